This is an optimization exercise on Yosys and OpenROAD, whose aim is small area, not a production implementation.
Function was checked by simulation only, so behaviour that the tests miss may differ from the original.
Order is by start time. A run may have started before the one above it ended, and the first run may already hold edits.
The series may have gaps, and a smaller design here may also do less where the tests do not look.
In runs 7 to 13 the design's own scripts or RTL, not TritonCTS, make the clock network.
The flow treats the clock pin as an ideal source. Dropping or thinning the clock tree relies on that and would not hold on a real chip.
Power and IR drop assume default switching activity.

===== design/flow/design.v =====
`timescale 1ns/100ps
module keypad_calc_top (
    input  logic       clk_i,
    input  logic       reset_i,
    input  logic [3:0] key_code_i,
    input  logic       key_detect_i,
    output logic       key_error_o,
    output logic [7:0] result_o,
    output logic       result_valid_o,
    output logic [4:0] result_addr_o
);
    logic [3:0] state;
    logic       rd_pend, wr_pend;
    logic [3:0] key_q, a_q, b_q;
    logic [2:0] op_q;
    logic waiting, checking, key_ok;
    logic [7:0] alu_out;
    assign waiting  = !state[3] && !state[0];
    assign checking = !state[3] && state[0];
    always_comb begin
        case (state[2:1])
            2'd0, 2'd2: key_ok = !key_q[3] || (!key_q[2] && !key_q[1]);
            2'd1:       key_ok = key_q[3] && (key_q[2] || key_q[1]) && !(key_q[2] && key_q[1] && key_q[0]);
            default:    key_ok = &key_q;
        endcase
    end
    always_comb begin
        case (op_q)
            3'b010:  alu_out = {4'd0, a_q} + {4'd0, b_q};
            3'b011:  alu_out = {4'd0, a_q} - {4'd0, b_q};
            3'b100:  alu_out = {4'd0, a_q & b_q};
            3'b101:  alu_out = {4'd0, a_q | b_q};
            3'b110:  alu_out = {4'd0, a_q} * {4'd0, b_q};
            default: alu_out = 8'd0;
        endcase
    end
    always_ff @(posedge clk_i, posedge reset_i) begin
        if (reset_i) begin
            state          <= 4'd0;
            rd_pend        <= 1'b0;
            wr_pend        <= 1'b0;
            key_error_o    <= 1'b0;
            result_valid_o <= 1'b0;
            result_o       <= 8'd0;
            result_addr_o  <= 5'd0;
        end else begin
            key_error_o    <= checking && !key_ok;
            rd_pend        <= state == 4'd9;
            wr_pend        <= rd_pend;
            result_valid_o <= wr_pend;
            if (waiting) begin
                if (key_detect_i) state <= state | 4'd1;
            end else if (checking) begin
                if (key_ok) state <= state + 4'd1;
                else        state <= state & 4'b1110;
            end else if (state[0]) begin
                state <= 4'd0;
            end else begin
                state <= 4'd9;
            end
            if (wr_pend) begin
                result_o      <= alu_out;
                result_addr_o <= (result_addr_o == 5'd0 || result_addr_o == 5'd30) ? 5'd3
                                 : result_addr_o + 5'd3;
            end
        end
    end
    always_ff @(posedge clk_i) begin
        if (waiting && key_detect_i) key_q <= key_code_i;
        if (state == 4'd1) a_q <= key_q;
        if (state == 4'd3) op_q <= key_q[2:0];
        if (state == 4'd5) b_q <= key_q;
    end
endmodule

===== design/flow/run.sh =====
#!/bin/bash
# synth_recipe.tcl (not shown) runs the flow's synth.tcl, then flattens the netlist and writes it again
# the make line also repeats each setting of config.mk as NAME=value (left out here)
make -C /OpenROAD-flow-scripts/flow DESIGN_CONFIG=/design/flow/config.mk WORK_HOME=/design/flow/orfs CLKGATE_MAP_FILE= SYNTH_SCRIPT=/design/flow/synth_recipe.tcl finish

===== design/flow/config.mk =====
export PLATFORM = sky130hd
export DESIGN_NAME = keypad_calc_top
export DESIGN_NICKNAME = keypad_calc_top
export VERILOG_FILES = /design/flow/design.v
export SDC_FILE = /design/flow/constraint.sdc
export NUM_CORES = 4
export LEC_CHECK = 0
export CAP_MARGIN = 20
export CORE_MARGIN = 2
export CORE_UTILIZATION = 40
export SLEW_MARGIN = 20

===== design/flow/constraint.sdc =====
create_clock -name core_clock -period 10.0 [get_ports {clk_i}]
set_input_delay 2.0000 -clock core_clock [delete_from_list [all_inputs] [get_ports {clk_i}]]
set_output_delay 2.0000 -clock core_clock [all_outputs]
set_load 0.01 [all_outputs]

==> results_tabular.tex, run 1 <==
\begin{tabular}{lr}
\hline
Metric & Value \\
\hline
\multicolumn{2}{l}{\textbf{Setup path}} \\
\quad End of the worst register-to-register path & result\_o[4] \\
\quad Reg2reg path depth & 11 \\
\quad Type of origin of the critical path & flop \\
\quad Worst-path maximum fanout & 8 \\
\quad Beginning of the worst register-to-register path & a\_q[1] \\
\quad Critical path capture point type & output pin \\
\quad Crit path launch & result\_addr\_o[2] \\
\quad Category of the most critical setup path & flop to output pin \\
\quad Critical path arrival & 1.34 ns \\
\quad Maximum single-stage delay on the critical path & 0.58 ns \\
\quad Top delay family on crit path & buffers and inverters \\
\quad Reg2Reg Setup Slack & 6.93 ns \\
\quad Chain of cells forming the critical path & clkdlybuf4s50\_1 \\
\quad Required time at the endpoint of the critical path & 8.00 ns \\
\quad Critical path buffers and inverters & 1 \\
\quad Critical-path cell with the highest stage delay & sky130\_fd\_sc\_hd\_\_clkdlybuf4s50\_1 \\
\multicolumn{2}{l}{\textbf{Detailed routing}} \\
\quad Initial DRC count & 111 \\
\quad Remaining design rule violation count & 0 \\
\quad Routed wirelength normalized by instance count & 13.0 um \\
\quad Number of antenna-violating nets in the routed design & 0 \\
\quad Detailed-route via count & 1,621 \\
\quad Routed Wire Length & 4.15 mm \\
\quad Drt pass-1 iters & 4 \\
\quad Vias per std cell & 5.10 \\
\multicolumn{2}{l}{\textbf{Global routing}} \\
\quad Pin count of the biggest net entering global routing & 22 \\
\quad Antenna violations before repair & 0 \\
\quad Global-route total usage across every layer & 0.142 \\
\quad Final global-route overflow total & 0 \\
\quad Global-route wire length before repair & 7.07 mm \\
\quad Vias in the first global route & 1,589 \\
\multicolumn{2}{l}{\textbf{Yosys}} \\
\quad Avg Cell Area, Syn & 10.4 um\^{}2 \\
\quad Count of state elements after synthesis & 36 \\
\quad Async set-or-reset flop fraction in the synthesized netlist & 0.583 \\
\quad Warnings from Yosys & 1 \\
\quad Cell count after synthesis & 226 \\
\quad Distinct cells, synth & 45 \\
\quad Post-synthesis cell type with the largest combined area & sky130\_fd\_sc\_hd\_\_dfrtp\_1 \\
\quad Number of enable flip-flop cells after synthesis & 15 \\
\quad Net Count, Synth & 267 \\
\quad Largest cells by area after synthesis & sky130\_fd\_sc\_hd\_\_dfrtp\_1 (22\%), sky130\_fd\_sc\_hd\_\_edfxtp\_1 (19\%), sky130\_fd\_sc\_hd\_\_ha\_1 (15\%) \\
\quad Synth top area share & 0.223 \\
\quad Sequential area share after synthesis & 0.415 \\
\quad Mapped cell area & 2350 um\^{}2 \\
\quad Dominant register cell in the synthesized netlist & sky130\_fd\_sc\_hd\_\_dfrtp\_1 \\
\multicolumn{2}{l}{\textbf{Clock tree}} \\
\quad CTS tree & done \\
\quad Clock tree buffer depth & 2 \\
\quad CTS hold repair buffers & 0 \\
\quad Worst-skew pair later-pin latency & 0.29 ns \\
\quad Number of clock buffers inserted by TritonCTS & 5 \\
\quad Total of cells resized after clock tree synthesis & 0 \\
\quad Clock sink total & 36 \\
\quad Post-CTS setup buffer count & 0 \\
\quad Clock-pin slew of the registers on the worst-case setup and hold paths & 0.08 ns \\
\quad Number of H-tree branching levels & 2 \\
\quad Library cell used as clock root buffer & sky130\_fd\_sc\_hd\_\_clkbuf\_8 \\
\multicolumn{2}{l}{\textbf{STA}} \\
\quad Peak Freq & 299 MHz \\
\quad Worst slew margin relative to its limit & 0.468 \\
\quad Crit share post-route & 0.334 \\
\quad Number of endpoints failing setup at the final stage & 0 \\
\quad Total negative slack for setup checks & 0 ns \\
\quad Post-route worst setup slack & 6.66 ns \\
\quad Maximum clock skew at final layout & 0.00634 ns \\
\quad Setup repair after global routing missed its margin & false \\
\quad Final Max Slew Viols & 0 \\
\quad Number of hold violations in the final report & 0 \\
\quad Worst hold slack & 0.356 ns \\
\quad Tightest Pin Transition & 0.798 ns \\
\quad Period minus WS final & 3.34 ns \\
\multicolumn{2}{l}{\textbf{Cells and area}} \\
\quad Antenna Diode Count & 0 \\
\quad Post-layout util & 0.481 \\
\quad \# nets final & 286 \\
\quad Fraction of layout instances using a drive strength above 1 & 0.0528 \\
\quad Most common cell after layout, fill and taps aside & sky130\_fd\_sc\_hd\_\_inv\_1 \\
\quad Layout overhead on the synthesized area & 14.5\% \\
\quad Top library cells by usage in the layout, fill and taps aside & sky130\_fd\_sc\_hd\_\_inv\_1 (29), sky130\_fd\_sc\_hd\_\_ha\_1 (28), sky130\_fd\_sc\_hd\_\_clkdlybuf4s50\_1 (21), sky130\_fd\_sc\_hd\_\_dfrtp\_1 (21), sky130\_fd\_sc\_hd\_\_nor2\_1 (18) \\
\multicolumn{2}{l}{\textbf{Placement}} \\
\quad Placed wire-length estimate after detailed placement & 3.19 mm \\
\quad Final weighted congestion in routability-driven placement & 0.787 \\
\quad Port Buffers & 21 \\
\quad Pre-CTS WS & 6.67 ns \\
\multicolumn{2}{l}{\textbf{Worst hold path}} \\
\quad Worst Min Path Start & rd\_pend \\
\quad Cell depth of the worst min-delay path & 0 \\
\quad Hold endpoint & wr\_pend \\
\quad Worst Hold Class & flop to flop \\
\multicolumn{2}{l}{\textbf{Pwr}} \\
\quad Pwr dens & 168 nW/um\^{}2 \\
\quad Worst IR Drop VDD & 0.0813 mV \\
\quad Static leakage & 1.21 nW \\
\multicolumn{2}{l}{\textbf{Run status}} \\
\quad Outcome & complete, no violations \\
\multicolumn{2}{l}{\textbf{Floorplanning}} \\
\quad Area of the placeable core & 5610 um\^{}2 \\
\quad Horizontal die dimension & 80.7 um \\
\quad Starting density of the core & 0.420 \\
\quad Floorplan die area & 6510 um\^{}2 \\
\quad Floorplan row count & 27 \\
\quad Die H & 80.7 um \\
\quad I/O pin total & 22 \\
\multicolumn{2}{l}{\textbf{Flow run}} \\
\quad Number of violations of the max-capacitance limit & 0 \\
\hline
\end{tabular}
==> flip-flops by register name (all words and copies together) (netlist names) <==
| name | flops |
|---|---|
| result_o | 8 |
| result_addr_o | 5 |
| a_q | 4 |
| b_q | 4 |
| key_q | 4 |
| state | 4 |
| op_q | 3 |
| key_error_o | 1 |
| rd_pend | 1 |
| result_valid_o | 1 |
| wr_pend | 1 |
==> cells in the mapped netlist, types with 4 or more instances <==
library cell and number:
sky130_fd_sc_hd__o31ai_1 4, sky130_fd_sc_hd__inv_1 29, sky130_fd_sc_hd__o21ai_0 8, sky130_fd_sc_hd__fa_1 6, sky130_fd_sc_hd__xnor2_1 4, sky130_fd_sc_hd__a21oi_1 17, sky130_fd_sc_hd__clkbuf_1 4, sky130_fd_sc_hd__dfrtp_1 21
sky130_fd_sc_hd__ha_1 28, sky130_fd_sc_hd__nand2_1 10, sky130_fd_sc_hd__and3_1 4, sky130_fd_sc_hd__edfxtp_1 15, sky130_fd_sc_hd__nor2_1 18, sky130_fd_sc_hd__nor3b_1 5
==> routing by layer <==
layer	part of all wire	global-route usage
met1	0.48	0.180
met2	0.47	0.239
met3	0.034	0.0371
met4	0.010	0.0407
met5	0	0
==> cell type report <==
cell class,instances,area (um^2)
Inverter,29,109
Sequential cell,36,976
Timing Repair Buffer,21,210
Multi-Input combinational cell,152,1220
Clock buffer,5,68.8
Clock inverter,3,18.8
Fill cell,549,2910
Tap cell,72,90.1
==> worst max path at each step <==
stage,end,slack (ns),depth (start not counted)
after floorplan,result_o[6],7.08,10
after global placement,key_q[1],6.69,2
after detailed placement,key_q[1],6.67,2
after CTS,result_addr_o[2],6.65,1
after global routing,result_addr_o[2],6.59,1
final,result_addr_o[2],6.66,1
==> cells by family (layout without fill, tap and decap cells) <==
family / after synthesis / after routing / synth area share
flops: 36 / 36 / 0.415
xor+xnor: 7 / 7 / 0.0261
mux: 3 / 3 / 0.0149
fa+ha+maj: 34 / 34 / 0.200
simple gates: 49 / 49 / 0.104
buf+inv: 38 / 58 / 0.0659
compound gates: 59 / 59 / 0.174
==> report_power, final <==
group | internal (mW) | total (mW) | switching (mW)
logic | 0.0729 | 0.158 | 0.0848
registers | 0.172 | 0.193 | 0.0209
clock network | 0.0485 | 0.101 | 0.0524
total | 0.293 | 0.451 | 0.158
==> metrics by stage <==
stage / cell area (um^2) / cells / total power, mW
finish: 2700 / 318 / 0.451
global route: 2700 / 318 / 0.486
CTS: 2700 / 318 / 0.457
detailed placement: 2610 / 310 / 0.355
global placement: 2610 / 310 / 0.353
floorplan: 2350 / 226 / 0.315
==> worst register-to-register path, cell delays in order (launching register included) <==
cell,delay (ns)
sky130_fd_sc_hd__edfxtp_1,0.49
sky130_fd_sc_hd__nand2_1,0.12
sky130_fd_sc_hd__fa_1,0.51
sky130_fd_sc_hd__inv_1,0.05
sky130_fd_sc_hd__fa_1,0.55
sky130_fd_sc_hd__inv_1,0.06
sky130_fd_sc_hd__fa_1,0.46
sky130_fd_sc_hd__xnor2_1,0.16
sky130_fd_sc_hd__nand2_1,0.06
sky130_fd_sc_hd__o21ai_0,0.08
sky130_fd_sc_hd__and3_1,0.20
sky130_fd_sc_hd__a211o_1,0.21
==> inputs of run 2 (changes only) <==
--- a/design/flow/design.v
+++ b/design/flow/design.v
@@ -15,4 +15,4 @@
     logic [2:0] op_q;
+    logic [6:0] res_q;
     logic waiting, checking, key_ok;
-    logic [7:0] alu_out;
     assign waiting  = !state[3] && !state[0];
@@ -26,12 +26,29 @@
     end
+    logic       sub;
+    logic [4:0] sum;
+    assign sub = op_q[0];
+    assign sum = {1'b0, a_q} + {1'b0, b_q ^ {4{sub}}} + {4'd0, sub};
+    logic p, q, r, s, t;
+    logic [6:0] prod;
+    assign p = (a_q[3] & b_q[0]) | (a_q[1] & b_q[2]);
+    assign q = (a_q[0] & b_q[3]) | (a_q[2] & b_q[1]);
+    assign r = (a_q[3] & b_q[1]) | (a_q[1] & b_q[3]) | (a_q[2] & b_q[2]);
+    assign s = (a_q[3] & b_q[2]) | (a_q[2] & b_q[3]);
+    assign t = a_q[3] & b_q[3];
+    assign prod = {6'd0, a_q[0] & b_q[0]}
+                + {5'd0, a_q[1] & b_q[0], 1'b0} + {5'd0, a_q[0] & b_q[1], 1'b0}
+                + {4'd0, a_q[2] & b_q[0], 2'b0} + {4'd0, a_q[1] & b_q[1], 2'b0}
+                + {4'd0, a_q[0] & b_q[2], 2'b0}
+                + {3'd0, p, 3'b0} + {3'd0, q, 3'b0} + {t, s, r, 4'b0};
+    logic [6:0] alu_out;
     always_comb begin
         case (op_q)
-            3'b010:  alu_out = {4'd0, a_q} + {4'd0, b_q};
-            3'b011:  alu_out = {4'd0, a_q} - {4'd0, b_q};
-            3'b100:  alu_out = {4'd0, a_q & b_q};
-            3'b101:  alu_out = {4'd0, a_q | b_q};
-            3'b110:  alu_out = {4'd0, a_q} * {4'd0, b_q};
-            default: alu_out = 8'd0;
+            3'b010, 3'b011: alu_out = {{2{sub & ~sum[4]}}, sum[4] ^ sub, sum[3:0]};
+            3'b100:  alu_out = {3'd0, a_q & b_q};
+            3'b101:  alu_out = {3'd0, a_q | b_q};
+            3'b110:  alu_out = prod;
+            default: alu_out = 7'd0;
         endcase
     end
+    assign result_o = {res_q[6] & res_q[5], res_q};
     always_ff @(posedge clk_i, posedge reset_i) begin
@@ -43,3 +60,3 @@
             result_valid_o <= 1'b0;
-            result_o       <= 8'd0;
+            res_q          <= 7'd0;
             result_addr_o  <= 5'd0;
@@ -61,3 +78,3 @@
             if (wr_pend) begin
-                result_o      <= alu_out;
+                res_q         <= alu_out;
                 result_addr_o <= (result_addr_o == 5'd0 || result_addr_o == 5'd30) ? 5'd3
@@ -68,3 +85,3 @@
     always_ff @(posedge clk_i) begin
-        if (waiting && key_detect_i) key_q <= key_code_i;
+        key_q <= key_code_i;
         if (state == 4'd1) a_q <= key_q;
==> results_tabular.tex, run 2 <==
\begin{tabular}{lr}
\hline
Metric & Value \\
\hline
\multicolumn{2}{l}{\textbf{Floorplanning}} \\
\quad Floorplan die area & 5430 um\^{}2 (was 6510 um\^{}2) \\
\quad Starting density of the core & 0.414 (was 0.420) \\
\quad I/O pin total & 22 (unchanged) \\
\quad Die H & 73.7 um (was 80.7 um) \\
\quad Area of the placeable core & 4690 um\^{}2 (was 5610 um\^{}2) \\
\quad Floorplan row count & 25 (was 27) \\
\quad Horizontal die dimension & 73.7 um (was 80.7 um) \\
\multicolumn{2}{l}{\textbf{Cells and area}} \\
\quad Max reg flops & 7 (was 8) \\
\quad Register containing the most flip-flops in the final layout & res\_q (was result\_o) \\
\quad Fraction of layout instances using a drive strength above 1 & 0.0569 (was 0.0528) \\
\quad Layout overhead on the synthesized area & 19.1\% (was 14.5\%) \\
\quad Most common cell after layout, fill and taps aside & sky130\_fd\_sc\_hd\_\_inv\_1 (unchanged) \\
\quad Antenna Diode Count & 0 (unchanged) \\
\quad Top library cells by usage in the layout, fill and taps aside & sky130\_fd\_sc\_hd\_\_inv\_1 (22), sky130\_fd\_sc\_hd\_\_clkdlybuf4s50\_1 (21), sky130\_fd\_sc\_hd\_\_dfrtp\_1 (20), sky130\_fd\_sc\_hd\_\_ha\_1 (13), sky130\_fd\_sc\_hd\_\_nor2\_1 (12) (was sky130\_fd\_sc\_hd\_\_inv\_1 (29), sky130\_fd\_sc\_hd\_\_ha\_1 (28), sky130\_fd\_sc\_hd\_\_clkdlybuf4s50\_1 (21), sky130\_fd\_sc\_hd\_\_dfrtp\_1 (21), sky130\_fd\_sc\_hd\_\_nor2\_1 (18)) \\
\quad Count of filler cells inserted in the layout & 428 (was 549) \\
\quad Filler-free cell count of the finished design & 265 (was 318) \\
\quad \# nets final & 233 (was 286) \\
\quad Largest registers & res\_q (7), result\_addr\_o (5) (was result\_o (8), result\_addr\_o (5)) \\
\multicolumn{2}{l}{\textbf{Global routing}} \\
\quad Antenna violations before repair & 0 (unchanged) \\
\quad Vias in the first global route & 1,493 (was 1,589) \\
\quad Pin count of the biggest net entering global routing & 21 (was 22) \\
\quad Met3 usage & 0.0508 (was 0.0371) \\
\quad GR met1 Demand/Resource & 0.207 (was 0.180) \\
\quad Layer carrying the most global-route usage & met2 (unchanged) \\
\quad Global-route total usage across every layer & 0.157 (was 0.142) \\
\quad Final global-route overflow total & 0 (unchanged) \\
\quad GRT met2 Usage & 0.247 (was 0.239) \\
\quad Global-route wire length before repair & 6.64 mm (was 7.07 mm) \\
\multicolumn{2}{l}{\textbf{Yosys}} \\
\quad Avg Cell Area, Syn & 10.4 um\^{}2 (about the same) \\
\quad Sequential area share after synthesis & 0.469 (was 0.415) \\
\quad Post-synthesis cell type with the largest combined area & sky130\_fd\_sc\_hd\_\_dfrtp\_1 (unchanged) \\
\quad Cell count after synthesis & 187 (was 226) \\
\quad Most frequent cells after synthesis & sky130\_fd\_sc\_hd\_\_inv\_1 (22), sky130\_fd\_sc\_hd\_\_dfrtp\_1 (20), sky130\_fd\_sc\_hd\_\_ha\_1 (13) (was sky130\_fd\_sc\_hd\_\_inv\_1 (29), sky130\_fd\_sc\_hd\_\_ha\_1 (28), sky130\_fd\_sc\_hd\_\_dfrtp\_1 (21)) \\
\quad Warnings from Yosys & 1 (unchanged) \\
\quad Synth top area share & 0.258 (was 0.223) \\
\quad Async set-or-reset flop fraction in the synthesized netlist & 0.571 (was 0.583) \\
\quad Distinct cells, synth & 47 (was 45) \\
\quad Number of enable flip-flop cells after synthesis & 11 (was 15) \\
\quad Count of state elements after synthesis & 35 (was 36) \\
\quad Dominant register cell in the synthesized netlist & sky130\_fd\_sc\_hd\_\_dfrtp\_1 (unchanged) \\
\quad Largest cells by area after synthesis & sky130\_fd\_sc\_hd\_\_dfrtp\_1 (26\%), sky130\_fd\_sc\_hd\_\_edfxtp\_1 (17\%), sky130\_fd\_sc\_hd\_\_ha\_1 (8.4\%) (was sky130\_fd\_sc\_hd\_\_dfrtp\_1 (22\%), sky130\_fd\_sc\_hd\_\_edfxtp\_1 (19\%), sky130\_fd\_sc\_hd\_\_ha\_1 (15\%)) \\
\quad Most frequently used cell type in the post-synthesis netlist & sky130\_fd\_sc\_hd\_\_inv\_1 (unchanged) \\
\quad Net Count, Synth & 210 (was 267) \\
\quad Mapped cell area & 1940 um\^{}2 (was 2350 um\^{}2) \\
\multicolumn{2}{l}{\textbf{STA}} \\
\quad Total negative slack for setup checks & 0 ns (unchanged) \\
\quad Crit share post-route & 0.333 (was 0.334) \\
\quad Peak Freq & 300 MHz (was 299 MHz) \\
\quad Worst slew margin relative to its limit & 0.502 (was 0.468) \\
\quad Setup repair after global routing missed its margin & false (unchanged) \\
\quad Number of endpoints failing setup at the final stage & 0 (unchanged) \\
\quad Final Max Slew Viols & 0 (unchanged) \\
\quad Period minus WS final & 3.33 ns (was 3.34 ns) \\
\quad Maximum clock skew at final layout & 0.00679 ns (was 0.00634 ns) \\
\quad Number of hold violations in the final report & 0 (unchanged) \\
\quad Tightest Pin Transition & 0.746 ns (was 0.798 ns) \\
\multicolumn{2}{l}{\textbf{Clock tree}} \\
\quad Clock-pin slew of the registers on the worst-case setup and hold paths & 0.07 ns (was 0.08 ns) \\
\quad Number of clock buffers inserted by TritonCTS & 5 (unchanged) \\
\quad Clock sink total & 35 (was 36) \\
\quad Library cell used as clock root buffer & sky130\_fd\_sc\_hd\_\_clkbuf\_8 (unchanged) \\
\quad CTS hold repair buffers & 0 (unchanged) \\
\quad Clock tree buffer depth & 2 (unchanged) \\
\quad Worst-skew pair later-pin latency & 0.28 ns (was 0.29 ns) \\
\quad Post-CTS setup buffer count & 0 (unchanged) \\
\quad Number of H-tree branching levels & 2 (unchanged) \\
\quad Total of cells resized after clock tree synthesis & 0 (unchanged) \\
\quad CTS tree & done (unchanged) \\
\multicolumn{2}{l}{\textbf{Worst hold path}} \\
\quad Worst Hold Class & flop to flop (unchanged) \\
\multicolumn{2}{l}{\textbf{Setup path}} \\
\quad Maximum single-stage delay on the critical path & 0.58 ns (about the same) \\
\quad Critical-path cell with the highest stage delay & sky130\_fd\_sc\_hd\_\_clkdlybuf4s50\_1 (unchanged) \\
\quad Category of the most critical setup path & flop to output pin (unchanged) \\
\quad Critical path buffers and inverters & 1 (unchanged) \\
\quad Worst-path maximum fanout & 8 (unchanged) \\
\quad Critical path arrival & 1.33 ns (was 1.34 ns) \\
\quad Critical path capture point type & output pin (unchanged) \\
\quad Chain of cells forming the critical path & clkdlybuf4s50\_1 (unchanged) \\
\quad Top delay family on crit path & buffers and inverters (unchanged) \\
\quad Type of origin of the critical path & flop (unchanged) \\
\quad Required time at the endpoint of the critical path & 8.00 ns (about the same) \\
\multicolumn{2}{l}{\textbf{Placement}} \\
\quad Placed wire-length estimate after detailed placement & 2.88 mm (was 3.19 mm) \\
\quad Port Buffers & 21 (unchanged) \\
\quad Final weighted congestion in routability-driven placement & 0.868 (was 0.787) \\
\quad Number of placed cells counting well taps & 257 (was 310) \\
\multicolumn{2}{l}{\textbf{Detailed routing}} \\
\quad Routed wirelength normalized by instance count & 14.3 um (was 13.0 um) \\
\quad Remaining design rule violation count & 0 (unchanged) \\
\quad Vias per std cell & 5.48 (was 5.10) \\
\quad Detailed-route via count & 1,452 (was 1,621) \\
\quad Drt pass-1 iters & 4 (unchanged) \\
\quad Routed Wire Length & 3.80 mm (was 4.15 mm) \\
\quad Initial DRC count & 37 (was 111) \\
\quad Number of antenna-violating nets in the routed design & 0 (unchanged) \\
\multicolumn{2}{l}{\textbf{Pwr}} \\
\quad Worst IR Drop VDD & 0.0912 mV (was 0.0813 mV) \\
\quad Static leakage & 0.997 nW (was 1.21 nW) \\
\quad Pwr dens & 207 nW/um\^{}2 (was 168 nW/um\^{}2) \\
\multicolumn{2}{l}{\textbf{Flow run}} \\
\quad Number of violations of the max-capacitance limit & 0 (unchanged) \\
\multicolumn{2}{l}{\textbf{Run status}} \\
\quad Outcome & complete, no violations (unchanged) \\
\hline
\end{tabular}
[run 2: metrics by stage]
step / hold WS, ns / worst slack, ns / cell area [um^2] / power (mW) / util
finish: 0.359 / 6.67 / 2310 / 0.479 / 0.493
global route: 0.369 / 6.60 / 2310 / 0.512 / 0.493
CTS: 0.362 / 6.66 / 2310 / 0.483 / 0.493
detailed placement: 0.335 / 6.97 / 2200 / 0.354 / 0.469
global placement: 0.335 / 7.01 / 2200 / 0.345 / 0.469
floorplan: 0.331 / 7.41 / 1940 / 0.300 / -
[run 2: report_power, final]
group / internal (mW) / switching [mW]
combinational: 0.0732 / 0.0736
clock: 0.0755 / 0.0519
sequential: 0.172 / 0.0324
[run 2: layer usage]
metal  up-vias  share of wire
met5         -              0
met4         0         0.0024
met3         2          0.057
met2        43           0.48
met1       692           0.46
li1        715              -
[run 2: worst paths after layout]
| path | from | end | slack, ns | depth (start not counted) |
|---|---|---|---|---|
| worst min-delay path | rd_pend | wr_pend | 0.36 | 0 |
| min in group asynchronous | reset_i | state[2] | 2.14 | 2 |
| worst min register to register | rd_pend | wr_pend | 0.36 | 0 |
| max in group asynchronous | reset_i | res_q[5] | 7.38 | 2 |
| worst max-delay path | result_addr_o[2] | result_addr_o[2] | 6.67 | 1 |
| worst max register to register | a_q[1] | res_q[6] | 7.42 | 9 |
[run 2: cell type report]
| type | count | area, um^2 | area share |
|---|---|---|---|
| Multi-Input combinational cell | 125 | 927 | 0.401 |
| Sequential cell | 35 | 911 | 0.394 |
| Timing Repair Buffer | 21 | 210 | 0.0908 |
| Inverter | 22 | 82.6 | 0.0357 |
| Clock buffer | 5 | 68.8 | 0.0297 |
| Tap cell | 54 | 67.6 | 0.0292 |
| Clock inverter | 3 | 47.5 | 0.0205 |
[run 2: worst reg2reg max path: stages (launching register included)]
cell	delay [ns]
sky130_fd_sc_hd__edfxtp_1	0.48
sky130_fd_sc_hd__nand2_1	0.14
sky130_fd_sc_hd__fa_1	0.52
sky130_fd_sc_hd__inv_1	0.04
sky130_fd_sc_hd__ha_1	0.21
sky130_fd_sc_hd__fa_1	0.41
sky130_fd_sc_hd__a21oi_1	0.20
sky130_fd_sc_hd__nor4b_1	0.07
sky130_fd_sc_hd__a211oi_1	0.25
sky130_fd_sc_hd__o22ai_1	0.10
[run 2: logic make-up (layout without fill, tap and decap cells)]
kind of cell / after synthesis / after routing / share of synthesized area
compound gates: 48 / 48 / 0.173
xor+xnor: 8 / 8 / 0.0361
fa+ha+maj: 17 / 17 / 0.120
buf+inv: 27 / 51 / 0.0541
flops: 35 / 35 / 0.469
mux: 4 / 4 / 0.0212
simple gates: 48 / 48 / 0.127
==> inputs of run 3 (changes only) <==
==> design/flow/flow/run.sh (new file) <==
#!/bin/bash
# Standard ORFS layout, with the port buffers and clock tree built from
# smaller cells. Each step's full output goes to a log file of its own here.
set -euo pipefail
cd "$(dirname "$0")/.."
bash standard.sh synth > flow_synth.log 2>&1
bash standard.sh \
    "BUFFER_PORTS_ARGS=-buffer_cell sky130_fd_sc_hd__buf_1" \
    "CTS_ARGS=-sink_clustering_enable -repair_clock_nets -dont_use_dummy_load -root_buf sky130_fd_sc_hd__clkbuf_4 -buf_list sky130_fd_sc_hd__clkbuf_4" \
    finish > flow_layout.log 2>&1
==> design/flow/standard.sh (new file) <==
#!/bin/bash
# synth_recipe.tcl (not shown) runs the flow's synth.tcl, then flattens the netlist and writes it again
# the make line also repeats each setting of config.mk as NAME=value (left out here)
make -C /OpenROAD-flow-scripts/flow DESIGN_CONFIG=/design/flow/config.mk WORK_HOME=/design/flow/orfs CLKGATE_MAP_FILE= SYNTH_SCRIPT=/design/flow/synth_recipe.tcl "${@:-finish}"
removed: design/flow/run.sh
==> results_tabular.tex, run 3 <==
\begin{tabular}{lr}
\hline
Metric & Value \\
\hline
\multicolumn{2}{l}{\textbf{Cells and area}} \\
\quad Top library cells by usage in the layout, fill and taps aside & sky130\_fd\_sc\_hd\_\_inv\_1 (22), sky130\_fd\_sc\_hd\_\_buf\_1 (21), sky130\_fd\_sc\_hd\_\_dfrtp\_1 (20), sky130\_fd\_sc\_hd\_\_ha\_1 (13), sky130\_fd\_sc\_hd\_\_nor2\_1 (12) (was sky130\_fd\_sc\_hd\_\_inv\_1 (22), sky130\_fd\_sc\_hd\_\_clkdlybuf4s50\_1 (21), sky130\_fd\_sc\_hd\_\_dfrtp\_1 (20), sky130\_fd\_sc\_hd\_\_ha\_1 (13), sky130\_fd\_sc\_hd\_\_nor2\_1 (12)) \\
\quad Layout overhead on the synthesized area & 8.31\% (was 19.1\%) \\
\quad Post-layout util & 0.449 (was 0.493) \\
\quad \# nets final & 233 (unchanged) \\
\quad Antenna Diode Count & 0 (unchanged) \\
\quad Register containing the most flip-flops in the final layout & res\_q (unchanged) \\
\quad Max reg flops & 7 (unchanged) \\
\quad Fraction of layout instances using a drive strength above 1 & 0.0433 (was 0.0569) \\
\quad Most common cell after layout, fill and taps aside & sky130\_fd\_sc\_hd\_\_inv\_1 (unchanged) \\
\quad Filler-free cell count of the finished design & 262 (was 265) \\
\quad Largest registers & res\_q (7), result\_addr\_o (5) (unchanged) \\
\multicolumn{2}{l}{\textbf{Global routing}} \\
\quad Vias in the first global route & 1,290 (was 1,493) \\
\quad Global-route total usage across every layer & 0.143 (was 0.157) \\
\quad Final global-route overflow total & 0 (unchanged) \\
\quad Global-route wire length before repair & 5.91 mm (was 6.64 mm) \\
\quad Antenna violations before repair & 0 (unchanged) \\
\quad Pin count of the biggest net entering global routing & 21 (unchanged) \\
\multicolumn{2}{l}{\textbf{STA}} \\
\quad Peak Freq & 335 MHz (was 300 MHz) \\
\quad Final Max Slew Viols & 0 (unchanged) \\
\quad Period minus WS final & 2.99 ns (was 3.33 ns) \\
\quad Worst hold slack & 0.353 ns (was 0.359 ns) \\
\quad Maximum clock skew at final layout & 0.0228 ns (was 0.00679 ns) \\
\quad Crit share post-route & 0.299 (was 0.333) \\
\quad Worst slew margin relative to its limit & 0.510 (was 0.502) \\
\quad Number of hold violations in the final report & 0 (unchanged) \\
\quad Setup repair after global routing missed its margin & false (unchanged) \\
\quad Number of endpoints failing setup at the final stage & 0 (unchanged) \\
\quad Total negative slack for setup checks & 0 ns (unchanged) \\
\quad Tightest Pin Transition & 0.734 ns (was 0.746 ns) \\
\multicolumn{2}{l}{\textbf{Detailed routing}} \\
\quad Amount of wire on met3 after detailed routing & 123 um (was 218 um) \\
\quad Wire length on met1 & 1.67 mm (was 1.74 mm) \\
\quad Met2 routed wirelength & 1.57 mm (was 1.83 mm) \\
\quad Drt pass-1 iters & 4 (unchanged) \\
\quad Remaining design rule violation count & 0 (unchanged) \\
\quad Routed Wire Length & 3.41 mm (was 3.80 mm) \\
\quad Highest layer used for signal routing & met4 (unchanged) \\
\quad Routed wirelength normalized by instance count & 13.0 um (was 14.3 um) \\
\quad Number of antenna-violating nets in the routed design & 0 (unchanged) \\
\quad Initial DRC count & 72 (was 37) \\
\quad Vias per std cell & 5.23 (was 5.48) \\
\quad Detailed-route via count & 1,370 (was 1,452) \\
\multicolumn{2}{l}{\textbf{Clock tree}} \\
\quad Clock tree buffer depth & 2 (unchanged) \\
\quad Clock-pin slew of the registers on the worst-case setup and hold paths & 0.08 ns (was 0.07 ns) \\
\quad Total of cells resized after clock tree synthesis & 0 (unchanged) \\
\quad Number of H-tree branching levels & 2 (unchanged) \\
\quad CTS hold repair buffers & 0 (unchanged) \\
\quad Post-CTS setup buffer count & 0 (unchanged) \\
\quad Library cell used as clock root buffer & sky130\_fd\_sc\_hd\_\_clkbuf\_4 (was sky130\_fd\_sc\_hd\_\_clkbuf\_8) \\
\quad CTS tree & done (unchanged) \\
\quad Clock sink total & 35 (unchanged) \\
\quad Number of clock buffers inserted by TritonCTS & 5 (unchanged) \\
\quad Worst-skew pair later-pin latency & 0.33 ns (was 0.28 ns) \\
\multicolumn{2}{l}{\textbf{Setup path}} \\
\quad Crit path launch & res\_q[6] (was result\_addr\_o[2]) \\
\quad Required time at the endpoint of the critical path & 8.00 ns (about the same) \\
\quad Type of origin of the critical path & flop (unchanged) \\
\quad Beginning of the worst register-to-register path & b\_q[0] (was a\_q[1]) \\
\quad Critical path capture point type & output pin (unchanged) \\
\quad Endpoint of the worst setup timing path & result\_o[7] (was result\_addr\_o[2]) \\
\quad Reg2Reg Setup Slack & 7.36 ns (was 7.42 ns) \\
\quad Reg2reg path depth & 9 (unchanged) \\
\quad Category of the most critical setup path & flop to output pin (unchanged) \\
\quad Worst-path maximum fanout & 3 (was 8) \\
\quad End of the worst register-to-register path & res\_q[6] (unchanged) \\
\quad Critical path arrival & 0.99 ns (was 1.33 ns) \\
\multicolumn{2}{l}{\textbf{Pwr}} \\
\quad Worst IR Drop VDD & 0.0794 mV (was 0.0912 mV) \\
\quad Overall power & 0.394 mW (was 0.479 mW) \\
\quad Pwr dens & 187 nW/um\^{}2 (was 207 nW/um\^{}2) \\
\quad Static leakage & 0.911 nW (was 0.997 nW) \\
\multicolumn{2}{l}{\textbf{Placement}} \\
\quad Placed wire-length estimate after detailed placement & 2.64 mm (was 2.88 mm) \\
\quad Number of placed cells counting well taps & 257 (unchanged) \\
\quad Final weighted congestion in routability-driven placement & 0.758 (was 0.868) \\
\quad Port Buffers & 21 (unchanged) \\
\multicolumn{2}{l}{\textbf{Worst hold path}} \\
\quad Worst Hold Class & flop to flop (unchanged) \\
\multicolumn{2}{l}{\textbf{Yosys}} \\
\quad Post-synthesis cell type with the largest combined area & sky130\_fd\_sc\_hd\_\_dfrtp\_1 (unchanged) \\
\quad Sequential area share after synthesis & 0.469 (unchanged) \\
\quad Count of state elements after synthesis & 35 (unchanged) \\
\quad Largest cells by area after synthesis & sky130\_fd\_sc\_hd\_\_dfrtp\_1 (26\%), sky130\_fd\_sc\_hd\_\_edfxtp\_1 (17\%), sky130\_fd\_sc\_hd\_\_ha\_1 (8.4\%) (unchanged) \\
\quad Most frequent cells after synthesis & sky130\_fd\_sc\_hd\_\_inv\_1 (22), sky130\_fd\_sc\_hd\_\_dfrtp\_1 (20), sky130\_fd\_sc\_hd\_\_ha\_1 (13) (unchanged) \\
\quad Mapped cell area & 1940 um\^{}2 (unchanged) \\
\quad Warnings from Yosys & 1 (unchanged) \\
\quad Cell count after synthesis & 187 (unchanged) \\
\quad Dominant register cell in the synthesized netlist & sky130\_fd\_sc\_hd\_\_dfrtp\_1 (unchanged) \\
\quad Net Count, Synth & 210 (unchanged) \\
\quad Number of enable flip-flop cells after synthesis & 11 (unchanged) \\
\quad Distinct cells, synth & 47 (unchanged) \\
\quad Async set-or-reset flop fraction in the synthesized netlist & 0.571 (unchanged) \\
\quad Synth top area share & 0.258 (unchanged) \\
\quad Most frequently used cell type in the post-synthesis netlist & sky130\_fd\_sc\_hd\_\_inv\_1 (unchanged) \\
\quad Avg Cell Area, Syn & 10.4 um\^{}2 (unchanged) \\
\multicolumn{2}{l}{\textbf{Floorplanning}} \\
\quad I/O pin total & 22 (unchanged) \\
\quad Floorplan die area & 5430 um\^{}2 (unchanged) \\
\quad Starting density of the core & 0.414 (unchanged) \\
\quad Floorplan row count & 25 (unchanged) \\
\quad Area of the placeable core & 4690 um\^{}2 (unchanged) \\
\quad Die H & 73.7 um (unchanged) \\
\quad Horizontal die dimension & 73.7 um (unchanged) \\
\multicolumn{2}{l}{\textbf{Flow run}} \\
\quad Number of violations of the max-capacitance limit & 0 (unchanged) \\
\multicolumn{2}{l}{\textbf{Run status}} \\
\quad Outcome & complete, no violations (unchanged) \\
\hline
\end{tabular}
## run 3: changes by cell type in the layout (fill, tap and decap cells not counted), sizes merged
cell,change
buf,+21
bufinv,-1
clkinv,-1
inv,-1
clkdlybuf4s50,-21
## run 3: worst min-delay path by stage
stage	endpoint	cells past startpoint	from
2_1_floorplan	wr_pend	0	rd_pend
3_3_place_gp	wr_pend	0	rd_pend
3_5_place_dp	wr_pend	0	rd_pend
4_1_cts	wr_pend	0	rd_pend
5_1_grt	wr_pend	0	rd_pend
6_report	wr_pend	0	rd_pend
## run 3: layout make-up
| class | instances | area, um^2 |
|---|---|---|
| Tap cell | 54 | 67.6 |
| Sequential cell | 35 | 911 |
| Timing Repair Buffer | 21 | 78.8 |
| Multi-Input combinational cell | 125 | 927 |
| Fill cell | 473 | 2590 |
| Inverter | 22 | 82.6 |
| Clock buffer | 5 | 37.5 |
## run 3: critical path: stages, from the launching register on
cell	delay, ns
sky130_fd_sc_hd__dfrtp_1	0.40
sky130_fd_sc_hd__and2_1	0.16
sky130_fd_sc_hd__buf_1	0.12
## run 3: metrics by stage
| step | setup WS (ns) | instance area (um^2) |
|---|---|---|
| after floorplan | 7.41 | 1940 |
| after global placement | 7.37 | 2070 |
| after detailed placement | 7.34 | 2070 |
| after CTS | 7.00 | 2100 |
| after global routing | 6.95 | 2100 |
| final | 7.01 | 2100 |
## run 3: logic make-up after synthesis
group / count (synthesis) / synth area share
and+or+nand+nor: 48 / 0.127
AOI/OAI and AO/OA: 48 / 0.173
xor gates and xnor gates: 8 / 0.0361
buffers and inverters: 27 / 0.0541
adders and majority gates: 17 / 0.120
muxes: 4 / 0.0212
DFF: 35 / 0.469
## run 3: per-layer routing
layer  vias to the layer above  track usage
li1                        713            -
met1                       624        0.189
met2                        25        0.225
met3                         8       0.0425
met4                         0       0.0424
met5                         -            0
## run 3: where the power goes
part	total, mW	leakage, nW	internal (mW)	switching [mW]
registers	0.203	0.404	0.172	0.0307
clock network	0.0622	0.0230	0.0234	0.0388
logic	0.128	0.484	0.0582	0.0702
total	0.394	0.911	0.254	0.140
==> inputs of run 4 (changes only) <==
--- a/design/flow/flow/run.sh
+++ b/design/flow/flow/run.sh
@@ -8,3 +8,3 @@
     "BUFFER_PORTS_ARGS=-buffer_cell sky130_fd_sc_hd__buf_1" \
-    "CTS_ARGS=-sink_clustering_enable -repair_clock_nets -dont_use_dummy_load -root_buf sky130_fd_sc_hd__clkbuf_4 -buf_list sky130_fd_sc_hd__clkbuf_4" \
+    "CTS_ARGS=-sink_clustering_enable -repair_clock_nets -dont_use_dummy_load -root_buf sky130_fd_sc_hd__clkbuf_8 -buf_list sky130_fd_sc_hd__clkbuf_8 -sink_clustering_size 40 -sink_clustering_max_diameter 500" \
     finish > flow_layout.log 2>&1
==> results_tabular.tex, run 4 <==
\begin{tabular}{lr}
\hline
Metric & Value \\
\hline
\multicolumn{2}{l}{\textbf{Yosys}} \\
\quad Synth top area share & 0.258 (unchanged) \\
\quad Distinct cells, synth & 47 (unchanged) \\
\quad Dominant register cell in the synthesized netlist & sky130\_fd\_sc\_hd\_\_dfrtp\_1 (unchanged) \\
\quad Async set-or-reset flop fraction in the synthesized netlist & 0.571 (unchanged) \\
\quad Most frequent cells after synthesis & sky130\_fd\_sc\_hd\_\_inv\_1 (22), sky130\_fd\_sc\_hd\_\_dfrtp\_1 (20), sky130\_fd\_sc\_hd\_\_ha\_1 (13) (unchanged) \\
\quad Multiplexer area fraction after synthesis & 0.0212 (unchanged) \\
\quad Synthesized-area fraction occupied by and/or/nand/nor cells & 0.127 (unchanged) \\
\quad Largest cells by area after synthesis & sky130\_fd\_sc\_hd\_\_dfrtp\_1 (26\%), sky130\_fd\_sc\_hd\_\_edfxtp\_1 (17\%), sky130\_fd\_sc\_hd\_\_ha\_1 (8.4\%) (unchanged) \\
\quad Post-synthesis share of cell area spent on xor and xnor gates & 0.0361 (unchanged) \\
\quad Post-synthesis cell type with the largest combined area & sky130\_fd\_sc\_hd\_\_dfrtp\_1 (unchanged) \\
\quad Warnings from Yosys & 1 (unchanged) \\
\quad Net Count, Synth & 210 (unchanged) \\
\quad Synthesized-area fraction occupied by ao, oa, aoi and oai cells & 0.173 (unchanged) \\
\quad Most frequently used cell type in the post-synthesis netlist & sky130\_fd\_sc\_hd\_\_inv\_1 (unchanged) \\
\quad Sequential area share after synthesis & 0.469 (unchanged) \\
\quad Avg Cell Area, Syn & 10.4 um\^{}2 (unchanged) \\
\quad Mapped cell area & 1940 um\^{}2 (unchanged) \\
\quad Synthesized-area fraction occupied by adder cells & 0.120 (unchanged) \\
\quad Combinational family with the most area after synthesis & compound AO/OA/AOI/OAI gates (unchanged) \\
\quad Number of enable flip-flop cells after synthesis & 11 (unchanged) \\
\quad Count of state elements after synthesis & 35 (unchanged) \\
\quad Cell count after synthesis & 187 (unchanged) \\
\multicolumn{2}{l}{\textbf{Floorplanning}} \\
\quad Floorplan die area & 5430 um\^{}2 (unchanged) \\
\quad Die H & 73.7 um (unchanged) \\
\quad Area of the placeable core & 4690 um\^{}2 (unchanged) \\
\quad Floorplan row count & 25 (unchanged) \\
\quad Starting density of the core & 0.414 (unchanged) \\
\quad I/O pin total & 22 (unchanged) \\
\quad Horizontal die dimension & 73.7 um (unchanged) \\
\multicolumn{2}{l}{\textbf{Clock tree}} \\
\quad CTS tree & done (unchanged) \\
\quad Clock sink total & 35 (unchanged) \\
\quad Library cell used as clock root buffer & sky130\_fd\_sc\_hd\_\_clkbuf\_8 (was sky130\_fd\_sc\_hd\_\_clkbuf\_4) \\
\quad Clock-pin slew of the registers on the worst-case setup and hold paths & 0.06 ns (was 0.08 ns) \\
\quad Total of cells resized after clock tree synthesis & 0 (unchanged) \\
\quad Number of clock buffers inserted by TritonCTS & 5 (unchanged) \\
\quad Worst-skew pair later-pin latency & 0.28 ns (was 0.33 ns) \\
\quad CTS hold repair buffers & 0 (unchanged) \\
\quad Post-CTS setup buffer count & 0 (unchanged) \\
\quad Clock tree buffer depth & 2 (unchanged) \\
\quad Number of H-tree branching levels & 2 (unchanged) \\
\multicolumn{2}{l}{\textbf{STA}} \\
\quad Total negative slack for setup checks & 0 ns (unchanged) \\
\quad Tightest Pin Transition & 0.741 ns (was 0.734 ns) \\
\quad Setup repair after global routing missed its margin & false (unchanged) \\
\quad Period minus WS final & 2.94 ns (was 2.99 ns) \\
\quad Peak Freq & 341 MHz (was 335 MHz) \\
\quad Number of endpoints failing setup at the final stage & 0 (unchanged) \\
\quad Final Max Slew Viols & 0 (unchanged) \\
\quad Worst slew margin relative to its limit & 0.505 (was 0.510) \\
\quad Number of hold violations in the final report & 0 (unchanged) \\
\quad Maximum clock skew at final layout & 0.0148 ns (was 0.0228 ns) \\
\quad Post-route worst setup slack & 7.06 ns (was 7.01 ns) \\
\quad Crit share post-route & 0.294 (was 0.299) \\
\multicolumn{2}{l}{\textbf{Cells and area}} \\
\quad Top library cells by usage in the layout, fill and taps aside & sky130\_fd\_sc\_hd\_\_inv\_1 (22), sky130\_fd\_sc\_hd\_\_buf\_1 (21), sky130\_fd\_sc\_hd\_\_dfrtp\_1 (20), sky130\_fd\_sc\_hd\_\_ha\_1 (13), sky130\_fd\_sc\_hd\_\_nor2\_1 (12) (unchanged) \\
\quad Largest registers & res\_q (7), result\_addr\_o (5) (unchanged) \\
\quad Area of the multi-input gates & 927 um\^{}2 (unchanged) \\
\quad Layout overhead on the synthesized area & 9.92\% (was 8.31\%) \\
\quad Max reg flops & 7 (unchanged) \\
\quad Most common cell after layout, fill and taps aside & sky130\_fd\_sc\_hd\_\_inv\_1 (unchanged) \\
\quad Register containing the most flip-flops in the final layout & res\_q (unchanged) \\
\quad Count of filler cells inserted in the layout & 462 (was 473) \\
\quad Fraction of layout instances using a drive strength above 1 & 0.0433 (unchanged) \\
\quad Register cell area after layout & 911 um\^{}2 (unchanged) \\
\quad \# nets final & 233 (unchanged) \\
\quad Antenna Diode Count & 0 (unchanged) \\
\multicolumn{2}{l}{\textbf{Global routing}} \\
\quad Vias in the first global route & 1,290 (unchanged) \\
\quad Global-route total usage across every layer & 0.143 (about the same) \\
\quad Final global-route overflow total & 0 (unchanged) \\
\quad Pin count of the biggest net entering global routing & 21 (unchanged) \\
\quad Antenna violations before repair & 0 (unchanged) \\
\quad Global-route wire length before repair & 5.92 mm (was 5.91 mm) \\
\multicolumn{2}{l}{\textbf{Detailed routing}} \\
\quad Number of antenna-violating nets in the routed design & 0 (unchanged) \\
\quad Initial DRC count & 70 (was 72) \\
\quad Vias per std cell & 5.21 (was 5.23) \\
\quad Detailed-route via count & 1,366 (was 1,370) \\
\quad Drt pass-1 iters & 4 (unchanged) \\
\quad Routed wirelength normalized by instance count & 13.2 um (was 13.0 um) \\
\quad Routed Wire Length & 3.45 mm (was 3.41 mm) \\
\quad Remaining design rule violation count & 0 (unchanged) \\
\multicolumn{2}{l}{\textbf{Run status}} \\
\quad Outcome & complete, no violations (unchanged) \\
\multicolumn{2}{l}{\textbf{Placement}} \\
\quad Port Buffers & 21 (unchanged) \\
\quad Final weighted congestion in routability-driven placement & 0.758 (unchanged) \\
\quad Pre-CTS WS & 7.34 ns (unchanged) \\
\quad Placed wire-length estimate after detailed placement & 2.64 mm (unchanged) \\
\multicolumn{2}{l}{\textbf{Pwr}} \\
\quad Pwr dens & 196 nW/um\^{}2 (was 187 nW/um\^{}2) \\
\quad Static leakage & 0.924 nW (was 0.911 nW) \\
\quad Worst IR Drop VDD & 0.0963 mV (was 0.0794 mV) \\
\multicolumn{2}{l}{\textbf{Setup path}} \\
\quad Crit path launch & res\_q[6] (unchanged) \\
\quad Required time at the endpoint of the critical path & 8.00 ns (about the same) \\
\quad Critical path arrival & 0.94 ns (was 0.99 ns) \\
\quad Critical path capture point type & output pin (unchanged) \\
\quad Chain of cells forming the critical path & and2\_1 -> buf\_1 (unchanged) \\
\quad Critical-path cell with the highest stage delay & sky130\_fd\_sc\_hd\_\_dfrtp\_1 (unchanged) \\
\quad Worst-path maximum fanout & 3 (unchanged) \\
\quad Top delay family on crit path & flip-flops (unchanged) \\
\quad Category of the most critical setup path & flop to output pin (unchanged) \\
\quad Critical path buffers and inverters & 1 (unchanged) \\
\quad Maximum single-stage delay on the critical path & 0.39 ns (was 0.40 ns) \\
\quad Type of origin of the critical path & flop (unchanged) \\
\quad Beginning of the worst register-to-register path & b\_q[0] (unchanged) \\
\multicolumn{2}{l}{\textbf{Worst hold path}} \\
\quad Worst Hold Class & flop to flop (unchanged) \\
\quad Worst Min Path Start & rd\_pend (unchanged) \\
\multicolumn{2}{l}{\textbf{Flow run}} \\
\quad Number of violations of the max-capacitance limit & 0 (unchanged) \\
\hline
\end{tabular}
## run 4: cell types whose count changed in the layout (fill, tap and decap cells not counted)
cell and delta:
sky130_fd_sc_hd__clkbuf_8 +5, sky130_fd_sc_hd__clkbuf_4 -5
## run 4: layout make-up
| type | instances | area share |
|---|---|---|
| timing repair buffer | 21 | 0.0369 |
| sequential | 35 | 0.426 |
| multi-input combinational | 125 | 0.434 |
| tap | 54 | 0.0316 |
| inverter | 22 | 0.0387 |
| clock buffer | 5 | 0.0322 |
## run 4: power breakdown
| group | switching [mW] | internal, mW | total, mW | leakage, nW |
|---|---|---|---|---|
| Combinational | 0.0702 | 0.0582 | 0.128 | 0.484 |
| Sequential | 0.0307 | 0.173 | 0.203 | 0.404 |
| Clock | 0.0419 | 0.0447 | 0.0866 | 0.0359 |
## run 4: path summary, 6_finish.rpt
kind	endpoint	slack, ns	cells past startpoint
worst max register to register	res_q[6]	7.38	9
worst min-delay path	wr_pend	0.35	0
worst max-delay path	result_o[7]	7.06	2
min in group asynchronous	result_valid_o	1.82	2
max in group asynchronous	res_q[0]	7.71	2
worst min register to register	wr_pend	0.35	0
## run 4: logic make-up (layout without fill, tap and decap cells)
group / Yosys count / after routing
AO/OA/AOI/OAI: 48 / 48
AND/OR/NAND/NOR: 48 / 48
flip-flops: 35 / 35
buffers and inverters: 27 / 48
adder cells (fa/ha/maj): 17 / 17
XOR/XNOR: 8 / 8
multiplexers: 4 / 4
## run 4: metal layers
metal,share of wire,track usage,wire length [um]
met4,0.013,0.0424,45
met5,0,0,0
met1,0.50,0.190,1720
met3,0.036,0.0425,124
met2,0.45,0.225,1560
## run 4: metrics by stage
step / hold WS [ns] / instance area (um^2) / utilization / power (mW) / cells
finish: 0.347 / 2140 / 0.455 / 0.418 / 262
global route: 0.357 / 2140 / 0.455 / 0.455 / 262
CTS: 0.349 / 2140 / 0.455 / 0.423 / 262
detailed placement: 0.335 / 2070 / 0.441 / 0.337 / 257
global placement: 0.333 / 2070 / 0.441 / 0.334 / 257
floorplan: 0.331 / 1940 / - / 0.300 / 187
==> inputs of run 5 (changes only) <==
==> design/flow/flow/run.sh (replaced) <==
#!/bin/bash
# Standard ORFS synthesis, then the combinational logic re-mapped for area
# with a longer ABC run (registers untouched), then the standard ORFS layout
# with small port buffers and a small clock tree. Each tool's full output is
# kept in a log file of its own in this folder's parent (the work folder).
set -euo pipefail
cd "$(dirname "$0")/.."
W=$(pwd)
R=$W/orfs/results/$FLOW_PLATFORM/keypad_calc_top/base
bash standard.sh synth > log_1_synth.log 2>&1
cp $R/1_2_yosys.v $R/1_2_yosys_standard.v
mkdir -p reopt
cp flow/reopt.ys flow/abc.script reopt/
cp $FLOW_HOME/platforms/$FLOW_PLATFORM/lib/sky130_fd_sc_hd__tt_025C_1v80.lib reopt/lib.lib
cp $R/1_2_yosys_standard.v reopt/in.v
sed -i "s/top_name/$FLOW_TOP/" reopt/reopt.ys
(cd reopt && yosys -s reopt.ys) > log_2_reopt.log 2>&1
cp reopt/out.v $R/1_2_yosys.v
rm -f $R/1_synth.odb $R/1_synth.sdc
bash standard.sh \
    "BUFFER_PORTS_ARGS=-buffer_cell sky130_fd_sc_hd__buf_1" \
    "CTS_ARGS=-sink_clustering_enable -repair_clock_nets -dont_use_dummy_load -root_buf sky130_fd_sc_hd__clkbuf_4 -buf_list sky130_fd_sc_hd__clkbuf_4" \
    finish > log_3_layout.log 2>&1
==> design/flow/flow/abc.script (new file) <==
strash
&get -n
&deepsyn -T 30
&put
dch -f
map -a
topo
==> design/flow/flow/reopt.ys (new file) <==
# Re-optimise the combinational logic of the standard synthesis netlist.
# Flip-flops are kept as black boxes, so every register keeps its instance
# name and cell type; only the gates between them are remapped.
read_liberty -ignore_miss_func lib.lib
blackbox sky130_fd_sc_hd__df* sky130_fd_sc_hd__edf* sky130_fd_sc_hd__sdf* sky130_fd_sc_hd__sed* sky130_fd_sc_hd__dl* sky130_fd_sc_hd__conb*
read_verilog in.v
hierarchy -top top_name
flatten
opt -purge
tee -o stat_before.txt stat -liberty lib.lib
abc -liberty lib.lib -dont_use sky130_fd_sc_hd__probe_p_8 -dont_use sky130_fd_sc_hd__probec_p_8 -dont_use sky130_fd_sc_hd__lpflow_* -script abc.script
opt_clean -purge
hilomap -singleton -hicell sky130_fd_sc_hd__conb_1 HI -locell sky130_fd_sc_hd__conb_1 LO
splitnets
insbuf -buf sky130_fd_sc_hd__buf_4 A X
opt_clean -purge
tee -o stat_after.txt stat -liberty lib.lib
write_verilog -noattr -noexpr -nohex -nodec out.v
==> results_tabular.tex, run 5 <==
\begin{tabular}{lr}
\hline
Metric & Value \\
\hline
\multicolumn{2}{l}{\textbf{Global routing}} \\
\quad Met3 usage & 0.0465 (was 0.0425) \\
\quad GRT met2 Usage & 0.199 (was 0.225) \\
\quad Final global-route overflow total & 0 (unchanged) \\
\quad GR met1 Demand/Resource & 0.168 (was 0.190) \\
\quad Global-route wire length before repair & 4.99 mm (was 5.92 mm) \\
\quad Vias in the first global route & 1,149 (was 1,290) \\
\quad Pin count of the biggest net entering global routing & 21 (unchanged) \\
\quad Layer carrying the most global-route usage & met2 (unchanged) \\
\quad Antenna violations before repair & 0 (unchanged) \\
\quad Global-route total usage across every layer & 0.131 (was 0.143) \\
\multicolumn{2}{l}{\textbf{Floorplanning}} \\
\quad Horizontal die dimension & 69.6 um (was 73.7 um) \\
\quad Die H & 69.6 um (was 73.7 um) \\
\quad Floorplan die area & 4850 um\^{}2 (was 5430 um\^{}2) \\
\quad I/O pin total & 22 (unchanged) \\
\quad Floorplan row count & 23 (was 25) \\
\quad Starting density of the core & 0.422 (was 0.414) \\
\quad Area of the placeable core & 4090 um\^{}2 (was 4690 um\^{}2) \\
\multicolumn{2}{l}{\textbf{Clock tree}} \\
\quad CTS tree & done (unchanged) \\
\quad Worst-skew pair later-pin latency & 0.33 ns (was 0.28 ns) \\
\quad Clock tree buffer depth & 2 (unchanged) \\
\quad Total of cells resized after clock tree synthesis & 0 (unchanged) \\
\quad CTS hold repair buffers & 0 (unchanged) \\
\quad Post-CTS setup buffer count & 0 (unchanged) \\
\quad Clock sink total & 35 (unchanged) \\
\quad Number of H-tree branching levels & 2 (unchanged) \\
\quad Number of clock buffers inserted by TritonCTS & 5 (unchanged) \\
\quad Clock-pin slew of the registers on the worst-case setup and hold paths & 0.10 ns (was 0.06 ns) \\
\quad Library cell used as clock root buffer & sky130\_fd\_sc\_hd\_\_clkbuf\_4 (was sky130\_fd\_sc\_hd\_\_clkbuf\_8) \\
\multicolumn{2}{l}{\textbf{Cells and area}} \\
\quad Count of filler cells inserted in the layout & 439 (was 462) \\
\quad Max reg flops & 7 (unchanged) \\
\quad Largest registers & res\_q (7), result\_addr\_o (5) (unchanged) \\
\quad Register cell area after layout & 911 um\^{}2 (unchanged) \\
\quad Register containing the most flip-flops in the final layout & res\_q (unchanged) \\
\quad \# nets final & 219 (was 233) \\
\quad Fraction of layout instances using a drive strength above 1 & 0.0381 (was 0.0433) \\
\quad Top library cells by usage in the layout, fill and taps aside & sky130\_fd\_sc\_hd\_\_nor2\_1 (34), sky130\_fd\_sc\_hd\_\_clkinv\_1 (31), sky130\_fd\_sc\_hd\_\_buf\_1 (21), sky130\_fd\_sc\_hd\_\_dfrtp\_1 (20), sky130\_fd\_sc\_hd\_\_nand2\_1 (17) (was sky130\_fd\_sc\_hd\_\_inv\_1 (22), sky130\_fd\_sc\_hd\_\_buf\_1 (21), sky130\_fd\_sc\_hd\_\_dfrtp\_1 (20), sky130\_fd\_sc\_hd\_\_ha\_1 (13), sky130\_fd\_sc\_hd\_\_nor2\_1 (12)) \\
\quad Most common cell after layout, fill and taps aside & sky130\_fd\_sc\_hd\_\_nor2\_1 (was sky130\_fd\_sc\_hd\_\_inv\_1) \\
\quad Antenna Diode Count & 0 (unchanged) \\
\quad Summed area of non-filler cells in the final layout & 1810 um\^{}2 (was 2140 um\^{}2) \\
\quad Area of the multi-input gates & 606 um\^{}2 (was 927 um\^{}2) \\
\quad Filler-free cell count of the finished design & 260 (was 262) \\
\quad Post-layout util & 0.443 (was 0.455) \\
\quad Layout overhead on the synthesized area & 5.16\% (was 9.92\%) \\
\multicolumn{2}{l}{\textbf{Pwr}} \\
\quad Combinational share of power & 0.343 (was 0.307) \\
\quad Net switching power figure & 0.160 mW (was 0.143 mW) \\
\quad Internal Power & 0.265 mW (was 0.276 mW) \\
\quad Seq pwr share & 0.509 (was 0.486) \\
\quad Power share of the clock group & 0.149 (was 0.207) \\
\quad Pwr dens & 235 nW/um\^{}2 (was 196 nW/um\^{}2) \\
\quad Worst IR Drop VDD & 0.119 mV (was 0.0963 mV) \\
\quad Switching share of power & 0.376 (was 0.341) \\
\quad Static leakage & 0.713 nW (was 0.924 nW) \\
\multicolumn{2}{l}{\textbf{Placement}} \\
\quad Number of placed cells counting well taps & 255 (was 257) \\
\quad Final weighted congestion in routability-driven placement & 0.927 (was 0.758) \\
\quad Placed wire-length estimate after detailed placement & 2.32 mm (was 2.64 mm) \\
\quad Port Buffers & 21 (unchanged) \\
\quad Placed cell areas & 1770 um\^{}2 (was 2070 um\^{}2) \\
\multicolumn{2}{l}{\textbf{Detailed routing}} \\
\quad Vias per std cell & 5.02 (was 5.21) \\
\quad Routed Wire Length & 2.95 mm (was 3.45 mm) \\
\quad Drt pass-1 iters & 4 (unchanged) \\
\quad Number of antenna-violating nets in the routed design & 0 (unchanged) \\
\quad Routed wirelength normalized by instance count & 11.3 um (was 13.2 um) \\
\quad Initial DRC count & 54 (was 70) \\
\quad Detailed-route via count & 1,306 (was 1,366) \\
\quad Remaining design rule violation count & 0 (unchanged) \\
\multicolumn{2}{l}{\textbf{Setup path}} \\
\quad Worst-path maximum fanout & 2 (was 3) \\
\quad Critical path arrival & 0.98 ns (was 0.94 ns) \\
\quad Required time at the endpoint of the critical path & 8.00 ns (about the same) \\
\quad Category of the most critical setup path & flop to output pin (unchanged) \\
\quad Critical path capture point type & output pin (unchanged) \\
\quad Reg2Reg Setup Slack & 7.48 ns (was 7.38 ns) \\
\quad Type of origin of the critical path & flop (unchanged) \\
\multicolumn{2}{l}{\textbf{Yosys}} \\
\quad Cell count after synthesis & 196 (was 187) \\
\quad Avg Cell Area, Syn & 8.79 um\^{}2 (was 10.4 um\^{}2) \\
\quad Net Count, Synth & 203 (was 210) \\
\quad Warnings from Yosys & 1 (unchanged) \\
\quad Mapped cell area & 1720 um\^{}2 (was 1940 um\^{}2) \\
\multicolumn{2}{l}{\textbf{STA}} \\
\quad Total negative slack for setup checks & 0 ns (unchanged) \\
\quad Setup repair after global routing missed its margin & false (unchanged) \\
\quad Number of hold violations in the final report & 0 (unchanged) \\
\quad Peak Freq & 336 MHz (was 341 MHz) \\
\quad Number of endpoints failing setup at the final stage & 0 (unchanged) \\
\quad Final Max Slew Viols & 0 (unchanged) \\
\quad Worst hold slack & 0.391 ns (was 0.347 ns) \\
\quad Tightest Pin Transition & 0.696 ns (was 0.741 ns) \\
\quad Worst slew margin relative to its limit & 0.533 (was 0.505) \\
\quad Crit share post-route & 0.298 (was 0.294) \\
\quad Maximum clock skew at final layout & 0.0219 ns (was 0.0148 ns) \\
\quad Period minus WS final & 2.98 ns (was 2.94 ns) \\
\multicolumn{2}{l}{\textbf{Worst hold path}} \\
\quad Worst Hold Class & flop to flop (unchanged) \\
\multicolumn{2}{l}{\textbf{Run status}} \\
\quad Outcome & complete, no violations (unchanged) \\
\multicolumn{2}{l}{\textbf{Flow run}} \\
\quad Number of violations of the max-capacitance limit & 0 (unchanged) \\
\hline
\end{tabular}
[run 5: cell count changes in the layout (fill, tap and decap cells not counted), sizes merged, moves of 7 or more]
| cell | previous run | this run |
|---|---|---|
| nand2 | 10 | 17 |
| nor2 | 12 | 34 |
| inv | 22 | 0 |
| clkinv | 0 | 31 |
| ha | 13 | 0 |
| nor3 | 0 | 7 |
[run 5: final timing paths]
kind	start	to	cells past startpoint
max	res_q[5]	result_o[7]	3
min	rd_pend	wr_pend	0
max reg2reg	a_q[1]	res_q[4]	12
min reg2reg	rd_pend	wr_pend	0
max in group asynchronous	reset_i	res_q[3]	2
min in group asynchronous	reset_i	key_error_o	2
[run 5: power by group through the flow]
| stage | combinational [mW] | sequential (mW) | clock [mW] |
|---|---|---|---|
| after floorplan | 0.137 | 0.215 | 0 |
| after global placement | 0.146 | 0.219 | 0 |
| after detailed placement | 0.146 | 0.220 | 0 |
| after CTS | 0.147 | 0.217 | 0.0656 |
| after global routing | 0.168 | 0.223 | 0.0709 |
| final | 0.146 | 0.216 | 0.0632 |
[run 5: critical path: stages, from the launching register on]
cell                       delay [ns]
sky130_fd_sc_hd__dfrtp_1         0.35
sky130_fd_sc_hd__clkinv_1        0.08
sky130_fd_sc_hd__nor2_1          0.10
sky130_fd_sc_hd__buf_1           0.15
[run 5: per-stage QoR]
step	power (mW)	worst slack, ns
after floorplan	0.352	7.43
after global placement	0.364	7.36
after detailed placement	0.366	7.34
after CTS	0.429	7.00
after global routing	0.461	6.95
final	0.425	7.02
[run 5: routing by layer]
layer  vias up  part of all wire
met5         -                 0
met4         0             0.019
met3         8             0.062
met2        33              0.45
met1       587              0.47
li1        678                 -
[run 5: cell type report]
type / count / share of cell area
sequential: 35 / 0.503
inverter: 31 / 0.0642
tap: 50 / 0.0345
clock buffer: 5 / 0.0207
multi-input combinational: 118 / 0.334
timing repair buffer: 21 / 0.0435
==> inputs of run 6 (changes only) <==
--- a/design/flow/design.v
+++ b/design/flow/design.v
@@ -11,4 +11,14 @@
 );
-    logic [3:0] state;
-    logic       rd_pend, wr_pend;
+    localparam logic [3:0] S_W0   = 4'b0000;   
+    localparam logic [3:0] S_C0   = 4'b0001;   
+    localparam logic [3:0] S_W1   = 4'b0010;   
+    localparam logic [3:0] S_W0V  = 4'b1000;   
+    localparam logic [3:0] S_C0V  = 4'b1001;   
+    localparam logic [3:0] S_W1V  = 4'b1010;   
+    localparam logic [3:0] S_W0R  = 4'b1011;   
+    localparam logic [3:0] S_W0W  = 4'b1100;   
+    localparam logic [3:0] S_C0W  = 4'b1101;   
+    localparam logic [3:0] S_R    = 4'b1110;   
+    localparam logic [3:0] S_L    = 4'b1111;   
+    logic [3:0] state, state_d;
     logic [3:0] key_q, a_q, b_q;
@@ -16,10 +26,29 @@
     logic [6:0] res_q;
-    logic waiting, checking, key_ok;
-    assign waiting  = !state[3] && !state[0];
-    assign checking = !state[3] && state[0];
+    logic checking, key_ok, digit_ok, wr;
+    assign digit_ok = !key_q[3] || (!key_q[2] && !key_q[1]);
     always_comb begin
-        case (state[2:1])
-            2'd0, 2'd2: key_ok = !key_q[3] || (!key_q[2] && !key_q[1]);
-            2'd1:       key_ok = key_q[3] && (key_q[2] || key_q[1]) && !(key_q[2] && key_q[1] && key_q[0]);
-            default:    key_ok = &key_q;
+        case (state)
+            4'b0011: key_ok = key_q[3] && (key_q[2] || key_q[1]) && !(key_q[2] && key_q[1] && key_q[0]);
+            4'b0111: key_ok = &key_q;
+            default: key_ok = digit_ok;
+        endcase
+    end
+    assign checking = (!state[3] && state[0]) || state == S_C0V || state == S_C0W;
+    assign wr       = state == S_W0W || state == S_C0W;
+    assign result_valid_o = state == S_W0V || state == S_C0V || state == S_W1V;
+    always_comb begin
+        case (state)
+            S_L:   state_d = S_R;
+            S_R:   state_d = S_W0R;
+            S_W0R: state_d = key_detect_i ? S_C0W : S_W0W;
+            S_W0W: state_d = key_detect_i ? S_C0V : S_W0V;
+            S_C0W: state_d = key_ok ? S_W1V : S_W0V;
+            S_W0V: state_d = key_detect_i ? S_C0 : S_W0;
+            S_C0V: state_d = key_ok ? S_W1 : S_W0;
+            S_W1V: state_d = key_detect_i ? 4'b0011 : S_W1;
+            4'b0111: state_d = key_ok ? S_L : 4'b0110;
+            default: begin
+                if (!state[0]) state_d = key_detect_i ? state | 4'd1 : state;
+                else           state_d = key_ok ? state + 4'd1 : state & 4'b1110;
+            end
         endcase
@@ -55,26 +84,11 @@
         if (reset_i) begin
-            state          <= 4'd0;
-            rd_pend        <= 1'b0;
-            wr_pend        <= 1'b0;
+            state          <= S_W0;
             key_error_o    <= 1'b0;
-            result_valid_o <= 1'b0;
             res_q          <= 7'd0;
-            result_addr_o  <= 5'd0;
+            result_addr_o <= 5'd0;
         end else begin
+            state          <= state_d;
             key_error_o    <= checking && !key_ok;
-            rd_pend        <= state == 4'd9;
-            wr_pend        <= rd_pend;
-            result_valid_o <= wr_pend;
-            if (waiting) begin
-                if (key_detect_i) state <= state | 4'd1;
-            end else if (checking) begin
-                if (key_ok) state <= state + 4'd1;
-                else        state <= state & 4'b1110;
-            end else if (state[0]) begin
-                state <= 4'd0;
-            end else begin
-                state <= 4'd9;
-            end
-            if (wr_pend) begin
-                res_q         <= alu_out;
+            if (wr) begin
+                res_q  <= alu_out;
                 result_addr_o <= (result_addr_o == 5'd0 || result_addr_o == 5'd30) ? 5'd3
@@ -86,5 +100,5 @@
         key_q <= key_code_i;
-        if (state == 4'd1) a_q <= key_q;
-        if (state == 4'd3) op_q <= key_q[2:0];
-        if (state == 4'd5) b_q <= key_q;
+        if (state == S_C0 || state == S_C0V || state == S_C0W) a_q <= key_q;
+        if (state == 4'b0011) op_q <= key_q[2:0];
+        if (state == 4'b0101) b_q <= key_q;
     end
==> results_tabular.tex, run 6 <==
\begin{tabular}{lr}
\hline
Metric & Value \\
\hline
\multicolumn{2}{l}{\textbf{Run status}} \\
\quad Outcome & complete, no violations (unchanged) \\
\multicolumn{2}{l}{\textbf{Setup path}} \\
\quad Chain of cells forming the critical path & clkinv\_1 -> nor2\_1 -> nor3\_1 -> buf\_1 (was clkinv\_1 -> nor2\_1 -> buf\_1) \\
\quad Critical path buffers and inverters & 2 (unchanged) \\
\quad Critical path capture point type & output pin (unchanged) \\
\quad Type of origin of the critical path & flop (unchanged) \\
\quad Critical path arrival & 1.27 ns (was 0.98 ns) \\
\quad Required time at the endpoint of the critical path & 8.00 ns (about the same) \\
\quad Top delay family on crit path & flip-flops (unchanged) \\
\quad Critical-path cell with the highest stage delay & sky130\_fd\_sc\_hd\_\_dfrtp\_1 (unchanged) \\
\quad Worst-path maximum fanout & 9 (was 2) \\
\quad Category of the most critical setup path & flop to output pin (unchanged) \\
\quad Maximum single-stage delay on the critical path & 0.49 ns (was 0.35 ns) \\
\multicolumn{2}{l}{\textbf{Cells and area}} \\
\quad Register containing the most flip-flops in the final layout & res\_q (unchanged) \\
\quad Most common cell after layout, fill and taps aside & sky130\_fd\_sc\_hd\_\_nor2\_1 (unchanged) \\
\quad Largest registers & res\_q (7), result\_addr\_o (5) (unchanged) \\
\quad Fraction of layout instances using a drive strength above 1 & 0.0433 (was 0.0381) \\
\quad Layout overhead on the synthesized area & 5.33\% (was 5.16\%) \\
\quad Count of filler cells inserted in the layout & 411 (was 439) \\
\quad Summed area of non-filler cells in the final layout & 1760 um\^{}2 (was 1810 um\^{}2) \\
\quad \# nets final & 217 (was 219) \\
\quad Top library cells by usage in the layout, fill and taps aside & sky130\_fd\_sc\_hd\_\_nor2\_1 (30), sky130\_fd\_sc\_hd\_\_clkinv\_1 (29), sky130\_fd\_sc\_hd\_\_nand2\_1 (24), sky130\_fd\_sc\_hd\_\_buf\_1 (21), sky130\_fd\_sc\_hd\_\_dfrtp\_1 (17) (was sky130\_fd\_sc\_hd\_\_nor2\_1 (34), sky130\_fd\_sc\_hd\_\_clkinv\_1 (31), sky130\_fd\_sc\_hd\_\_buf\_1 (21), sky130\_fd\_sc\_hd\_\_dfrtp\_1 (20), sky130\_fd\_sc\_hd\_\_nand2\_1 (17)) \\
\quad Max reg flops & 7 (unchanged) \\
\quad Antenna Diode Count & 0 (unchanged) \\
\multicolumn{2}{l}{\textbf{Clock tree}} \\
\quad Library cell used as clock root buffer & sky130\_fd\_sc\_hd\_\_clkbuf\_4 (unchanged) \\
\quad Post-CTS setup buffer count & 0 (unchanged) \\
\quad Clock sink total & 32 (was 35) \\
\quad Worst-skew pair later-pin latency & 0.33 ns (about the same) \\
\quad CTS tree & done (unchanged) \\
\quad CTS hold repair buffers & 0 (unchanged) \\
\quad Total of cells resized after clock tree synthesis & 0 (unchanged) \\
\quad Clock tree buffer depth & 2 (unchanged) \\
\quad Clock-pin slew of the registers on the worst-case setup and hold paths & 0.10 ns (about the same) \\
\quad Number of clock buffers inserted by TritonCTS & 5 (unchanged) \\
\quad Number of H-tree branching levels & 2 (unchanged) \\
\multicolumn{2}{l}{\textbf{Floorplanning}} \\
\quad Floorplan row count & 23 (unchanged) \\
\quad Floorplan die area & 4700 um\^{}2 (was 4850 um\^{}2) \\
\quad Starting density of the core & 0.417 (was 0.422) \\
\quad Die H & 68.6 um (was 69.6 um) \\
\quad Horizontal die dimension & 68.6 um (was 69.6 um) \\
\quad I/O pin total & 22 (unchanged) \\
\quad Area of the placeable core & 4000 um\^{}2 (was 4090 um\^{}2) \\
\multicolumn{2}{l}{\textbf{STA}} \\
\quad Crit share post-route & 0.327 (was 0.298) \\
\quad Number of hold violations in the final report & 0 (unchanged) \\
\quad Post-route worst setup slack & 6.73 ns (was 7.02 ns) \\
\quad Worst slew margin relative to its limit & 0.566 (was 0.533) \\
\quad Period minus WS final & 3.27 ns (was 2.98 ns) \\
\quad Worst hold slack & 0.475 ns (was 0.391 ns) \\
\quad Maximum clock skew at final layout & 0.0104 ns (was 0.0219 ns) \\
\quad Number of endpoints failing setup at the final stage & 0 (unchanged) \\
\quad Final Max Slew Viols & 0 (unchanged) \\
\quad Peak Freq & 306 MHz (was 336 MHz) \\
\quad Setup repair after global routing missed its margin & false (unchanged) \\
\quad Total negative slack for setup checks & 0 ns (unchanged) \\
\quad Tightest Pin Transition & 0.646 ns (was 0.696 ns) \\
\multicolumn{2}{l}{\textbf{Detailed routing}} \\
\quad Remaining design rule violation count & 0 (unchanged) \\
\quad Drt pass-1 iters & 4 (unchanged) \\
\quad Detailed-route via count & 1,279 (was 1,306) \\
\quad Routed wirelength normalized by instance count & 12.2 um (was 11.3 um) \\
\quad Vias per std cell & 4.96 (was 5.02) \\
\quad Number of antenna-violating nets in the routed design & 0 (unchanged) \\
\quad Routed Wire Length & 3.14 mm (was 2.95 mm) \\
\quad Initial DRC count & 46 (was 54) \\
\multicolumn{2}{l}{\textbf{Flow run}} \\
\quad Number of violations of the max-capacitance limit & 0 (unchanged) \\
\multicolumn{2}{l}{\textbf{Yosys}} \\
\quad Mapped cell area & 1670 um\^{}2 (was 1720 um\^{}2) \\
\quad Cell count after synthesis & 194 (was 196) \\
\quad Net Count, Synth & 201 (was 203) \\
\quad Warnings from Yosys & 1 (unchanged) \\
\quad Avg Cell Area, Syn & 8.59 um\^{}2 (was 8.79 um\^{}2) \\
\multicolumn{2}{l}{\textbf{Pwr}} \\
\quad Power share of the clock group & 0.167 (was 0.149) \\
\quad Static leakage & 0.683 nW (was 0.713 nW) \\
\quad Combinational share of power & 0.319 (was 0.343) \\
\quad Internal Power & 0.241 mW (was 0.265 mW) \\
\quad Seq pwr share & 0.515 (was 0.509) \\
\quad Pwr dens & 222 nW/um\^{}2 (was 235 nW/um\^{}2) \\
\quad Net switching power figure & 0.149 mW (was 0.160 mW) \\
\quad Worst IR Drop VDD & 0.153 mV (was 0.119 mV) \\
\quad Switching share of power & 0.382 (was 0.376) \\
\multicolumn{2}{l}{\textbf{Global routing}} \\
\quad Global-route total usage across every layer & 0.144 (was 0.131) \\
\quad Global-route wire length before repair & 4.84 mm (was 4.99 mm) \\
\quad Final global-route overflow total & 0 (unchanged) \\
\quad Antenna violations before repair & 0 (unchanged) \\
\quad Vias in the first global route & 1,111 (was 1,149) \\
\quad Pin count of the biggest net entering global routing & 18 (was 21) \\
\multicolumn{2}{l}{\textbf{Placement}} \\
\quad Final weighted congestion in routability-driven placement & 0.854 (was 0.927) \\
\quad Placed cell areas & 1720 um\^{}2 (was 1770 um\^{}2) \\
\quad Pre-CTS WS & 7.10 ns (was 7.34 ns) \\
\quad Placed wire-length estimate after detailed placement & 2.36 mm (was 2.32 mm) \\
\quad Port Buffers & 21 (unchanged) \\
\multicolumn{2}{l}{\textbf{Worst hold path}} \\
\quad Worst Hold Class & flop to flop (unchanged) \\
\hline
\end{tabular}
-- run 6: cell type report --
class	count	area [um^2]	area share
multi-input cells	121	632	0.360
flip-flops and latches	32	836	0.476
well taps	50	62.6	0.0356
inverters	29	109	0.0620
repair buffers	21	78.8	0.0449
clock buffers	5	37.5	0.0214
-- run 6: worst reg2reg max path, stage by stage, from the launching register on --
cell	delay, ns
sky130_fd_sc_hd__dfrtp_1	0.44
sky130_fd_sc_hd__clkinv_1	0.15
sky130_fd_sc_hd__nor2_1	0.16
sky130_fd_sc_hd__clkinv_1	0.09
sky130_fd_sc_hd__nor2_1	0.50
sky130_fd_sc_hd__clkinv_1	0.43
sky130_fd_sc_hd__nor3_1	0.38
sky130_fd_sc_hd__clkinv_1	0.24
sky130_fd_sc_hd__o22ai_1	0.14
sky130_fd_sc_hd__o21ai_0	0.11
sky130_fd_sc_hd__nand3_1	0.08
-- run 6: power by group through the flow --
stage	Sequential [mW]	Clock, mW	Combinational (mW)
6_report	0.200	0.0649	0.124
5_1_grt	0.206	0.0709	0.143
4_1_cts	0.200	0.0651	0.125
3_5_place_dp	0.204	0	0.124
3_3_place_gp	0.203	0	0.125
2_1_floorplan	0.197	0	0.118
-- run 6: per-stage QoR --
step | cells | total power, mW | util
2_1_floorplan | 194 | 0.315 | -
3_3_place_gp | 253 | 0.327 | 0.429
3_5_place_dp | 253 | 0.328 | 0.429
4_1_cts | 258 | 0.391 | 0.439
5_1_grt | 258 | 0.419 | 0.439
6_report | 258 | 0.389 | 0.439
-- run 6: path summary, 6_finish.rpt --
path / depth (start not counted) / to / slack (ns) / from
max: 4 / result_valid_o / 6.73 / state[1]
min: 0 / b_q[3] / 0.47 / key_q[3]
max reg2reg: 10 / res_q[0] / 7.21 / state[2]
min reg2reg: 0 / b_q[3] / 0.47 / key_q[3]
max in group asynchronous: 2 / res_q[1] / 8.05 / reset_i
min in group asynchronous: 2 / key_error_o / 1.63 / reset_i
-- run 6: routing by layer --
layer | vias up | track usage | part of all wire
met2 | 34 | 0.226 | 0.44
met4 | 0 | 0.0725 | 0.022
met3 | 9 | 0.0455 | 0.046
met1 | 563 | 0.178 | 0.49
met5 | - | 0 | 0
li1 | 673 | - | -
==> inputs of run 7 (changes only) <==
==> design/flow/flow/run.sh (replaced) <==
#!/bin/bash
# Standard ORFS synthesis; the combinational logic re-mapped for area with a
# longer ABC run (registers untouched); standard ORFS floorplan and placement
# with small port buffers; a clock tree of one buffer; then the standard ORFS
# routing and finishing. Each tool's full output goes to a log file of its
# own in the work folder.
set -euo pipefail
cd "$(dirname "$0")/.."
W=$(pwd)
export R=$W/orfs/results/$FLOW_PLATFORM/keypad_calc_top/base
KNOBS=("BUFFER_PORTS_ARGS=-buffer_cell sky130_fd_sc_hd__buf_1")
bash standard.sh synth > log_1_synth.log 2>&1
cp $R/1_2_yosys.v $R/1_2_yosys_standard.v
mkdir -p reopt
cp flow/reopt.ys flow/abc.script reopt/
cp $FLOW_HOME/platforms/$FLOW_PLATFORM/lib/sky130_fd_sc_hd__tt_025C_1v80.lib reopt/lib.lib
cp $R/1_2_yosys_standard.v reopt/in.v
sed -i "s/top_name/$FLOW_TOP/" reopt/reopt.ys
(cd reopt && yosys -s reopt.ys) > log_2_reopt.log 2>&1
cp reopt/out.v $R/1_2_yosys.v
rm -f $R/1_synth.odb $R/1_synth.sdc
bash standard.sh "${KNOBS[@]}" place > log_3_place.log 2>&1
CLKBUF=sky130_fd_sc_hd__clkbuf_16 CLKPORT=clk_i openroad -no_init -exit flow/clock_buffer.tcl > log_4_clock.log 2>&1
cp $R/4_1_cts.odb $R/4_cts.odb
sed '/^create_clock/a set_propagated_clock [get_clocks {core_clock}]' $R/3_place.sdc > $R/4_cts.sdc
bash standard.sh "${KNOBS[@]}" finish > log_5_finish.log 2>&1
==> design/flow/flow/abc.script (replaced) <==
strash
&get -n
&deepsyn -T 30
&put
dch -f
amap
topo
==> design/flow/flow/clock_buffer.tcl (new file) <==
# Clock tree of one buffer: the clock port drives a single clock buffer
# placed at the centre of the flip-flops, which drives every clock pin.
read_db $::env(R)/3_place.odb
set block [ord::get_db_block]
set master [[ord::get_db] findMaster $::env(CLKBUF)]
set clk [[$block findBTerm $::env(CLKPORT)] getNet]
set inst [odb::dbInst_create $block $master clkbuf_0_clk]
set net [odb::dbNet_create $block clknet_0_clk]
$net setSigType CLOCK
set sx 0
set sy 0
set n 0
foreach it [$clk getITerms] {
    set i [$it getInst]
    if {$i == $inst} { continue }
    set bb [$i getBBox]
    set sx [expr {$sx + ([$bb xMin] + [$bb xMax]) / 2}]
    set sy [expr {$sy + ([$bb yMin] + [$bb yMax]) / 2}]
    incr n
    $it disconnect
    $it connect $net
}
[$inst findITerm A] connect $clk
[$inst findITerm X] connect $net
$inst setLocation [expr {$sx / $n}] [expr {$sy / $n}]
$inst setPlacementStatus PLACED
global_connect
puts "clock buffer $::env(CLKBUF) drives $n clock pins"
detailed_placement
check_placement -verbose
write_db $::env(R)/4_1_cts.odb
==> results_tabular.tex, run 7 <==
\begin{tabular}{lr}
\hline
Metric & Value \\
\hline
\multicolumn{2}{l}{\textbf{Pwr}} \\
\quad Worst IR Drop VDD & 0.102 mV (was 0.153 mV) \\
\quad Switching share of power & 0.365 (was 0.382) \\
\quad Static leakage & 0.619 nW (was 0.683 nW) \\
\quad Combinational share of power & 0.323 (was 0.319) \\
\quad Internal Power & 0.229 mW (was 0.241 mW) \\
\quad Seq pwr share & 0.541 (was 0.515) \\
\quad Pwr dens & 211 nW/um\^{}2 (was 222 nW/um\^{}2) \\
\quad Power share of the clock group & 0.136 (was 0.167) \\
\quad Net switching power figure & 0.132 mW (was 0.149 mW) \\
\multicolumn{2}{l}{\textbf{Setup path}} \\
\quad Critical-path cell with the highest stage delay & sky130\_fd\_sc\_hd\_\_dfrtp\_1 (unchanged) \\
\quad Top delay family on crit path & flip-flops (unchanged) \\
\quad Required time at the endpoint of the critical path & 8.00 ns (about the same) \\
\quad Reg2reg path depth & 9 (was 10) \\
\quad Worst-path maximum fanout & 4 (was 9) \\
\quad Type of origin of the critical path & flop (unchanged) \\
\quad Reg2Reg Setup Slack & 7.20 ns (was 7.21 ns) \\
\quad Category of the most critical setup path & flop to output pin (unchanged) \\
\quad Critical path capture point type & output pin (unchanged) \\
\quad Critical path arrival & 1.10 ns (was 1.27 ns) \\
\quad Beginning of the worst register-to-register path & state[2] (unchanged) \\
\quad End of the worst register-to-register path & res\_q[5] (was res\_q[0]) \\
\quad Critical path buffers and inverters & 2 (unchanged) \\
\quad Logic depth of the worst path, buffers included & 3 (was 4) \\
\quad Chain of cells forming the critical path & clkinv\_1 -> nor3\_1 -> buf\_1 (was clkinv\_1 -> nor2\_1 -> nor3\_1 -> buf\_1) \\
\quad Crit path launch & state[3] (was state[1]) \\
\quad Maximum single-stage delay on the critical path & 0.42 ns (was 0.49 ns) \\
\quad Endpoint of the worst setup timing path & result\_valid\_o (unchanged) \\
\multicolumn{2}{l}{\textbf{Global routing}} \\
\quad Final global-route overflow total & 0 (unchanged) \\
\quad Global-route wire length before repair & 5.02 mm (was 4.84 mm) \\
\quad Global-route total usage across every layer & 0.137 (was 0.144) \\
\quad Pin count of the biggest net entering global routing & 33 (was 18) \\
\quad Antenna violations before repair & 0 (unchanged) \\
\quad Vias in the first global route & 1,119 (was 1,111) \\
\multicolumn{2}{l}{\textbf{Detailed routing}} \\
\quad Routed Wire Length & 3.03 mm (was 3.14 mm) \\
\quad Drt pass-1 iters & 4 (unchanged) \\
\quad Detailed-route via count & 1,281 (was 1,279) \\
\quad Number of antenna-violating nets in the routed design & 0 (unchanged) \\
\quad Initial DRC count & 142 (was 46) \\
\quad Vias per std cell & 5.25 (was 4.96) \\
\quad Routed wirelength normalized by instance count & 12.4 um (was 12.2 um) \\
\quad Remaining design rule violation count & 0 (unchanged) \\
\multicolumn{2}{l}{\textbf{Cells and area}} \\
\quad Max reg flops & 7 (unchanged) \\
\quad Layout overhead on the synthesized area & 4.67\% (was 5.33\%) \\
\quad Top library cells by usage in the layout, fill and taps aside & sky130\_fd\_sc\_hd\_\_nor2\_1 (28), sky130\_fd\_sc\_hd\_\_clkinv\_1 (26), sky130\_fd\_sc\_hd\_\_buf\_1 (21), sky130\_fd\_sc\_hd\_\_dfrtp\_1 (17), sky130\_fd\_sc\_hd\_\_nand2\_1 (14) (was sky130\_fd\_sc\_hd\_\_nor2\_1 (30), sky130\_fd\_sc\_hd\_\_clkinv\_1 (29), sky130\_fd\_sc\_hd\_\_nand2\_1 (24), sky130\_fd\_sc\_hd\_\_buf\_1 (21), sky130\_fd\_sc\_hd\_\_dfrtp\_1 (17)) \\
\quad Largest registers & res\_q (7), result\_addr\_o (5) (unchanged) \\
\quad Antenna Diode Count & 0 (unchanged) \\
\quad Post-layout util & 0.431 (was 0.439) \\
\quad Most common cell after layout, fill and taps aside & sky130\_fd\_sc\_hd\_\_nor2\_1 (unchanged) \\
\quad Fraction of layout instances using a drive strength above 1 & 0.00515 (was 0.0433) \\
\quad Register containing the most flip-flops in the final layout & res\_q (unchanged) \\
\quad \# nets final & 203 (was 217) \\
\multicolumn{2}{l}{\textbf{Clock tree}} \\
\quad Worst-skew pair later-pin latency & 0.17 ns (was 0.33 ns) \\
\quad Clock-pin slew of the registers on the worst-case setup and hold paths & 0.11 ns (was 0.10 ns) \\
\multicolumn{2}{l}{\textbf{Yosys}} \\
\quad Avg Cell Area, Syn & 8.88 um\^{}2 (was 8.59 um\^{}2) \\
\quad Warnings from Yosys & 1 (unchanged) \\
\quad Cell count after synthesis & 184 (was 194) \\
\quad Mapped cell area & 1630 um\^{}2 (was 1670 um\^{}2) \\
\quad Net Count, Synth & 191 (was 201) \\
\multicolumn{2}{l}{\textbf{Floorplanning}} \\
\quad I/O pin total & 22 (unchanged) \\
\quad Floorplan die area & 4610 um\^{}2 (was 4700 um\^{}2) \\
\quad Horizontal die dimension & 67.9 um (was 68.6 um) \\
\quad Floorplan row count & 23 (unchanged) \\
\quad Area of the placeable core & 3970 um\^{}2 (was 4000 um\^{}2) \\
\quad Die H & 67.9 um (was 68.6 um) \\
\quad Starting density of the core & 0.411 (was 0.417) \\
\multicolumn{2}{l}{\textbf{Worst hold path}} \\
\quad Cell depth of the worst min-delay path & 0 (unchanged) \\
\quad Worst Hold Class & flop to flop (unchanged) \\
\multicolumn{2}{l}{\textbf{Placement}} \\
\quad Placed wire-length estimate after detailed placement & 2.43 mm (was 2.36 mm) \\
\quad Final weighted congestion in routability-driven placement & 0.950 (was 0.854) \\
\quad Port Buffers & 21 (unchanged) \\
\multicolumn{2}{l}{\textbf{STA}} \\
\quad Worst hold slack & 0.468 ns (was 0.475 ns) \\
\quad Number of endpoints failing setup at the final stage & 0 (unchanged) \\
\quad Number of hold violations in the final report & 0 (unchanged) \\
\quad Tightest Pin Transition & 0.601 ns (was 0.646 ns) \\
\quad Final Max Slew Viols & 0 (unchanged) \\
\quad Peak Freq & 323 MHz (was 306 MHz) \\
\quad Crit share post-route & 0.310 (was 0.327) \\
\quad Setup repair after global routing missed its margin & false (unchanged) \\
\quad Total negative slack for setup checks & 0 ns (unchanged) \\
\quad Period minus WS final & 3.10 ns (was 3.27 ns) \\
\quad Worst slew margin relative to its limit & 0.597 (was 0.566) \\
\quad Maximum clock skew at final layout & 0.00740 ns (was 0.0104 ns) \\
\multicolumn{2}{l}{\textbf{Run status}} \\
\quad Outcome & complete, no violations (unchanged) \\
\multicolumn{2}{l}{\textbf{Flow run}} \\
\quad Number of violations of the max-capacitance limit & 0 (unchanged) \\
\hline
\end{tabular}
[run 7: worst min path at each step]
stage,start,endpoint,slack [ns]
finish,key_q[3],b_q[3],0.47
global route,key_q[3],b_q[3],0.50
detailed placement,key_q[3],a_q[3],0.44
global placement,key_q[3],a_q[3],0.43
floorplan,key_q[3],a_q[3],0.42
[run 7: layout make-up]
| cell class | count | area, um^2 |
|---|---|---|
| plain buffers | 1 | 25.0 |
| fillers | 401 | 2260 |
| inverters | 26 | 97.6 |
| multi-input cells | 114 | 611 |
| flip-flops and latches | 32 | 836 |
| well taps | 50 | 62.6 |
| repair buffers | 21 | 78.8 |
[run 7: power groups by stage]
stage	registers, mW	clock network, mW	logic [mW]
3_5_place_dp	0.198	0	0.117
5_1_grt	0.202	0.0572	0.135
6_report	0.195	0.0490	0.116
2_1_floorplan	0.192	0	0.109
3_3_place_gp	0.197	0	0.118
[run 7: routing by layer]
| layer | up-vias | routed length [um] | global-route usage |
|---|---|---|---|
| met5 | - | 0 | 0 |
| met2 | 39 | 1420 | 0.234 |
| met4 | 0 | 22 | 0.0100 |
| met1 | 575 | 1460 | 0.200 |
| met3 | 4 | 128 | 0.00658 |
| li1 | 663 | - | - |
[run 7: metrics by stage]
stage | cell area [um^2] | std cells | power, mW | setup slack [ns]
floorplan | 1630 | 184 | 0.301 | 7.22
global placement | 1690 | 243 | 0.315 | 7.13
detailed placement | 1690 | 243 | 0.315 | 7.13
global route | 1710 | 244 | 0.394 | 6.77
finish | 1710 | 244 | 0.361 | 6.90
==> inputs of run 8 (changes only) <==
--- a/design/flow/design.v
+++ b/design/flow/design.v
@@ -23,3 +23,3 @@
     logic [3:0] state, state_d;
-    logic [3:0] key_q, a_q, b_q;
+    logic [3:0] key_q, a_q;
     logic [2:0] op_q;
@@ -55,28 +55,14 @@
     end
-    logic       sub;
-    logic [4:0] sum;
-    assign sub = op_q[0];
-    assign sum = {1'b0, a_q} + {1'b0, b_q ^ {4{sub}}} + {4'd0, sub};
-    logic p, q, r, s, t;
-    logic [6:0] prod;
-    assign p = (a_q[3] & b_q[0]) | (a_q[1] & b_q[2]);
-    assign q = (a_q[0] & b_q[3]) | (a_q[2] & b_q[1]);
-    assign r = (a_q[3] & b_q[1]) | (a_q[1] & b_q[3]) | (a_q[2] & b_q[2]);
-    assign s = (a_q[3] & b_q[2]) | (a_q[2] & b_q[3]);
-    assign t = a_q[3] & b_q[3];
-    assign prod = {6'd0, a_q[0] & b_q[0]}
-                + {5'd0, a_q[1] & b_q[0], 1'b0} + {5'd0, a_q[0] & b_q[1], 1'b0}
-                + {4'd0, a_q[2] & b_q[0], 2'b0} + {4'd0, a_q[1] & b_q[1], 2'b0}
-                + {4'd0, a_q[0] & b_q[2], 2'b0}
-                + {3'd0, p, 3'b0} + {3'd0, q, 3'b0} + {t, s, r, 4'b0};
-    logic [6:0] alu_out;
-    always_comb begin
-        case (op_q)
-            3'b010, 3'b011: alu_out = {{2{sub & ~sum[4]}}, sum[4] ^ sub, sum[3:0]};
-            3'b100:  alu_out = {3'd0, a_q & b_q};
-            3'b101:  alu_out = {3'd0, a_q | b_q};
-            3'b110:  alu_out = prod;
-            default: alu_out = 7'd0;
-        endcase
-    end
+    logic mul, sub, lgc;
+    assign mul = op_q[2] & op_q[1];
+    assign sub = !op_q[2] & op_q[0];
+    assign lgc = op_q[2] & !op_q[1];
+    logic [6:0] row0, row1, row2, alu_out;
+    assign row0 = lgc ? {3'd0, op_q[0] ? (a_q ^ key_q) : (a_q & key_q)}
+                : (mul && !key_q[0]) ? 7'd0 : {3'd0, a_q};
+    assign row1 = (mul && key_q[1]) ? {2'd0, a_q, 1'b0} : 7'd0;
+    assign row2 = lgc ? {3'd0, op_q[0] ? (a_q & key_q) : 4'd0}
+                : mul ? (key_q[3] ? {a_q, 3'd0} : (key_q[2] ? {1'b0, a_q, 2'd0} : 7'd0))
+                      : ({3'd0, key_q} ^ {7{sub}});
+    assign alu_out = row0 + row1 + row2 + {6'd0, sub};
     assign result_o = {res_q[6] & res_q[5], res_q};
@@ -92,3 +78,3 @@
             if (wr) begin
-                res_q  <= alu_out;
+                res_q  <= {a_q, op_q};
                 result_addr_o <= (result_addr_o == 5'd0 || result_addr_o == 5'd30) ? 5'd3
@@ -100,5 +86,8 @@
         key_q <= key_code_i;
-        if (state == S_C0 || state == S_C0V || state == S_C0W) a_q <= key_q;
-        if (state == 4'b0011) op_q <= key_q[2:0];
-        if (state == 4'b0101) b_q <= key_q;
+        if (state == 4'b0101) begin
+            if (digit_ok) {a_q, op_q} <= alu_out;
+        end else begin
+            if (state == S_C0 || state == S_C0V || state == S_C0W) a_q <= key_q;
+            if (state == 4'b0011) op_q <= key_q[2:0];
+        end
     end
==> results_tabular.tex, run 8 <==
\begin{tabular}{lr}
\hline
Metric & Value \\
\hline
\multicolumn{2}{l}{\textbf{Run status}} \\
\quad Outcome & complete, no violations (unchanged) \\
\multicolumn{2}{l}{\textbf{Yosys}} \\
\quad Cell count after synthesis & 201 (was 184) \\
\quad Net Count, Synth & 208 (was 191) \\
\quad Mapped cell area & 1580 um\^{}2 (was 1630 um\^{}2) \\
\quad Warnings from Yosys & 1 (unchanged) \\
\quad Avg Cell Area, Syn & 7.86 um\^{}2 (was 8.88 um\^{}2) \\
\multicolumn{2}{l}{\textbf{Pwr}} \\
\quad Overall power & 0.379 mW (was 0.361 mW) \\
\quad Static leakage & 0.620 nW (was 0.619 nW) \\
\quad Worst IR Drop VDD & 0.106 mV (was 0.102 mV) \\
\quad Pwr dens & 229 nW/um\^{}2 (was 211 nW/um\^{}2) \\
\multicolumn{2}{l}{\textbf{Placement}} \\
\quad Number of placed cells counting well taps & 258 (was 243) \\
\quad Final weighted congestion in routability-driven placement & 0.918 (was 0.950) \\
\quad Placed wire-length estimate after detailed placement & 2.53 mm (was 2.43 mm) \\
\quad Pre-CTS WS & 6.59 ns (was 7.13 ns) \\
\quad Port Buffers & 21 (unchanged) \\
\multicolumn{2}{l}{\textbf{STA}} \\
\quad Setup repair after global routing missed its margin & false (unchanged) \\
\quad Post-route worst setup slack & 6.58 ns (was 6.90 ns) \\
\quad Number of hold violations in the final report & 0 (unchanged) \\
\quad Crit share post-route & 0.342 (was 0.310) \\
\quad Final Max Slew Viols & 0 (unchanged) \\
\quad Maximum clock skew at final layout & 0.00580 ns (was 0.00740 ns) \\
\quad Tightest Pin Transition & 0.684 ns (was 0.601 ns) \\
\quad Number of endpoints failing setup at the final stage & 0 (unchanged) \\
\quad Period minus WS final & 3.42 ns (was 3.10 ns) \\
\quad Worst slew margin relative to its limit & 0.541 (was 0.597) \\
\quad Peak Freq & 292 MHz (was 323 MHz) \\
\quad Total negative slack for setup checks & 0 ns (unchanged) \\
\multicolumn{2}{l}{\textbf{Cells and area}} \\
\quad Most common cell after layout, fill and taps aside & sky130\_fd\_sc\_hd\_\_nor2\_1 (unchanged) \\
\quad Layout overhead on the synthesized area & 4.67\% (about the same) \\
\quad Count of filler cells inserted in the layout & 409 (was 401) \\
\quad Antenna Diode Count & 0 (unchanged) \\
\quad Post-layout util & 0.445 (was 0.431) \\
\quad Fraction of layout instances using a drive strength above 1 & 0.00474 (was 0.00515) \\
\quad Register cell area after layout & 716 um\^{}2 (was 836 um\^{}2) \\
\quad Max reg flops & 7 (unchanged) \\
\quad Top library cells by usage in the layout, fill and taps aside & sky130\_fd\_sc\_hd\_\_nor2\_1 (38), sky130\_fd\_sc\_hd\_\_clkinv\_1 (31), sky130\_fd\_sc\_hd\_\_buf\_1 (21), sky130\_fd\_sc\_hd\_\_nand2\_1 (18) (was sky130\_fd\_sc\_hd\_\_nor2\_1 (28), sky130\_fd\_sc\_hd\_\_clkinv\_1 (26), sky130\_fd\_sc\_hd\_\_buf\_1 (21), sky130\_fd\_sc\_hd\_\_dfrtp\_1 (17), sky130\_fd\_sc\_hd\_\_nand2\_1 (14)) \\
\quad Largest registers & res\_q (7), result\_addr\_o (5) (unchanged) \\
\quad Register containing the most flip-flops in the final layout & res\_q (unchanged) \\
\quad \# nets final & 220 (was 203) \\
\quad Filler-free cell count of the finished design & 259 (was 244) \\
\quad Area of the multi-input gates & 658 um\^{}2 (was 611 um\^{}2) \\
\multicolumn{2}{l}{\textbf{Flow run}} \\
\quad Number of violations of the max-capacitance limit & 0 (unchanged) \\
\multicolumn{2}{l}{\textbf{Detailed routing}} \\
\quad Highest layer used for signal routing & met4 (unchanged) \\
\quad Amount of wire on met3 after detailed routing & 117 um (was 128 um) \\
\quad Vias per std cell & 5.16 (was 5.25) \\
\quad Met2 routed wirelength & 1.38 mm (was 1.42 mm) \\
\quad Initial DRC count & 77 (was 142) \\
\quad Number of antenna-violating nets in the routed design & 0 (unchanged) \\
\quad Routed wirelength normalized by instance count & 12.0 um (was 12.4 um) \\
\quad Routed Wire Length & 3.11 mm (was 3.03 mm) \\
\quad Wire length on met1 & 1.59 mm (was 1.46 mm) \\
\quad Remaining design rule violation count & 0 (unchanged) \\
\quad Detailed-route via count & 1,336 (was 1,281) \\
\quad Drt pass-1 iters & 4 (unchanged) \\
\multicolumn{2}{l}{\textbf{Global routing}} \\
\quad Pin count of the biggest net entering global routing & 29 (was 33) \\
\quad Global-route total usage across every layer & 0.152 (was 0.137) \\
\quad Global-route wire length before repair & 5.43 mm (was 5.02 mm) \\
\quad Antenna violations before repair & 0 (unchanged) \\
\quad Final global-route overflow total & 0 (unchanged) \\
\quad Vias in the first global route & 1,226 (was 1,119) \\
\multicolumn{2}{l}{\textbf{Floorplanning}} \\
\quad Starting density of the core & 0.425 (was 0.411) \\
\quad Area of the placeable core & 3720 um\^{}2 (was 3970 um\^{}2) \\
\quad I/O pin total & 22 (unchanged) \\
\quad Floorplan die area & 4470 um\^{}2 (was 4610 um\^{}2) \\
\quad Die H & 66.9 um (was 67.9 um) \\
\quad Floorplan row count & 22 (was 23) \\
\quad Horizontal die dimension & 66.9 um (was 67.9 um) \\
\multicolumn{2}{l}{\textbf{Clock tree}} \\
\quad Worst-skew pair later-pin latency & 0.16 ns (was 0.17 ns) \\
\quad Clock-pin slew of the registers on the worst-case setup and hold paths & 0.10 ns (was 0.11 ns) \\
\multicolumn{2}{l}{\textbf{Setup path}} \\
\quad Critical path capture point type & flop (was output pin) \\
\quad Critical path arrival & 3.34 ns (was 1.10 ns) \\
\quad Required time at the endpoint of the critical path & 9.91 ns (was 8.00 ns) \\
\quad Type of origin of the critical path & flop (unchanged) \\
\quad Worst-path maximum fanout & 6 (was 4) \\
\quad Category of the most critical setup path & flop to flop (was flop to output pin) \\
\multicolumn{2}{l}{\textbf{Worst hold path}} \\
\quad Worst Hold Class & flop to flop (unchanged) \\
\hline
\end{tabular}
[run 8: cell types whose count changed in the layout (fill, tap and decap cells not counted), sizes merged, moves of 5 or more]
cell    delta
nor2      +10
a21oi      +5
a22oi      -5
clkinv     +5
nor3       +5
o211ai     -5
[run 8: through the flow]
| stage | hold slack [ns] | instance area (um^2) |
|---|---|---|
| floorplan | 0.471 | 1580 |
| global placement | 0.489 | 1630 |
| detailed placement | 0.501 | 1630 |
| global route | 0.551 | 1650 |
| finish | 0.519 | 1650 |
[run 8: area by class of cell]
class                           instances  area share
Timing Repair Buffer                   21      0.0477
Tap cell                               48      0.0363
Inverter                               31      0.0703
Multi-Input combinational cell        130       0.398
Sequential cell                        28       0.433
Buffer                                  1      0.0151
[run 8: metal layers]
layer / track usage / vias to the layer above
met4: 0.0128 / 0
met5: 0 / -
met3: 0.00676 / 2
met1: 0.219 / 602
met2: 0.264 / 24
li1: - / 708
[run 8: power breakdown]
| group | leakage, nW | switching [mW] | internal, mW |
|---|---|---|---|
| Clock | 0.0123 | 0.0266 | 0.0185 |
| Sequential | 0.318 | 0.0216 | 0.152 |
| Combinational | 0.289 | 0.104 | 0.0560 |
| Total | 0.620 | 0.152 | 0.227 |
[run 8: path summary, 6_finish.rpt]
check,from,to,slack (ns),cells past startpoint
worst max register to register,op_q[2],a_q[3],6.58,20
min in group asynchronous,reset_i,state[3],1.79,2
worst min register to register,result_addr_o[1],result_addr_o[1],0.52,1
worst max-delay path,op_q[2],a_q[3],6.58,20
max in group asynchronous,reset_i,res_q[4],7.91,2
worst min-delay path,result_addr_o[1],result_addr_o[1],0.52,1
[run 8: critical path, cell delays in order (launching register included)]
cell,delay (ns)
sky130_fd_sc_hd__edfxtp_1,0.43
sky130_fd_sc_hd__clkinv_1,0.19
sky130_fd_sc_hd__nor2_1,0.22
sky130_fd_sc_hd__clkinv_1,0.13
sky130_fd_sc_hd__nor2_1,0.18
sky130_fd_sc_hd__nor2_1,0.10
sky130_fd_sc_hd__a32o_1,0.28
sky130_fd_sc_hd__nand2_1,0.08
sky130_fd_sc_hd__o21a_1,0.13
sky130_fd_sc_hd__nand2_1,0.06
sky130_fd_sc_hd__and2_0,0.17
sky130_fd_sc_hd__a21oi_1,0.18
sky130_fd_sc_hd__and2_0,0.18
sky130_fd_sc_hd__nor2_1,0.06
sky130_fd_sc_hd__nand2_1,0.08
sky130_fd_sc_hd__clkinv_1,0.08
sky130_fd_sc_hd__nor2_1,0.15
sky130_fd_sc_hd__o21ai_0,0.09
sky130_fd_sc_hd__o21a_1,0.12
sky130_fd_sc_hd__nor2_1,0.13
sky130_fd_sc_hd__o221ai_1,0.13
==> inputs of run 9 (changes only) <==
--- a/design/flow/design.v
+++ b/design/flow/design.v
@@ -59,9 +59,14 @@
     assign lgc = op_q[2] & !op_q[1];
+    logic [3:0] b;
+    assign b = key_q;
+    logic [6:0] m0, m1, m2;
+    assign m0 = {4'd0, a_q[2] & b[0], a_q[1] & b[0], a_q[0] & b[0]};
+    assign m1 = {3'd0, (a_q[2] & b[1]) | (a_q[3] & b[0]), a_q[1] & b[1], a_q[0] & b[1], 1'b0};
+    assign m2 = {a_q[3] & b[3], (a_q[3] & b[2]) | (a_q[2] & b[3]),
+                 (a_q[2] & b[2]) | (a_q[1] & b[3]) | (a_q[3] & b[1]),
+                 (a_q[1] & b[2]) | (a_q[0] & b[3]), a_q[0] & b[2], 2'b0};
     logic [6:0] row0, row1, row2, alu_out;
-    assign row0 = lgc ? {3'd0, op_q[0] ? (a_q ^ key_q) : (a_q & key_q)}
-                : (mul && !key_q[0]) ? 7'd0 : {3'd0, a_q};
-    assign row1 = (mul && key_q[1]) ? {2'd0, a_q, 1'b0} : 7'd0;
-    assign row2 = lgc ? {3'd0, op_q[0] ? (a_q & key_q) : 4'd0}
-                : mul ? (key_q[3] ? {a_q, 3'd0} : (key_q[2] ? {1'b0, a_q, 2'd0} : 7'd0))
-                      : ({3'd0, key_q} ^ {7{sub}});
+    assign row0 = lgc ? {3'd0, op_q[0] ? (a_q ^ b) : (a_q & b)} : mul ? m0 : {3'd0, a_q};
+    assign row1 = mul ? m1 : 7'd0;
+    assign row2 = lgc ? {3'd0, op_q[0] ? (a_q & b) : 4'd0} : mul ? m2 : ({3'd0, b} ^ {7{sub}});
     assign alu_out = row0 + row1 + row2 + {6'd0, sub};
@@ -79,4 +84,3 @@
                 res_q  <= {a_q, op_q};
-                result_addr_o <= (result_addr_o == 5'd0 || result_addr_o == 5'd30) ? 5'd3
-                                 : result_addr_o + 5'd3;
+                result_addr_o <= (result_addr_o + 5'd3) | {3'd0, &result_addr_o[4:2], 1'b0};
             end
==> results_tabular.tex, run 9 <==
\begin{tabular}{lr}
\hline
Metric & Value \\
\hline
\multicolumn{2}{l}{\textbf{Setup path}} \\
\quad Required time at the endpoint of the critical path & 9.92 ns (was 9.91 ns) \\
\quad Critical path capture point type & flop (unchanged) \\
\quad Type of origin of the critical path & flop (unchanged) \\
\quad Reg2Reg Setup Slack & 6.66 ns (was 6.58 ns) \\
\quad Critical path arrival & 3.27 ns (was 3.34 ns) \\
\quad Category of the most critical setup path & flop to flop (unchanged) \\
\quad Worst-path maximum fanout & 5 (was 6) \\
\multicolumn{2}{l}{\textbf{Detailed routing}} \\
\quad Number of antenna-violating nets in the routed design & 0 (unchanged) \\
\quad Amount of wire on met3 after detailed routing & 166 um (was 117 um) \\
\quad Detailed-route via count & 1,298 (was 1,336) \\
\quad Highest layer used for signal routing & met4 (unchanged) \\
\quad Initial DRC count & 105 (was 77) \\
\quad Routed Wire Length & 3.19 mm (was 3.11 mm) \\
\quad Routed wirelength normalized by instance count & 12.8 um (was 12.0 um) \\
\quad Remaining design rule violation count & 0 (unchanged) \\
\quad Met2 routed wirelength & 1.47 mm (was 1.38 mm) \\
\quad Vias per std cell & 5.21 (was 5.16) \\
\quad Drt pass-1 iters & 4 (unchanged) \\
\quad Wire length on met1 & 1.54 mm (was 1.59 mm) \\
\multicolumn{2}{l}{\textbf{Pwr}} \\
\quad Combinational share of power & 0.427 (was 0.422) \\
\quad Switching share of power & 0.415 (was 0.401) \\
\quad Net switching power figure & 0.173 mW (was 0.152 mW) \\
\quad Worst IR Drop VDD & 0.119 mV (was 0.106 mV) \\
\quad Seq pwr share & 0.458 (was 0.459) \\
\quad Static leakage & 0.602 nW (was 0.620 nW) \\
\quad Pwr dens & 259 nW/um\^{}2 (was 229 nW/um\^{}2) \\
\quad Internal Power & 0.244 mW (was 0.227 mW) \\
\quad Power share of the clock group & 0.114 (was 0.119) \\
\multicolumn{2}{l}{\textbf{Flow run}} \\
\quad Number of violations of the max-capacitance limit & 0 (unchanged) \\
\multicolumn{2}{l}{\textbf{Cells and area}} \\
\quad Top library cells by usage in the layout, fill and taps aside & sky130\_fd\_sc\_hd\_\_nor2\_1 (41), sky130\_fd\_sc\_hd\_\_clkinv\_1 (26), sky130\_fd\_sc\_hd\_\_buf\_1 (21), sky130\_fd\_sc\_hd\_\_dfrtp\_1 (17), sky130\_fd\_sc\_hd\_\_o21ai\_0 (16) (was sky130\_fd\_sc\_hd\_\_nor2\_1 (38), sky130\_fd\_sc\_hd\_\_clkinv\_1 (31), sky130\_fd\_sc\_hd\_\_buf\_1 (21), sky130\_fd\_sc\_hd\_\_nand2\_1 (18)) \\
\quad Largest registers & res\_q (7), result\_addr\_o (5) (unchanged) \\
\quad Layout overhead on the synthesized area & 4.81\% (was 4.67\%) \\
\quad Antenna Diode Count & 0 (unchanged) \\
\quad Most common cell after layout, fill and taps aside & sky130\_fd\_sc\_hd\_\_nor2\_1 (unchanged) \\
\quad Max reg flops & 7 (unchanged) \\
\quad Register containing the most flip-flops in the final layout & res\_q (unchanged) \\
\quad \# nets final & 210 (was 220) \\
\quad Fraction of layout instances using a drive strength above 1 & 0.00498 (was 0.00474) \\
\multicolumn{2}{l}{\textbf{STA}} \\
\quad Peak Freq & 299 MHz (was 292 MHz) \\
\quad Maximum clock skew at final layout & 0.00733 ns (was 0.00580 ns) \\
\quad Tightest Pin Transition & 0.762 ns (was 0.684 ns) \\
\quad Worst slew margin relative to its limit & 0.490 (was 0.541) \\
\quad Final Max Slew Viols & 0 (unchanged) \\
\quad Worst hold slack & 0.520 ns (was 0.519 ns) \\
\quad Period minus WS final & 3.34 ns (was 3.42 ns) \\
\quad Number of hold violations in the final report & 0 (unchanged) \\
\quad Total negative slack for setup checks & 0 ns (unchanged) \\
\quad Crit share post-route & 0.334 (was 0.342) \\
\quad Setup repair after global routing missed its margin & false (unchanged) \\
\quad Number of endpoints failing setup at the final stage & 0 (unchanged) \\
\multicolumn{2}{l}{\textbf{Floorplanning}} \\
\quad Die H & 66.0 um (was 66.9 um) \\
\quad Floorplan die area & 4350 um\^{}2 (was 4470 um\^{}2) \\
\quad Area of the placeable core & 3690 um\^{}2 (was 3720 um\^{}2) \\
\quad Floorplan row count & 22 (unchanged) \\
\quad Horizontal die dimension & 66.0 um (was 66.9 um) \\
\quad I/O pin total & 22 (unchanged) \\
\quad Starting density of the core & 0.416 (was 0.425) \\
\multicolumn{2}{l}{\textbf{Global routing}} \\
\quad Pin count of the biggest net entering global routing & 29 (unchanged) \\
\quad Vias in the first global route & 1,172 (was 1,226) \\
\quad Global-route wire length before repair & 5.38 mm (was 5.43 mm) \\
\quad Global-route total usage across every layer & 0.154 (was 0.152) \\
\quad Final global-route overflow total & 0 (unchanged) \\
\quad Antenna violations before repair & 0 (unchanged) \\
\multicolumn{2}{l}{\textbf{Yosys}} \\
\quad Net Count, Synth & 198 (was 208) \\
\quad Mapped cell area & 1540 um\^{}2 (was 1580 um\^{}2) \\
\quad Avg Cell Area, Syn & 8.04 um\^{}2 (was 7.86 um\^{}2) \\
\quad Warnings from Yosys & 1 (unchanged) \\
\quad Cell count after synthesis & 191 (was 201) \\
\multicolumn{2}{l}{\textbf{Clock tree}} \\
\quad Worst-skew pair later-pin latency & 0.17 ns (was 0.16 ns) \\
\quad Clock-pin slew of the registers on the worst-case setup and hold paths & 0.11 ns (was 0.10 ns) \\
\multicolumn{2}{l}{\textbf{Placement}} \\
\quad Port Buffers & 21 (unchanged) \\
\quad Final weighted congestion in routability-driven placement & 0.906 (was 0.918) \\
\quad Placed wire-length estimate after detailed placement & 2.52 mm (was 2.53 mm) \\
\multicolumn{2}{l}{\textbf{Run status}} \\
\quad Outcome & complete, no violations (unchanged) \\
\multicolumn{2}{l}{\textbf{Worst hold path}} \\
\quad Worst Hold Class & flop to flop (unchanged) \\
\hline
\end{tabular}
run 9: cell types whose count changed in the layout (fill, tap and decap cells not counted), moves of 2 or more:
cell	change
sky130_fd_sc_hd__o21a_1	-3
sky130_fd_sc_hd__nor3_1	-4
sky130_fd_sc_hd__a31oi_1	+3
sky130_fd_sc_hd__nand2_1	-6
sky130_fd_sc_hd__nor2b_1	+2
sky130_fd_sc_hd__clkinv_1	-5
sky130_fd_sc_hd__o211ai_1	+2
sky130_fd_sc_hd__a21oi_1	-2
sky130_fd_sc_hd__nor2_1	+3
sky130_fd_sc_hd__o22ai_1	-4
sky130_fd_sc_hd__o21ai_0	+3
run 9: power groups by stage:
stage / Sequential [mW] / Combinational [mW] / Clock [mW]
global route: 0.198 / 0.204 / 0.0526
floorplan: 0.187 / 0.163 / 0
detailed placement: 0.194 / 0.178 / 0
global placement: 0.193 / 0.177 / 0
finish: 0.191 / 0.178 / 0.0476
run 9: final timing paths:
check / end / from / depth (start not counted)
worst min register to register: state[0] / state[0] / 1
worst max-delay path: a_q[3] / key_q[0] / 14
max in group asynchronous: state[2] / reset_i / 2
worst min-delay path: state[0] / state[0] / 1
min in group asynchronous: res_q[5] / reset_i / 2
worst max register to register: a_q[3] / key_q[0] / 14
run 9: layer usage:
layer	vias to the layer above	global-route usage
met5	-	0
met4	0	0.00510
met3	2	0.00681
met2	35	0.263
met1	591	0.228
li1	670	-
run 9: worst max-delay path: stages, from the launching register on:
cell and delay (ns):
sky130_fd_sc_hd__dfxtp_1 0.42, sky130_fd_sc_hd__clkinv_1 0.15, sky130_fd_sc_hd__a2111oi_0 0.66, sky130_fd_sc_hd__and2_0 0.29, sky130_fd_sc_hd__nor2_1 0.08, sky130_fd_sc_hd__o32ai_1 0.17, sky130_fd_sc_hd__nor2_1 0.09, sky130_fd_sc_hd__and2_0 0.17
sky130_fd_sc_hd__or2_0 0.21, sky130_fd_sc_hd__o21ai_0 0.13, sky130_fd_sc_hd__o211ai_1 0.15, sky130_fd_sc_hd__nor2b_1 0.20, sky130_fd_sc_hd__clkinv_1 0.10, sky130_fd_sc_hd__nor2b_1 0.19, sky130_fd_sc_hd__a21oi_1 0.09
run 9: cell type report:
cell class,instances,area [um^2]
Tap cell,48,60.1
Sequential cell,28,716
Fill cell,405,2080
Multi-Input combinational cell,125,632
Buffer,1,25.0
Timing Repair Buffer,21,78.8
Inverter,26,97.6
run 9: stage by stage:
step           cell area, um^2  total power, mW  cells  setup WS (ns)   util
2_1_floorplan             1540            0.350    191           7.13      -
3_3_place_gp              1580            0.370    248           6.84  0.429
3_5_place_dp              1580            0.372    248           6.73  0.429
5_1_grt                   1610            0.454    249           6.20  0.436
6_report                  1610            0.417    249           6.66  0.436
==> inputs of run 10 (changes only) <==
--- a/design/flow/design.v
+++ b/design/flow/design.v
@@ -28,9 +28,5 @@
     assign digit_ok = !key_q[3] || (!key_q[2] && !key_q[1]);
-    always_comb begin
-        case (state)
-            4'b0011: key_ok = key_q[3] && (key_q[2] || key_q[1]) && !(key_q[2] && key_q[1] && key_q[0]);
-            4'b0111: key_ok = &key_q;
-            default: key_ok = digit_ok;
-        endcase
-    end
+    assign key_ok = !state[1] ? digit_ok
+                  : state[2]  ? &key_q
+                  : key_q[3] && (key_q[2] || key_q[1]) && !(key_q[2] && key_q[1] && key_q[0]);
     assign checking = (!state[3] && state[0]) || state == S_C0V || state == S_C0W;
@@ -93,4 +89,4 @@
         end else begin
-            if (state == S_C0 || state == S_C0V || state == S_C0W) a_q <= key_q;
-            if (state == 4'b0011) op_q <= key_q[2:0];
+            if ((!state[2] && !state[1]) || state == S_C0W) a_q <= key_q;
+            if (!state[3] && !state[2]) op_q <= key_q[2:0];
         end
==> results_tabular.tex, run 10 <==
\begin{tabular}{lr}
\hline
Metric & Value \\
\hline
\multicolumn{2}{l}{\textbf{Detailed routing}} \\
\quad Drt pass-1 iters & 4 (unchanged) \\
\quad Routed wirelength normalized by instance count & 12.5 um (was 12.8 um) \\
\quad Remaining design rule violation count & 0 (unchanged) \\
\quad Routed Wire Length & 2.90 mm (was 3.19 mm) \\
\quad Vias per std cell & 5.44 (was 5.21) \\
\quad Initial DRC count & 52 (was 105) \\
\quad Number of antenna-violating nets in the routed design & 0 (unchanged) \\
\quad Detailed-route via count & 1,261 (was 1,298) \\
\multicolumn{2}{l}{\textbf{STA}} \\
\quad Maximum clock skew at final layout & 0.00426 ns (was 0.00733 ns) \\
\quad Period minus WS final & 3.14 ns (was 3.34 ns) \\
\quad Crit share post-route & 0.314 (was 0.334) \\
\quad Final Max Slew Viols & 0 (unchanged) \\
\quad Worst slew margin relative to its limit & 0.393 (was 0.490) \\
\quad Peak Freq & 318 MHz (was 299 MHz) \\
\quad Setup repair after global routing missed its margin & false (unchanged) \\
\quad Number of endpoints failing setup at the final stage & 0 (unchanged) \\
\quad Number of hold violations in the final report & 0 (unchanged) \\
\quad Worst hold slack & 0.505 ns (was 0.520 ns) \\
\quad Tightest Pin Transition & 0.903 ns (was 0.762 ns) \\
\quad Total negative slack for setup checks & 0 ns (unchanged) \\
\multicolumn{2}{l}{\textbf{Floorplanning}} \\
\quad Starting density of the core & 0.409 (was 0.416) \\
\quad I/O pin total & 22 (unchanged) \\
\quad Area of the placeable core & 3610 um\^{}2 (was 3690 um\^{}2) \\
\quad Floorplan die area & 4190 um\^{}2 (was 4350 um\^{}2) \\
\quad Die H & 64.8 um (was 66.0 um) \\
\quad Floorplan row count & 22 (unchanged) \\
\quad Horizontal die dimension & 64.8 um (was 66.0 um) \\
\multicolumn{2}{l}{\textbf{Global routing}} \\
\quad Global-route total usage across every layer & 0.140 (was 0.154) \\
\quad Final global-route overflow total & 0 (unchanged) \\
\quad Vias in the first global route & 1,163 (was 1,172) \\
\quad Pin count of the biggest net entering global routing & 29 (unchanged) \\
\quad Antenna violations before repair & 0 (unchanged) \\
\quad Global-route wire length before repair & 4.92 mm (was 5.38 mm) \\
\multicolumn{2}{l}{\textbf{Setup path}} \\
\quad Type of origin of the critical path & flop (unchanged) \\
\quad Critical path capture point type & output pin (was flop) \\
\quad End of the worst register-to-register path & a\_q[3] (unchanged) \\
\quad Critical path arrival & 1.14 ns (was 3.27 ns) \\
\quad Beginning of the worst register-to-register path & op\_q[2] (was key\_q[0]) \\
\quad Worst-path maximum fanout & 6 (was 5) \\
\quad Reg2Reg Setup Slack & 7.02 ns (was 6.66 ns) \\
\quad Required time at the endpoint of the critical path & 8.00 ns (was 9.92 ns) \\
\quad Reg2reg path depth & 15 (was 14) \\
\quad Category of the most critical setup path & flop to output pin (was flop to flop) \\
\quad Endpoint of the worst setup timing path & result\_valid\_o (was a\_q[3]) \\
\quad Crit path launch & state[3] (was key\_q[0]) \\
\multicolumn{2}{l}{\textbf{Cells and area}} \\
\quad Post-layout util & 0.430 (was 0.436) \\
\quad Largest registers & res\_q (7), result\_addr\_o (5) (unchanged) \\
\quad Filler-free cell count of the finished design & 232 (was 249) \\
\quad Count of filler cells inserted in the layout & 364 (was 405) \\
\quad Antenna Diode Count & 0 (unchanged) \\
\quad Top library cells by usage in the layout, fill and taps aside & sky130\_fd\_sc\_hd\_\_nor2\_1 (31), sky130\_fd\_sc\_hd\_\_buf\_1 (21), sky130\_fd\_sc\_hd\_\_clkinv\_1 (19), sky130\_fd\_sc\_hd\_\_dfrtp\_1 (17), sky130\_fd\_sc\_hd\_\_o21ai\_0 (16) (was sky130\_fd\_sc\_hd\_\_nor2\_1 (41), sky130\_fd\_sc\_hd\_\_clkinv\_1 (26), sky130\_fd\_sc\_hd\_\_buf\_1 (21), sky130\_fd\_sc\_hd\_\_dfrtp\_1 (17), sky130\_fd\_sc\_hd\_\_o21ai\_0 (16)) \\
\quad Register containing the most flip-flops in the final layout & res\_q (unchanged) \\
\quad Layout overhead on the synthesized area & 5.00\% (was 4.81\%) \\
\quad Most common cell after layout, fill and taps aside & sky130\_fd\_sc\_hd\_\_nor2\_1 (unchanged) \\
\quad Summed area of non-filler cells in the final layout & 1550 um\^{}2 (was 1610 um\^{}2) \\
\quad \# nets final & 193 (was 210) \\
\quad Max reg flops & 7 (unchanged) \\
\quad Fraction of layout instances using a drive strength above 1 & 0.00543 (was 0.00498) \\
\multicolumn{2}{l}{\textbf{Flow run}} \\
\quad Number of violations of the max-capacitance limit & 0 (unchanged) \\
\multicolumn{2}{l}{\textbf{Pwr}} \\
\quad Pwr dens & 283 nW/um\^{}2 (was 259 nW/um\^{}2) \\
\quad Net switching power figure & 0.187 mW (was 0.173 mW) \\
\quad Worst IR Drop VDD & 0.105 mV (was 0.119 mV) \\
\quad Power share of the clock group & 0.105 (was 0.114) \\
\quad Static leakage & 0.600 nW (was 0.602 nW) \\
\quad Seq pwr share & 0.448 (was 0.458) \\
\quad Combinational share of power & 0.447 (was 0.427) \\
\quad Internal Power & 0.252 mW (was 0.244 mW) \\
\quad Switching share of power & 0.425 (was 0.415) \\
\multicolumn{2}{l}{\textbf{Placement}} \\
\quad Final weighted congestion in routability-driven placement & 0.951 (was 0.906) \\
\quad Number of placed cells counting well taps & 231 (was 248) \\
\quad Placed cell areas & 1530 um\^{}2 (was 1580 um\^{}2) \\
\quad Placed wire-length estimate after detailed placement & 2.33 mm (was 2.52 mm) \\
\quad Port Buffers & 21 (unchanged) \\
\multicolumn{2}{l}{\textbf{Yosys}} \\
\quad Avg Cell Area, Syn & 8.49 um\^{}2 (was 8.04 um\^{}2) \\
\quad Net Count, Synth & 181 (was 198) \\
\quad Mapped cell area & 1480 um\^{}2 (was 1540 um\^{}2) \\
\quad Warnings from Yosys & 1 (unchanged) \\
\quad Cell count after synthesis & 174 (was 191) \\
\multicolumn{2}{l}{\textbf{Worst hold path}} \\
\quad Worst Min Path Start & result\_addr\_o[0] (was state[0]) \\
\quad Worst Hold Class & flop to flop (unchanged) \\
\multicolumn{2}{l}{\textbf{Clock tree}} \\
\quad Clock-pin slew of the registers on the worst-case setup and hold paths & 0.10 ns (was 0.11 ns) \\
\quad Worst-skew pair later-pin latency & 0.16 ns (was 0.17 ns) \\
\multicolumn{2}{l}{\textbf{Run status}} \\
\quad Outcome & complete, no violations (unchanged) \\
\hline
\end{tabular}
-- run 10: worst min path at each step --
stage / end / slack (ns) / depth (start not counted)
3_5_place_dp: result_addr_o[0] / 0.49 / 2
2_1_floorplan: result_addr_o[0] / 0.46 / 2
5_1_grt: result_addr_o[1] / 0.55 / 1
6_report: result_addr_o[0] / 0.50 / 2
3_3_place_gp: result_addr_o[0] / 0.48 / 2
-- run 10: final cells by class --
cell class,count,area [um^2],share of cell area
Buffer,1,25.0,0.0161
Inverter,19,71.3,0.0460
Multi-Input combinational cell,115,599,0.387
Sequential cell,28,716,0.462
Tap cell,48,60.1,0.0387
Timing Repair Buffer,21,78.8,0.0508
-- run 10: worst max-delay path, stage by stage, from the launching register on --
cell and delay, ns:
sky130_fd_sc_hd__dfrtp_1 0.44, sky130_fd_sc_hd__clkinv_1 0.17, sky130_fd_sc_hd__a211oi_1 0.20, sky130_fd_sc_hd__buf_1 0.17
-- run 10: layer usage --
metal	share of wire	GRT usage	routed length (um)
met5	0	0	0
met4	0.013	0.0266	37
met3	0.049	0.0139	141
met2	0.47	0.250	1360
met1	0.47	0.185	1360
-- run 10: power by group through the flow --
stage	Combinational [mW]	Sequential [mW]	Clock, mW
detailed placement	0.195	0.198	0
global route	0.225	0.202	0.0523
finish	0.196	0.196	0.0459
floorplan	0.177	0.190	0
global placement	0.195	0.196	0
-- run 10: stage by stage --
step                      power [mW]  setup WS [ns]
final                          0.438           6.86
after global routing           0.479           6.74
after detailed placement       0.394           7.05
after global placement         0.391           7.06
after floorplan                0.366           7.15
==> inputs of run 11 (changes only) <==
--- a/design/flow/flow/run.sh
+++ b/design/flow/flow/run.sh
@@ -2,3 +2,4 @@
 # Standard ORFS synthesis; the combinational logic re-mapped for area with a
-# longer ABC run (registers untouched); standard ORFS floorplan and placement
+# longer ABC run from several seeds, keeping the smallest (registers
+# untouched); standard ORFS floorplan and placement
 # with small port buffers; a clock tree of one buffer; then the standard ORFS
@@ -14,8 +15,4 @@
 mkdir -p reopt
-cp flow/reopt.ys flow/abc.script reopt/
 cp $FLOW_HOME/platforms/$FLOW_PLATFORM/lib/sky130_fd_sc_hd__tt_025C_1v80.lib reopt/lib.lib
-cp $R/1_2_yosys_standard.v reopt/in.v
-sed -i "s/top_name/$FLOW_TOP/" reopt/reopt.ys
-(cd reopt && yosys -s reopt.ys) > log_2_reopt.log 2>&1
-cp reopt/out.v $R/1_2_yosys.v
+(cd reopt && bash ../flow/reopt.sh $R/1_2_yosys_standard.v $R/1_2_yosys.v $FLOW_TOP lib.lib) > log_2_reopt.log 2>&1
 rm -f $R/1_synth.odb $R/1_synth.sdc
==> design/flow/flow/abc.script (replaced) <==
strash
&get -n
&deepsyn -T 120 -J 200 -S SEED
&put
dch -f
amap
topo
==> design/flow/flow/reopt.sh (new file) <==
#!/bin/bash
# reopt.sh IN.v OUT.v TOP LIB: re-map the combinational logic of IN.v with
# ABC from several random seeds (flip-flops untouched) and keep the smallest.
set -euo pipefail
IN=$(readlink -f $1); OUT=$(readlink -f $2); TOP=$3; LIB=$(readlink -f $4)
HERE=$(dirname "$(readlink -f "$0")")
for S in 0 1 2 3 4 5 6 7; do
    mkdir -p s$S
    sed "s/SEED/$S/" $HERE/abc.script > s$S/abc.script
    sed "s#top_name#$TOP#; s#lib\.lib#$LIB#g; s#in\.v#$IN#" $HERE/reopt.ys > s$S/reopt.ys
done
printf '%s\n' 0 1 2 3 4 5 6 7 | xargs -P ${NUM_CORES:-4} -I{} sh -c 'cd s{} && yosys -s reopt.ys > yosys.log 2>&1'
best=""; best_area=""
for S in 0 1 2 3 4 5 6 7; do
    a=$(awk '/Chip area/ {print $NF}' s$S/stat_after.txt)
    echo "seed $S area $a"
    if [ -z "$best" ] || awk -v a=$a -v b=$best_area 'BEGIN{exit !(a<b)}'; then best=$S; best_area=$a; fi
done
echo "best seed $best area $best_area"
cp s$best/out.v $OUT
==> results_tabular.tex, run 11 <==
\begin{tabular}{lr}
\hline
Metric & Value \\
\hline
\multicolumn{2}{l}{\textbf{Floorplanning}} \\
\quad Horizontal die dimension & 64.8 um (unchanged) \\
\quad Floorplan die area & 4190 um\^{}2 (unchanged) \\
\quad Floorplan row count & 22 (unchanged) \\
\quad Starting density of the core & 0.409 (unchanged) \\
\quad Area of the placeable core & 3610 um\^{}2 (unchanged) \\
\quad Die H & 64.8 um (unchanged) \\
\quad I/O pin total & 22 (unchanged) \\
\multicolumn{2}{l}{\textbf{Global routing}} \\
\quad Antenna violations before repair & 0 (unchanged) \\
\quad Vias in the first global route & 1,163 (unchanged) \\
\quad Pin count of the biggest net entering global routing & 29 (unchanged) \\
\quad Final global-route overflow total & 0 (unchanged) \\
\quad Global-route total usage across every layer & 0.140 (unchanged) \\
\quad Global-route wire length before repair & 4.92 mm (unchanged) \\
\multicolumn{2}{l}{\textbf{STA}} \\
\quad Maximum clock skew at final layout & 0.00426 ns (unchanged) \\
\quad Setup repair after global routing missed its margin & false (unchanged) \\
\quad Tightest Pin Transition & 0.903 ns (unchanged) \\
\quad Worst slew margin relative to its limit & 0.393 (unchanged) \\
\quad Final Max Slew Viols & 0 (unchanged) \\
\quad Post-route worst setup slack & 6.86 ns (unchanged) \\
\quad Peak Freq & 318 MHz (unchanged) \\
\quad Number of hold violations in the final report & 0 (unchanged) \\
\quad Total negative slack for setup checks & 0 ns (unchanged) \\
\quad Period minus WS final & 3.14 ns (unchanged) \\
\quad Number of endpoints failing setup at the final stage & 0 (unchanged) \\
\quad Crit share post-route & 0.314 (unchanged) \\
\multicolumn{2}{l}{\textbf{Clock tree}} \\
\quad Clock-pin slew of the registers on the worst-case setup and hold paths & 0.10 ns (about the same) \\
\quad Worst-skew pair later-pin latency & 0.16 ns (about the same) \\
\multicolumn{2}{l}{\textbf{Placement}} \\
\quad Number of placed cells counting well taps & 231 (unchanged) \\
\quad Placed wire-length estimate after detailed placement & 2.33 mm (unchanged) \\
\quad Pre-CTS WS & 7.05 ns (unchanged) \\
\quad Port Buffers & 21 (unchanged) \\
\quad Final weighted congestion in routability-driven placement & 0.951 (unchanged) \\
\multicolumn{2}{l}{\textbf{Detailed routing}} \\
\quad Drt pass-1 iters & 4 (unchanged) \\
\quad Detailed-route via count & 1,261 (unchanged) \\
\quad Routed wirelength normalized by instance count & 12.5 um (unchanged) \\
\quad Number of antenna-violating nets in the routed design & 0 (unchanged) \\
\quad Initial DRC count & 52 (unchanged) \\
\quad Routed Wire Length & 2.90 mm (unchanged) \\
\quad Remaining design rule violation count & 0 (unchanged) \\
\quad Vias per std cell & 5.44 (unchanged) \\
\multicolumn{2}{l}{\textbf{Setup path}} \\
\quad Worst-path maximum fanout & 6 (unchanged) \\
\quad Category of the most critical setup path & flop to output pin (unchanged) \\
\quad Critical path arrival & 1.14 ns (about the same) \\
\quad Type of origin of the critical path & flop (unchanged) \\
\quad Reg2Reg Setup Slack & 7.02 ns (about the same) \\
\quad Critical path capture point type & output pin (unchanged) \\
\quad Required time at the endpoint of the critical path & 8.00 ns (about the same) \\
\multicolumn{2}{l}{\textbf{Cells and area}} \\
\quad Top library cells by usage in the layout, fill and taps aside & sky130\_fd\_sc\_hd\_\_nor2\_1 (31), sky130\_fd\_sc\_hd\_\_buf\_1 (21), sky130\_fd\_sc\_hd\_\_clkinv\_1 (19), sky130\_fd\_sc\_hd\_\_dfrtp\_1 (17), sky130\_fd\_sc\_hd\_\_o21ai\_0 (16) (unchanged) \\
\quad Layout overhead on the synthesized area & 5.00\% (unchanged) \\
\quad \# nets final & 193 (unchanged) \\
\quad Register containing the most flip-flops in the final layout & res\_q (unchanged) \\
\quad Antenna Diode Count & 0 (unchanged) \\
\quad Largest registers & res\_q (7), result\_addr\_o (5) (unchanged) \\
\quad Max reg flops & 7 (unchanged) \\
\quad Filler-free cell count of the finished design & 232 (unchanged) \\
\quad Fraction of layout instances using a drive strength above 1 & 0.00543 (unchanged) \\
\quad Most common cell after layout, fill and taps aside & sky130\_fd\_sc\_hd\_\_nor2\_1 (unchanged) \\
\multicolumn{2}{l}{\textbf{Yosys}} \\
\quad Net Count, Synth & 181 (unchanged) \\
\quad Mapped cell area & 1480 um\^{}2 (unchanged) \\
\quad Cell count after synthesis & 174 (unchanged) \\
\quad Warnings from Yosys & 1 (unchanged) \\
\quad Avg Cell Area, Syn & 8.49 um\^{}2 (unchanged) \\
\multicolumn{2}{l}{\textbf{Pwr}} \\
\quad Overall power & 0.438 mW (unchanged) \\
\quad Static leakage & 0.600 nW (unchanged) \\
\quad Pwr dens & 283 nW/um\^{}2 (unchanged) \\
\quad Worst IR Drop VDD & 0.105 mV (unchanged) \\
\multicolumn{2}{l}{\textbf{Run status}} \\
\quad Outcome & complete, no violations (unchanged) \\
\multicolumn{2}{l}{\textbf{Flow run}} \\
\quad Number of violations of the max-capacitance limit & 0 (unchanged) \\
\multicolumn{2}{l}{\textbf{Worst hold path}} \\
\quad Worst Hold Class & flop to flop (unchanged) \\
\hline
\end{tabular}
-- run 11: cell counts in the layout (fill, tap and decap cells not counted) --
Identical to the previous run, type by type.
-- run 11: power breakdown --
part           internal, mW  switching, mW
clock network        0.0185         0.0274
registers             0.161         0.0350
logic                0.0721          0.124
total                 0.252          0.187
-- run 11: per-layer routing --
metal  share of wire  track usage  up-vias
met5               0            0        -
met4           0.013       0.0266        0
met3           0.049       0.0139        4
met2            0.47        0.250       40
met1            0.47        0.185      586
li1                -            -      631
-- run 11: final timing paths --
path	to	start	depth (start not counted)
worst max register to register	a_q[3]	op_q[2]	15
min in group asynchronous	state[0]	reset_i	2
worst max-delay path	result_valid_o	state[3]	3
worst min register to register	result_addr_o[0]	result_addr_o[0]	2
max in group asynchronous	res_q[2]	reset_i	2
worst min-delay path	result_addr_o[0]	result_addr_o[0]	2
-- run 11: critical path: stages, from the launching register on --
cell,delay [ns]
sky130_fd_sc_hd__dfrtp_1,0.44
sky130_fd_sc_hd__clkinv_1,0.17
sky130_fd_sc_hd__a211oi_1,0.20
sky130_fd_sc_hd__buf_1,0.17
-- run 11: final cells by class --
cell class / instances / area, um^2
Multi-Input combinational cell: 115 / 599
Buffer: 1 / 25.0
Sequential cell: 28 / 716
Fill cell: 364 / 2060
Timing Repair Buffer: 21 / 78.8
Inverter: 19 / 71.3
Tap cell: 48 / 60.1
-- run 11: through the flow --
step / hold WS [ns] / util / cell area [um^2]
finish: 0.505 / 0.430 / 1550
global route: 0.546 / 0.430 / 1550
detailed placement: 0.492 / 0.423 / 1530
global placement: 0.477 / 0.423 / 1530
floorplan: 0.463 / - / 1480
==> inputs of run 12 (changes only) <==
--- a/design/flow/design.v
+++ b/design/flow/design.v
@@ -64,5 +64,5 @@
     logic [6:0] row0, row1, row2, alu_out;
-    assign row0 = lgc ? {3'd0, op_q[0] ? (a_q ^ b) : (a_q & b)} : mul ? m0 : {3'd0, a_q};
+    assign row0 = (lgc && !op_q[0]) ? {3'd0, a_q & b} : mul ? m0 : {3'd0, a_q};
     assign row1 = mul ? m1 : 7'd0;
-    assign row2 = lgc ? {3'd0, op_q[0] ? (a_q & b) : 4'd0} : mul ? m2 : ({3'd0, b} ^ {7{sub}});
+    assign row2 = lgc ? {3'd0, op_q[0] ? (b & ~a_q) : 4'd0} : mul ? m2 : ({3'd0, b} ^ {7{sub}});
     assign alu_out = row0 + row1 + row2 + {6'd0, sub};
--- a/design/flow/flow/reopt.sh
+++ b/design/flow/flow/reopt.sh
@@ -5,4 +5,5 @@
 IN=$(readlink -f $1); OUT=$(readlink -f $2); TOP=$3; LIB=$(readlink -f $4)
+SEEDS=$(seq 0 15)
 HERE=$(dirname "$(readlink -f "$0")")
-for S in 0 1 2 3 4 5 6 7; do
+for S in $SEEDS; do
     mkdir -p s$S
@@ -11,5 +12,5 @@
 done
-printf '%s\n' 0 1 2 3 4 5 6 7 | xargs -P ${NUM_CORES:-4} -I{} sh -c 'cd s{} && yosys -s reopt.ys > yosys.log 2>&1'
+printf "%s\n" $SEEDS | xargs -P ${NUM_CORES:-4} -I{} sh -c 'cd s{} && yosys -s reopt.ys > yosys.log 2>&1'
 best=""; best_area=""
-for S in 0 1 2 3 4 5 6 7; do
+for S in $SEEDS; do
     a=$(awk '/Chip area/ {print $NF}' s$S/stat_after.txt)
==> results_tabular.tex, run 12 <==
\begin{tabular}{lr}
\hline
Metric & Value \\
\hline
\multicolumn{2}{l}{\textbf{Detailed routing}} \\
\quad Remaining design rule violation count & 0 (unchanged) \\
\quad Initial DRC count & 75 (was 52) \\
\quad Vias per std cell & 5.33 (was 5.44) \\
\quad Detailed-route via count & 1,236 (was 1,261) \\
\quad Routed wirelength normalized by instance count & 12.6 um (was 12.5 um) \\
\quad Number of antenna-violating nets in the routed design & 0 (unchanged) \\
\quad Drt pass-1 iters & 4 (unchanged) \\
\quad Routed Wire Length & 2.92 mm (was 2.90 mm) \\
\multicolumn{2}{l}{\textbf{Yosys}} \\
\quad Warnings from Yosys & 1 (unchanged) \\
\quad Avg Cell Area, Syn & 8.45 um\^{}2 (was 8.49 um\^{}2) \\
\quad Mapped cell area & 1470 um\^{}2 (was 1480 um\^{}2) \\
\quad Cell count after synthesis & 174 (unchanged) \\
\quad Net Count, Synth & 181 (unchanged) \\
\multicolumn{2}{l}{\textbf{STA}} \\
\quad Period minus WS final & 3.12 ns (was 3.14 ns) \\
\quad Number of hold violations in the final report & 0 (unchanged) \\
\quad Total negative slack for setup checks & 0 ns (unchanged) \\
\quad Worst slew margin relative to its limit & 0.614 (was 0.393) \\
\quad Post-route worst setup slack & 6.88 ns (was 6.86 ns) \\
\quad Tightest Pin Transition & 0.576 ns (was 0.903 ns) \\
\quad Number of endpoints failing setup at the final stage & 0 (unchanged) \\
\quad Setup repair after global routing missed its margin & false (unchanged) \\
\quad Crit share post-route & 0.312 (was 0.314) \\
\quad Final Max Slew Viols & 0 (unchanged) \\
\quad Maximum clock skew at final layout & 0.00220 ns (was 0.00426 ns) \\
\quad Peak Freq & 320 MHz (was 318 MHz) \\
\multicolumn{2}{l}{\textbf{Setup path}} \\
\quad Maximum single-stage delay on the critical path & 0.39 ns (was 0.44 ns) \\
\quad Critical-path cell with the highest stage delay & sky130\_fd\_sc\_hd\_\_dfrtp\_1 (unchanged) \\
\quad Critical path arrival & 1.12 ns (was 1.14 ns) \\
\quad Worst-path maximum fanout & 6 (unchanged) \\
\quad Type of origin of the critical path & flop (unchanged) \\
\quad Required time at the endpoint of the critical path & 8.00 ns (about the same) \\
\quad Category of the most critical setup path & flop to output pin (unchanged) \\
\quad Chain of cells forming the critical path & clkinv\_1 -> a211oi\_1 -> buf\_1 (unchanged) \\
\quad Critical path capture point type & output pin (unchanged) \\
\multicolumn{2}{l}{\textbf{Global routing}} \\
\quad Antenna violations before repair & 0 (unchanged) \\
\quad Global-route wire length before repair & 4.78 mm (was 4.92 mm) \\
\quad Global-route total usage across every layer & 0.139 (was 0.140) \\
\quad Pin count of the biggest net entering global routing & 29 (unchanged) \\
\quad Final global-route overflow total & 0 (unchanged) \\
\quad Vias in the first global route & 1,085 (was 1,163) \\
\multicolumn{2}{l}{\textbf{Floorplanning}} \\
\quad Floorplan row count & 22 (unchanged) \\
\quad Die H & 64.6 um (was 64.8 um) \\
\quad Starting density of the core & 0.408 (was 0.409) \\
\quad Horizontal die dimension & 64.6 um (was 64.8 um) \\
\quad Area of the placeable core & 3610 um\^{}2 (unchanged) \\
\quad I/O pin total & 22 (unchanged) \\
\quad Floorplan die area & 4180 um\^{}2 (was 4190 um\^{}2) \\
\multicolumn{2}{l}{\textbf{Clock tree}} \\
\quad Clock-pin slew of the registers on the worst-case setup and hold paths & 0.10 ns (about the same) \\
\quad Worst-skew pair later-pin latency & 0.16 ns (about the same) \\
\multicolumn{2}{l}{\textbf{Cells and area}} \\
\quad Register containing the most flip-flops in the final layout & res\_q (unchanged) \\
\quad Register cell area after layout & 716 um\^{}2 (unchanged) \\
\quad Largest registers & res\_q (7), result\_addr\_o (5) (unchanged) \\
\quad Summed area of non-filler cells in the final layout & 1540 um\^{}2 (was 1550 um\^{}2) \\
\quad Top library cells by usage in the layout, fill and taps aside & sky130\_fd\_sc\_hd\_\_nor2\_1 (31), sky130\_fd\_sc\_hd\_\_nand2\_1 (22), sky130\_fd\_sc\_hd\_\_buf\_1 (21), sky130\_fd\_sc\_hd\_\_dfrtp\_1 (17), sky130\_fd\_sc\_hd\_\_clkinv\_1 (15) (was sky130\_fd\_sc\_hd\_\_nor2\_1 (31), sky130\_fd\_sc\_hd\_\_buf\_1 (21), sky130\_fd\_sc\_hd\_\_clkinv\_1 (19), sky130\_fd\_sc\_hd\_\_dfrtp\_1 (17), sky130\_fd\_sc\_hd\_\_o21ai\_0 (16)) \\
\quad Most common cell after layout, fill and taps aside & sky130\_fd\_sc\_hd\_\_nor2\_1 (unchanged) \\
\quad Layout overhead on the synthesized area & 5.02\% (was 5.00\%) \\
\quad Area of the multi-input gates & 608 um\^{}2 (was 599 um\^{}2) \\
\quad Max reg flops & 7 (unchanged) \\
\quad Fraction of layout instances using a drive strength above 1 & 0.00543 (unchanged) \\
\quad \# nets final & 193 (unchanged) \\
\quad Antenna Diode Count & 0 (unchanged) \\
\quad Count of filler cells inserted in the layout & 376 (was 364) \\
\multicolumn{2}{l}{\textbf{Pwr}} \\
\quad Worst IR Drop VDD & 0.0897 mV (was 0.105 mV) \\
\quad Pwr dens & 293 nW/um\^{}2 (was 283 nW/um\^{}2) \\
\quad Static leakage & 0.606 nW (was 0.600 nW) \\
\multicolumn{2}{l}{\textbf{Placement}} \\
\quad Port Buffers & 21 (unchanged) \\
\quad Final weighted congestion in routability-driven placement & 0.863 (was 0.951) \\
\quad Placed cell areas & 1520 um\^{}2 (was 1530 um\^{}2) \\
\quad Pre-CTS WS & 6.99 ns (was 7.05 ns) \\
\quad Placed wire-length estimate after detailed placement & 2.33 mm (about the same) \\
\multicolumn{2}{l}{\textbf{Run status}} \\
\quad Outcome & complete, no violations (unchanged) \\
\multicolumn{2}{l}{\textbf{Worst hold path}} \\
\quad Worst Hold Class & flop to flop (unchanged) \\
\multicolumn{2}{l}{\textbf{Flow run}} \\
\quad Number of violations of the max-capacitance limit & 0 (unchanged) \\
\hline
\end{tabular}
[run 12: routing by layer]
layer	wire length, um	global-route usage	vias up
met5	0	0	-
met4	48	0.0213	0
met3	130	0.0122	4
met2	1370	0.247	33
met1	1360	0.188	567
li1	-	-	632
[run 12: critical path: cells and delay by family, from the launching register on]
family / cells / cell delay, ns
buffers and inverters: 2 / 0.33
AO/OA/AOI/OAI: 1 / 0.24
flip-flops: 1 / 0.39
[run 12: area by class of cell]
type | count | share of cell area
flip-flops and latches | 28 | 0.464
repair buffers | 21 | 0.0511
multi-input cells | 119 | 0.394
inverters | 15 | 0.0365
well taps | 48 | 0.0389
plain buffers | 1 | 0.0162
[run 12: worst paths after layout]
kind,startpoint,endpoint,slack [ns],cells past startpoint
worst min register to register,result_addr_o[0],result_addr_o[0],0.51,2
max in group asynchronous,reset_i,res_q[5],7.93,2
min in group asynchronous,reset_i,state[0],1.78,2
worst max register to register,op_q[2],a_q[2],6.91,16
worst min-delay path,result_addr_o[0],result_addr_o[0],0.51,2
worst max-delay path,state[3],result_valid_o,6.88,3
[run 12: per-stage QoR]
stage | hold WS (ns) | power [mW] | util | instances
6_report | 0.505 | 0.453 | 0.428 | 232
5_1_grt | 0.526 | 0.496 | 0.428 | 232
3_5_place_dp | 0.483 | 0.409 | 0.421 | 231
3_3_place_gp | 0.479 | 0.403 | 0.421 | 231
2_1_floorplan | 0.463 | 0.376 | - | 174
[run 12: report_power, final]
group	leakage, nW	total, mW	switching [mW]	internal, mW
clock	0.0123	0.0457	0.0272	0.0185
combinational	0.276	0.213	0.135	0.0777
sequential	0.317	0.195	0.0332	0.161
total	0.606	0.453	0.196	0.258
==> inputs of run 13 (changes only) <==
--- a/design/flow/flow/run.sh
+++ b/design/flow/flow/run.sh
@@ -19,3 +19,3 @@
 bash standard.sh "${KNOBS[@]}" place > log_3_place.log 2>&1
-CLKBUF=sky130_fd_sc_hd__clkbuf_16 CLKPORT=clk_i openroad -no_init -exit flow/clock_buffer.tcl > log_4_clock.log 2>&1
+CLKBUF=sky130_fd_sc_hd__buf_12 CLKPORT=clk_i openroad -no_init -exit flow/clock_buffer.tcl > log_4_clock.log 2>&1
 cp $R/4_1_cts.odb $R/4_cts.odb
==> results_tabular.tex, run 13 <==
\begin{tabular}{lr}
\hline
Metric & Value \\
\hline
\multicolumn{2}{l}{\textbf{Run status}} \\
\quad Outcome & complete, no violations (unchanged) \\
\multicolumn{2}{l}{\textbf{Detailed routing}} \\
\quad Initial DRC count & 64 (was 75) \\
\quad Vias per std cell & 5.28 (was 5.33) \\
\quad Detailed-route via count & 1,226 (was 1,236) \\
\quad Routed Wire Length & 2.89 mm (was 2.92 mm) \\
\quad Routed wirelength normalized by instance count & 12.5 um (was 12.6 um) \\
\quad Drt pass-1 iters & 4 (unchanged) \\
\quad Remaining design rule violation count & 0 (unchanged) \\
\quad Number of antenna-violating nets in the routed design & 0 (unchanged) \\
\multicolumn{2}{l}{\textbf{Setup path}} \\
\quad Required time at the endpoint of the critical path & 8.00 ns (about the same) \\
\quad Category of the most critical setup path & flop to output pin (unchanged) \\
\quad Type of origin of the critical path & flop (unchanged) \\
\quad Critical-path cell with the highest stage delay & sky130\_fd\_sc\_hd\_\_dfrtp\_1 (unchanged) \\
\quad Top delay family on crit path & flip-flops (unchanged) \\
\quad Worst-path maximum fanout & 6 (unchanged) \\
\quad Critical path arrival & 1.10 ns (was 1.12 ns) \\
\quad Chain of cells forming the critical path & clkinv\_1 -> a211oi\_1 -> buf\_1 (unchanged) \\
\quad Critical path capture point type & output pin (unchanged) \\
\quad Maximum single-stage delay on the critical path & 0.39 ns (about the same) \\
\quad Reg2Reg Setup Slack & 6.93 ns (was 6.91 ns) \\
\quad Critical path buffers and inverters & 2 (unchanged) \\
\multicolumn{2}{l}{\textbf{Placement}} \\
\quad Placed wire-length estimate after detailed placement & 2.33 mm (unchanged) \\
\quad Final weighted congestion in routability-driven placement & 0.863 (unchanged) \\
\quad Pre-CTS WS & 6.99 ns (unchanged) \\
\quad Port Buffers & 21 (unchanged) \\
\multicolumn{2}{l}{\textbf{Clock tree}} \\
\quad Clock-pin slew of the registers on the worst-case setup and hold paths & 0.11 ns (was 0.10 ns) \\
\quad Worst-skew pair later-pin latency & 0.14 ns (was 0.16 ns) \\
\multicolumn{2}{l}{\textbf{Cells and area}} \\
\quad Top library cells by usage in the layout, fill and taps aside & sky130\_fd\_sc\_hd\_\_nor2\_1 (31), sky130\_fd\_sc\_hd\_\_nand2\_1 (22), sky130\_fd\_sc\_hd\_\_buf\_1 (21), sky130\_fd\_sc\_hd\_\_dfrtp\_1 (17), sky130\_fd\_sc\_hd\_\_clkinv\_1 (15) (unchanged) \\
\quad Fraction of layout instances using a drive strength above 1 & 0.00543 (unchanged) \\
\quad Antenna Diode Count & 0 (unchanged) \\
\quad Register containing the most flip-flops in the final layout & res\_q (unchanged) \\
\quad Max reg flops & 7 (unchanged) \\
\quad Layout overhead on the synthesized area & 4.68\% (was 5.02\%) \\
\quad \# nets final & 193 (unchanged) \\
\quad Largest registers & res\_q (7), result\_addr\_o (5) (unchanged) \\
\quad Post-layout util & 0.427 (was 0.428) \\
\quad Most common cell after layout, fill and taps aside & sky130\_fd\_sc\_hd\_\_nor2\_1 (unchanged) \\
\multicolumn{2}{l}{\textbf{STA}} \\
\quad Period minus WS final & 3.10 ns (was 3.12 ns) \\
\quad Maximum clock skew at final layout & 0.00334 ns (was 0.00220 ns) \\
\quad Number of endpoints failing setup at the final stage & 0 (unchanged) \\
\quad Post-route worst setup slack & 6.90 ns (was 6.88 ns) \\
\quad Worst hold slack & 0.509 ns (was 0.505 ns) \\
\quad Worst slew margin relative to its limit & 0.614 (about the same) \\
\quad Peak Freq & 323 MHz (was 320 MHz) \\
\quad Crit share post-route & 0.310 (was 0.312) \\
\quad Number of hold violations in the final report & 0 (unchanged) \\
\quad Final Max Slew Viols & 0 (unchanged) \\
\quad Total negative slack for setup checks & 0 ns (unchanged) \\
\quad Setup repair after global routing missed its margin & false (unchanged) \\
\quad Tightest Pin Transition & 0.575 ns (was 0.576 ns) \\
\multicolumn{2}{l}{\textbf{Floorplanning}} \\
\quad Horizontal die dimension & 64.6 um (unchanged) \\
\quad Area of the placeable core & 3610 um\^{}2 (unchanged) \\
\quad Floorplan row count & 22 (unchanged) \\
\quad Die H & 64.6 um (unchanged) \\
\quad Floorplan die area & 4180 um\^{}2 (unchanged) \\
\quad I/O pin total & 22 (unchanged) \\
\quad Starting density of the core & 0.408 (unchanged) \\
\multicolumn{2}{l}{\textbf{Yosys}} \\
\quad Cell count after synthesis & 174 (unchanged) \\
\quad Mapped cell area & 1470 um\^{}2 (unchanged) \\
\quad Warnings from Yosys & 1 (unchanged) \\
\quad Avg Cell Area, Syn & 8.45 um\^{}2 (unchanged) \\
\quad Net Count, Synth & 181 (unchanged) \\
\multicolumn{2}{l}{\textbf{Pwr}} \\
\quad Pwr dens & 293 nW/um\^{}2 (about the same) \\
\quad Worst IR Drop VDD & 0.115 mV (was 0.0897 mV) \\
\quad Static leakage & 0.603 nW (was 0.606 nW) \\
\multicolumn{2}{l}{\textbf{Global routing}} \\
\quad Final global-route overflow total & 0 (unchanged) \\
\quad Antenna violations before repair & 0 (unchanged) \\
\quad Vias in the first global route & 1,079 (was 1,085) \\
\quad Global-route total usage across every layer & 0.140 (was 0.139) \\
\quad Pin count of the biggest net entering global routing & 29 (unchanged) \\
\quad Global-route wire length before repair & 4.82 mm (was 4.78 mm) \\
\multicolumn{2}{l}{\textbf{Worst hold path}} \\
\quad Worst Hold Class & flop to flop (unchanged) \\
\multicolumn{2}{l}{\textbf{Flow run}} \\
\quad Number of violations of the max-capacitance limit & 0 (unchanged) \\
\hline
\end{tabular}
run 13: per-stage QoR:
step | area [um^2] | power, mW | cells
6_report | 1540 | 0.451 | 232
5_1_grt | 1540 | 0.494 | 232
3_5_place_dp | 1520 | 0.409 | 231
2_1_floorplan | 1470 | 0.376 | 174
3_3_place_gp | 1520 | 0.403 | 231
run 13: final timing paths:
kind                            depth (start not counted)              from                to
worst max-delay path                                    3          state[3]    result_valid_o
worst max register to register                         16           op_q[2]            a_q[2]
max in group asynchronous                               2           reset_i  result_addr_o[3]
worst min register to register                          2  result_addr_o[0]  result_addr_o[0]
min in group asynchronous                               2           reset_i          state[0]
worst min-delay path                                    2  result_addr_o[0]  result_addr_o[0]
run 13: final cells by class:
class / instances / area (um^2)
fill: 376 / 2070
sequential: 28 / 716
multi-input combinational: 119 / 608
timing repair buffer: 21 / 78.8
tap: 48 / 60.1
inverter: 15 / 56.3
buffer: 1 / 20.0
run 13: routing by layer:
layer	share of wire	vias to the layer above	GRT usage
li1	-	631	-
met1	0.46	559	0.191
met2	0.47	32	0.247
met3	0.045	4	0.0104
met4	0.021	0	0.0266
met5	0	-	0
run 13: power breakdown:
| part | switching (mW) | internal, mW | leakage, nW | total [mW] |
|---|---|---|---|---|
| Clock | 0.0279 | 0.0163 | 0.00940 | 0.0443 |
| Sequential | 0.0329 | 0.161 | 0.317 | 0.194 |
| Combinational | 0.134 | 0.0777 | 0.276 | 0.212 |
| Total | 0.195 | 0.255 | 0.603 | 0.451 |
run 13: worst min-delay path: stages (launching register included):
cell and delay (ns):
sky130_fd_sc_hd__dfrtp_1 0.37, sky130_fd_sc_hd__nand2_1 0.05, sky130_fd_sc_hd__nand2_1 0.06

## afterwards: timing with drivers on the ports
The flow's constraints put no driver on any port. The routed layouts listed below were extracted and timed again, unchanged, in two steps.
Step 1 assumes that a clkbuf_16 drives the clock port and a buf_2 every other input.
Step 2 also shifts input and output timing later by t, the mid clock arrival at the registers, as if the neighbouring blocks saw the same clock.
a / b / c = ideal / step 1 / step 2; a / b = the first two.
run | t, ns | slack for setup (ns) | worst setup path at the end
run 1 | 0.312 | 6.658 / 6.631 / 6.678 | input to register
run 2 | 0.304 | 6.667 / 6.643 / 6.947 | register to output
run 3 | 0.345 | 7.012 / 6.990 / 7.335 | register to output
run 4 | 0.300 | 7.064 / 7.040 / 7.341 | register to output
run 5 | 0.346 | 7.022 / 6.998 / 7.343 | register to output
run 6 | 0.347 | 6.734 / 6.711 / 7.057 | register to output
run 7 | 0.196 | 6.904 / 6.877 / 7.072 | register to output
run 8 | 0.191 | 6.579 / 6.579 / 6.579 | register to register
run 9 | 0.198 | 6.658 / 6.658 / 6.658 | register to register
run 10 | 0.188 | 6.856 / 6.828 / 7.016 | register to register
run 11 | 0.188 | 6.856 / 6.828 / 7.016 | register to register
run 12 | 0.194 | 6.879 / 6.845 / 6.914 | register to register
run 13 | 0.170 | 6.900 / 6.867 / 6.929 | register to register
After both steps every run listed still meets setup and hold.
